Source: an optimization exercise on an open RTL-to-GDS flow (aim: small area and a short achievable clock period). Production flows keep margins and buffers that such runs may drop.
Where RTL was checked, it was by simulation tests only, not by an equivalence proof against the original.
Runs are listed by start time; runs that overlapped did not see each other's results, and the first one shown may already differ from the original design.
The series may have gaps, and a smaller design here may also do less where the tests do not look.
Only the layout flow was run in runs 7, 12, 18 and 19; the RTL was not checked for function there.
No activity file was given, so power comes from the tool's default toggle rates.

$ cat flow/design.v
module conv_window_reader #(
  parameter int MAX_OUTST = 4
) (
  input  logic               clk_i,
  input  logic               rst_i,
  input  logic               start_i,
  input  logic [31:0]        base_i,
  input  logic [31:0]        iw_i,
  input  logic [31:0]        ih_i,
  input  logic [31:0]        k_i,
  output logic               mem_req_o,
  output logic [31:0]        mem_addr_o,
  input  logic               mem_gnt_i,
  input  logic               mem_rvalid_i,
  output logic signed [31:0] loop_i_o,
  output logic signed [31:0] loop_j_o,
  output logic signed [31:0] loop_wi_o,
  output logic signed [31:0] loop_wj_o,
  output logic               out_valid_o,
  output logic               busy_o,
  output logic               done_o
);
  localparam int CNT_W = $clog2(MAX_OUTST + 1);
  localparam int PTR_W = (MAX_OUTST > 1) ? $clog2(MAX_OUTST) : 1;
  localparam logic [CNT_W-1:0] CNT_MAX = CNT_W'(MAX_OUTST);
  typedef enum logic [1:0] {IDLE, RUN, DRAIN, DONE} state_t;
  state_t state, state_nxt;
  logic [31:0]        base_q;
  logic signed [31:0] iw_q, ih_q, k_q;
  logic signed [31:0] i_q, j_q, wi_q, wj_q;
  logic signed [31:0] i_nxt, j_nxt, wi_nxt, wj_nxt;
  logic               req_q;
  logic [31:0]        addr_q;
  logic [CNT_W-1:0]   cnt_q;
  logic [PTR_W-1:0]   wr_ptr, rd_ptr;
  logic signed [31:0] fifo_i  [MAX_OUTST];
  logic signed [31:0] fifo_j  [MAX_OUTST];
  logic signed [31:0] fifo_wi [MAX_OUTST];
  logic signed [31:0] fifo_wj [MAX_OUTST];
  logic start_acc, cfg_zero, fifo_full, fifo_empty, push, pop;
  logic last_wi, last_wj, last_i, last_j, last_tap;
  logic signed [31:0] tap_x, tap_y;
  logic [31:0]        tap_addr;
  always_comb begin
    tap_x = i_nxt + wi_nxt;
    tap_y = j_nxt + wj_nxt;
    if (tap_x == -32'sd1 || tap_y == -32'sd1 || tap_x >= iw_q || tap_y >= ih_q) tap_addr = base_q;
    else tap_addr = base_q + ((tap_y * iw_q + tap_x) << 2);
  end
  function automatic logic [PTR_W-1:0] ptr_inc(input logic [PTR_W-1:0] p);
    ptr_inc = (p == PTR_W'(MAX_OUTST - 1)) ? '0 : p + PTR_W'(1);
  endfunction
  assign start_acc  = (state == IDLE) && start_i;
  assign cfg_zero   = (iw_i == '0) || (ih_i == '0) || (k_i == '0);
  assign fifo_full  = (cnt_q == CNT_MAX);
  assign fifo_empty = (cnt_q == '0);
  assign mem_req_o  = req_q && !fifo_full;
  assign mem_addr_o = addr_q;
  assign push       = mem_req_o && mem_gnt_i;
  assign pop        = mem_rvalid_i && !fifo_empty;
  assign last_wi  = (wi_q == k_q - 32'sd2);
  assign last_wj  = (wj_q == k_q - 32'sd2);
  assign last_i   = (i_q == iw_q - 32'sd1);
  assign last_j   = (j_q == ih_q - 32'sd1);
  assign last_tap = last_wi && last_wj && last_i && last_j;
  always_comb begin
    wi_nxt = wi_q + 32'sd1;
    wj_nxt = wj_q;
    i_nxt  = i_q;
    j_nxt  = j_q;
    if (last_wi) begin
      wi_nxt = -32'sd1;
      wj_nxt = wj_q + 32'sd1;
      if (last_wj) begin
        wj_nxt = -32'sd1;
        i_nxt  = i_q + 32'sd1;
        if (last_i) begin
          i_nxt = '0;
          j_nxt = j_q + 32'sd1;
        end
      end
    end
  end
  always_ff @(posedge clk_i) begin
    if (start_acc) begin
      base_q <= base_i;
      iw_q   <= iw_i;
      ih_q   <= ih_i;
      k_q    <= k_i;
    end
  end
  always_ff @(posedge clk_i) begin
    if (rst_i) begin
      req_q  <= 1'b0;
      addr_q <= '0;
      i_q    <= '0;
      j_q    <= '0;
      wi_q   <= '0;
      wj_q   <= '0;
    end else if (start_acc) begin
      req_q  <= !cfg_zero;
      addr_q <= base_i;
      i_q    <= '0;
      j_q    <= '0;
      wi_q   <= -32'sd1;
      wj_q   <= -32'sd1;
    end else if (push) begin
      i_q  <= i_nxt;
      j_q  <= j_nxt;
      wi_q <= wi_nxt;
      wj_q <= wj_nxt;
      if (last_tap) req_q <= 1'b0;
      else addr_q <= tap_addr;
    end
  end
  always_ff @(posedge clk_i) begin
    if (push) begin
      fifo_i[wr_ptr]  <= i_q;
      fifo_j[wr_ptr]  <= j_q;
      fifo_wi[wr_ptr] <= wi_q;
      fifo_wj[wr_ptr] <= wj_q;
    end
  end
  always_ff @(posedge clk_i) begin
    if (rst_i) begin
      wr_ptr <= '0;
      rd_ptr <= '0;
      cnt_q  <= '0;
    end else begin
      if (push) wr_ptr <= ptr_inc(wr_ptr);
      if (pop)  rd_ptr <= ptr_inc(rd_ptr);
      case ({push, pop})
        2'b10:   cnt_q <= cnt_q + CNT_W'(1);
        2'b01:   cnt_q <= cnt_q - CNT_W'(1);
        default: cnt_q <= cnt_q;
      endcase
    end
  end
  always_comb begin
    loop_i_o  = '0;
    loop_j_o  = '0;
    loop_wi_o = '0;
    loop_wj_o = '0;
    if (!fifo_empty) begin
      loop_i_o  = fifo_i[rd_ptr];
      loop_j_o  = fifo_j[rd_ptr];
      loop_wi_o = fifo_wi[rd_ptr];
      loop_wj_o = fifo_wj[rd_ptr];
    end
  end
  assign out_valid_o = pop;
  always_ff @(posedge clk_i) begin
    if (rst_i) state <= IDLE;
    else       state <= state_nxt;
  end
  always_comb begin
    state_nxt = state;
    case (state)
      IDLE:    if (start_i) state_nxt = cfg_zero ? DONE : RUN;
      RUN:     if (push && last_tap) state_nxt = DRAIN;
      DRAIN:   if (pop && cnt_q == CNT_W'(1)) state_nxt = DONE;
      DONE:    state_nxt = IDLE;
      default: state_nxt = IDLE;
    endcase
  end
  always_comb begin
    busy_o = (state == RUN) || (state == DRAIN);
    done_o = (state == DONE);
  end
endmodule
$ cat flow/run.sh
#!/bin/bash
# synth_recipe.tcl (not shown) runs the flow's synth.tcl, then flattens the netlist and writes it again
# the make line also repeats each setting of config.mk as NAME=value (left out here)
make -C /OpenROAD-flow-scripts/flow DESIGN_CONFIG=/design/flow/config.mk WORK_HOME=/design/flow/orfs CLKGATE_MAP_FILE= SYNTH_SCRIPT=/design/flow/synth_recipe.tcl finish
$ cat flow/config.mk
export PLATFORM = sky130hd
export DESIGN_NAME = conv_window_reader
export DESIGN_NICKNAME = conv_window_reader
export VERILOG_FILES = /design/flow/design.v
export SDC_FILE = /design/flow/constraint.sdc
export NUM_CORES = 4
export LEC_CHECK = 0
export CAP_MARGIN = 20
export CORE_MARGIN = 2
export CORE_UTILIZATION = 40
export SLEW_MARGIN = 20
$ cat flow/constraint.sdc
create_clock -name core_clock -period 17.0 [get_ports {clk_i}]
set_input_delay 3.4000 -clock core_clock [delete_from_list [all_inputs] [get_ports {clk_i}]]
set_output_delay 3.4000 -clock core_clock [all_outputs]
set_load 0.01 [all_outputs]
==> flow_summary.yaml, run 1 <==
global_route:
  initial_antenna_violation_count: 8
  first_global_vias: 42100
  global_route.overflow_total: 0
  grt_use_total_pct: 24.3
  largest_net_degree_at_the_start_of_global_routing: 86
  grt_first_pass_wirelength_um: 269000
clock_network:
  cts.sink_count: 812
  cts.reportedPaths.clkPinSlew_ns: 0.06
  cts-hold-fix-buffers: 0
  htreeDepth: 3
  clock_path_buffers: 3
  cts_made_buffers: 88
  tritoncts: "built"
  clockRootBuffer: "sky130_fd_sc_hd__clkbuf_16"
  worstSkewPairLatency_ns: 0.73
layout:
  area_delta_synth_final_pct: 14.5
  n_fill_cell: 13300
  layout-drive-gt1-share_pct: 7.88
  ff_latch_area_um2: 22700
  num-nets-final: 6414
  multi_input_area_um2: 32500
setup_path:
  most_frequent_cell_on_the_critical_path: "sky130_fd_sc_hd__fa_1"
  r2r_setup_slack_ns: 1.0
  worst_setup_path_end_kind: "flip-flop"
  crit_slowest_cell: "sky130_fd_sc_hd__xnor2_1"
  start_kind: "flip-flop"
  slowest_delay_ns: 0.81
  worst-setup-path-type: "flip-flop to flip-flop"
  cp.arrival_ns: 16.58
  regToRegStartpoint: "k_q[9]$_DFFE_PP_"
  worst_r2r_endpoint: "addr_q[31]$_SDFFE_PP0P_"
  worstPathBufferInverterCount: 3
  worstPathRequired_ns: 17.57
  critPathMaxFanout: 11
  critical-path-top-delay-family: "XOR/XNOR gates"
  worst_r2r_path_depth: 49
routing:
  routed_wire_length_per_instance_um: 23.8
  drc_errors: 0
  route.antenna.remaining_nets: 0
  detailroute.via_count: 41800
  drt_wl_total_um: 181000
  dr.first_iter.drc_count: 3396
  detail_route.first_pass.iterations: 11
  route.detailed.vias_per_inst: 5.52
yosys:
  syn-mean-instance-area_um2: 10.8
  yosys.cell_count.top_type: "sky130_fd_sc_hd__edfxtp_1"
  synth_warnings: 1
  synth.ff_latch_count: 812
  synth-main-ff-cell: "sky130_fd_sc_hd__edfxtp_1"
  synthDominantCellAreaShare_pct: 33.0
  cell_type_with_the_largest_total_area_after_synthesis: "sky130_fd_sc_hd__edfxtp_1"
  syn_area_um2: 58200
  synthArstFlopShare_pct: 0
  netlist_instances: 5367
  synth-edff-count: 640
  yosysSeqAreaShare_pct: 38.9
  netlist-cell-type-count: 83
  yosys-top-cells-area: "sky130_fd_sc_hd__edfxtp_1, sky130_fd_sc_hd__fa_1, sky130_fd_sc_hd__ha_1, sky130_fd_sc_hd__dfxtp_1, sky130_fd_sc_hd__mux4_2"
  yosys-top-cells-count: "sky130_fd_sc_hd__edfxtp_1, sky130_fd_sc_hd__nand2_1, sky130_fd_sc_hd__inv_1"
outcome:
  outcome: "finished clean"
worst_hold_path:
  whs_endpoint: "addr_q[5]$_SDFFE_PP0P_"
  min-delay-start: "addr_q[5]$_SDFFE_PP0P_"
  hold-path-cell-count: 2
  hp-class: "flip-flop to flip-flop"
sta:
  timing.clock.skew_ns: 0.0464
  totalNegativeSetupSlack_ns: 0
  period_needed_ns: 16.00
  final-max-slew-violation-count: 0
  clock.fmax_mhz: 62.5
  worst_rel_slew_slack_pct: 30.6
  max_slew.worst_pin.slew_ns: 1.03
  layout_worst_path_cycle_share_pct: 94.1
  setup_viol: 0
  timing_hold_violations_final: 0
  setup_repair_after_global_routing_missed_its_margin: "no"
placed_design:
  globalplace.congestion: 0.944
  place_hpwl_um: 136000
  placement.io_buffers: 296
floorplanning:
  core_region_area_um2: 144000
  ios: 297
  die_width_um: 385
  start_util_pct: 40.4
  fp.dieArea_um2: 149000
  die-height_um: 385
  row_count: 139
run:
  max_cap_violations: 0
## cell usage in the layout, fill, tap and decap left out, drive strengths merged, types with 117 or more instances in the layout
| master | instances |
|---|---|
| a21oi | 200 |
| and2 | 355 |
| buf | 117 |
| clkdlybuf4s50 | 295 |
| dfxtp | 172 |
| edfxtp | 640 |
| fa | 383 |
| ha | 299 |
| inv | 571 |
| mux4 | 128 |
| nand2 | 602 |
| nor2 | 217 |
| o21ai | 148 |
| xnor2 | 222 |
| xor2 | 157 |
## worst reg2reg max path: cells and delay by family, from the launching register on
kind	cells	cell delay, ns
XOR/XNOR	18	5.24
buffers and inverters	3	0.19
flip-flops	1	0.46
AO/OA/AOI/OAI	5	0.81
adder cells (fa/ha/maj)	9	4.20
AND/OR/NAND/NOR	14	4.98
## worst max path at each step
stage	start	end	cells after the start
4_1_cts	iw_q[11]$_DFFE_PP_	addr_q[31]$_SDFFE_PP0P_	50
6_report	k_q[9]$_DFFE_PP_	addr_q[31]$_SDFFE_PP0P_	49
3_3_place_gp	k_q[9]$_DFFE_PP_	addr_q[31]$_SDFFE_PP0P_	49
5_1_grt	k_q[9]$_DFFE_PP_	addr_q[31]$_SDFFE_PP0P_	54
2_1_floorplan	k_q[9]$_DFFE_PP_	addr_q[31]$_SDFFE_PP0P_	51
3_5_place_dp	iw_q[11]$_DFFE_PP_	addr_q[31]$_SDFFE_PP0P_	50
## cell families after synthesis
family                     after synthesis  share of synthesized area [%]
AOI/OAI and AO/OA                      674                           7.30
xor gates and xnor gates               425                           7.50
adders and majority gates              682                           19.6
buffers and inverters                  833                           5.46
DFF                                    812                           38.9
muxes                                  167                           5.63
and+or+nand+nor                       1774                           15.6
## cell type report
type / count / area share, %
clock inverter: 59 / 1.12
sequential: 812 / 34.0
clock buffer: 106 / 3.51
timing repair buffer: 412 / 5.77
multi-input combinational: 3722 / 48.8
tap: 1903 / 3.57
antenna: 1 / 0.00376
inverter: 563 / 3.18
## stage by stage
step | util (%) | setup WS [ns] | hold slack (ns) | instances | cell area (µm²)
after global routing | 46.3 | 0.0513 | 0.484 | 7577 | 66600
final | 46.3 | 0.997 | 0.458 | 7578 | 66600
after detailed placement | 44.1 | 1.03 | 0.451 | 7404 | 63400
after CTS | 46.2 | 0.936 | 0.460 | 7569 | 66500
after global placement | 44.1 | 1.19 | 0.444 | 7404 | 63400
after floorplan | - | 2.55 | 0.444 | 5367 | 58200
## layer usage
layer  share of wire (%)  vias up  track usage (%)  routed length [µm]
met1                  41    21000             32.0               74600
met4                 3.3        6             7.72                5890
li1                    -    19000                -                   -
met2                  48     1508             40.6               87500
met5               0.027        -                0                  49
met3                 7.0      294             4.37               12700
## flip-flops by register name, indices dropped and copies added, names as in the netlist, named ones only
signal	count
k_q	32
req_q	1
cnt_q	3
i_q	32
rd_ptr	2
base_q	32
ih_q	32
fifo_wj	128
addr_q	32
state	2
wr_ptr	2
fifo_i	128
fifo_j	128
fifo_wi	128
wj_q	32
wi_q	32
j_q	32
iw_q	32
## repair_timing
action	4_1_cts	5_1_grt
setup endpoints to repair	0	1
setup buffers	0	8
resized for setup	0	1
Power of run 1 is not shown: default switching activity piles up to over one toggle a cycle in this logic, so the estimate is an artifact.
==> run 2: changes to the inputs <==
==> flow/design.v (replaced) <==
module conv_window_reader #(
  parameter int MAX_OUTST = 4
) (
  input  logic               clk_i,
  input  logic               rst_i,
  input  logic               start_i,
  input  logic [31:0]        base_i,
  input  logic [31:0]        iw_i,
  input  logic [31:0]        ih_i,
  input  logic [31:0]        k_i,
  output logic               mem_req_o,
  output logic [31:0]        mem_addr_o,
  input  logic               mem_gnt_i,
  input  logic               mem_rvalid_i,
  output logic signed [31:0] loop_i_o,
  output logic signed [31:0] loop_j_o,
  output logic signed [31:0] loop_wi_o,
  output logic signed [31:0] loop_wj_o,
  output logic               out_valid_o,
  output logic               busy_o,
  output logic               done_o
);
  localparam int CNT_W = $clog2(MAX_OUTST + 1);
  localparam logic [CNT_W-1:0] CNT_MAX = CNT_W'(MAX_OUTST);
  logic st_busy, st_b;
  logic run, idle;
  logic [CNT_W-1:0] cnt_q;
  logic start_acc, cfg_zero, push, pop;
  logic [31:0] base_q;
  logic [9:0]  iw_q;
  logic [3:0]  km1_q;           
  logic [3:0]  wp_q, hp_q;      
  logic [9:0]  dx_q, dy_q;      
  logic        fc_q, fr_q;      
  logic [19:0] t_q;             
  logic [19:0] w_q;             
  logic        pad_q;           
  logic [9:0]  ri_q, rj_q;
  logic [4:0]  rwi_q, rwj_q;
  assign idle      = !st_busy && !st_b;
  assign run       = st_busy && st_b;
  assign start_acc = idle && start_i;
  assign cfg_zero  = (iw_i[9:0] == '0) || (ih_i[9:0] == '0) || (k_i[3:0] == '0);
  assign mem_req_o = run && (cnt_q != CNT_MAX);
  assign push      = mem_req_o && mem_gnt_i;
  assign pop       = mem_rvalid_i && (cnt_q != '0);
  assign out_valid_o = pop;
  assign busy_o    = st_busy;
  assign done_o    = !st_busy && st_b;
  assign mem_addr_o = base_q + {10'b0, (t_q & {20{!pad_q}}), 2'b00};
  logic lw, lh, li, lj, last_tap;
  assign lw = (wp_q == km1_q);
  assign lh = (hp_q == km1_q);
  assign li = (dx_q == 10'd1);
  assign lj = (dy_q == 10'd1);
  assign last_tap = lw && lh && li && lj;
  logic [3:0]  wp_n, hp_n;
  logic [9:0]  dx_n, dy_n;
  logic        fc_n, fr_n, pad_n;
  logic [19:0] t_n, w_n, t_add;
  always_comb begin
    wp_n = wp_q + 4'd1;
    hp_n = hp_q;
    dx_n = dx_q;
    dy_n = dy_q;
    fc_n = fc_q;
    fr_n = fr_q;
    w_n  = w_q;
    t_add = lw ? ({10'b0, iw_q} - {16'b0, km1_q}) : 20'd1;
    t_n  = t_q + t_add;
    if (lw) begin
      wp_n = '0;
      hp_n = hp_q + 4'd1;
      if (lh) begin
        hp_n = '0;
        t_n  = w_q;
        w_n  = w_q + 20'd1;
        fc_n = 1'b0;
        dx_n = dx_q - 10'd1;
        if (li) begin
          fc_n = 1'b1;
          dx_n = iw_q;
          fr_n = 1'b0;
          dy_n = dy_q - 10'd1;
        end
      end
    end
    pad_n = (fc_n && wp_n == '0) || (fr_n && hp_n == '0) ||
            ({6'b0, wp_n} > dx_n) || ({6'b0, hp_n} > dy_n);
  end
  always_ff @(posedge clk_i) begin
    if (start_acc) begin
      base_q <= base_i;
      iw_q   <= iw_i[9:0];
      km1_q  <= k_i[3:0] - 4'd1;
      wp_q   <= '0;
      hp_q   <= '0;
      dx_q   <= iw_i[9:0];
      dy_q   <= ih_i[9:0];
      fc_q   <= 1'b1;
      fr_q   <= 1'b1;
      t_q    <= ~{10'b0, iw_i[9:0]};             
      w_q    <= ~{10'b0, iw_i[9:0]} + 20'd1;     
      pad_q  <= 1'b1;
    end else if (push) begin
      wp_q  <= wp_n;
      hp_q  <= hp_n;
      dx_q  <= dx_n;
      dy_q  <= dy_n;
      fc_q  <= fc_n;
      fr_q  <= fr_n;
      t_q   <= t_n;
      w_q   <= w_n;
      pad_q <= pad_n;
    end
  end
  logic [4:0] rwi_inc, rwj_inc;
  logic [9:0] ri_inc;
  assign rwi_inc = rwi_q + 5'd1;
  assign rwj_inc = rwj_q + 5'd1;
  assign ri_inc  = ri_q + 10'd1;
  always_ff @(posedge clk_i) begin
    if (start_acc) begin
      ri_q  <= '0;
      rj_q  <= '0;
      rwi_q <= '1;
      rwj_q <= '1;
    end else if (pop) begin
      if (rwi_inc[3:0] != km1_q) begin
        rwi_q <= rwi_inc;
      end else begin
        rwi_q <= '1;
        if (rwj_inc[3:0] != km1_q) begin
          rwj_q <= rwj_inc;
        end else begin
          rwj_q <= '1;
          if (ri_inc != iw_q) begin
            ri_q <= ri_inc;
          end else begin
            ri_q <= '0;
            rj_q <= rj_q + 10'd1;
          end
        end
      end
    end
  end
  assign loop_i_o  = {22'b0, ri_q};
  assign loop_j_o  = {22'b0, rj_q};
  assign loop_wi_o = {{27{rwi_q[4]}}, rwi_q};
  assign loop_wj_o = {{27{rwj_q[4]}}, rwj_q};
  always_ff @(posedge clk_i) begin
    if (rst_i) begin
      cnt_q <= '0;
    end else begin
      case ({push, pop})
        2'b10:   cnt_q <= cnt_q + CNT_W'(1);
        2'b01:   cnt_q <= cnt_q - CNT_W'(1);
        default: cnt_q <= cnt_q;
      endcase
    end
  end
  always_ff @(posedge clk_i) begin
    if (rst_i) begin
      st_busy <= 1'b0;
      st_b    <= 1'b0;
    end else begin
      case ({st_busy, st_b})
        2'b00: if (start_i) begin st_busy <= !cfg_zero; st_b <= 1'b1; end
        2'b11: if (push && last_tap) st_b <= 1'b0;
        2'b10: if (pop && cnt_q == CNT_W'(1)) begin st_busy <= 1'b0; st_b <= 1'b1; end
        default: begin st_busy <= 1'b0; st_b <= 1'b0; end
      endcase
    end
  end
endmodule
==> flow_summary.yaml, run 2 <==
yosys:
  synth_warnings: 1
  syn-mean-instance-area_um2: 9.02
  syn_area_um2: 11300
  yosysSeqAreaShare_pct: 36.2
  netlist_instances: 1257
  synth.ff_latch_count: 152
  netlist-cell-type-count: 82
  synthArstFlopShare_pct: 0
  yosys-top-cells-count: "sky130_fd_sc_hd__edfxtp_1, sky130_fd_sc_hd__nor2_1, sky130_fd_sc_hd__nand2_1"
  synth-edff-count: 106
  synth-main-ff-cell: "sky130_fd_sc_hd__edfxtp_1"
  cell_type_with_the_largest_total_area_after_synthesis: "sky130_fd_sc_hd__edfxtp_1"
  yosys-top-cells-area: "sky130_fd_sc_hd__edfxtp_1, sky130_fd_sc_hd__dfxtp_1, sky130_fd_sc_hd__ha_1, sky130_fd_sc_hd__buf_4, sky130_fd_sc_hd__xnor2_1"
  synthDominantCellAreaShare_pct: 28.1
sta:
  final-max-slew-violation-count: 0
  worst_rel_slew_slack_pct: 34.9
  timing.clock.skew_ns: 0.00907
  layout_worst_path_cycle_share_pct: 49.1
  totalNegativeSetupSlack_ns: 0
  setup_viol: 0
  clock.fmax_mhz: 120
  period_needed_ns: 8.34
  timing_hold_violations_final: 0
  max_slew.worst_pin.slew_ns: 0.974
  setup_repair_after_global_routing_missed_its_margin: "no"
clock_network:
  clock_path_buffers: 2
  clockRootBuffer: "sky130_fd_sc_hd__clkbuf_16"
  post_cts.repair.setup_buffers: 0
  cts-hold-fix-buffers: 0
  worstSkewPairLatency_ns: 0.42
  postCtsResizedCells: 0
  tritoncts: "built"
  cts_made_buffers: 17
  htreeDepth: 4
  cts.sink_count: 152
  cts.reportedPaths.clkPinSlew_ns: 0.07
routing:
  detail_route.first_pass.iterations: 5
  route.top_layer_used: "met4"
  drt_wl_total_um: 28200
  route.antenna.remaining_nets: 0
  route.detailed.vias_per_inst: 5.30
  detailroute.via_count: 9257
  routed_wire_length_per_instance_um: 16.1
  met1Wirelength_um: 13800
  dr_wl_met3_um: 1650
  drc_errors: 0
  met2_wirelength_um: 12400
  dr.first_iter.drc_count: 723
layout:
  layout-drive-gt1-share_pct: 4.89
  flip_flop_count_of_the_largest_register_after_layout: 32
  antenna_cells: 0
  num-nets-final: 1561
  area_delta_synth_final_pct: 19.0
  top_register: "base_q"
  most_common_cell_after_layout_fill_and_taps_aside: "sky130_fd_sc_hd__clkdlybuf4s50_1"
  most_frequent_cells_in_the_layout: "sky130_fd_sc_hd__clkdlybuf4s50_1, sky130_fd_sc_hd__edfxtp_1, sky130_fd_sc_hd__nor2_1"
  instances_no_fill: 1748
  layout_top_registers: "base_q x32, t_q x20, w_q x20"
placed_design:
  placement.io_buffers: 180
  globalplace.congestion: 0.847
  place_hpwl_um: 20900
  post-place-cells: 1716
global_route:
  grt_use_total_pct: 18.7
  largest_net_degree_at_the_start_of_global_routing: 82
  global_route.overflow_total: 0
  grt_first_pass_wirelength_um: 44200
  initial_antenna_violation_count: 0
  first_global_vias: 8597
pwr:
  seq_power_share_pct: 40.7
  clock_power_share_pct: 33.2
  powerDensity_nw_per_um2: 87.2
  total_leakage_power_uw: 0.00512
  peakVddDrop_mv: 0.0655
  pwr-share-comb_pct: 26.1
  power_report.internal_total_uw: 822
  power.net_switching_uw: 353
  swShare_pct: 30.0
floorplanning:
  start_util_pct: 40.7
  die-height_um: 172
  row_count: 61
  fp.dieArea_um2: 29700
  core_region_area_um2: 27900
  die_width_um: 172
  ios: 297
setup_path:
  worst-setup-path-type: "flip-flop to primary output"
  start_kind: "flip-flop"
  cp.arrival_ns: 4.94
  worstPathRequired_ns: 13.60
  worst_setup_path_end_kind: "primary output"
  critPathMaxFanout: 23
worst_hold_path:
  hp-class: "flip-flop to flip-flop"
run:
  max_cap_violations: 0
outcome:
  outcome: "finished clean"
[run 2: logic make-up after synthesis]
group                    after synthesis  share of synthesized area [%]
AO/OA/AOI/OAI                        285                           16.9
buffers and inverters                193                           9.85
adder cells (fa/ha/maj)               71                           8.04
other                                  1                         0.0331
XOR/XNOR                             107                           8.39
AND/OR/NAND/NOR                      437                           19.6
multiplexers                          11                           1.00
flip-flops                           152                           36.2
[run 2: worst paths after layout]
path                            cells past startpoint               start               endpoint  slack (ns)
worst min-delay path                                2   fr_q$_SDFFE_PP1P_      fr_q$_SDFFE_PP1P_        0.49
worst min register to register                      2   fr_q$_SDFFE_PP1P_      fr_q$_SDFFE_PP1P_        0.49
worst max register to register                     16  km1_q[0]$_DFFE_PP_  t_q[19]$_SDFFCE_PP1P_       12.25
worst max-delay path                               11  pad_q$_SDFFE_PP1P_         mem_addr_o[23]        8.66
[run 2: cell type report]
| type | count | area (µm²) |
|---|---|---|
| clock buffer | 19 | 464 |
| tap | 378 | 473 |
| clock inverter | 13 | 138 |
| timing repair buffer | 188 | 1860 |
| sequential | 152 | 4100 |
| fill | 2637 | 14400 |
| inverter | 43 | 164 |
| multi-input combinational | 955 | 6280 |
[run 2: layer usage]
| metal | vias up | global-route usage, % |
|---|---|---|
| met5 | - | 0 |
| met4 | 0 | 4.24 |
| met3 | 24 | 3.27 |
| met2 | 246 | 29.6 |
| met1 | 4345 | 26.6 |
| li1 | 4642 | - |
[run 2: through the flow]
| step | total power (µW) | hold slack [ns] | util, % | setup WS [ns] | area, µm² |
|---|---|---|---|---|---|
| 2_1_floorplan | 700 | 0.452 | - | 9.64 | 11500 |
| 3_3_place_gp | 789 | 0.471 | 46.2 | 8.83 | 12900 |
| 3_5_place_dp | 794 | 0.472 | 46.2 | 8.81 | 12900 |
| 4_1_cts | 1190 | 0.484 | 48.4 | 8.55 | 13500 |
| 5_1_grt | 1240 | 0.518 | 48.4 | 8.16 | 13500 |
| 6_report | 1180 | 0.489 | 48.4 | 8.66 | 13500 |
[run 2: critical path, cell delays in order (launching register included)]
cell	delay, ns
sky130_fd_sc_hd__dfxtp_1	0.93
sky130_fd_sc_hd__nand2b_1	0.27
sky130_fd_sc_hd__inv_1	0.06
sky130_fd_sc_hd__ha_1	0.28
sky130_fd_sc_hd__a211oi_1	0.25
sky130_fd_sc_hd__o21bai_1	0.12
sky130_fd_sc_hd__a2111oi_0	0.84
sky130_fd_sc_hd__o31ai_1	0.32
sky130_fd_sc_hd__a211oi_2	0.49
sky130_fd_sc_hd__or2_2	0.25
sky130_fd_sc_hd__o22a_1	0.15
sky130_fd_sc_hd__clkdlybuf4s50_1	0.53
[run 2: power groups by stage]
stage	Sequential [µW]	Combinational [µW]	Clock (µW)
floorplan	475	225	0
global placement	485	304	0
detailed placement	486	308	0
CTS	478	309	398
global route	484	344	414
finish	479	307	390
==> run 3: changes to the inputs <==
==> flow/flow/run.sh (new file) <==
#!/bin/bash
set -euo pipefail
bash standard.sh \
  "BUFFER_PORTS_ARGS=-buffer_cell sky130_fd_sc_hd__buf_1" \
  "SETUP_SLACK_MARGIN=${SETUP_MARGIN_NS:-9.0}" \
  finish > standard_flow.log 2>&1
==> flow/standard.sh (new file) <==
#!/bin/bash
# synth_recipe.tcl (not shown) runs the flow's synth.tcl, then flattens the netlist and writes it again
# the make line also repeats each setting of config.mk as NAME=value (left out here)
make -C /OpenROAD-flow-scripts/flow DESIGN_CONFIG=/design/flow/config.mk WORK_HOME=/design/flow/orfs CLKGATE_MAP_FILE= SYNTH_SCRIPT=/design/flow/synth_recipe.tcl "${@:-finish}"
--- a/flow/config.mk
+++ b/flow/config.mk
@@ -9,3 +9,3 @@
 export CORE_MARGIN = 2
-export CORE_UTILIZATION = 40
+export CORE_UTILIZATION = 65
 export SLEW_MARGIN = 20
removed: flow/run.sh
==> flow_summary.yaml, run 3 <==
yosys:
  netlist-cell-type-count: 82
  synthSimpleGateAreaFrac_pct: 19.6
  yosysSeqAreaShare_pct: 36.2
  synth-main-ff-cell: "sky130_fd_sc_hd__edfxtp_1"
  yosys-top-cells-count: "sky130_fd_sc_hd__edfxtp_1, sky130_fd_sc_hd__nor2_1, sky130_fd_sc_hd__nand2_1"
  synth_xor_area_share_pct: 8.39
  syn-mean-instance-area_um2: 9.02
  netlist_instances: 1257
  adder_cell_fraction_of_synth_area_pct: 8.04
  yosys-top-cells-area: "sky130_fd_sc_hd__edfxtp_1, sky130_fd_sc_hd__dfxtp_1, sky130_fd_sc_hd__ha_1, sky130_fd_sc_hd__buf_4, sky130_fd_sc_hd__xnor2_1"
  cell_type_with_the_largest_total_area_after_synthesis: "sky130_fd_sc_hd__edfxtp_1"
  synthArstFlopShare_pct: 0
  synthDominantCellAreaShare_pct: 28.1
  synth_mux_area_share_pct: 1.00
  synth_warnings: 1
  synth_comb_area_leader: "simple AND/OR/NAND/NOR gates"
  synth-edff-count: 106
  synth.ff_latch_count: 152
  syn_area_um2: 11300
  synth-compound-area-share_pct: 16.9
sta:
  layout_worst_path_cycle_share_pct: 45.3
  timing.clock.skew_ns: 0.0118
  setup_viol: 0
  period_needed_ns: 7.70
  clock.fmax_mhz: 130
  worst_rel_slew_slack_pct: 32.5
  setup_repair_after_global_routing_missed_its_margin: "no"
  max_slew.worst_pin.slew_ns: 1.01
  totalNegativeSetupSlack_ns: 0
  final-max-slew-violation-count: 0
  timing_hold_violations_final: 0
setup_path:
  critPathMaxFanout: 9
  start_kind: "primary input"
  r2r_setup_slack_ns: 12.02
  worst-setup-path-type: "primary input to primary output"
  cp.arrival_ns: 4.30
  worstPathRequired_ns: 13.60
  worst_setup_path_end_kind: "primary output"
global_route:
  grt_first_pass_wirelength_um: 41800
  initial_antenna_violation_count: 0
  grt_use_total_pct: 28.6
  global_route.overflow_total: 0
  first_global_vias: 8431
  largest_net_degree_at_the_start_of_global_routing: 72
clock_network:
  cts_made_buffers: 17
  clock_path_buffers: 2
  tritoncts: "built"
  worstSkewPairLatency_ns: 0.43
  htreeDepth: 4
  cts.sink_count: 152
  cts.reportedPaths.clkPinSlew_ns: 0.06
  clockRootBuffer: "sky130_fd_sc_hd__clkbuf_16"
  post_cts.repair.setup_buffers: 0
placed_design:
  globalplace.congestion: 0.893
  place_hpwl_um: 19400
  placement.io_buffers: 180
  post-place-cells: 1562
layout:
  instances_no_fill: 1594
  layout_top_registers: "base_q x32, t_q x20, w_q x20"
  num-nets-final: 1560
  flip_flop_count_of_the_largest_register_after_layout: 32
  top_register: "base_q"
  most_common_cell_after_layout_fill_and_taps_aside: "sky130_fd_sc_hd__buf_1"
  most_frequent_cells_in_the_layout: "sky130_fd_sc_hd__buf_1, sky130_fd_sc_hd__edfxtp_1, sky130_fd_sc_hd__nor2_1"
  final_util_pct: 70.7
  area_delta_synth_final_pct: 7.19
  antenna_cells: 0
  layout-drive-gt1-share_pct: 4.82
pwr:
  powerDensity_nw_per_um2: 92.1
  total_leakage_power_uw: 0.00458
  p_total_uw: 1120
  peakVddDrop_mv: 0.0714
routing:
  route.detailed.vias_per_inst: 5.95
  drc_errors: 0
  dr.first_iter.drc_count: 779
  drt_wl_total_um: 26600
  route.antenna.remaining_nets: 0
  detailroute.via_count: 9479
  met1Wirelength_um: 12000
  dr_wl_met3_um: 2100
  route.top_layer_used: "met4"
  met2_wirelength_um: 12300
  routed_wire_length_per_instance_um: 16.7
  detail_route.first_pass.iterations: 5
worst_hold_path:
  hp-class: "flip-flop to flip-flop"
floorplanning:
  row_count: 48
  ios: 297
  die_width_um: 136
  start_util_pct: 66.0
  die-height_um: 136
  fp.dieArea_um2: 18500
  core_region_area_um2: 17200
outcome:
  outcome: "finished clean"
run:
  max_cap_violations: 0
==> run 3: cell counts after synthesis <==
Identical to the previous run, type by type.
==> run 3: metrics by stage <==
stage	hold slack, ns	worst slack (ns)	area, µm²
after floorplan	0.452	9.64	11500
after global placement	0.473	9.27	11600
after detailed placement	0.472	9.28	11600
after CTS	0.482	9.01	12100
after global routing	0.545	9.07	12100
final	0.477	9.30	12100
==> run 3: kinds of logic (layout without fill, tap and decap cells) <==
kind of cell	after synthesis	count (layout)
simple gates	437	437
compound gates	285	285
buf+inv	193	262
flops	152	152
xor+xnor	107	107
fa+ha+maj	71	71
mux	11	11
other cells	1	44
==> run 3: final timing paths <==
check	end	from	cells after the start
hold reg to reg	fr_q$_SDFFE_PP1P_	fr_q$_SDFFE_PP1P_	2
hold / removal	fr_q$_SDFFE_PP1P_	fr_q$_SDFFE_PP1P_	2
setup reg to reg	t_q[19]$_SDFFCE_PP1P_	km1_q[0]$_DFFE_PP_	16
setup / recovery	out_valid_o	mem_rvalid_i	3
==> run 3: worst max-delay path, cell delays in order <==
cell,delay (ns)
sky130_fd_sc_hd__buf_1,0.09
sky130_fd_sc_hd__a21boi_1,0.60
sky130_fd_sc_hd__buf_1,0.21
==> run 3: cell type report <==
| cell class | instances | area, µm² |
|---|---|---|
| Clock inverter | 14 | 163 |
| Clock buffer | 18 | 429 |
| Sequential cell | 152 | 4110 |
| Timing Repair Buffer | 187 | 728 |
| Multi-Input combinational cell | 955 | 6280 |
| Inverter | 43 | 164 |
| Tap cell | 225 | 282 |
| Fill cell | 1409 | 5030 |
==> run 3: routing by layer <==
metal,track usage (%),up-vias
li1,-,4635
met3,5.37,23
met2,46.1,355
met1,40.2,4466
met4,6.77,0
met5,0,-
==> run 3: where the power goes <==
group	internal [µW]	switching, µW
logic	103	153
clock network	220	165
registers	438	39.5
==> run 3: repair_timing <==
item,4_1_cts,5_1_grt
gates resized for setup,0,1
hold buffers,0,0
endpoints found under the setup margin,0,6
==> run 4: changes to the inputs <==
==> flow/flow/run.sh (replaced) <==
#!/bin/bash
set -euo pipefail
bash standard.sh \
  "BUFFER_PORTS_ARGS=-buffer_cell sky130_fd_sc_hd__buf_1" \
  "SETUP_SLACK_MARGIN=${SETUP_MARGIN_NS:-9.8}" \
  finish > standard_flow.log 2>&1
==> flow_summary.yaml, run 4 <==
layout:
  n_fill_cell: 1426
  final_util_pct: 71.1
  top_register: "base_q"
  layout-drive-gt1-share_pct: 5.47
  final_area_um2: 12200
  most_common_cell_after_layout_fill_and_taps_aside: "sky130_fd_sc_hd__buf_1"
  num-nets-final: 1563
  antenna_cells: 0
  flip_flop_count_of_the_largest_register_after_layout: 32
  area_delta_synth_final_pct: 7.71
  layout_top_registers: "base_q x32, t_q x20, w_q x20"
  most_frequent_cells_in_the_layout: "sky130_fd_sc_hd__buf_1, sky130_fd_sc_hd__edfxtp_1, sky130_fd_sc_hd__nor2_1"
setup_path:
  worst-setup-path-type: "primary input to primary output"
  worst_setup_path_end_kind: "primary output"
  start_kind: "primary input"
  setup.worst_path.end: "out_valid_o"
  worstPathRequired_ns: 13.60
  cp.arrival_ns: 3.77
  worst_r2r_endpoint: "t_q[19]$_SDFFCE_PP1P_"
  regToRegStartpoint: "km1_q[0]$_DFFE_PP_"
  r2r_setup_slack_ns: 12.00
  worstSetupStartpoint: "mem_rvalid_i"
  worst_r2r_path_depth: 16
  critPathMaxFanout: 2
floorplanning:
  fp.dieArea_um2: 18500
  die_width_um: 136
  row_count: 48
  die-height_um: 136
  ios: 297
  start_util_pct: 66.0
  core_region_area_um2: 17200
sta:
  fin_worst_hold_slack_ns: 0.509
  totalNegativeSetupSlack_ns: 0
  period_needed_ns: 7.17
  max_slew.worst_pin.slew_ns: 0.978
  setup_viol: 0
  setup_repair_after_global_routing_missed_its_margin: "no"
  timing.clock.skew_ns: 0.0123
  layout_worst_path_cycle_share_pct: 42.2
  worst_rel_slew_slack_pct: 34.7
  final-max-slew-violation-count: 0
  timing_hold_violations_final: 0
  clock.fmax_mhz: 139
global_route:
  largest_net_degree_at_the_start_of_global_routing: 72
  grt_first_pass_wirelength_um: 41600
  grt_use_total_pct: 28.5
  first_global_vias: 8202
  global_route.overflow_total: 0
  initial_antenna_violation_count: 0
yosys:
  synth-edff-count: 106
  synth_warnings: 1
  synth-compound-area-share_pct: 16.9
  synthSimpleGateAreaFrac_pct: 19.6
  cell_type_with_the_largest_total_area_after_synthesis: "sky130_fd_sc_hd__edfxtp_1"
  yosysSeqAreaShare_pct: 36.2
  synth_mux_area_share_pct: 1.00
  yosys-top-cells-area: "sky130_fd_sc_hd__edfxtp_1, sky130_fd_sc_hd__dfxtp_1, sky130_fd_sc_hd__ha_1, sky130_fd_sc_hd__buf_4, sky130_fd_sc_hd__xnor2_1"
  synth-main-ff-cell: "sky130_fd_sc_hd__edfxtp_1"
  synth_xor_area_share_pct: 8.39
  netlist_instances: 1257
  syn_area_um2: 11300
  synth.ff_latch_count: 152
  syn-mean-instance-area_um2: 9.02
  synthArstFlopShare_pct: 0
  synth_comb_area_leader: "simple AND/OR/NAND/NOR gates"
  synthDominantCellAreaShare_pct: 28.1
  adder_cell_fraction_of_synth_area_pct: 8.04
  yosys-top-cells-count: "sky130_fd_sc_hd__edfxtp_1, sky130_fd_sc_hd__nor2_1, sky130_fd_sc_hd__nand2_1"
  netlist-cell-type-count: 82
clock_network:
  worstSkewPairLatency_ns: 0.43
  cts.reportedPaths.clkPinSlew_ns: 0.07
  cts.sink_count: 152
  cts_made_buffers: 17
  clock_path_buffers: 2
  htreeDepth: 4
  tritoncts: "built"
  clockRootBuffer: "sky130_fd_sc_hd__clkbuf_16"
pwr:
  peakVddDrop_mv: 0.0732
  total_leakage_power_uw: 0.00464
  powerDensity_nw_per_um2: 91.4
  p_total_uw: 1120
routing:
  route.detailed.vias_per_inst: 5.94
  drt_wl_total_um: 26600
  detailroute.via_count: 9493
  detail_route.first_pass.iterations: 5
  routed_wire_length_per_instance_um: 16.6
  dr.first_iter.drc_count: 649
  drc_errors: 0
  route.antenna.remaining_nets: 0
placed_design:
  globalplace.congestion: 0.877
  place_hpwl_um: 19400
  placement.io_buffers: 180
  dp_area_um2: 11600
worst_hold_path:
  hp-class: "flip-flop to flip-flop"
run:
  max_cap_violations: 0
outcome:
  outcome: "finished clean"
==> run 4: cell counts after synthesis <==
No cell type changed its count.
==> run 4: cells by family (layout without fill, tap and decap cells) <==
| family | after synthesis | count (layout) |
|---|---|---|
| and+or+nand+nor | 437 | 437 |
| muxes | 11 | 11 |
| AOI/OAI and AO/OA | 285 | 285 |
| adders and majority gates | 71 | 71 |
| other | 1 | 44 |
| DFF | 152 | 152 |
| buffers and inverters | 193 | 265 |
| xor gates and xnor gates | 107 | 107 |
==> run 4: worst min path at each step <==
stage | from | endpoint | slack (ns) | cells past startpoint
floorplan | fr_q$_SDFFE_PP1P_ | fr_q$_SDFFE_PP1P_ | 0.45 | 2
global placement | fr_q$_SDFFE_PP1P_ | fr_q$_SDFFE_PP1P_ | 0.48 | 2
detailed placement | fr_q$_SDFFE_PP1P_ | fr_q$_SDFFE_PP1P_ | 0.48 | 2
CTS | rwj_q[1]$_SDFFE_PP1P_ | rwj_q[1]$_SDFFE_PP1P_ | 0.51 | 2
global route | rj_q[1]$_SDFFE_PP0P_ | rj_q[1]$_SDFFE_PP0P_ | 0.54 | 2
finish | rwj_q[1]$_SDFFE_PP1P_ | rwj_q[1]$_SDFFE_PP1P_ | 0.51 | 2
==> run 4: critical path, stage by stage <==
cell                       delay (ns)
sky130_fd_sc_hd__buf_6           0.07
sky130_fd_sc_hd__a21boi_4        0.18
sky130_fd_sc_hd__buf_6           0.12
==> run 4: what timing repair did <==
action / in CTS / in global routing
setup endpoints to repair: 10 / 8
gates cloned: 0 / 0
setup buffers: 2 / 2
pin swaps: 1 / 1
hold buffers: 0 / 0
resized for setup: 5 / 4
==> run 4: final cells by class <==
class	instances	area, µm²	area share [%]
clock buffers	19	475	3.89
clock inverters	13	103	0.840
inverters	43	164	1.34
multi-input cells	955	6310	51.7
flip-flops and latches	152	4110	33.6
well taps	225	282	2.31
repair buffers	190	766	6.27
==> run 4: stage by stage <==
stage | cells | setup slack, ns
CTS | 1595 | 9.78
global route | 1597 | 9.77
detailed placement | 1561 | 9.49
global placement | 1561 | 9.49
floorplan | 1300 | 9.84
finish | 1597 | 9.83
==> run 4: report_power, final <==
group / total, µW / internal, µW / switching, µW
registers: 479 / 438 / 40.4
logic: 262 / 108 / 155
clock network: 374 / 208 / 166
==> run 4: per-layer routing <==
layer  vias to the layer above  share of wire [%]  track usage (%)
met5                         -                  0                0
met2                       379                 44             43.5
met4                         0                1.5             7.87
met1                      4441                 46             41.9
met3                        31                8.5             4.66
li1                       4642                  -                -
==> run 5: changes to the inputs <==
--- a/flow/config.mk
+++ b/flow/config.mk
@@ -7,2 +7,3 @@
 export LEC_CHECK = 0
+export ABC_AREA = 1
 export CAP_MARGIN = 20
==> flow_summary.yaml, run 5 <==
outcome:
  outcome: "finished clean"
placed_design:
  post-place-cells: 1889
  placement.io_buffers: 180
  globalplace.congestion: 0.946
  place_hpwl_um: 22900
global_route:
  first_global_vias: 9540
  grt_first_pass_wirelength_um: 48100
  grt_use_total_pct: 31.0
  global_route.overflow_total: 0
  largest_net_degree_at_the_start_of_global_routing: 62
  initial_antenna_violation_count: 0
routing:
  detail_route.first_pass.iterations: 8
  route.detailed.vias_per_inst: 5.48
  route.top_layer_used: "met4"
  routed_wire_length_per_instance_um: 15.8
  dr.first_iter.drc_count: 879
  dr_wl_met3_um: 2290
  route.antenna.remaining_nets: 0
  detailroute.via_count: 10500
  drc_errors: 0
  drt_wl_total_um: 30400
  met2_wirelength_um: 13700
  met1Wirelength_um: 13500
clock_network:
  cts.reportedPaths.clkPinSlew_ns: 0.07
  cts.sink_count: 152
  htreeDepth: 4
  clockRootBuffer: "sky130_fd_sc_hd__clkbuf_16"
  clock_path_buffers: 2
  tritoncts: "built"
  cts_made_buffers: 17
  worstSkewPairLatency_ns: 0.44
sta:
  setup_repair_after_global_routing_missed_its_margin: "no"
  timing_hold_violations_final: 0
  period_needed_ns: 7.11
  layout_worst_path_cycle_share_pct: 41.8
  totalNegativeSetupSlack_ns: 0
  clock.fmax_mhz: 141
  setup_viol: 0
  max_slew.worst_pin.slew_ns: 0.903
  timing.clock.skew_ns: 0.0100
  final-max-slew-violation-count: 0
  worst_rel_slew_slack_pct: 39.7
layout:
  layout_top_registers: "base_q x32, t_q x20, w_q x20"
  final_util_pct: 71.2
  most_frequent_cells_in_the_layout: "sky130_fd_sc_hd__nand2_1, sky130_fd_sc_hd__inv_1, sky130_fd_sc_hd__buf_1"
  most_common_cell_after_layout_fill_and_taps_aside: "sky130_fd_sc_hd__nand2_1"
  num-nets-final: 1885
  top_register: "base_q"
  area_delta_synth_final_pct: 7.70
  n_fill_cell: 1480
  flip_flop_count_of_the_largest_register_after_layout: 32
  antenna_cells: 0
  instances_no_fill: 1923
  layout-drive-gt1-share_pct: 6.26
floorplanning:
  die-height_um: 139
  ios: 297
  fp.dieArea_um2: 19400
  row_count: 49
  die_width_um: 139
  core_region_area_um2: 18000
  start_util_pct: 66.2
pwr:
  peakVddDrop_mv: 0.104
  power_report.internal_total_uw: 776
  power.net_switching_uw: 410
  clock_power_share_pct: 34.5
  powerDensity_nw_per_um2: 92.7
  pwr-share-comb_pct: 25.4
  swShare_pct: 34.6
  total_leakage_power_uw: 0.00570
  seq_power_share_pct: 40.1
setup_path:
  slowest_delay_ns: 0.12
  worst-setup-path-type: "primary input to primary output"
  critPathMaxFanout: 2
  crit_slowest_cell: "sky130_fd_sc_hd__buf_2"
  crit_chain: "buf_1, nand2_2, inv_2, buf_2"
  regToRegStartpoint: "iw_q[0]$_DFFE_PP_"
  start_kind: "primary input"
  worst_setup_path_end_kind: "primary output"
  worstPathRequired_ns: 13.60
  cp.arrival_ns: 3.71
  worstSetupStartpoint: "mem_rvalid_i"
yosys:
  syn-mean-instance-area_um2: 7.64
  synth_warnings: 1
  synthArstFlopShare_pct: 0
  synth-edff-count: 106
  synthDominantCellAreaShare_pct: 26.8
  synth.ff_latch_count: 152
  netlist_instances: 1556
  syn_area_um2: 11900
  yosysSeqAreaShare_pct: 34.5
  netlist-cell-type-count: 55
  yosys-top-cells-count: "sky130_fd_sc_hd__nand2_1, sky130_fd_sc_hd__inv_1, sky130_fd_sc_hd__nor2_1"
  yosys-top-cells-area: "sky130_fd_sc_hd__edfxtp_1, sky130_fd_sc_hd__nand2_1, sky130_fd_sc_hd__dfxtp_1, sky130_fd_sc_hd__ha_1, sky130_fd_sc_hd__buf_4"
  synth-main-ff-cell: "sky130_fd_sc_hd__edfxtp_1"
  cell_type_with_the_largest_total_area_after_synthesis: "sky130_fd_sc_hd__edfxtp_1"
  yosys.cell_count.top_type: "sky130_fd_sc_hd__nand2_1"
worst_hold_path:
  hp-class: "flip-flop to flip-flop"
  min-delay-start: "fr_q$_SDFFE_PP1P_"
run:
  max_cap_violations: 0
==> run 5: cell types whose count changed after synthesis, moves of 16 or more <==
cell	previous run	this run
sky130_fd_sc_hd__and3_1	20	0
sky130_fd_sc_hd__clkbuf_1	37	12
sky130_fd_sc_hd__inv_1	43	184
sky130_fd_sc_hd__nand2_1	101	337
sky130_fd_sc_hd__nand3_1	33	82
sky130_fd_sc_hd__nand4_1	17	35
sky130_fd_sc_hd__nor2_1	106	141
sky130_fd_sc_hd__nor2b_1	32	1
sky130_fd_sc_hd__nor3_1	37	21
sky130_fd_sc_hd__o21ai_0	55	74
sky130_fd_sc_hd__xnor2_1	68	27
sky130_fd_sc_hd__xor2_1	38	63
==> run 5: power groups by stage <==
| stage | registers [µW] | clock network (µW) | logic [µW] |
|---|---|---|---|
| finish | 476 | 409 | 302 |
| global route | 481 | 426 | 338 |
| CTS | 475 | 411 | 301 |
| global placement | 481 | 0 | 289 |
| floorplan | 477 | 0 | 267 |
| detailed placement | 483 | 0 | 296 |
==> run 5: worst paths after layout <==
check	cells past startpoint	slack, ns	endpoint
max	4	9.89	out_valid_o
min	2	0.45	fr_q$_SDFFE_PP1P_
max reg2reg	18	12.63	t_q[13]$_SDFFCE_PP1P_
min reg2reg	2	0.45	fr_q$_SDFFE_PP1P_
==> run 5: per-stage QoR <==
step	hold slack, ns	total power, µW	worst slack [ns]	cell area [µm²]
2_1_floorplan	0.420	744	9.89	12000
3_3_place_gp	0.437	770	9.55	12200
3_5_place_dp	0.439	779	9.54	12200
4_1_cts	0.451	1190	9.81	12800
5_1_grt	0.484	1250	9.84	12800
6_report	0.451	1190	9.89	12800
==> run 5: area by class of cell <==
cell class / count / area, µm² / area share [%]
sequential: 152 / 4110 / 32.1
clock inverter: 15 / 191 / 1.50
multi-input combinational: 1125 / 6310 / 49.3
inverter: 197 / 739 / 5.78
clock buffer: 17 / 425 / 3.32
timing repair buffer: 188 / 737 / 5.76
tap: 229 / 287 / 2.24
==> run 5: timing repair <==
action	in CTS	in global routing
setup buffers	1	1
hold buffers	0	0
gates resized for setup	3	1
setup endpoints to repair	1	2
cloned	0	0
pin swaps	0	1
==> run 5: critical path, delay by kind of cell <==
| kind | cells | cell delay [ns] |
|---|---|---|
| AND/OR/NAND/NOR | 1 | 0.06 |
| buffers and inverters | 3 | 0.25 |
==> run 5: cells by family after synthesis <==
group,synth area share [%]
xor gates and xnor gates,6.63
other,0.0316
DFF,34.5
buffers and inverters,13.7
adders and majority gates,7.66
and+or+nand+nor,25.3
AOI/OAI and AO/OA,12.1
==> run 5: metal layers <==
| layer | vias to the layer above | track usage [%] |
|---|---|---|
| met5 | - | 0 |
| met4 | 0 | 10.7 |
| li1 | 5291 | - |
| met1 | 4765 | 42.8 |
| met2 | 444 | 49.5 |
| met3 | 46 | 5.68 |
==> run 6: changes to the inputs <==
--- a/flow/config.mk
+++ b/flow/config.mk
@@ -7,3 +7,2 @@
 export LEC_CHECK = 0
-export ABC_AREA = 1
 export CAP_MARGIN = 20
@@ -11,2 +10,3 @@
 export CORE_UTILIZATION = 65
+export CTS_BUF_LIST = sky130_fd_sc_hd__clkbuf_8
 export SLEW_MARGIN = 20
==> flow_summary.yaml, run 6 <==
floorplanning:
  ios: 297
  fp.dieArea_um2: 18500
  row_count: 48
  die_width_um: 136
  start_util_pct: 66.0
  die-height_um: 136
  core_region_area_um2: 17200
setup_path:
  crit_chain: "buf_6, a21boi_4, buf_6"
  worstPathBufferInverterCount: 2
  critPathMaxFanout: 2
  critical-path-top-delay-family: "buffers and inverters"
  crit_slowest_cell: "sky130_fd_sc_hd__a21boi_4"
  regToRegStartpoint: "km1_q[0]$_DFFE_PP_"
  worstSetupStartpoint: "mem_rvalid_i"
  worst-setup-path-type: "primary input to primary output"
  most_frequent_cell_on_the_critical_path: "sky130_fd_sc_hd__buf_6"
  start_kind: "primary input"
  cp.arrival_ns: 3.78
  slowest_delay_ns: 0.18
  worstPathRequired_ns: 13.60
  worst_setup_path_end_kind: "primary output"
routing:
  dr.first_iter.drc_count: 651
  drc_errors: 0
  routed_wire_length_per_instance_um: 16.5
  route.detailed.vias_per_inst: 5.90
  detailroute.via_count: 9422
  detail_route.first_pass.iterations: 5
  drt_wl_total_um: 26300
  route.antenna.remaining_nets: 0
yosys:
  syn_area_um2: 11300
  synth-main-ff-cell: "sky130_fd_sc_hd__edfxtp_1"
  synthDominantCellAreaShare_pct: 28.1
  synth.ff_latch_count: 152
  netlist-cell-type-count: 82
  synth-edff-count: 106
  cell_type_with_the_largest_total_area_after_synthesis: "sky130_fd_sc_hd__edfxtp_1"
  syn-mean-instance-area_um2: 9.02
  synthArstFlopShare_pct: 0
  synth_warnings: 1
  yosys-top-cells-count: "sky130_fd_sc_hd__edfxtp_1, sky130_fd_sc_hd__nor2_1, sky130_fd_sc_hd__nand2_1"
  yosys-top-cells-area: "sky130_fd_sc_hd__edfxtp_1, sky130_fd_sc_hd__dfxtp_1, sky130_fd_sc_hd__ha_1, sky130_fd_sc_hd__buf_4, sky130_fd_sc_hd__xnor2_1"
  netlist_instances: 1257
  yosysSeqAreaShare_pct: 36.2
layout:
  final_area_um2: 12000
  n_fill_cell: 1455
  num-nets-final: 1562
  layout-drive-gt1-share_pct: 5.47
  flip_flop_count_of_the_largest_register_after_layout: 32
  top_register: "base_q"
  most_common_cell_after_layout_fill_and_taps_aside: "sky130_fd_sc_hd__buf_1"
  most_frequent_cells_in_the_layout: "sky130_fd_sc_hd__buf_1, sky130_fd_sc_hd__edfxtp_1, sky130_fd_sc_hd__nor2_1"
  layout_top_registers: "base_q x32, t_q x20, w_q x20"
  area_delta_synth_final_pct: 6.08
  antenna_cells: 0
clock_network:
  cts_made_buffers: 17
  tritoncts: "built"
  cts.reportedPaths.clkPinSlew_ns: 0.09
  cts.sink_count: 152
  htreeDepth: 4
  worstSkewPairLatency_ns: 0.47
  clockRootBuffer: "sky130_fd_sc_hd__clkbuf_8"
  clock_path_buffers: 2
worst_hold_path:
  hp-class: "flip-flop to flip-flop"
  min-delay-start: "fr_q$_SDFFE_PP1P_"
placed_design:
  placement.io_buffers: 180
  place_hpwl_um: 19400
  dp_area_um2: 11600
  globalplace.congestion: 0.877
global_route:
  largest_net_degree_at_the_start_of_global_routing: 72
  grt_use_total_pct: 28.3
  first_global_vias: 8193
  initial_antenna_violation_count: 0
  global_route.overflow_total: 0
  grt_first_pass_wirelength_um: 41400
run:
  max_cap_violations: 0
pwr:
  powerDensity_nw_per_um2: 85.5
  total_leakage_power_uw: 0.00455
  peakVddDrop_mv: 0.0501
sta:
  clock.fmax_mhz: 139
  timing_hold_violations_final: 0
  setup_repair_after_global_routing_missed_its_margin: "no"
  worst_rel_slew_slack_pct: 34.4
  final-max-slew-violation-count: 0
  timing.clock.skew_ns: 0.0208
  setup_viol: 0
  period_needed_ns: 7.18
  layout_worst_path_cycle_share_pct: 42.2
  totalNegativeSetupSlack_ns: 0
  max_slew.worst_pin.slew_ns: 0.982
outcome:
  outcome: "finished clean"
-- run 6: cell types whose count changed after synthesis, moves of 18 or more --
cell / delta
sky130_fd_sc_hd__nand4_1: -18
sky130_fd_sc_hd__and3_1: +20
sky130_fd_sc_hd__o21ai_0: -19
sky130_fd_sc_hd__nor2_1: -35
sky130_fd_sc_hd__inv_1: -141
sky130_fd_sc_hd__clkbuf_1: +25
sky130_fd_sc_hd__xor2_1: -25
sky130_fd_sc_hd__nand2_1: -236
sky130_fd_sc_hd__nor2b_1: +31
sky130_fd_sc_hd__xnor2_1: +41
sky130_fd_sc_hd__nand3_1: -49
-- run 6: layer usage --
layer | routed length [µm] | up-vias | global-route usage [%] | share of wire [%]
met5 | 0 | - | 0 | 0
met4 | 399 | 0 | 8.51 | 1.5
met3 | 1890 | 36 | 4.51 | 7.2
met2 | 11700 | 340 | 42.3 | 44
met1 | 12400 | 4414 | 42.1 | 47
li1 | - | 4632 | - | -
-- run 6: through the flow --
step,power [µW],worst slack [ns],instances,hold WS [ns],utilization [%]
floorplan,701,9.84,1300,0.452,-
global placement,733,9.49,1561,0.476,67.3
detailed placement,741,9.49,1561,0.484,67.3
CTS,1030,9.78,1596,0.497,69.9
global route,1080,9.80,1596,0.545,70.0
finish,1030,9.82,1596,0.496,70.0
-- run 6: area by class of cell --
class / instances / area, µm² / share of cell area, %
multi-input cells: 955 / 6320 / 52.5
flip-flops and latches: 152 / 4110 / 34.2
repair buffers: 189 / 758 / 6.31
well taps: 225 / 282 / 2.34
clock buffers: 17 / 234 / 1.95
inverters: 43 / 164 / 1.36
clock inverters: 15 / 163 / 1.35
-- run 6: path summary, 6_finish.rpt --
path	slack, ns	cells after the start	to
worst min register to register	0.50	2	fr_q$_SDFFE_PP1P_
worst min-delay path	0.50	2	fr_q$_SDFFE_PP1P_
worst max-delay path	9.82	3	out_valid_o
worst max register to register	12.07	16	t_q[19]$_SDFFCE_PP1P_
-- run 6: repair_timing --
item,4_1_cts,5_1_grt
cloned,0,0
gates resized for setup,5,5
setup endpoints to repair,10,8
hold buffers,0,0
setup buffers,3,0
pin swaps,1,0
-- run 6: power by group --
| part | internal [µW] | leakage, µW | switching, µW |
|---|---|---|---|
| sequential | 438 | 0.00137 | 40.4 |
| clock | 134 | 0.000211 | 153 |
| combinational | 108 | 0.00297 | 154 |
| total | 680 | 0.00455 | 348 |
-- run 6: cell families (layout without fill, tap and decap cells) --
family / count (synthesis) / in the layout / synth area share, %
adders and majority gates: 71 / 71 / 8.04
xor gates and xnor gates: 107 / 107 / 8.39
and+or+nand+nor: 437 / 437 / 19.6
buffers and inverters: 193 / 264 / 9.85
other: 1 / 44 / 0.0331
DFF: 152 / 152 / 36.2
AOI/OAI and AO/OA: 285 / 285 / 16.9
muxes: 11 / 11 / 1.00
-- run 6: worst register-to-register path, cell delays in order, from the launching register on --
cell                        delay [ns]
sky130_fd_sc_hd__edfxtp_1         0.53
sky130_fd_sc_hd__ha_1             0.23
sky130_fd_sc_hd__inv_1            0.06
sky130_fd_sc_hd__fa_1             0.41
sky130_fd_sc_hd__a21o_1           0.20
sky130_fd_sc_hd__a2111o_1         0.50
sky130_fd_sc_hd__nor3_1           0.21
sky130_fd_sc_hd__xnor2_1          0.14
sky130_fd_sc_hd__nor2_1           0.06
sky130_fd_sc_hd__ha_1             0.36
sky130_fd_sc_hd__a21oi_1          0.20
sky130_fd_sc_hd__o211ai_1         0.12
sky130_fd_sc_hd__o31ai_1          0.57
sky130_fd_sc_hd__nor2_1           0.11
sky130_fd_sc_hd__a2111oi_0        0.60
sky130_fd_sc_hd__mux2i_1          0.26
sky130_fd_sc_hd__o41ai_1          0.08
==> run 7: changes to the inputs <==
--- a/flow/design.v
+++ b/flow/design.v
@@ -24,2 +24,27 @@
   localparam logic [CNT_W-1:0] CNT_MAX = CNT_W'(MAX_OUTST);
+  function automatic logic [19:0] inc20(input logic [19:0] a);
+    logic c;
+    c = 1'b1;
+    for (int n = 0; n < 20; n++) begin
+      inc20[n] = a[n] ^ c;
+      c = c & a[n];
+    end
+  endfunction
+  function automatic logic [19:0] dec20(input logic [19:0] a);
+    logic c;
+    c = 1'b1;
+    for (int n = 0; n < 20; n++) begin
+      dec20[n] = a[n] ^ c;
+      c = c & ~a[n];
+    end
+  endfunction
+  function automatic logic [19:0] add20(input logic [19:0] a, input logic [19:0] b,
+                                        input logic ci);
+    logic c;
+    c = ci;
+    for (int n = 0; n < 20; n++) begin
+      add20[n] = a[n] ^ b[n] ^ c;
+      c = (a[n] & b[n]) | (c & (a[n] ^ b[n]));
+    end
+  endfunction
   logic st_busy, st_b;
@@ -56,2 +81,11 @@
   assign last_tap = lw && lh && li && lj;
+  logic [19:0] wp_inc, hp_inc, dx_dec, dy_dec, w_inc, c2, t_add, t_sum;
+  assign wp_inc = inc20({16'b0, wp_q});
+  assign hp_inc = inc20({16'b0, hp_q});
+  assign dx_dec = dec20({10'b0, dx_q});
+  assign dy_dec = dec20({10'b0, dy_q});
+  assign w_inc  = inc20(w_q);
+  assign c2     = add20({10'b0, iw_q}, {16'hffff, ~km1_q}, 1'b1);
+  assign t_add  = lw ? c2 : 20'd1;
+  assign t_sum  = add20(t_q, t_add, 1'b0);
   logic [3:0]  wp_n, hp_n;
@@ -59,5 +93,5 @@
   logic        fc_n, fr_n, pad_n;
-  logic [19:0] t_n, w_n, t_add;
+  logic [19:0] t_n, w_n;
   always_comb begin
-    wp_n = wp_q + 4'd1;
+    wp_n = wp_inc[3:0];
     hp_n = hp_q;
@@ -68,13 +102,12 @@
     w_n  = w_q;
-    t_add = lw ? ({10'b0, iw_q} - {16'b0, km1_q}) : 20'd1;
-    t_n  = t_q + t_add;
+    t_n  = t_sum;
     if (lw) begin
       wp_n = '0;
-      hp_n = hp_q + 4'd1;
+      hp_n = hp_inc[3:0];
       if (lh) begin
         hp_n = '0;
-        t_n  = w_q;
-        w_n  = w_q + 20'd1;
+        w_n  = w_inc;
+        t_n  = w_inc;
         fc_n = 1'b0;
-        dx_n = dx_q - 10'd1;
+        dx_n = dx_dec[9:0];
         if (li) begin
@@ -83,3 +116,3 @@
           fr_n = 1'b0;
-          dy_n = dy_q - 10'd1;
+          dy_n = dy_dec[9:0];
         end
@@ -102,3 +135,3 @@
       t_q    <= ~{10'b0, iw_i[9:0]};             
-      w_q    <= ~{10'b0, iw_i[9:0]} + 20'd1;     
+      w_q    <= ~{10'b0, iw_i[9:0]};
       pad_q  <= 1'b1;
@@ -116,7 +149,7 @@
   end
-  logic [4:0] rwi_inc, rwj_inc;
-  logic [9:0] ri_inc;
-  assign rwi_inc = rwi_q + 5'd1;
-  assign rwj_inc = rwj_q + 5'd1;
-  assign ri_inc  = ri_q + 10'd1;
+  logic [19:0] rwi_inc, rwj_inc, ri_inc, rj_inc;
+  assign rwi_inc = inc20({15'b0, rwi_q});
+  assign rwj_inc = inc20({15'b0, rwj_q});
+  assign ri_inc  = inc20({10'b0, ri_q});
+  assign rj_inc  = inc20({10'b0, rj_q});
   always_ff @(posedge clk_i) begin
@@ -129,3 +162,3 @@
       if (rwi_inc[3:0] != km1_q) begin
-        rwi_q <= rwi_inc;
+        rwi_q <= rwi_inc[4:0];
       end else begin
@@ -133,10 +166,10 @@
         if (rwj_inc[3:0] != km1_q) begin
-          rwj_q <= rwj_inc;
+          rwj_q <= rwj_inc[4:0];
         end else begin
           rwj_q <= '1;
-          if (ri_inc != iw_q) begin
-            ri_q <= ri_inc;
+          if (ri_inc[9:0] != iw_q) begin
+            ri_q <= ri_inc[9:0];
           end else begin
             ri_q <= '0;
-            rj_q <= rj_q + 10'd1;
+            rj_q <= rj_inc[9:0];
           end
==> flow_summary.yaml, run 7 <==
outcome:
  outcome: "finished clean"
setup_path:
  cp.arrival_ns: 8.51
  worst_r2r_endpoint: "t_q[19]$_SDFFCE_PP1P_"
  critPathMaxFanout: 4
  slowest_delay_ns: 0.52
  r2r_setup_slack_ns: 8.67
  most_frequent_cell_on_the_critical_path: "sky130_fd_sc_hd__fa_2"
  start_kind: "flip-flop"
  worst-setup-path-type: "flip-flop to flip-flop"
  worst_setup_path_end_kind: "flip-flop"
  setup.worst_path.end: "t_q[19]$_SDFFCE_PP1P_"
  worst_r2r_path_depth: 28
  crit_slowest_cell: "sky130_fd_sc_hd__edfxtp_1"
  worstPathRequired_ns: 17.18
  regToRegStartpoint: "km1_q[0]$_DFFE_PP_"
  worstSetupStartpoint: "km1_q[0]$_DFFE_PP_"
sta:
  totalNegativeSetupSlack_ns: 0
  period_needed_ns: 8.33
  worst_rel_slew_slack_pct: 39.0
  clock.fmax_mhz: 120
  timing.clock.skew_ns: 0.0129
  timing_hold_violations_final: 0
  layout_worst_path_cycle_share_pct: 49.0
  setup_repair_after_global_routing_missed_its_margin: "yes"
  final-max-slew-violation-count: 0
  setup_viol: 0
  fin_worst_hold_slack_ns: 0.475
  max_slew.worst_pin.slew_ns: 0.912
layout:
  ff_latch_area_um2: 4110
  layout-drive-gt1-share_pct: 8.07
  antenna_cells: 0
  n_fill_cell: 1214
  most_common_cell_after_layout_fill_and_taps_aside: "sky130_fd_sc_hd__buf_1"
  final_area_um2: 11100
  layout_top_registers: "base_q x32, t_q x20, w_q x20"
  top_register: "base_q"
  num-nets-final: 1411
  area_delta_synth_final_pct: 8.05
  most_frequent_cells_in_the_layout: "sky130_fd_sc_hd__buf_1, sky130_fd_sc_hd__edfxtp_1, sky130_fd_sc_hd__nor2_1"
  flip_flop_count_of_the_largest_register_after_layout: 32
  multi_input_area_um2: 5230
yosys:
  synthDominantCellAreaShare_pct: 31.1
  synth_mux_area_share_pct: 1.87
  synthSimpleGateAreaFrac_pct: 13.0
  synth-compound-area-share_pct: 10.9
  synth_warnings: 1
  yosys.cell_count.top_type: "sky130_fd_sc_hd__edfxtp_1"
  synth_xor_area_share_pct: 5.47
  netlist_instances: 1028
  syn_area_um2: 10200
  netlist-cell-type-count: 60
  cell_type_with_the_largest_total_area_after_synthesis: "sky130_fd_sc_hd__edfxtp_1"
  yosys-top-cells-count: "sky130_fd_sc_hd__edfxtp_1, sky130_fd_sc_hd__ha_1, sky130_fd_sc_hd__nor2_1"
  synth.ff_latch_count: 152
  yosysSeqAreaShare_pct: 40.0
  synth-edff-count: 106
  yosys-top-cells-area: "sky130_fd_sc_hd__edfxtp_1, sky130_fd_sc_hd__ha_1, sky130_fd_sc_hd__dfxtp_1, sky130_fd_sc_hd__buf_4, sky130_fd_sc_hd__fa_1"
  synth_comb_area_leader: "adder cells"
  adder_cell_fraction_of_synth_area_pct: 17.0
  synthArstFlopShare_pct: 0
  syn-mean-instance-area_um2: 9.97
  synth-main-ff-cell: "sky130_fd_sc_hd__edfxtp_1"
clock_network:
  clockRootBuffer: "sky130_fd_sc_hd__clkbuf_8"
  worstSkewPairLatency_ns: 0.47
  clock_path_buffers: 2
  tritoncts: "built"
  htreeDepth: 4
  cts.sink_count: 152
  cts.reportedPaths.clkPinSlew_ns: 0.09
  cts_made_buffers: 17
floorplanning:
  die_width_um: 130
  row_count: 45
  die-height_um: 130
  ios: 297
  start_util_pct: 66.9
  fp.dieArea_um2: 16800
  core_region_area_um2: 15300
pwr:
  p_total_uw: 998
  peakVddDrop_mv: 0.0654
  powerDensity_nw_per_um2: 90.1
  total_leakage_power_uw: 0.00470
global_route:
  grt_first_pass_wirelength_um: 33800
  first_global_vias: 6827
  global_route.overflow_total: 0
  initial_antenna_violation_count: 0
  grt_use_total_pct: 25.9
  largest_net_degree_at_the_start_of_global_routing: 66
placed_design:
  place_hpwl_um: 15200
  globalplace.congestion: 0.821
  placement.io_buffers: 180
  dp_area_um2: 10500
routing:
  detail_route.first_pass.iterations: 5
  route.detailed.vias_per_inst: 5.39
  routed_wire_length_per_instance_um: 15.3
  route.antenna.remaining_nets: 0
  dr.first_iter.drc_count: 538
  drc_errors: 0
  detailroute.via_count: 7418
  drt_wl_total_um: 21000
run:
  max_cap_violations: 0
worst_hold_path:
  hp-class: "flip-flop to flip-flop"
## run 7: critical path, delay by kind of cell (launching register included)
| family | cells | cell delay, ns |
|---|---|---|
| AOI/OAI and AO/OA | 1 | 0.10 |
| xor gates and xnor gates | 2 | 0.26 |
| adders and majority gates | 20 | 6.88 |
| buffers and inverters | 3 | 0.15 |
| and+or+nand+nor | 2 | 0.14 |
| DFF | 1 | 0.52 |
## run 7: routing by layer
| metal | GRT usage, % | vias to the layer above | share of wire [%] |
|---|---|---|---|
| li1 | - | 3691 | - |
| met1 | 36.5 | 3456 | 45 |
| met2 | 40.8 | 252 | 46 |
| met3 | 6.03 | 19 | 7.1 |
| met4 | 6.58 | 0 | 1.3 |
| met5 | 0 | - | 0 |
## run 7: metrics by stage
stage | std cells | worst slack, ns | utilization (%)
after global placement | 1333 | 8.66 | 68.8
after CTS | 1375 | 8.70 | 72.1
after detailed placement | 1333 | 8.58 | 68.8
final | 1376 | 8.67 | 72.3
after global routing | 1376 | 8.41 | 72.3
after floorplan | 1071 | 9.00 | -
## run 7: worst min-delay path by stage
stage	start	end	slack [ns]	depth (start not counted)
2_1_floorplan	fr_q$_SDFFE_PP1P_	fr_q$_SDFFE_PP1P_	0.44	2
3_3_place_gp	fr_q$_SDFFE_PP1P_	fr_q$_SDFFE_PP1P_	0.45	2
3_5_place_dp	fr_q$_SDFFE_PP1P_	fr_q$_SDFFE_PP1P_	0.46	2
4_1_cts	fr_q$_SDFFE_PP1P_	fr_q$_SDFFE_PP1P_	0.47	2
5_1_grt	fr_q$_SDFFE_PP1P_	fr_q$_SDFFE_PP1P_	0.50	2
6_report	fr_q$_SDFFE_PP1P_	fr_q$_SDFFE_PP1P_	0.48	2
## run 7: where the power goes
part	internal (µW)	switching, µW	total, µW
Sequential	437	27.5	465
Combinational	103	153	256
Clock	121	155	276
Total	661	336	998
## run 7: cell families (layout without fill, tap and decap cells)
group,Yosys count,count (layout)
AND/OR/NAND/NOR,284,284
buffers and inverters,208,302
AO/OA/AOI/OAI,175,175
flip-flops,152,152
adder cells (fa/ha/maj),126,126
XOR/XNOR,64,64
multiplexers,18,18
other,1,44
## run 7: what timing repair did
action | CTS | global route
cloned | 0 | 0
pin swaps | 5 | 2
hold buffers | 0 | 0
resized for setup | 12 | 5
setup buffers | 10 | 1
endpoints found under the setup margin | 10 | 14
## run 7: area by class of cell
cell class / count / area share [%]
clock inverters: 15 / 1.39
flip-flops and latches: 152 / 37.1
multi-input cells: 711 / 47.2
well taps: 211 / 2.38
inverters: 73 / 2.51
repair buffers: 197 / 7.31
clock buffers: 17 / 2.11
==> run 8: changes to the inputs <==
--- a/flow/design.v
+++ b/flow/design.v
@@ -74,3 +74,43 @@
   assign done_o    = !st_busy && st_b;
-  assign mem_addr_o = base_q + {10'b0, (t_q & {20{!pad_q}}), 2'b00};
+  function automatic logic [29:0] add30bk(input logic [29:0] a, input logic [29:0] b);
+    logic [29:0] g, p, x;
+    x = a ^ b;
+    g = a & b;
+    p = x;
+    for (int d = 1; d < 30; d = d * 2) begin
+      for (int n = 2 * d - 1; n < 30; n = n + 2 * d) begin
+        g[n] = g[n] | (p[n] & g[n-d]);
+        p[n] = p[n] & p[n-d];
+      end
+    end
+    for (int d = 8; d >= 1; d = d / 2) begin
+      for (int n = 3 * d - 1; n < 30; n = n + 2 * d) begin
+        g[n] = g[n] | (p[n] & g[n-d]);
+        p[n] = p[n] & p[n-d];
+      end
+    end
+    add30bk = x ^ {g[28:0], 1'b0};
+  endfunction
+  function automatic logic [31:0] add32bk(input logic [31:0] a, input logic [31:0] b);
+    logic [31:0] g, p, x;
+    x = a ^ b;
+    g = a & b;
+    p = x;
+    for (int d = 1; d < 32; d = d * 2) begin
+      for (int n = 2 * d - 1; n < 32; n = n + 2 * d) begin
+        g[n] = g[n] | (p[n] & g[n-d]);
+        p[n] = p[n] & p[n-d];
+      end
+    end
+    for (int d = 8; d >= 1; d = d / 2) begin
+      for (int n = 3 * d - 1; n < 32; n = n + 2 * d) begin
+        g[n] = g[n] | (p[n] & g[n-d]);
+        p[n] = p[n] & p[n-d];
+      end
+    end
+    add32bk = x ^ {g[30:0], 1'b0};
+  endfunction
+  logic [29:0] asum;
+  assign asum = add30bk(base_q[31:2], {10'b0, t_q & {20{!pad_q}}});
+  assign mem_addr_o = {asum, base_q[1:0]};
   logic lw, lh, li, lj, last_tap;
@@ -89,6 +129,8 @@
   assign t_add  = lw ? c2 : 20'd1;
-  assign t_sum  = add20(t_q, t_add, 1'b0);
+  logic [31:0] t_sum32;
+  assign t_sum32 = add32bk({12'b0, t_q}, {12'b0, t_add});
+  assign t_sum = t_sum32[19:0];
   logic [3:0]  wp_n, hp_n;
   logic [9:0]  dx_n, dy_n;
-  logic        fc_n, fr_n, pad_n;
+  logic        fc_n, fr_n, pad_n, ypad_n, ypad_q;
   logic [19:0] t_n, w_n;
@@ -120,4 +162,7 @@
     end
-    pad_n = (fc_n && wp_n == '0) || (fr_n && hp_n == '0) ||
-            ({6'b0, wp_n} > dx_n) || ({6'b0, hp_n} > dy_n);
+    ypad_n = ypad_q;
+    if (!lw)      pad_n = ypad_q || ({6'b0, wp_q} >= dx_q);
+    else if (!lh) begin ypad_n = ({6'b0, hp_q} >= dy_q); pad_n = fc_q || ypad_n; end
+    else if (!li) begin ypad_n = fr_q; pad_n = fr_q; end
+    else          begin ypad_n = 1'b0; pad_n = 1'b1; end
   end
@@ -137,2 +182,3 @@
       pad_q  <= 1'b1;
+      ypad_q <= 1'b1;
     end else if (push) begin
@@ -147,2 +193,3 @@
       pad_q <= pad_n;
+      ypad_q <= ypad_n;
     end
==> flow_summary.yaml, run 8 <==
outcome:
  outcome: "finished clean"
floorplanning:
  core_region_area_um2: 15200
  start_util_pct: 66.6
  fp.dieArea_um2: 16600
  row_count: 45
  die_width_um: 129
  ios: 297
  die-height_um: 129
global_route:
  largest_net_degree_at_the_start_of_global_routing: 73
  global_route.overflow_total: 0
  grt_first_pass_wirelength_um: 30800
  initial_antenna_violation_count: 0
  grt_use_total_pct: 23.8
  first_global_vias: 6342
routing:
  detailroute.via_count: 6998
  drt_wl_total_um: 19600
  drc_errors: 0
  dr.first_iter.drc_count: 441
  detail_route.first_pass.iterations: 4
  route.antenna.remaining_nets: 0
  routed_wire_length_per_instance_um: 15.1
  route.detailed.vias_per_inst: 5.38
yosys:
  synth.ff_latch_count: 153
  synthArstFlopShare_pct: 0
  synth_warnings: 1
  yosys-top-cells-count: "sky130_fd_sc_hd__ha_1, sky130_fd_sc_hd__edfxtp_1, sky130_fd_sc_hd__buf_4"
  syn-mean-instance-area_um2: 10.3
  synth-edff-count: 106
  yosysSeqAreaShare_pct: 40.7
  synth-main-ff-cell: "sky130_fd_sc_hd__edfxtp_1"
  yosys-top-cells-area: "sky130_fd_sc_hd__edfxtp_1, sky130_fd_sc_hd__ha_1, sky130_fd_sc_hd__dfxtp_1, sky130_fd_sc_hd__buf_4, sky130_fd_sc_hd__fa_1"
  cell_type_with_the_largest_total_area_after_synthesis: "sky130_fd_sc_hd__edfxtp_1"
  synthDominantCellAreaShare_pct: 31.4
  yosys.cell_count.top_type: "sky130_fd_sc_hd__ha_1"
  netlist_instances: 979
  netlist-cell-type-count: 55
  syn_area_um2: 10100
worst_hold_path:
  hp-class: "flip-flop to flip-flop"
setup_path:
  worst_setup_path_end_kind: "primary output"
  worst_r2r_path_depth: 26
  r2r_setup_slack_ns: 10.94
  worst_r2r_endpoint: "t_q[19]$_SDFFCE_PP1P_"
  critPathMaxFanout: 2
  worstPathRequired_ns: 13.60
  setup.worst_path.end: "out_valid_o"
  start_kind: "primary input"
  worst-setup-path-type: "primary input to primary output"
  regToRegStartpoint: "km1_q[0]$_DFFE_PP_"
  worstSetupStartpoint: "mem_rvalid_i"
  cp.arrival_ns: 3.77
sta:
  max_slew.worst_pin.slew_ns: 0.889
  timing_hold_violations_final: 0
  totalNegativeSetupSlack_ns: 0
  timing.clock.skew_ns: 0.0121
  period_needed_ns: 7.17
  layout_worst_path_cycle_share_pct: 42.2
  clock.fmax_mhz: 139
  setup_repair_after_global_routing_missed_its_margin: "no"
  setup_viol: 0
  final-max-slew-violation-count: 0
  worst_rel_slew_slack_pct: 40.7
layout:
  instances_no_fill: 1300
  final_util_pct: 71.8
  layout_top_registers: "base_q x32, t_q x20, w_q x20"
  top_register: "base_q"
  ff_latch_area_um2: 4130
  multi_input_area_um2: 5060
  layout-drive-gt1-share_pct: 5.85
  antenna_cells: 0
  most_common_cell_after_layout_fill_and_taps_aside: "sky130_fd_sc_hd__buf_1"
  flip_flop_count_of_the_largest_register_after_layout: 32
  area_delta_synth_final_pct: 7.75
  n_fill_cell: 1170
  most_frequent_cells_in_the_layout: "sky130_fd_sc_hd__buf_1, sky130_fd_sc_hd__ha_1, sky130_fd_sc_hd__edfxtp_1"
  num-nets-final: 1379
pwr:
  powerDensity_nw_per_um2: 92.4
  total_leakage_power_uw: 0.00480
  peakVddDrop_mv: 0.0754
placed_design:
  placement.io_buffers: 180
  post-place-cells: 1263
  place_hpwl_um: 14400
  globalplace.congestion: 0.867
clock_network:
  clockRootBuffer: "sky130_fd_sc_hd__clkbuf_8"
  cts.reportedPaths.clkPinSlew_ns: 0.08
  cts.sink_count: 153
  worstSkewPairLatency_ns: 0.47
  htreeDepth: 4
  tritoncts: "built"
  clock_path_buffers: 2
  cts-hold-fix-buffers: 0
  cts_made_buffers: 17
run:
  max_cap_violations: 0
run 8: cell count changes after synthesis, moves of 7 or more:
cell                       previous run  this run
sky130_fd_sc_hd__xnor2_1             36        29
sky130_fd_sc_hd__xor2_1              28        35
sky130_fd_sc_hd__nor2b_1             10        17
sky130_fd_sc_hd__inv_1               73        66
sky130_fd_sc_hd__nand2_1             72        79
sky130_fd_sc_hd__ha_1               104       124
sky130_fd_sc_hd__nor2_1             104        71
sky130_fd_sc_hd__o21ai_0             40        47
sky130_fd_sc_hd__a211oi_1            21         9
run 8: critical path: stages:
cell	delay, ns
sky130_fd_sc_hd__buf_6	0.10
sky130_fd_sc_hd__o21ai_4	0.05
sky130_fd_sc_hd__clkinv_2	0.09
sky130_fd_sc_hd__buf_6	0.12
run 8: routing by layer:
metal  wire [µm]  global-route usage [%]
met5           0                       0
met4         280                    6.84
met3        1040                    4.53
met2        9210                    38.3
met1        9090                    33.3
run 8: area by class of cell:
class	count	share of cell area, %
Multi-Input combinational cell	671	46.4
Sequential cell	153	37.8
Timing Repair Buffer	189	7.15
Tap cell	188	2.16
Clock buffer	17	2.14
Clock inverter	15	2.03
Inverter	67	2.33
run 8: kinds of logic (layout without fill, tap and decap cells):
group                      count (synthesis)  in the layout  share of synthesized area [%]
other                                      1             44                         0.0370
buffers and inverters                    198            288                           11.3
xor gates and xnor gates                  64             64                           5.54
DFF                                      153            153                           40.7
and+or+nand+nor                          253            253                           12.0
adders and majority gates                147            147                           19.9
muxes                                     11             11                           1.09
AOI/OAI and AO/OA                        152            152                           9.42
run 8: power by group:
group	total (µW)	internal, µW	switching (µW)	leakage, µW
Clock	322	175	147	0.000224
Combinational	221	88.2	133	0.00320
Sequential	465	438	26.3	0.00137
run 8: through the flow:
step	hold slack [ns]	power [µW]	cell area (µm²)	worst slack, ns
global placement	0.455	677	10300	9.50
global route	0.511	1060	10900	9.81
CTS	0.473	1010	10800	9.77
finish	0.474	1010	10900	9.83
floorplan	0.436	656	10300	9.88
detailed placement	0.461	685	10300	9.49
run 8: how the worst min path moves through the flow:
stage | cells past startpoint | slack [ns] | end | from
after global routing | 2 | 0.51 | ypad_q$_SDFFE_PP1P_ | ypad_q$_SDFFE_PP1P_
after detailed placement | 2 | 0.46 | fr_q$_SDFFE_PP1P_ | fr_q$_SDFFE_PP1P_
after CTS | 2 | 0.47 | fr_q$_SDFFE_PP1P_ | fr_q$_SDFFE_PP1P_
final | 2 | 0.47 | fr_q$_SDFFE_PP1P_ | fr_q$_SDFFE_PP1P_
after global placement | 2 | 0.45 | fr_q$_SDFFE_PP1P_ | fr_q$_SDFFE_PP1P_
after floorplan | 2 | 0.44 | fr_q$_SDFFE_PP1P_ | fr_q$_SDFFE_PP1P_
run 8: what timing repair did:
action	4_1_cts	5_1_grt
resized for setup	4	11
endpoints found under the hold margin	0	0
pin swaps	0	4
setup buffers	2	2
setup endpoints to repair	15	11
==> run 9: changes to the inputs <==
--- a/flow/config.mk
+++ b/flow/config.mk
@@ -9,3 +9,3 @@
 export CORE_MARGIN = 2
-export CORE_UTILIZATION = 65
+export CORE_UTILIZATION = 80
 export CTS_BUF_LIST = sky130_fd_sc_hd__clkbuf_8
==> flow_summary.yaml, run 9 <==
layout:
  most_common_cell_after_layout_fill_and_taps_aside: "sky130_fd_sc_hd__buf_1"
  ff_latch_area_um2: 4130
  area_delta_synth_final_pct: 6.30
  layout_top_registers: "base_q x32, t_q x20, w_q x20"
  multi_input_area_um2: 5040
  antenna_cells: 0
  n_fill_cell: 752
  num-nets-final: 1378
  flip_flop_count_of_the_largest_register_after_layout: 32
  layout-drive-gt1-share_pct: 5.13
  top_register: "base_q"
  most_frequent_cells_in_the_layout: "sky130_fd_sc_hd__buf_1, sky130_fd_sc_hd__ha_1, sky130_fd_sc_hd__edfxtp_1"
global_route:
  grt_first_pass_wirelength_um: 31300
  largest_net_degree_at_the_start_of_global_routing: 75
  grt_use_total_pct: 30.0
  global_route.overflow_total: 0
  first_global_vias: 6633
  initial_antenna_violation_count: 0
pwr:
  peakVddDrop_mv: 0.0946
  total_leakage_power_uw: 0.00475
  powerDensity_nw_per_um2: 88.6
setup_path:
  cp.arrival_ns: 3.74
  r2r_setup_slack_ns: 10.79
  start_kind: "primary input"
  worstPathRequired_ns: 13.60
  worst_r2r_path_depth: 26
  worst-setup-path-type: "primary input to primary output"
  setup.worst_path.end: "out_valid_o"
  worst_r2r_endpoint: "t_q[19]$_SDFFCE_PP1P_"
  critPathMaxFanout: 3
  worstSetupStartpoint: "mem_rvalid_i"
  regToRegStartpoint: "km1_q[0]$_DFFE_PP_"
  worst_setup_path_end_kind: "primary output"
placed_design:
  globalplace.congestion: 0.831
  placement.io_buffers: 180
  place_hpwl_um: 14400
routing:
  routed_wire_length_per_instance_um: 15.7
  route.detailed.vias_per_inst: 5.65
  detailroute.via_count: 7253
  route.antenna.remaining_nets: 0
  detail_route.first_pass.iterations: 8
  drc_errors: 0
  dr.first_iter.drc_count: 561
  drt_wl_total_um: 20200
floorplanning:
  die-height_um: 117
  fp.dieArea_um2: 13600
  ios: 297
  core_region_area_um2: 12500
  start_util_pct: 81.2
  die_width_um: 117
  row_count: 41
yosys:
  synthArstFlopShare_pct: 0
  yosys-top-cells-count: "sky130_fd_sc_hd__ha_1, sky130_fd_sc_hd__edfxtp_1, sky130_fd_sc_hd__buf_4"
  syn_area_um2: 10100
  synth-edff-count: 106
  synthDominantCellAreaShare_pct: 31.4
  yosysSeqAreaShare_pct: 40.7
  yosys-top-cells-area: "sky130_fd_sc_hd__edfxtp_1, sky130_fd_sc_hd__ha_1, sky130_fd_sc_hd__dfxtp_1, sky130_fd_sc_hd__buf_4, sky130_fd_sc_hd__fa_1"
  syn-mean-instance-area_um2: 10.3
  yosys.cell_count.top_type: "sky130_fd_sc_hd__ha_1"
  cell_type_with_the_largest_total_area_after_synthesis: "sky130_fd_sc_hd__edfxtp_1"
  netlist_instances: 979
  synth_warnings: 1
  synth.ff_latch_count: 153
  netlist-cell-type-count: 55
  synth-main-ff-cell: "sky130_fd_sc_hd__edfxtp_1"
sta:
  timing_hold_violations_final: 0
  layout_worst_path_cycle_share_pct: 42.0
  fin_worst_hold_slack_ns: 0.475
  period_needed_ns: 7.14
  setup_repair_after_global_routing_missed_its_margin: "no"
  setup_viol: 0
  totalNegativeSetupSlack_ns: 0
  worst_rel_slew_slack_pct: 32.9
  max_slew.worst_pin.slew_ns: 1.00
  clock.fmax_mhz: 140
  timing.clock.skew_ns: 0.0117
  final-max-slew-violation-count: 0
clock_network:
  cts.sink_count: 153
  tritoncts: "built"
  clockRootBuffer: "sky130_fd_sc_hd__clkbuf_8"
  clock_path_buffers: 2
  cts-hold-fix-buffers: 0
  worstSkewPairLatency_ns: 0.46
  htreeDepth: 4
  cts.reportedPaths.clkPinSlew_ns: 0.08
  cts_made_buffers: 17
run:
  max_cap_violations: 0
worst_hold_path:
  hp-class: "flip-flop to flip-flop"
outcome:
  outcome: "finished clean"
-- run 9: what timing repair did --
action                                  CTS  global route
resized for setup                         7             2
pin swaps                                 0             2
setup buffers                             2             2
endpoints found under the setup margin   15             5
-- run 9: power breakdown --
group	total [µW]	switching [µW]	leakage (µW)	internal, µW
Combinational	222	135	0.00318	86.8
Clock	266	135	0.000191	132
Sequential	465	26.8	0.00137	439
-- run 9: layout make-up --
class                           instances  area share, %
Sequential cell                       153           38.4
Timing Repair Buffer                  188           6.98
Inverter                               67           2.37
Clock inverter                         14           1.20
Clock buffer                           18           2.30
Tap cell                              172           2.00
Multi-Input combinational cell        671           46.8
-- run 9: kinds of logic after synthesis --
logic type	synth area share, %
AO/OA/AOI/OAI	9.42
buffers and inverters	11.3
flip-flops	40.7
AND/OR/NAND/NOR	12.0
adder cells (fa/ha/maj)	19.9
XOR/XNOR	5.54
other	0.0370
multiplexers	1.09
-- run 9: metrics by stage --
step	std cells	total power, µW	setup slack, ns	cell area (µm²)	util (%)
finish	1283	954	9.86	10800	86.3
global route	1283	1010	9.80	10800	86.3
CTS	1281	954	9.82	10700	86.2
detailed placement	1247	685	9.51	10300	82.8
global placement	1247	674	9.53	10300	82.8
floorplan	1022	656	9.88	10300	-
-- run 9: per-layer routing --
metal | part of all wire, % | up-vias | GRT usage [%] | wire [µm]
li1 | - | 3499 | - | -
met1 | 42 | 3428 | 39.3 | 8390
met2 | 50 | 290 | 50.0 | 10100
met3 | 6.4 | 36 | 5.40 | 1280
met4 | 1.9 | 0 | 11.9 | 378
met5 | 0 | - | 0 | 0
-- run 9: how the worst min path moves through the flow --
stage / start / end / slack (ns) / cells past startpoint
floorplan: fr_q$_SDFFE_PP1P_ / fr_q$_SDFFE_PP1P_ / 0.44 / 2
detailed placement: fr_q$_SDFFE_PP1P_ / fr_q$_SDFFE_PP1P_ / 0.46 / 2
global placement: fr_q$_SDFFE_PP1P_ / fr_q$_SDFFE_PP1P_ / 0.45 / 2
CTS: fr_q$_SDFFE_PP1P_ / fr_q$_SDFFE_PP1P_ / 0.47 / 2
finish: fr_q$_SDFFE_PP1P_ / fr_q$_SDFFE_PP1P_ / 0.48 / 2
global route: fr_q$_SDFFE_PP1P_ / fr_q$_SDFFE_PP1P_ / 0.50 / 2
-- run 9: worst max-delay path: stages --
cell,delay [ns]
sky130_fd_sc_hd__buf_6,0.10
sky130_fd_sc_hd__o21ai_4,0.06
sky130_fd_sc_hd__inv_4,0.06
sky130_fd_sc_hd__buf_6,0.12
==> run 10: changes to the inputs <==
--- a/flow/config.mk
+++ b/flow/config.mk
@@ -11,2 +11,4 @@
 export CTS_BUF_LIST = sky130_fd_sc_hd__clkbuf_8
+export CTS_CLUSTER_DIAMETER = 150
+export CTS_CLUSTER_SIZE = 40
 export SLEW_MARGIN = 20
==> flow_summary.yaml, run 10 <==
sta:
  timing_hold_violations_final: 0
  setup_viol: 0
  timing.clock.skew_ns: 0.0117
  totalNegativeSetupSlack_ns: 0
  setup_repair_after_global_routing_missed_its_margin: "no"
  clock.fmax_mhz: 140
  fin_worst_hold_slack_ns: 0.475
  period_needed_ns: 7.14
  layout_worst_path_cycle_share_pct: 42.0
  worst_rel_slew_slack_pct: 32.9
  final-max-slew-violation-count: 0
  max_slew.worst_pin.slew_ns: 1.00
clock_network:
  clockRootBuffer: "sky130_fd_sc_hd__clkbuf_8"
  htreeDepth: 4
  clock_path_buffers: 2
  cts-hold-fix-buffers: 0
  cts.reportedPaths.clkPinSlew_ns: 0.08
  cts.sink_count: 153
  worstSkewPairLatency_ns: 0.46
  cts_made_buffers: 17
  tritoncts: "built"
layout:
  top_register: "base_q"
  num-nets-final: 1378
  layout-drive-gt1-share_pct: 5.13
  most_frequent_cells_in_the_layout: "sky130_fd_sc_hd__buf_1, sky130_fd_sc_hd__ha_1, sky130_fd_sc_hd__edfxtp_1"
  area_delta_synth_final_pct: 6.30
  n_fill_cell: 752
  antenna_cells: 0
  layout_top_registers: "base_q x32, t_q x20, w_q x20"
  most_common_cell_after_layout_fill_and_taps_aside: "sky130_fd_sc_hd__buf_1"
  flip_flop_count_of_the_largest_register_after_layout: 32
yosys:
  netlist-cell-type-count: 55
  synth-edff-count: 106
  yosys-top-cells-area: "sky130_fd_sc_hd__edfxtp_1, sky130_fd_sc_hd__ha_1, sky130_fd_sc_hd__dfxtp_1, sky130_fd_sc_hd__buf_4, sky130_fd_sc_hd__fa_1"
  syn-mean-instance-area_um2: 10.3
  synth.ff_latch_count: 153
  cell_type_with_the_largest_total_area_after_synthesis: "sky130_fd_sc_hd__edfxtp_1"
  yosys.cell_count.top_type: "sky130_fd_sc_hd__ha_1"
  yosys-top-cells-count: "sky130_fd_sc_hd__ha_1, sky130_fd_sc_hd__edfxtp_1, sky130_fd_sc_hd__buf_4"
  synth-main-ff-cell: "sky130_fd_sc_hd__edfxtp_1"
  synth_warnings: 1
  yosysSeqAreaShare_pct: 40.7
  synthArstFlopShare_pct: 0
  netlist_instances: 979
  syn_area_um2: 10100
  synthDominantCellAreaShare_pct: 31.4
floorplanning:
  start_util_pct: 81.2
  ios: 297
  die_width_um: 117
  row_count: 41
  die-height_um: 117
  fp.dieArea_um2: 13600
  core_region_area_um2: 12500
routing:
  route.detailed.vias_per_inst: 5.65
  detail_route.first_pass.iterations: 8
  drt_wl_total_um: 20200
  drc_errors: 0
  detailroute.via_count: 7253
  route.antenna.remaining_nets: 0
  dr.first_iter.drc_count: 561
  routed_wire_length_per_instance_um: 15.7
global_route:
  global_route.overflow_total: 0
  initial_antenna_violation_count: 0
  largest_net_degree_at_the_start_of_global_routing: 75
  grt_use_total_pct: 30.0
  grt_first_pass_wirelength_um: 31300
  globalRouteMet1Util_pct: 39.3
  first_global_vias: 6633
  gr-usage-met2_pct: 50.0
  grt-busiest-layer: "met2"
  grt_use_met3_pct: 5.40
setup_path:
  worst-setup-path-type: "primary input to primary output"
  start_kind: "primary input"
  r2r_setup_slack_ns: 10.79
  cp.arrival_ns: 3.74
  worstPathRequired_ns: 13.60
  worst_r2r_path_depth: 26
  regToRegStartpoint: "km1_q[0]$_DFFE_PP_"
  worst_r2r_endpoint: "t_q[19]$_SDFFCE_PP1P_"
  worstSetupStartpoint: "mem_rvalid_i"
  critPathMaxFanout: 3
  worst_setup_path_end_kind: "primary output"
placed_design:
  globalplace.congestion: 0.831
  placement.io_buffers: 180
  place_hpwl_um: 14400
pwr:
  powerDensity_nw_per_um2: 88.6
  p_total_uw: 954
  peakVddDrop_mv: 0.0946
  total_leakage_power_uw: 0.00475
worst_hold_path:
  whs_endpoint: "fr_q$_SDFFE_PP1P_"
  hp-class: "flip-flop to flip-flop"
  min-delay-start: "fr_q$_SDFFE_PP1P_"
  hold-path-cell-count: 2
run:
  max_cap_violations: 0
outcome:
  outcome: "finished clean"
run 10: cell counts in the layout (fill, tap and decap cells not counted):
No cell type changed its count.
run 10: power by group:
part / internal, µW / switching (µW) / leakage [µW]
Sequential: 439 / 26.8 / 0.00137
Combinational: 86.8 / 135 / 0.00318
Clock: 132 / 135 / 0.000191
run 10: critical path, cell delays in order:
cell                      delay [ns]
sky130_fd_sc_hd__buf_6          0.10
sky130_fd_sc_hd__o21ai_4        0.06
sky130_fd_sc_hd__inv_4          0.06
sky130_fd_sc_hd__buf_6          0.12
run 10: worst max-delay path by stage:
| stage | to | slack (ns) | cells past startpoint |
|---|---|---|---|
| floorplan | out_valid_o | 9.88 | 2 |
| detailed placement | out_valid_o | 9.51 | 4 |
| finish | out_valid_o | 9.86 | 4 |
| CTS | out_valid_o | 9.82 | 4 |
| global route | mem_addr_o[31] | 9.80 | 13 |
| global placement | out_valid_o | 9.53 | 4 |
run 10: layout make-up:
cell class | count | area [µm²] | share of cell area [%]
multi-input combinational | 671 | 5040 | 46.8
clock buffer | 18 | 248 | 2.30
clock inverter | 14 | 129 | 1.20
timing repair buffer | 188 | 751 | 6.98
tap | 172 | 215 | 2.00
sequential | 153 | 4130 | 38.4
inverter | 67 | 255 | 2.37
run 10: cell families (layout without fill, tap and decap cells):
group / count (synthesis) / in the layout / share of synthesized area [%]
fa+ha+maj: 147 / 147 / 19.9
other cells: 1 / 44 / 0.0370
flops: 153 / 153 / 40.7
buf+inv: 198 / 287 / 11.3
simple gates: 253 / 253 / 12.0
xor+xnor: 64 / 64 / 5.54
compound gates: 152 / 152 / 9.42
mux: 11 / 11 / 1.09
run 10: per-layer routing:
metal,vias up,wire length (µm)
met3,36,1280
li1,3499,-
met4,0,378
met2,290,10100
met5,-,0
met1,3428,8390
run 10: metrics by stage:
| step | cells | util (%) | setup slack, ns | cell area [µm²] |
|---|---|---|---|---|
| floorplan | 1022 | - | 9.88 | 10300 |
| global placement | 1247 | 82.8 | 9.53 | 10300 |
| detailed placement | 1247 | 82.8 | 9.51 | 10300 |
| CTS | 1281 | 86.2 | 9.82 | 10700 |
| global route | 1283 | 86.3 | 9.80 | 10800 |
| finish | 1283 | 86.3 | 9.86 | 10800 |
run 10: repair_timing:
action | in CTS | in global routing
gates cloned | 0 | 0
setup buffers | 2 | 2
endpoints found under the setup margin | 15 | 5
resized for setup | 7 | 2
pin swaps | 0 | 2
==> run 11: changes to the inputs <==
--- a/flow/config.mk
+++ b/flow/config.mk
@@ -9,6 +9,4 @@
 export CORE_MARGIN = 2
-export CORE_UTILIZATION = 80
+export CORE_UTILIZATION = 90
 export CTS_BUF_LIST = sky130_fd_sc_hd__clkbuf_8
-export CTS_CLUSTER_DIAMETER = 150
-export CTS_CLUSTER_SIZE = 40
 export SLEW_MARGIN = 20
==> flow_summary.yaml, run 11 <==
floorplanning:
  start_util_pct: 93.0
  die-height_um: 110
  row_count: 38
  die_width_um: 110
outcome:
  run.stop_error: "[ERROR GPL-0301] Utilization 100.379 % exceeds 100%."
  outcome: "stopped before the end"
  lastStage: "global placement without I/O (3_1_place_gp_skip_io)"
yosys:
  netlist_instances: 979
  netlist-cell-type-count: 55
  yosysSeqAreaShare_pct: 40.7
  yosys-top-cells-count: "sky130_fd_sc_hd__ha_1, sky130_fd_sc_hd__edfxtp_1, sky130_fd_sc_hd__buf_4"
  synth-main-ff-cell: "sky130_fd_sc_hd__edfxtp_1"
  synth_warnings: 1
  synthDominantCellAreaShare_pct: 31.4
  synth-edff-count: 106
  cell_type_with_the_largest_total_area_after_synthesis: "sky130_fd_sc_hd__edfxtp_1"
  syn-mean-instance-area_um2: 10.3
  yosys.cell_count.top_type: "sky130_fd_sc_hd__ha_1"
  synth.ff_latch_count: 153
  syn_area_um2: 10100
  yosys-top-cells-area: "sky130_fd_sc_hd__edfxtp_1, sky130_fd_sc_hd__ha_1, sky130_fd_sc_hd__dfxtp_1, sky130_fd_sc_hd__buf_4, sky130_fd_sc_hd__fa_1"
  synthArstFlopShare_pct: 0
[run 11: cell families after synthesis]
family / after synthesis / synth area share (%)
buf+inv: 198 / 11.3
compound gates: 152 / 9.42
flops: 153 / 40.7
mux: 11 / 1.09
simple gates: 253 / 12.0
other cells: 1 / 0.0370
xor+xnor: 64 / 5.54
fa+ha+maj: 147 / 19.9
==> run 12: changes to the inputs <==
--- a/flow/design.v
+++ b/flow/design.v
@@ -22,4 +22,2 @@
 );
-  localparam int CNT_W = $clog2(MAX_OUTST + 1);
-  localparam logic [CNT_W-1:0] CNT_MAX = CNT_W'(MAX_OUTST);
   function automatic logic [19:0] inc20(input logic [19:0] a);
@@ -51,3 +49,3 @@
   logic run, idle;
-  logic [CNT_W-1:0] cnt_q;
+  logic [MAX_OUTST:1] cnt_q;    
   logic start_acc, cfg_zero, push, pop;
@@ -68,5 +66,5 @@
   assign cfg_zero  = (iw_i[9:0] == '0) || (ih_i[9:0] == '0) || (k_i[3:0] == '0);
-  assign mem_req_o = run && (cnt_q != CNT_MAX);
+  assign mem_req_o = run && !cnt_q[MAX_OUTST];
   assign push      = mem_req_o && mem_gnt_i;
-  assign pop       = mem_rvalid_i && (cnt_q != '0);
+  assign pop       = mem_rvalid_i && cnt_q[1];
   assign out_valid_o = pop;
@@ -235,4 +233,4 @@
       case ({push, pop})
-        2'b10:   cnt_q <= cnt_q + CNT_W'(1);
-        2'b01:   cnt_q <= cnt_q - CNT_W'(1);
+        2'b10:   cnt_q <= {cnt_q[MAX_OUTST-1:1], 1'b1};
+        2'b01:   cnt_q <= {1'b0, cnt_q[MAX_OUTST:2]};
         default: cnt_q <= cnt_q;
@@ -249,3 +247,3 @@
         2'b11: if (push && last_tap) st_b <= 1'b0;
-        2'b10: if (pop && cnt_q == CNT_W'(1)) begin st_busy <= 1'b0; st_b <= 1'b1; end
+        2'b10: if (pop && !cnt_q[2]) begin st_busy <= 1'b0; st_b <= 1'b1; end
         default: begin st_busy <= 1'b0; st_b <= 1'b0; end
--- a/flow/config.mk
+++ b/flow/config.mk
@@ -9,3 +9,3 @@
 export CORE_MARGIN = 2
-export CORE_UTILIZATION = 90
+export CORE_UTILIZATION = 80
 export CTS_BUF_LIST = sky130_fd_sc_hd__clkbuf_8
==> flow_summary.yaml, run 12 <==
outcome:
  outcome: "finished clean"
yosys:
  yosys.cell_count.top_type: "sky130_fd_sc_hd__ha_1"
  yosys-top-cells-count: "sky130_fd_sc_hd__ha_1, sky130_fd_sc_hd__edfxtp_1, sky130_fd_sc_hd__buf_4"
  yosysSeqAreaShare_pct: 40.6
  syn-mean-instance-area_um2: 10.3
  synth.ff_latch_count: 154
  cell_type_with_the_largest_total_area_after_synthesis: "sky130_fd_sc_hd__edfxtp_1"
  synth-main-ff-cell: "sky130_fd_sc_hd__edfxtp_1"
  yosys-top-cells-area: "sky130_fd_sc_hd__edfxtp_1, sky130_fd_sc_hd__ha_1, sky130_fd_sc_hd__dfxtp_1, sky130_fd_sc_hd__buf_4, sky130_fd_sc_hd__fa_1"
  synthDominantCellAreaShare_pct: 31.2
  synth-edff-count: 106
  netlist_instances: 988
  netlist-cell-type-count: 64
  synthArstFlopShare_pct: 0
  synth_warnings: 1
  syn_area_um2: 10200
setup_path:
  worst_setup_path_end_kind: "primary output"
  worstSetupStartpoint: "mem_rvalid_i"
  critPathMaxFanout: 2
  worstPathRequired_ns: 13.60
  regToRegStartpoint: "km1_q[0]$_DFFE_PP_"
  worst_r2r_path_depth: 23
  start_kind: "primary input"
  setup.worst_path.end: "out_valid_o"
  cp.arrival_ns: 3.78
  worst_r2r_endpoint: "t_q[19]$_SDFFCE_PP1P_"
  worst-setup-path-type: "primary input to primary output"
  r2r_setup_slack_ns: 10.94
placed_design:
  place_worst_setup_slack_ns: 9.51
  dp_area_um2: 10400
  placement.io_buffers: 180
  place_hpwl_um: 15300
  globalplace.congestion: 0.860
global_route:
  first_global_vias: 6963
  globalRouteMet1Util_pct: 40.5
  gr-usage-met2_pct: 53.9
  grt_first_pass_wirelength_um: 33100
  grt_use_total_pct: 31.9
  grt-busiest-layer: "met2"
  grt_use_met3_pct: 6.85
  largest_net_degree_at_the_start_of_global_routing: 87
  global_route.overflow_total: 0
  initial_antenna_violation_count: 0
sta:
  setup_repair_after_global_routing_missed_its_margin: "no"
  layout_worst_path_cycle_share_pct: 42.2
  setup_viol: 0
  timing.final.ws_setup_ns: 9.82
  worst_rel_slew_slack_pct: 29.4
  timing_hold_violations_final: 0
  period_needed_ns: 7.18
  totalNegativeSetupSlack_ns: 0
  max_slew.worst_pin.slew_ns: 1.06
  timing.clock.skew_ns: 0.0112
  clock.fmax_mhz: 139
  final-max-slew-violation-count: 0
  fin_worst_hold_slack_ns: 0.479
routing:
  detailroute.via_count: 7419
  dr.first_iter.drc_count: 555
  routed_wire_length_per_instance_um: 16.6
  detail_route.first_pass.iterations: 5
  route.antenna.remaining_nets: 0
  route.detailed.vias_per_inst: 5.76
  drc_errors: 0
  drt_wl_total_um: 21400
layout:
  antenna_cells: 0
  layout_top_registers: "base_q x32, t_q x20, w_q x20"
  top_register: "base_q"
  final_area_um2: 10800
  area_delta_synth_final_pct: 6.15
  most_frequent_cells_in_the_layout: "sky130_fd_sc_hd__buf_1, sky130_fd_sc_hd__ha_1, sky130_fd_sc_hd__edfxtp_1"
  most_common_cell_after_layout_fill_and_taps_aside: "sky130_fd_sc_hd__buf_1"
  num-nets-final: 1380
  layout-drive-gt1-share_pct: 5.10
  flip_flop_count_of_the_largest_register_after_layout: 32
pwr:
  p_total_uw: 929
  peakVddDrop_mv: 0.0712
  powerDensity_nw_per_um2: 85.7
  total_leakage_power_uw: 0.00475
clock_network:
  clockRootBuffer: "sky130_fd_sc_hd__clkbuf_8"
  htreeDepth: 4
  clock_path_buffers: 2
  cts_made_buffers: 17
  cts-hold-fix-buffers: 0
  cts.reportedPaths.clkPinSlew_ns: 0.09
  worstSkewPairLatency_ns: 0.47
  cts.sink_count: 154
  tritoncts: "built"
worst_hold_path:
  hp-class: "flip-flop to flip-flop"
  min-delay-start: "fc_q$_SDFFE_PP1P_"
floorplanning:
  start_util_pct: 81.6
  row_count: 41
  fp.dieArea_um2: 13700
  core_region_area_um2: 12500
  die_width_um: 117
  ios: 297
  die-height_um: 117
run:
  max_cap_violations: 0
==> run 12: changes by cell type after synthesis, moves of 7 or more <==
cell | before | now
sky130_fd_sc_hd__xnor2_1 | 29 | 22
sky130_fd_sc_hd__nand2_1 | 79 | 101
sky130_fd_sc_hd__nor2_1 | 71 | 50
sky130_fd_sc_hd__o21ai_1 | 1 | 12
sky130_fd_sc_hd__o21ai_0 | 47 | 31
sky130_fd_sc_hd__inv_1 | 66 | 58
sky130_fd_sc_hd__a21oi_1 | 45 | 54
==> run 12: cell type report <==
cell class / instances / area (µm²)
Tap cell: 172 / 215
Timing Repair Buffer: 187 / 736
Inverter: 61 / 230
Clock inverter: 13 / 126
Clock buffer: 19 / 262
Fill cell: 709 / 1680
Sequential cell: 154 / 4150
Multi-Input combinational cell: 683 / 5120
==> run 12: repair_timing <==
item | in CTS | in global routing
setup buffers | 2 | 0
pin swaps | 1 | 0
resized for setup | 4 | 2
endpoints found under the setup margin | 2 | 16
==> run 12: cells by family after synthesis <==
group,share of synthesized area (%)
DFF,40.6
buffers and inverters,11.0
other,0.0367
xor gates and xnor gates,5.23
muxes,1.29
adders and majority gates,19.2
and+or+nand+nor,12.3
AOI/OAI and AO/OA,10.3
==> run 12: routing by layer <==
layer	wire length, µm	up-vias
met1	8780	3478
met5	0	-
met3	1490	55
met4	634	0
li1	-	3551
met2	10500	335
==> run 12: worst min path at each step <==
stage / depth (start not counted) / endpoint / slack [ns]
2_1_floorplan: 1 / fc_q$_SDFFE_PP1P_ / 0.44
3_3_place_gp: 1 / fc_q$_SDFFE_PP1P_ / 0.45
3_5_place_dp: 1 / fc_q$_SDFFE_PP1P_ / 0.45
4_1_cts: 1 / fc_q$_SDFFE_PP1P_ / 0.47
5_1_grt: 1 / fc_q$_SDFFE_PP1P_ / 0.51
6_report: 1 / fc_q$_SDFFE_PP1P_ / 0.48
==> run 12: power by group <==
part	switching, µW	internal [µW]
clock network	144	137
logic	115	65.2
registers	22.9	445
==> run 12: critical path, cell delays in order <==
cell and delay (ns):
sky130_fd_sc_hd__buf_1 0.10, sky130_fd_sc_hd__nand2_2 0.08, sky130_fd_sc_hd__inv_2 0.10, sky130_fd_sc_hd__buf_6 0.11
==> run 12: metrics by stage <==
stage	util (%)	cells
finish	86.6	1289
global route	86.6	1289
floorplan	-	1031
detailed placement	83.2	1255
CTS	86.5	1289
global placement	83.2	1255
==> run 13: changes to the inputs <==
--- a/flow/design.v
+++ b/flow/design.v
@@ -22,2 +22,4 @@
 );
+  localparam int CNT_W = $clog2(MAX_OUTST + 1);
+  localparam logic [CNT_W-1:0] CNT_MAX = CNT_W'(MAX_OUTST);
   function automatic logic [19:0] inc20(input logic [19:0] a);
@@ -49,3 +51,3 @@
   logic run, idle;
-  logic [MAX_OUTST:1] cnt_q;    
+  logic [CNT_W-1:0] cnt_q;
   logic start_acc, cfg_zero, push, pop;
@@ -66,5 +68,5 @@
   assign cfg_zero  = (iw_i[9:0] == '0) || (ih_i[9:0] == '0) || (k_i[3:0] == '0);
-  assign mem_req_o = run && !cnt_q[MAX_OUTST];
+  assign mem_req_o = run && (cnt_q != CNT_MAX);
   assign push      = mem_req_o && mem_gnt_i;
-  assign pop       = mem_rvalid_i && cnt_q[1];
+  assign pop       = mem_rvalid_i && (cnt_q != '0);
   assign out_valid_o = pop;
@@ -233,4 +235,4 @@
       case ({push, pop})
-        2'b10:   cnt_q <= {cnt_q[MAX_OUTST-1:1], 1'b1};
-        2'b01:   cnt_q <= {1'b0, cnt_q[MAX_OUTST:2]};
+        2'b10:   cnt_q <= cnt_q + CNT_W'(1);
+        2'b01:   cnt_q <= cnt_q - CNT_W'(1);
         default: cnt_q <= cnt_q;
@@ -247,3 +249,3 @@
         2'b11: if (push && last_tap) st_b <= 1'b0;
-        2'b10: if (pop && !cnt_q[2]) begin st_busy <= 1'b0; st_b <= 1'b1; end
+        2'b10: if (pop && cnt_q == CNT_W'(1)) begin st_busy <= 1'b0; st_b <= 1'b1; end
         default: begin st_busy <= 1'b0; st_b <= 1'b0; end
--- a/flow/flow/run.sh
+++ b/flow/flow/run.sh
@@ -5,2 +5,4 @@
   "SETUP_SLACK_MARGIN=${SETUP_MARGIN_NS:-9.8}" \
+  "SKIP_REPAIR_TIE_FANOUT=1" \
+  "CTS_ARGS=-sink_clustering_enable -repair_clock_nets -buf_list sky130_fd_sc_hd__clkbuf_8 -sink_clustering_size 30 -sink_clustering_max_diameter 120 -sink_clustering_levels 1" \
   finish > standard_flow.log 2>&1
==> flow_summary.yaml, run 13 <==
layout:
  num-nets-final: 1334
  top_register: "base_q"
  final_util_pct: 85.4
  layout_top_registers: "base_q x32, t_q x20, w_q x20"
  area_delta_synth_final_pct: 5.18
  most_frequent_cells_in_the_layout: "sky130_fd_sc_hd__buf_1, sky130_fd_sc_hd__ha_1, sky130_fd_sc_hd__edfxtp_1"
  most_common_cell_after_layout_fill_and_taps_aside: "sky130_fd_sc_hd__buf_1"
  antenna_cells: 0
  layout-drive-gt1-share_pct: 5.34
  flip_flop_count_of_the_largest_register_after_layout: 32
  final_area_um2: 10600
setup_path:
  worst_setup_path_end_kind: "primary output"
  r2r_setup_slack_ns: 11.07
  worstPathRequired_ns: 13.60
  start_kind: "primary input"
  worst_r2r_path_depth: 26
  critPathMaxFanout: 2
  cp.arrival_ns: 3.81
  worst-setup-path-type: "primary input to primary output"
sta:
  setup_viol: 0
  setup_repair_after_global_routing_missed_its_margin: "yes"
  fin_worst_hold_slack_ns: 0.480
  totalNegativeSetupSlack_ns: 0
  timing_hold_violations_final: 0
  clock.fmax_mhz: 139
  timing.clock.skew_ns: 0.00907
  period_needed_ns: 7.21
  final-max-slew-violation-count: 0
  max_slew.worst_pin.slew_ns: 1.11
  worst_rel_slew_slack_pct: 26.3
  layout_worst_path_cycle_share_pct: 42.4
global_route:
  first_global_vias: 6877
  largest_net_degree_at_the_start_of_global_routing: 73
  initial_antenna_violation_count: 0
  grt_use_total_pct: 30.9
  grt_first_pass_wirelength_um: 32100
  global_route.overflow_total: 0
floorplanning:
  die_width_um: 117
  die-height_um: 117
  ios: 297
  core_region_area_um2: 12500
  fp.dieArea_um2: 13600
  start_util_pct: 81.2
  row_count: 41
run:
  max_cap_violations: 0
clock_network:
  worstSkewPairLatency_ns: 0.48
  cts_made_buffers: 17
  cts.reportedPaths.clkPinSlew_ns: 0.09
  htreeDepth: 4
  clockRootBuffer: "sky130_fd_sc_hd__clkbuf_8"
  cts.sink_count: 153
  cts-hold-fix-buffers: 0
  clock_path_buffers: 2
  tritoncts: "built"
routing:
  drt_wl_total_um: 20800
  dr.first_iter.drc_count: 548
  route.detailed.vias_per_inst: 5.83
  drc_errors: 0
  detailroute.via_count: 7223
  route.antenna.remaining_nets: 0
  detail_route.first_pass.iterations: 6
  routed_wire_length_per_instance_um: 16.8
yosys:
  synth.ff_latch_count: 153
  netlist-cell-type-count: 55
  cell_type_with_the_largest_total_area_after_synthesis: "sky130_fd_sc_hd__edfxtp_1"
  yosys.cell_count.top_type: "sky130_fd_sc_hd__ha_1"
  yosys-top-cells-count: "sky130_fd_sc_hd__ha_1, sky130_fd_sc_hd__edfxtp_1, sky130_fd_sc_hd__buf_4"
  syn_area_um2: 10100
  synth-edff-count: 106
  synthDominantCellAreaShare_pct: 31.4
  synth_warnings: 1
  synth-main-ff-cell: "sky130_fd_sc_hd__edfxtp_1"
  yosys-top-cells-area: "sky130_fd_sc_hd__edfxtp_1, sky130_fd_sc_hd__ha_1, sky130_fd_sc_hd__dfxtp_1, sky130_fd_sc_hd__buf_4, sky130_fd_sc_hd__fa_1"
  netlist_instances: 979
  syn-mean-instance-area_um2: 10.3
  synthArstFlopShare_pct: 0
  yosysSeqAreaShare_pct: 40.7
placed_design:
  placement.io_buffers: 180
  globalplace.congestion: 0.823
  place_hpwl_um: 14800
  dp_area_um2: 10200
outcome:
  outcome: "finished clean"
worst_hold_path:
  hold-path-cell-count: 2
  hp-class: "flip-flop to flip-flop"
pwr:
  p_total_uw: 1010
  peakVddDrop_mv: 0.135
  powerDensity_nw_per_um2: 94.6
  total_leakage_power_uw: 0.00463
run 13: cell types whose count changed in the layout (fill, tap and decap cells not counted), sizes merged, moves of 5 or more:
cell / previous run / this run
nor2: 50 / 72
xnor2: 22 / 29
a21oi: 54 / 45
o211ai: 11 / 6
o21ai: 43 / 48
conb: 44 / 1
inv: 65 / 71
nand2: 103 / 79
run 13: kinds of logic (layout without fill, tap and decap cells):
logic type                 after synthesis  in the layout  synth area share (%)
muxes                                   11             11                  1.09
and+or+nand+nor                        253            253                  12.0
AOI/OAI and AO/OA                      152            152                  9.42
buffers and inverters                  198            286                  11.3
adders and majority gates              147            147                  19.9
DFF                                    153            153                  40.7
other                                    1              1                0.0370
xor gates and xnor gates                64             64                  5.54
run 13: layout make-up:
cell class / instances / area, µm²
timing repair buffer: 187 / 728
inverter: 67 / 254
sequential: 153 / 4130
multi-input combinational: 628 / 4880
clock inverter: 15 / 214
tap: 172 / 215
clock buffer: 17 / 234
fill: 719 / 1820
run 13: power breakdown:
part | internal [µW] | leakage, µW | switching [µW] | total (µW)
clock network | 163 | 0.000224 | 151 | 314
logic | 86.0 | 0.00303 | 141 | 227
registers | 439 | 0.00137 | 27.5 | 466
run 13: worst paths after layout:
| kind | startpoint | end |
|---|---|---|
| hold / removal | fr_q$_SDFFE_PP1P_ | fr_q$_SDFFE_PP1P_ |
| setup / recovery | mem_rvalid_i | out_valid_o |
| setup reg to reg | km1_q[0]$_DFFE_PP_ | t_q[19]$_SDFFCE_PP1P_ |
| hold reg to reg | fr_q$_SDFFE_PP1P_ | fr_q$_SDFFE_PP1P_ |
run 13: timing repair:
action | in CTS | in global routing
pin swaps | 0 | 1
endpoints found under the setup margin | 14 | 12
resized for setup | 1 | 3
setup buffers | 1 | 2
run 13: metrics by stage:
stage / cells / worst slack (ns)
after floorplan: 979 / 9.88
after global placement: 1204 / 9.49
after detailed placement: 1204 / 9.48
after CTS: 1237 / 9.63
after global routing: 1239 / 9.78
final: 1239 / 9.79
run 13: routing by layer:
| layer | vias to the layer above | wire, µm | track usage, % |
|---|---|---|---|
| li1 | 3459 | - | - |
| met1 | 3391 | 8210 | 38.6 |
| met2 | 319 | 10500 | 52.8 |
| met3 | 54 | 1530 | 6.95 |
| met4 | 0 | 531 | 11.7 |
| met5 | - | 0 | 0 |
run 13: worst max-delay path: stages:
cell and delay [ns]:
sky130_fd_sc_hd__buf_1 0.13, sky130_fd_sc_hd__o21ai_4 0.08, sky130_fd_sc_hd__clkinv_2 0.06, sky130_fd_sc_hd__buf_1 0.14
==> run 14: changes to the inputs <==
==> flow/flow/run.sh (replaced) <==
#!/bin/bash
set -euo pipefail
bash standard.sh \
  "BUFFER_PORTS_ARGS=-buffer_cell sky130_fd_sc_hd__buf_1" \
  "SETUP_SLACK_MARGIN=${SETUP_MARGIN_NS:-9.8}" \
  "SKIP_REPAIR_TIE_FANOUT=1" \
  "CTS_ARGS=-sink_clustering_enable -repair_clock_nets -root_buf sky130_fd_sc_hd__clkbuf_8 -buf_list {sky130_fd_sc_hd__clkbuf_4 sky130_fd_sc_hd__clkbuf_8}" \
  finish > standard_flow.log 2>&1
==> flow_summary.yaml, run 14 <==
outcome:
  outcome: "finished clean"
sta:
  setup_viol: 0
  timing.final.ws_setup_ns: 9.79
  worst_rel_slew_slack_pct: 26.3
  timing_hold_violations_final: 0
  final-max-slew-violation-count: 0
  period_needed_ns: 7.21
  totalNegativeSetupSlack_ns: 0
  layout_worst_path_cycle_share_pct: 42.4
  setup_repair_after_global_routing_missed_its_margin: "yes"
  clock.fmax_mhz: 139
  timing.clock.skew_ns: 0.00907
  max_slew.worst_pin.slew_ns: 1.11
layout:
  top_register: "base_q"
  antenna_cells: 0
  instances_no_fill: 1239
  final_area_um2: 10600
  layout-drive-gt1-share_pct: 5.34
  num-nets-final: 1334
  most_frequent_cells_in_the_layout: "sky130_fd_sc_hd__buf_1, sky130_fd_sc_hd__ha_1, sky130_fd_sc_hd__edfxtp_1"
  flip_flop_count_of_the_largest_register_after_layout: 32
  final_util_pct: 85.4
  most_common_cell_after_layout_fill_and_taps_aside: "sky130_fd_sc_hd__buf_1"
  layout_top_registers: "base_q x32, t_q x20, w_q x20"
  area_delta_synth_final_pct: 5.18
setup_path:
  cp.arrival_ns: 3.81
  worstPathBufferInverterCount: 3
  worstPathRequired_ns: 13.60
  crit_chain: "buf_1, o21ai_4, clkinv_2, buf_1"
  slowest_delay_ns: 0.14
  crit_slowest_cell: "sky130_fd_sc_hd__buf_1"
  worst-setup-path-type: "primary input to primary output"
  worst_setup_path_end_kind: "primary output"
  most_frequent_cell_on_the_critical_path: "sky130_fd_sc_hd__buf_1"
  critPathMaxFanout: 2
  start_kind: "primary input"
  critical-path-top-delay-family: "buffers and inverters"
global_route:
  largest_net_degree_at_the_start_of_global_routing: 73
  global_route.overflow_total: 0
  grt_first_pass_wirelength_um: 32100
  first_global_vias: 6877
  grt_use_total_pct: 30.9
  initial_antenna_violation_count: 0
yosys:
  netlist-cell-type-count: 55
  synth_warnings: 1
  synth-edff-count: 106
  synthArstFlopShare_pct: 0
  syn-mean-instance-area_um2: 10.3
  synth.ff_latch_count: 153
  yosys-top-cells-area: "sky130_fd_sc_hd__edfxtp_1, sky130_fd_sc_hd__ha_1, sky130_fd_sc_hd__dfxtp_1, sky130_fd_sc_hd__buf_4, sky130_fd_sc_hd__fa_1"
  cell_type_with_the_largest_total_area_after_synthesis: "sky130_fd_sc_hd__edfxtp_1"
  netlist_instances: 979
  syn_area_um2: 10100
  synthDominantCellAreaShare_pct: 31.4
  synth-main-ff-cell: "sky130_fd_sc_hd__edfxtp_1"
  yosys.cell_count.top_type: "sky130_fd_sc_hd__ha_1"
  yosys-top-cells-count: "sky130_fd_sc_hd__ha_1, sky130_fd_sc_hd__edfxtp_1, sky130_fd_sc_hd__buf_4"
  yosysSeqAreaShare_pct: 40.7
clock_network:
  clock_path_buffers: 2
  cts.sink_count: 153
  cts.reportedPaths.clkPinSlew_ns: 0.09
  cts-hold-fix-buffers: 0
  worstSkewPairLatency_ns: 0.48
  tritoncts: "built"
  htreeDepth: 4
  cts_made_buffers: 17
  clockRootBuffer: "sky130_fd_sc_hd__clkbuf_8"
floorplanning:
  row_count: 41
  die_width_um: 117
  start_util_pct: 81.2
  fp.dieArea_um2: 13600
  core_region_area_um2: 12500
  die-height_um: 117
  ios: 297
placed_design:
  dp_area_um2: 10200
  post-place-cells: 1204
  globalplace.congestion: 0.823
  place_worst_setup_slack_ns: 9.48
  place_hpwl_um: 14800
  placement.io_buffers: 180
pwr:
  peakVddDrop_mv: 0.135
  total_leakage_power_uw: 0.00463
  powerDensity_nw_per_um2: 94.6
routing:
  drt_wl_total_um: 20800
  dr.first_iter.drc_count: 548
  routed_wire_length_per_instance_um: 16.8
  detail_route.first_pass.iterations: 6
  detailroute.via_count: 7223
  route.antenna.remaining_nets: 0
  drc_errors: 0
  route.detailed.vias_per_inst: 5.83
run:
  max_cap_violations: 0
worst_hold_path:
  hp-class: "flip-flop to flip-flop"
## run 14: layer usage
layer,wire (µm),track usage [%],up-vias,part of all wire (%)
li1,-,-,3459,-
met1,8210,38.6,3391,39
met2,10500,52.8,319,51
met5,0,0,-,0
met4,531,11.7,0,2.6
met3,1530,6.95,54,7.4
## run 14: what timing repair did
| item | 4_1_cts | 5_1_grt |
|---|---|---|
| gates resized for setup | 1 | 3 |
| pin swaps | 0 | 1 |
| endpoints found under the hold margin | 0 | 0 |
| setup buffers | 1 | 2 |
| endpoints found under the setup margin | 14 | 12 |
## run 14: cell type report
| type | instances | area [µm²] |
|---|---|---|
| clock buffers | 17 | 234 |
| clock inverters | 15 | 214 |
| fillers | 719 | 1820 |
| inverters | 67 | 254 |
| multi-input cells | 628 | 4880 |
| flip-flops and latches | 153 | 4130 |
| well taps | 172 | 215 |
| repair buffers | 187 | 728 |
## run 14: worst paths after layout
kind / startpoint / to / slack [ns] / cells past startpoint
setup / recovery: mem_rvalid_i / out_valid_o / 9.79 / 4
hold / removal: fr_q$_SDFFE_PP1P_ / fr_q$_SDFFE_PP1P_ / 0.48 / 2
setup reg to reg: km1_q[0]$_DFFE_PP_ / t_q[19]$_SDFFCE_PP1P_ / 11.07 / 26
hold reg to reg: fr_q$_SDFFE_PP1P_ / fr_q$_SDFFE_PP1P_ / 0.48 / 2
## run 14: cell families (layout without fill, tap and decap cells)
family / after synthesis / after routing / share of synthesized area [%]
AOI/OAI and AO/OA: 152 / 152 / 9.42
xor gates and xnor gates: 64 / 64 / 5.54
adders and majority gates: 147 / 147 / 19.9
buffers and inverters: 198 / 286 / 11.3
DFF: 153 / 153 / 40.7
muxes: 11 / 11 / 1.09
other: 1 / 1 / 0.0370
and+or+nand+nor: 253 / 253 / 12.0
## run 14: worst min-delay path, cell delays in order, from the launching register on
cell,delay (ns)
sky130_fd_sc_hd__dfxtp_1,0.34
sky130_fd_sc_hd__nand2_1,0.06
sky130_fd_sc_hd__nand2_1,0.04
## run 14: per-stage QoR
stage / total power [µW] / hold WS [ns]
finish: 1010 / 0.480
global route: 1060 / 0.512
CTS: 1000 / 0.474
detailed placement: 687 / 0.461
global placement: 678 / 0.455
floorplan: 656 / 0.436
## run 14: report_power, final
group          switching (µW)  total [µW]  internal [µW]
combinational             141         227           86.0
sequential               27.5         466            439
clock                     151         314            163
==> run 15: changes to the inputs <==
==> flow/flow/run.sh (replaced) <==
#!/bin/bash
set -euo pipefail
bash standard.sh \
  "BUFFER_PORTS_ARGS=-buffer_cell sky130_fd_sc_hd__buf_1" \
  "SETUP_SLACK_MARGIN=${SETUP_MARGIN_NS:-10.0}" \
  "SKIP_REPAIR_TIE_FANOUT=1" \
  "CTS_ARGS=-sink_clustering_enable -repair_clock_nets -buf_list sky130_fd_sc_hd__clkbuf_8 -sink_clustering_size 30 -sink_clustering_max_diameter 120 -sink_clustering_levels 1" \
  finish > standard_flow.log 2>&1
==> flow_summary.yaml, run 15 <==
pwr:
  p_total_uw: 979
  power.net_switching_uw: 307
  clock_power_share_pct: 29.4
  pwr-share-comb_pct: 22.9
  power_report.internal_total_uw: 672
  swShare_pct: 31.4
  seq_power_share_pct: 47.7
  peakVddDrop_mv: 0.105
  powerDensity_nw_per_um2: 91.3
  total_leakage_power_uw: 0.00467
yosys:
  synthDominantCellAreaShare_pct: 31.4
  synth_warnings: 1
  synth-main-ff-cell: "sky130_fd_sc_hd__edfxtp_1"
  synth-edff-count: 106
  syn_area_um2: 10100
  syn-mean-instance-area_um2: 10.3
  yosys.cell_count.top_type: "sky130_fd_sc_hd__ha_1"
  synthArstFlopShare_pct: 0
  netlist_instances: 979
  yosys-top-cells-count: "sky130_fd_sc_hd__ha_1, sky130_fd_sc_hd__edfxtp_1, sky130_fd_sc_hd__buf_4"
  netlist-cell-type-count: 55
  yosys-top-cells-area: "sky130_fd_sc_hd__edfxtp_1, sky130_fd_sc_hd__ha_1, sky130_fd_sc_hd__dfxtp_1, sky130_fd_sc_hd__buf_4, sky130_fd_sc_hd__fa_1"
  synth.ff_latch_count: 153
  yosysSeqAreaShare_pct: 40.7
  cell_type_with_the_largest_total_area_after_synthesis: "sky130_fd_sc_hd__edfxtp_1"
setup_path:
  worst-setup-path-type: "primary input to primary output"
  worstPathRequired_ns: 13.60
  cp.arrival_ns: 3.78
  crit_chain: "buf_6, o21ai_4, clkinv_4, buf_6"
  worstPathBufferInverterCount: 3
  start_kind: "primary input"
  slowest_delay_ns: 0.12
  worst_setup_path_end_kind: "primary output"
  most_frequent_cell_on_the_critical_path: "sky130_fd_sc_hd__buf_6"
  crit_slowest_cell: "sky130_fd_sc_hd__buf_6"
  critPathMaxFanout: 2
  critical-path-top-delay-family: "buffers and inverters"
sta:
  layout_worst_path_cycle_share_pct: 42.3
  setup_viol: 0
  timing_hold_violations_final: 0
  timing.final.ws_setup_ns: 9.82
  timing.clock.skew_ns: 0.0105
  setup_repair_after_global_routing_missed_its_margin: "yes"
  max_slew.worst_pin.slew_ns: 1.04
  final-max-slew-violation-count: 0
  totalNegativeSetupSlack_ns: 0
  worst_rel_slew_slack_pct: 30.7
  clock.fmax_mhz: 139
  period_needed_ns: 7.18
routing:
  drc_errors: 0
  detailroute.via_count: 7191
  detail_route.first_pass.iterations: 6
  drt_wl_total_um: 20500
  route.detailed.vias_per_inst: 5.78
  dr.first_iter.drc_count: 536
  routed_wire_length_per_instance_um: 16.5
  route.antenna.remaining_nets: 0
clock_network:
  cts_made_buffers: 17
  cts.reportedPaths.clkPinSlew_ns: 0.09
  worstSkewPairLatency_ns: 0.46
  clockRootBuffer: "sky130_fd_sc_hd__clkbuf_8"
  cts.sink_count: 153
  htreeDepth: 4
  tritoncts: "built"
  clock_path_buffers: 2
  cts-hold-fix-buffers: 0
global_route:
  grt_first_pass_wirelength_um: 31700
  initial_antenna_violation_count: 0
  first_global_vias: 6769
  largest_net_degree_at_the_start_of_global_routing: 90
  grt_use_total_pct: 30.2
  global_route.overflow_total: 0
placed_design:
  place_worst_setup_slack_ns: 9.63
  globalplace.congestion: 0.818
  post-place-cells: 1204
  dp_area_um2: 10200
  place_hpwl_um: 14300
  placement.io_buffers: 180
layout:
  most_frequent_cells_in_the_layout: "sky130_fd_sc_hd__buf_1, sky130_fd_sc_hd__ha_1, sky130_fd_sc_hd__edfxtp_1"
  flip_flop_count_of_the_largest_register_after_layout: 32
  antenna_cells: 0
  top_register: "base_q"
  area_delta_synth_final_pct: 5.86
  layout_top_registers: "base_q x32, t_q x20, w_q x20"
  instances_no_fill: 1245
  most_common_cell_after_layout_fill_and_taps_aside: "sky130_fd_sc_hd__buf_1"
  layout-drive-gt1-share_pct: 6.99
  num-nets-final: 1340
  final_area_um2: 10700
floorplanning:
  core_region_area_um2: 12500
  ios: 297
  fp.dieArea_um2: 13600
  die_width_um: 117
  row_count: 41
  die-height_um: 117
  start_util_pct: 81.2
outcome:
  outcome: "finished clean"
run:
  max_cap_violations: 0
worst_hold_path:
  hp-class: "flip-flop to flip-flop"
## run 15: cell counts after synthesis
Identical to the previous run, type by type.
## run 15: worst paths after layout
kind	slack, ns	cells after the start	startpoint	to
max reg2reg	11.00	26	km1_q[0]$_DFFE_PP_	t_q[19]$_SDFFCE_PP1P_
max	9.82	4	mem_rvalid_i	out_valid_o
min	0.48	2	fr_q$_SDFFE_PP1P_	fr_q$_SDFFE_PP1P_
min reg2reg	0.48	2	fr_q$_SDFFE_PP1P_	fr_q$_SDFFE_PP1P_
## run 15: final cells by class
class	count	area (µm²)
Tap cell	172	215
Multi-Input combinational cell	628	4920
Timing Repair Buffer	193	792
Clock inverter	15	173
Sequential cell	153	4130
Fill cell	678	1750
Inverter	67	258
Clock buffer	17	234
## run 15: layer usage
metal	vias up	global-route usage, %	share of wire, %
li1	3465	-	-
met1	3385	38.8	41
met2	297	51.9	49
met3	44	6.33	7.4
met4	0	8.97	2.5
met5	-	0	0
## run 15: tightest hold or removal path, delay by kind of cell, from the launching register on
family,cells,cell delay [ns]
AND/OR/NAND/NOR,2,0.11
flip-flops,1,0.34
## run 15: cells by family (layout without fill, tap and decap cells)
| kind of cell | after synthesis | in the layout | synth area share, % |
|---|---|---|---|
| AOI/OAI and AO/OA | 152 | 152 | 9.42 |
| xor gates and xnor gates | 64 | 64 | 5.54 |
| adders and majority gates | 147 | 147 | 19.9 |
| buffers and inverters | 198 | 292 | 11.3 |
| DFF | 153 | 153 | 40.7 |
| muxes | 11 | 11 | 1.09 |
| other | 1 | 1 | 0.0370 |
| and+or+nand+nor | 253 | 253 | 12.0 |
## run 15: power by group through the flow
stage / Sequential [µW] / Combinational, µW / Clock (µW)
3_5_place_dp: 474 / 214 / 0
2_1_floorplan: 470 / 188 / 0
4_1_cts: 466 / 222 / 289
5_1_grt: 471 / 254 / 303
3_3_place_gp: 473 / 207 / 0
6_report: 467 / 225 / 288
## run 15: through the flow
stage	utilization, %	hold slack [ns]
floorplan	-	0.436
global placement	81.6	0.452
detailed placement	81.6	0.465
CTS	85.4	0.478
global route	86.0	0.508
finish	86.0	0.479
## run 15: what timing repair did
action | in CTS | in global routing
setup endpoints to repair | 21 | 10
resized for setup | 7 | 13
pin swaps | 3 | 4
setup buffers | 6 | 3
hold endpoints to repair | 0 | 0
==> run 16: changes to the inputs <==
--- a/flow/flow/run.sh
+++ b/flow/flow/run.sh
@@ -4,3 +4,3 @@
   "BUFFER_PORTS_ARGS=-buffer_cell sky130_fd_sc_hd__buf_1" \
-  "SETUP_SLACK_MARGIN=${SETUP_MARGIN_NS:-10.0}" \
+  "SETUP_SLACK_MARGIN=${SETUP_MARGIN_NS:-9.9}" \
   "SKIP_REPAIR_TIE_FANOUT=1" \
==> flow_summary.yaml, run 16 <==
routing:
  dr.first_iter.drc_count: 517
  drt_wl_total_um: 21200
  route.detailed.vias_per_inst: 5.85
  routed_wire_length_per_instance_um: 17.1
  route.antenna.remaining_nets: 0
  drc_errors: 0
  detail_route.first_pass.iterations: 5
  detailroute.via_count: 7254
floorplanning:
  row_count: 41
  core_region_area_um2: 12500
  die-height_um: 117
  die_width_um: 117
  ios: 297
  start_util_pct: 81.2
  fp.dieArea_um2: 13600
sta:
  worst_rel_slew_slack_pct: 30.6
  fin_worst_hold_slack_ns: 0.477
  timing.clock.skew_ns: 0.0118
  period_needed_ns: 7.15
  max_slew.worst_pin.slew_ns: 1.04
  timing.final.ws_setup_ns: 9.85
  setup_viol: 0
  setup_repair_after_global_routing_missed_its_margin: "yes"
  layout_worst_path_cycle_share_pct: 42.1
  clock.fmax_mhz: 140
  final-max-slew-violation-count: 0
  totalNegativeSetupSlack_ns: 0
  timing_hold_violations_final: 0
layout:
  antenna_cells: 0
  flip_flop_count_of_the_largest_register_after_layout: 32
  area_delta_synth_final_pct: 5.91
  instances_no_fill: 1241
  layout_top_registers: "base_q x32, t_q x20, w_q x20"
  most_common_cell_after_layout_fill_and_taps_aside: "sky130_fd_sc_hd__buf_1"
  top_register: "base_q"
  layout-drive-gt1-share_pct: 5.89
  num-nets-final: 1336
  most_frequent_cells_in_the_layout: "sky130_fd_sc_hd__buf_1, sky130_fd_sc_hd__ha_1, sky130_fd_sc_hd__edfxtp_1"
global_route:
  grt_use_total_pct: 31.1
  initial_antenna_violation_count: 0
  global_route.overflow_total: 0
  largest_net_degree_at_the_start_of_global_routing: 73
  first_global_vias: 6814
  grt_first_pass_wirelength_um: 32500
placed_design:
  place_hpwl_um: 15000
  post-place-cells: 1204
  placement.io_buffers: 180
  globalplace.congestion: 0.839
  place_worst_setup_slack_ns: 9.56
yosys:
  synth_warnings: 1
  netlist_instances: 979
  synthArstFlopShare_pct: 0
  synth-edff-count: 106
  syn-mean-instance-area_um2: 10.3
  netlist-cell-type-count: 55
  yosys.cell_count.top_type: "sky130_fd_sc_hd__ha_1"
  yosys-top-cells-area: "sky130_fd_sc_hd__edfxtp_1, sky130_fd_sc_hd__ha_1, sky130_fd_sc_hd__dfxtp_1, sky130_fd_sc_hd__buf_4, sky130_fd_sc_hd__fa_1"
  cell_type_with_the_largest_total_area_after_synthesis: "sky130_fd_sc_hd__edfxtp_1"
  synth.ff_latch_count: 153
  synth-main-ff-cell: "sky130_fd_sc_hd__edfxtp_1"
  yosys-top-cells-count: "sky130_fd_sc_hd__ha_1, sky130_fd_sc_hd__edfxtp_1, sky130_fd_sc_hd__buf_4"
  synthDominantCellAreaShare_pct: 31.4
  yosysSeqAreaShare_pct: 40.7
  syn_area_um2: 10100
pwr:
  seq_power_share_pct: 45.7
  power_report.internal_total_uw: 714
  power.net_switching_uw: 306
  clock_power_share_pct: 32.0
  powerDensity_nw_per_um2: 95.1
  swShare_pct: 30.0
  pwr-share-comb_pct: 22.3
  peakVddDrop_mv: 0.114
  total_leakage_power_uw: 0.00467
run:
  max_cap_violations: 0
setup_path:
  worst-setup-path-type: "primary input to primary output"
  cp.arrival_ns: 3.75
  crit_slowest_cell: "sky130_fd_sc_hd__buf_6"
  start_kind: "primary input"
  critPathMaxFanout: 2
  crit_chain: "buf_6, o21ai_4, clkinv_4, buf_6"
  slowest_delay_ns: 0.12
  worstPathBufferInverterCount: 3
  worstPathRequired_ns: 13.60
  most_frequent_cell_on_the_critical_path: "sky130_fd_sc_hd__buf_6"
  worst_setup_path_end_kind: "primary output"
  r2r_setup_slack_ns: 10.86
  critical-path-top-delay-family: "buffers and inverters"
clock_network:
  clock_path_buffers: 2
  worstSkewPairLatency_ns: 0.47
  cts.sink_count: 153
  htreeDepth: 4
  cts_made_buffers: 17
  tritoncts: "built"
  cts-hold-fix-buffers: 0
  cts.reportedPaths.clkPinSlew_ns: 0.08
  clockRootBuffer: "sky130_fd_sc_hd__clkbuf_8"
worst_hold_path:
  hp-class: "flip-flop to flip-flop"
outcome:
  outcome: "finished clean"
==> run 16: timing repair <==
| item | CTS | global route |
|---|---|---|
| pin swaps | 1 | 3 |
| setup endpoints to repair | 17 | 8 |
| setup buffers | 2 | 3 |
| resized for setup | 8 | 7 |
==> run 16: final timing paths <==
kind,cells after the start,startpoint,to
max,4,mem_rvalid_i,out_valid_o
min,2,ypad_q$_SDFFE_PP1P_,ypad_q$_SDFFE_PP1P_
max reg2reg,26,km1_q[0]$_DFFE_PP_,t_q[19]$_SDFFCE_PP1P_
min reg2reg,2,ypad_q$_SDFFE_PP1P_,ypad_q$_SDFFE_PP1P_
==> run 16: cell families after synthesis <==
kind of cell / synth area share [%]
adders and majority gates: 19.9
buffers and inverters: 11.3
AOI/OAI and AO/OA: 9.42
xor gates and xnor gates: 5.54
muxes: 1.09
DFF: 40.7
and+or+nand+nor: 12.0
other: 0.0370
==> run 16: tightest hold or removal path: cells and delay by family (launching register included) <==
| family | cells | cell delay, ns |
|---|---|---|
| flip-flops | 1 | 0.32 |
| AND/OR/NAND/NOR | 2 | 0.11 |
==> run 16: layer usage <==
layer  track usage, %  part of all wire, %  vias to the layer above
met3             7.27                  7.6                       38
met2             54.3                   51                      324
li1                 -                    -                     3452
met1             38.9                   40                     3440
met5                0                    0                        -
met4             8.97                  1.8                        0
==> run 16: layout make-up <==
class | instances | area (µm²)
clock inverter | 15 | 231
multi-input combinational | 628 | 4900
timing repair buffer | 189 | 759
fill | 695 | 1740
inverter | 67 | 258
tap | 172 | 215
sequential | 153 | 4130
clock buffer | 17 | 234
==> run 16: metrics by stage <==
| step | power (µW) | cell area [µm²] | util, % |
|---|---|---|---|
| 2_1_floorplan | 657 | 10100 | - |
| 3_3_place_gp | 679 | 10200 | 81.6 |
| 3_5_place_dp | 691 | 10200 | 81.6 |
| 4_1_cts | 1020 | 10700 | 85.7 |
| 5_1_grt | 1070 | 10700 | 86.0 |
| 6_report | 1020 | 10700 | 86.0 |
==> run 16: power by group through the flow <==
stage / clock network [µW] / registers (µW) / logic (µW)
after floorplan: 0 / 470 / 187
after global placement: 0 / 472 / 207
after detailed placement: 0 / 473 / 218
after CTS: 327 / 465 / 227
after global routing: 342 / 470 / 257
final: 326 / 466 / 228
==> run 17: changes to the inputs <==
==> flow/flow/run.sh (replaced) <==
#!/bin/bash
set -euo pipefail
bash standard.sh \
  "BUFFER_PORTS_ARGS=-buffer_cell sky130_fd_sc_hd__buf_1" \
  "SETUP_SLACK_MARGIN=${SETUP_MARGIN_NS:-9.9}" \
  "SKIP_REPAIR_TIE_FANOUT=1" \
  "CTS_ARGS=-repair_clock_nets -buf_list sky130_fd_sc_hd__clkbuf_8" \
  finish > standard_flow.log 2>&1
==> flow_summary.yaml, run 17 <==
pwr:
  pwr-share-comb_pct: 22.3
  power_report.internal_total_uw: 714
  clock_power_share_pct: 32.0
  p_total_uw: 1020
  power.net_switching_uw: 306
  total_leakage_power_uw: 0.00467
  seq_power_share_pct: 45.7
  peakVddDrop_mv: 0.114
  swShare_pct: 30.0
  powerDensity_nw_per_um2: 95.1
placed_design:
  place_hpwl_um: 15000
  dp_area_um2: 10200
  placement.io_buffers: 180
  place_worst_setup_slack_ns: 9.56
  globalplace.congestion: 0.839
sta:
  max_slew.worst_pin.slew_ns: 1.04
  worst_rel_slew_slack_pct: 30.6
  setup_repair_after_global_routing_missed_its_margin: "yes"
  timing_hold_violations_final: 0
  timing.clock.skew_ns: 0.0118
  timing.final.ws_setup_ns: 9.85
  clock.fmax_mhz: 140
  period_needed_ns: 7.15
  totalNegativeSetupSlack_ns: 0
  fin_worst_hold_slack_ns: 0.477
  setup_viol: 0
  layout_worst_path_cycle_share_pct: 42.1
  final-max-slew-violation-count: 0
layout:
  ff_latch_area_um2: 4130
  antenna_cells: 0
  layout_top_registers: "base_q x32, t_q x20, w_q x20"
  most_frequent_cells_in_the_layout: "sky130_fd_sc_hd__buf_1, sky130_fd_sc_hd__ha_1, sky130_fd_sc_hd__edfxtp_1"
  num-nets-final: 1336
  flip_flop_count_of_the_largest_register_after_layout: 32
  area_delta_synth_final_pct: 5.91
  multi_input_area_um2: 4900
  n_fill_cell: 695
  final_area_um2: 10700
  layout-drive-gt1-share_pct: 5.89
  top_register: "base_q"
  most_common_cell_after_layout_fill_and_taps_aside: "sky130_fd_sc_hd__buf_1"
yosys:
  yosys-top-cells-count: "sky130_fd_sc_hd__ha_1, sky130_fd_sc_hd__edfxtp_1, sky130_fd_sc_hd__buf_4"
  syn_area_um2: 10100
  synthDominantCellAreaShare_pct: 31.4
  synth-edff-count: 106
  netlist-cell-type-count: 55
  synth-main-ff-cell: "sky130_fd_sc_hd__edfxtp_1"
  synth.ff_latch_count: 153
  yosys-top-cells-area: "sky130_fd_sc_hd__edfxtp_1, sky130_fd_sc_hd__ha_1, sky130_fd_sc_hd__dfxtp_1, sky130_fd_sc_hd__buf_4, sky130_fd_sc_hd__fa_1"
  syn-mean-instance-area_um2: 10.3
  yosysSeqAreaShare_pct: 40.7
  synth_warnings: 1
  netlist_instances: 979
  synthArstFlopShare_pct: 0
  cell_type_with_the_largest_total_area_after_synthesis: "sky130_fd_sc_hd__edfxtp_1"
  yosys.cell_count.top_type: "sky130_fd_sc_hd__ha_1"
routing:
  met2_wirelength_um: 10800
  route.top_layer_used: "met4"
  met1Wirelength_um: 8400
  detail_route.first_pass.iterations: 5
  detailroute.via_count: 7254
  routed_wire_length_per_instance_um: 17.1
  dr.first_iter.drc_count: 517
  route.antenna.remaining_nets: 0
  dr_wl_met3_um: 1620
  drt_wl_total_um: 21200
  drc_errors: 0
  route.detailed.vias_per_inst: 5.85
setup_path:
  worstPathRequired_ns: 13.60
  crit_chain: "buf_6, o21ai_4, clkinv_4, buf_6"
  worst-setup-path-type: "primary input to primary output"
  most_frequent_cell_on_the_critical_path: "sky130_fd_sc_hd__buf_6"
  cp.arrival_ns: 3.75
  critical-path-top-delay-family: "buffers and inverters"
  start_kind: "primary input"
  critPathMaxFanout: 2
  worstPathBufferInverterCount: 3
  worst_r2r_path_depth: 26
  critical_path_cell_count: 4
  slowest_delay_ns: 0.12
  worst_setup_path_end_kind: "primary output"
  crit_slowest_cell: "sky130_fd_sc_hd__buf_6"
floorplanning:
  die_width_um: 117
  row_count: 41
  ios: 297
  die-height_um: 117
  start_util_pct: 81.2
  core_region_area_um2: 12500
  fp.dieArea_um2: 13600
clock_network:
  clock_path_buffers: 2
  clockRootBuffer: "sky130_fd_sc_hd__clkbuf_8"
  cts_made_buffers: 17
  cts.reportedPaths.clkPinSlew_ns: 0.08
  tritoncts: "built"
  cts.sink_count: 153
  htreeDepth: 4
  worstSkewPairLatency_ns: 0.47
global_route:
  first_global_vias: 6814
  initial_antenna_violation_count: 0
  largest_net_degree_at_the_start_of_global_routing: 73
  grt_use_total_pct: 31.1
  grt_first_pass_wirelength_um: 32500
  global_route.overflow_total: 0
run:
  max_cap_violations: 0
worst_hold_path:
  hold-path-cell-count: 2
  hp-class: "flip-flop to flip-flop"
outcome:
  outcome: "finished clean"
-- run 17: cell counts after synthesis --
No cell type changed its count.
-- run 17: path summary, 6_finish.rpt --
| path | slack (ns) | start | endpoint |
|---|---|---|---|
| worst min register to register | 0.48 | ypad_q$_SDFFE_PP1P_ | ypad_q$_SDFFE_PP1P_ |
| worst min-delay path | 0.48 | ypad_q$_SDFFE_PP1P_ | ypad_q$_SDFFE_PP1P_ |
| worst max register to register | 10.86 | km1_q[0]$_DFFE_PP_ | t_q[19]$_SDFFCE_PP1P_ |
| worst max-delay path | 9.85 | mem_rvalid_i | out_valid_o |
-- run 17: power groups by stage --
stage / Clock (µW) / Sequential (µW) / Combinational (µW)
2_1_floorplan: 0 / 470 / 187
3_5_place_dp: 0 / 473 / 218
3_3_place_gp: 0 / 472 / 207
6_report: 326 / 466 / 228
5_1_grt: 342 / 470 / 257
4_1_cts: 327 / 465 / 227
-- run 17: timing repair --
item                                    in CTS  in global routing
hold buffers                                 0                  0
pin swaps                                    1                  3
endpoints found under the setup margin      17                  8
resized for setup                            8                  7
endpoints found under the hold margin        0                  0
setup buffers                                2                  3
-- run 17: per-layer routing --
metal / track usage, % / vias to the layer above
met1: 38.9 / 3440
met4: 8.97 / 0
li1: - / 3452
met2: 54.3 / 324
met3: 7.27 / 38
met5: 0 / -
-- run 17: tightest hold or removal path, stage by stage (launching register included) --
cell and delay [ns]:
sky130_fd_sc_hd__dfxtp_1 0.32, sky130_fd_sc_hd__nand2_1 0.05, sky130_fd_sc_hd__nand3_1 0.06
-- run 17: cell families (layout without fill, tap and decap cells) --
family / Yosys count / count (layout) / synth area share [%]
compound gates: 152 / 152 / 9.42
xor+xnor: 64 / 64 / 5.54
fa+ha+maj: 147 / 147 / 19.9
buf+inv: 198 / 288 / 11.3
flops: 153 / 153 / 40.7
mux: 11 / 11 / 1.09
other cells: 1 / 1 / 0.0370
simple gates: 253 / 253 / 12.0
-- run 17: area by class of cell --
| type | instances | share of cell area (%) |
|---|---|---|
| clock buffers | 17 | 2.18 |
| clock inverters | 15 | 2.16 |
| inverters | 67 | 2.40 |
| multi-input cells | 628 | 45.7 |
| flip-flops and latches | 153 | 38.5 |
| well taps | 172 | 2.01 |
| repair buffers | 189 | 7.08 |
-- run 17: through the flow --
stage / util (%) / cells
floorplan: - / 979
global placement: 81.6 / 1204
detailed placement: 81.6 / 1204
CTS: 85.7 / 1238
global route: 86.0 / 1241
finish: 86.0 / 1241
==> run 18: changes to the inputs <==
--- a/flow/design.v
+++ b/flow/design.v
@@ -121,13 +121,11 @@
   assign last_tap = lw && lh && li && lj;
-  logic [19:0] wp_inc, hp_inc, dx_dec, dy_dec, w_inc, c2, t_add, t_sum;
-  assign wp_inc = inc20({16'b0, wp_q});
-  assign hp_inc = inc20({16'b0, hp_q});
-  assign dx_dec = dec20({10'b0, dx_q});
-  assign dy_dec = dec20({10'b0, dy_q});
-  assign w_inc  = inc20(w_q);
-  assign c2     = add20({10'b0, iw_q}, {16'hffff, ~km1_q}, 1'b1);
-  assign t_add  = lw ? c2 : 20'd1;
+  logic [19:0] wp_inc, dx_dec, c2m1, t_a, t_b, t_sum;
+  assign wp_inc = inc20({16'b0, lw ? hp_q : wp_q});
+  assign dx_dec = dec20({10'b0, li ? dy_q : dx_q});
+  assign c2m1   = add20({10'b0, iw_q}, {16'hffff, ~km1_q}, 1'b0);    
+  assign t_a    = (lw && lh) ? w_q : t_q;
+  assign t_b    = (lw && !lh) ? c2m1 : 20'd0;
   logic [31:0] t_sum32;
-  assign t_sum32 = add32bk({12'b0, t_q}, {12'b0, t_add});
-  assign t_sum = t_sum32[19:0];
+  assign t_sum32 = add32bk({11'b0, t_a, 1'b1}, {11'b0, t_b, 1'b1});
+  assign t_sum = t_sum32[20:1];
   logic [3:0]  wp_n, hp_n;
@@ -147,7 +145,6 @@
       wp_n = '0;
-      hp_n = hp_inc[3:0];
+      hp_n = wp_inc[3:0];
       if (lh) begin
         hp_n = '0;
-        w_n  = w_inc;
-        t_n  = w_inc;
+        w_n  = t_sum;
         fc_n = 1'b0;
@@ -158,3 +155,3 @@
           fr_n = 1'b0;
-          dy_n = dy_dec[9:0];
+          dy_n = dx_dec[9:0];
         end
--- a/flow/flow/run.sh
+++ b/flow/flow/run.sh
@@ -6,3 +6,3 @@
   "SKIP_REPAIR_TIE_FANOUT=1" \
-  "CTS_ARGS=-repair_clock_nets -buf_list sky130_fd_sc_hd__clkbuf_8" \
+  "CTS_ARGS=-sink_clustering_enable -repair_clock_nets -buf_list sky130_fd_sc_hd__clkbuf_8 -sink_clustering_size 30 -sink_clustering_max_diameter 120 -sink_clustering_levels 1" \
   finish > standard_flow.log 2>&1
==> flow_summary.yaml, run 18 <==
floorplanning:
  start_util_pct: 81.9
  fp.dieArea_um2: 13200
  row_count: 40
  die_width_um: 115
  ios: 297
  core_region_area_um2: 12000
  die-height_um: 115
global_route:
  global_route.overflow_total: 0
  first_global_vias: 7286
  largest_net_degree_at_the_start_of_global_routing: 63
  initial_antenna_violation_count: 0
  grt_use_total_pct: 34.2
  grt_first_pass_wirelength_um: 35000
yosys:
  syn_area_um2: 9840
  yosysSeqAreaShare_pct: 41.9
  synthArstFlopShare_pct: 0
  yosys-top-cells-area: "sky130_fd_sc_hd__edfxtp_1, sky130_fd_sc_hd__ha_1, sky130_fd_sc_hd__dfxtp_1, sky130_fd_sc_hd__buf_4, sky130_fd_sc_hd__fa_1"
  synth_xor_area_share_pct: 6.06
  yosys-top-cells-count: "sky130_fd_sc_hd__edfxtp_1, sky130_fd_sc_hd__buf_4, sky130_fd_sc_hd__ha_1"
  cell_type_with_the_largest_total_area_after_synthesis: "sky130_fd_sc_hd__edfxtp_1"
  synth_comb_area_leader: "adder cells"
  synth-main-ff-cell: "sky130_fd_sc_hd__edfxtp_1"
  netlist_instances: 930
  synth-compound-area-share_pct: 9.04
  syn-mean-instance-area_um2: 10.6
  synthSimpleGateAreaFrac_pct: 12.4
  yosys.cell_count.top_type: "sky130_fd_sc_hd__edfxtp_1"
  synth_mux_area_share_pct: 3.94
  adder_cell_fraction_of_synth_area_pct: 15.7
  synth.ff_latch_count: 153
  synth_warnings: 1
  synth-edff-count: 106
  netlist-cell-type-count: 63
  synthDominantCellAreaShare_pct: 32.3
routing:
  drt_wl_total_um: 22700
  detailroute.via_count: 7300
  drc_errors: 0
  dr.first_iter.drc_count: 572
  route.detailed.vias_per_inst: 6.22
  detail_route.first_pass.iterations: 5
  route.antenna.remaining_nets: 0
  routed_wire_length_per_instance_um: 19.4
layout:
  layout_top_registers: "base_q x32, t_q x20, w_q x20"
  layout-drive-gt1-share_pct: 10.0
  num-nets-final: 1258
  flip_flop_count_of_the_largest_register_after_layout: 32
  top_register: "base_q"
  most_frequent_cells_in_the_layout: "sky130_fd_sc_hd__buf_1, sky130_fd_sc_hd__edfxtp_1, sky130_fd_sc_hd__ha_1"
  most_common_cell_after_layout_fill_and_taps_aside: "sky130_fd_sc_hd__buf_1"
  antenna_cells: 0
  ff_latch_area_um2: 4130
  area_delta_synth_final_pct: 7.04
  multi_input_area_um2: 4790
  n_fill_cell: 605
clock_network:
  clock_path_buffers: 2
  cts.reportedPaths.clkPinSlew_ns: 0.09
  tritoncts: "built"
  cts_made_buffers: 17
  htreeDepth: 4
  clockRootBuffer: "sky130_fd_sc_hd__clkbuf_8"
  cts.sink_count: 153
  worstSkewPairLatency_ns: 0.48
setup_path:
  worstPathRequired_ns: 13.60
  worst_setup_path_end_kind: "primary output"
  critPathMaxFanout: 2
  cp.arrival_ns: 3.74
  start_kind: "primary input"
  worst-setup-path-type: "primary input to primary output"
pwr:
  total_leakage_power_uw: 0.00441
  powerDensity_nw_per_um2: 104
  p_total_uw: 1090
  peakVddDrop_mv: 0.0906
sta:
  clock.fmax_mhz: 140
  timing.clock.skew_ns: 0.0193
  final-max-slew-violation-count: 0
  max_slew.worst_pin.slew_ns: 1.01
  setup_repair_after_global_routing_missed_its_margin: "yes"
  layout_worst_path_cycle_share_pct: 42.0
  timing.final.ws_setup_ns: 9.86
  setup_viol: 0
  timing_hold_violations_final: 0
  worst_rel_slew_slack_pct: 32.4
  totalNegativeSetupSlack_ns: 0
  period_needed_ns: 7.14
worst_hold_path:
  hp-class: "flip-flop to flip-flop"
placed_design:
  place_worst_setup_slack_ns: 9.69
  place_hpwl_um: 15600
  placement.io_buffers: 180
  globalplace.congestion: 0.888
outcome:
  outcome: "finished clean"
run:
  max_cap_violations: 0
run 18: cell count changes in the layout (fill, tap and decap cells not counted), sizes merged, moves of 9 or more:
cell | before | now
inv | 70 | 41
mux2i | 11 | 23
ha | 124 | 94
o21ai | 48 | 38
mux2 | 0 | 14
a21oi | 45 | 54
run 18: cells by family (layout without fill, tap and decap cells):
| family | after synthesis | after routing |
|---|---|---|
| AND/OR/NAND/NOR | 251 | 251 |
| buffers and inverters | 170 | 266 |
| flip-flops | 153 | 153 |
| AO/OA/AOI/OAI | 142 | 142 |
| adder cells (fa/ha/maj) | 113 | 113 |
| XOR/XNOR | 63 | 63 |
| multiplexers | 37 | 37 |
| other | 1 | 1 |
run 18: routing by layer:
layer	routed length (µm)	global-route usage, %
met1	8500	40.4
met2	11600	59.5
met3	1880	8.49
met4	747	15.3
met5	0	0
run 18: critical path, stage by stage:
cell	delay, ns
sky130_fd_sc_hd__buf_6	0.10
sky130_fd_sc_hd__o21ai_4	0.06
sky130_fd_sc_hd__inv_2	0.06
sky130_fd_sc_hd__buf_6	0.12
run 18: final cells by class:
type	count	area share [%]
Timing Repair Buffer	193	7.51
Clock inverter	15	2.42
Tap cell	147	1.75
Inverter	41	1.46
Clock buffer	17	2.22
Sequential cell	153	39.2
Multi-Input combinational cell	607	45.5
run 18: path summary, 6_finish.rpt:
kind | end | cells past startpoint | startpoint | slack [ns]
hold reg to reg | rwi_q[3]$_SDFFE_PP1P_ | 2 | rwi_q[3]$_SDFFE_PP1P_ | 0.51
hold / removal | rwi_q[3]$_SDFFE_PP1P_ | 2 | rwi_q[3]$_SDFFE_PP1P_ | 0.51
setup / recovery | out_valid_o | 4 | mem_rvalid_i | 9.86
setup reg to reg | t_q[18]$_DFFE_PP_ | 25 | km1_q[0]$_DFFE_PP_ | 10.78
run 18: per-stage QoR:
stage | hold WS (ns) | std cells | utilization (%) | instance area, µm²
final | 0.505 | 1173 | 87.7 | 10500
after global routing | 0.532 | 1173 | 87.7 | 10500
after CTS | 0.509 | 1172 | 87.2 | 10500
after detailed placement | 0.493 | 1133 | 81.9 | 9840
after global placement | 0.460 | 1133 | 81.9 | 9840
after floorplan | 0.428 | 930 | - | 9840
run 18: timing repair:
action | 4_1_cts | 5_1_grt
pin swaps | 6 | 1
setup buffers | 7 | 1
endpoints found under the setup margin | 21 | 17
resized for setup | 24 | 7
hold buffers | 0 | 0
endpoints found under the hold margin | 0 | 0
run 18: power by group:
group	internal (µW)	total, µW	leakage (µW)	switching, µW
registers	442	476	0.00137	34.0
clock network	202	342	0.000242	140
logic	108	275	0.00280	167
total	752	1090	0.00441	341
==> run 19: changes to the inputs <==
--- a/flow/config.mk
+++ b/flow/config.mk
@@ -9,3 +9,3 @@
 export CORE_MARGIN = 2
-export CORE_UTILIZATION = 80
+export CORE_UTILIZATION = 85
 export CTS_BUF_LIST = sky130_fd_sc_hd__clkbuf_8
==> flow_summary.yaml, run 19 <==
sta:
  timing.clock.skew_ns: 0.0168
  timing_hold_violations_final: 0
  final-max-slew-violation-count: 0
  worst_rel_slew_slack_pct: 28.4
  max_slew.worst_pin.slew_ns: 1.07
  setup_viol: 0
  fin_worst_hold_slack_ns: 0.495
  totalNegativeSetupSlack_ns: 0
  clock.fmax_mhz: 138
  setup_repair_after_global_routing_missed_its_margin: "yes"
  layout_worst_path_cycle_share_pct: 42.7
  period_needed_ns: 7.25
yosys:
  synth_warnings: 1
  syn-mean-instance-area_um2: 10.6
  netlist_instances: 930
  synth-main-ff-cell: "sky130_fd_sc_hd__edfxtp_1"
  synthDominantCellAreaShare_pct: 32.3
  yosys-top-cells-area: "sky130_fd_sc_hd__edfxtp_1, sky130_fd_sc_hd__ha_1, sky130_fd_sc_hd__dfxtp_1, sky130_fd_sc_hd__buf_4, sky130_fd_sc_hd__fa_1"
  netlist-cell-type-count: 63
  yosys.cell_count.top_type: "sky130_fd_sc_hd__edfxtp_1"
  cell_type_with_the_largest_total_area_after_synthesis: "sky130_fd_sc_hd__edfxtp_1"
  syn_area_um2: 9840
  yosys-top-cells-count: "sky130_fd_sc_hd__edfxtp_1, sky130_fd_sc_hd__buf_4, sky130_fd_sc_hd__ha_1"
  yosysSeqAreaShare_pct: 41.9
  synth-edff-count: 106
  synth.ff_latch_count: 153
  synthArstFlopShare_pct: 0
setup_path:
  worstSetupStartpoint: "t_q[2]$_DFFE_PP_"
  slowest_delay_ns: 0.40
  setup.worst_path.end: "mem_addr_o[13]"
  cp.arrival_ns: 3.85
  worstPathBufferInverterCount: 2
  crit_slowest_cell: "sky130_fd_sc_hd__edfxtp_1"
  regToRegStartpoint: "km1_q[0]$_DFFE_PP_"
  worst_setup_path_end_kind: "primary output"
  critical-path-top-delay-family: "compound AO/OA/AOI/OAI gates"
  worstPathRequired_ns: 13.60
  worst_r2r_endpoint: "w_q[18]$_DFFE_PP_"
  worst-setup-path-type: "flip-flop to primary output"
  worst_r2r_path_depth: 25
  start_kind: "flip-flop"
  critPathMaxFanout: 2
  most_frequent_cell_on_the_critical_path: "sky130_fd_sc_hd__a21o_1"
  critical_path_cell_count: 13
  crit_chain: "nor2b_1, ha_1, nor2b_2, o21a_2, o21ai_4, a31oi_4, buf_4, or2_2, a21o_1, a21o_1, fa_2, xor2_1, buf_2"
  r2r_setup_slack_ns: 10.67
global_route:
  largest_net_degree_at_the_start_of_global_routing: 63
  grt_first_pass_wirelength_um: 38600
  global_route.overflow_total: 0
  first_global_vias: 7577
  grt_use_total_pct: 39.4
  initial_antenna_violation_count: 0
pwr:
  total_leakage_power_uw: 0.00440
  peakVddDrop_mv: 0.110
  pwr-share-comb_pct: 25.4
  power_report.internal_total_uw: 769
  seq_power_share_pct: 42.5
  powerDensity_nw_per_um2: 107
  swShare_pct: 31.6
  clock_power_share_pct: 32.0
  p_total_uw: 1120
  power.net_switching_uw: 356
layout:
  layout_top_registers: "base_q x32, t_q x20, w_q x20"
  final_area_um2: 10500
  top_register: "base_q"
  layout-drive-gt1-share_pct: 10.5
  ff_latch_area_um2: 4130
  multi_input_area_um2: 4750
  area_delta_synth_final_pct: 7.02
  most_common_cell_after_layout_fill_and_taps_aside: "sky130_fd_sc_hd__buf_1"
  flip_flop_count_of_the_largest_register_after_layout: 32
  most_frequent_cells_in_the_layout: "sky130_fd_sc_hd__buf_1, sky130_fd_sc_hd__edfxtp_1, sky130_fd_sc_hd__ha_1"
  final_util_pct: 92.6
  antenna_cells: 0
  num-nets-final: 1260
  n_fill_cell: 420
worst_hold_path:
  hp-class: "flip-flop to flip-flop"
routing:
  routed_wire_length_per_instance_um: 21.9
  route.antenna.remaining_nets: 0
  detailroute.via_count: 7830
  route.detailed.vias_per_inst: 6.69
  drc_errors: 0
  drt_wl_total_um: 25700
  detail_route.first_pass.iterations: 8
  dr.first_iter.drc_count: 1043
run:
  max_cap_violations: 0
floorplanning:
  die_width_um: 112
  ios: 297
  row_count: 39
  fp.dieArea_um2: 12500
  core_region_area_um2: 11400
  die-height_um: 112
  start_util_pct: 86.6
clock_network:
  clock_path_buffers: 2
  cts.sink_count: 153
  cts_made_buffers: 17
  htreeDepth: 4
  worstSkewPairLatency_ns: 0.49
  cts.reportedPaths.clkPinSlew_ns: 0.10
  clockRootBuffer: "sky130_fd_sc_hd__clkbuf_8"
  tritoncts: "built"
  cts-hold-fix-buffers: 0
outcome:
  outcome: "finished clean"
placed_design:
  globalplace.congestion: 0.921
  place_hpwl_um: 15800
  placement.io_buffers: 180
  dp_area_um2: 9830
[run 19: changes by cell type in the layout (fill, tap and decap cells not counted), sizes merged]
cell    change
clkinv      -1
clkbuf      +3
bufinv      +1
buf         -1
[run 19: what timing repair did]
action / CTS / global route
pin swaps: 2 / 5
setup buffers: 4 / 6
gates resized for setup: 17 / 16
endpoints found under the setup margin: 23 / 10
[run 19: worst min path at each step]
stage / start / endpoint / slack, ns / depth (start not counted)
after floorplan: fc_q$_SDFFE_PP1P_ / fc_q$_SDFFE_PP1P_ / 0.43 / 1
after global routing: fc_q$_SDFFE_PP1P_ / fc_q$_SDFFE_PP1P_ / 0.53 / 1
final: fr_q$_SDFFE_PP1P_ / fr_q$_SDFFE_PP1P_ / 0.50 / 2
after global placement: fr_q$_SDFFE_PP1P_ / fr_q$_SDFFE_PP1P_ / 0.46 / 2
after detailed placement: fr_q$_SDFFE_PP1P_ / fr_q$_SDFFE_PP1P_ / 0.47 / 2
after CTS: fr_q$_SDFFE_PP1P_ / fr_q$_SDFFE_PP1P_ / 0.49 / 2
[run 19: kinds of logic after synthesis]
| kind of cell | after synthesis | synth area share (%) |
|---|---|---|
| AO/OA/AOI/OAI | 142 | 9.04 |
| XOR/XNOR | 63 | 6.06 |
| adder cells (fa/ha/maj) | 113 | 15.7 |
| buffers and inverters | 170 | 10.8 |
| flip-flops | 153 | 41.9 |
| multiplexers | 37 | 3.94 |
| other | 1 | 0.0381 |
| AND/OR/NAND/NOR | 251 | 12.4 |
[run 19: layer usage]
layer | vias to the layer above | share of wire [%] | GRT usage, %
li1 | 3323 | - | -
met2 | 686 | 50 | 69.0
met1 | 3659 | 33 | 47.5
met3 | 162 | 11 | 8.44
met5 | - | 0 | 0
met4 | 0 | 5.8 | 16.6
[run 19: area by class of cell]
cell class	count	share of cell area (%)
multi-input cells	607	45.1
flip-flops and latches	153	39.2
repair buffers	195	7.66
clock inverters	15	2.65
clock buffers	17	2.22
well taps	143	1.70
inverters	41	1.46
[run 19: stage by stage]
step                cells  setup WS, ns
finish               1171          9.75
global route         1171          9.64
CTS                  1165          9.88
detailed placement   1129          9.53
global placement     1129          9.71
floorplan             930          9.98
[run 19: power by group through the flow]
stage	logic (µW)	clock network (µW)	registers (µW)
6_report	286	360	478
4_1_cts	270	357	475
3_3_place_gp	238	0	480
5_1_grt	311	371	482
3_5_place_dp	254	0	483
2_1_floorplan	227	0	476
[run 19: worst min-delay path, cell delays in order (launching register included)]
cell	delay (ns)
sky130_fd_sc_hd__dfxtp_1	0.35
sky130_fd_sc_hd__nand2_1	0.06
sky130_fd_sc_hd__nand2_1	0.05
==> run 20: changes to the inputs <==
--- a/flow/design.v
+++ b/flow/design.v
@@ -57,3 +57,3 @@
   logic [3:0]  wp_q, hp_q;      
-  logic [9:0]  dx_q, dy_q;      
+  logic [9:0]  ndx_q, ndy_q;    
   logic        fc_q, fr_q;      
@@ -118,8 +118,8 @@
   assign lh = (hp_q == km1_q);
-  assign li = (dx_q == 10'd1);
-  assign lj = (dy_q == 10'd1);
+  assign li = (ndx_q == ~10'd1);
+  assign lj = (ndy_q == ~10'd1);
   assign last_tap = lw && lh && li && lj;
-  logic [19:0] wp_inc, dx_dec, c2m1, t_a, t_b, t_sum;
+  logic [19:0] wp_inc, ndx_inc, c2m1, t_a, t_b, t_sum;
   assign wp_inc = inc20({16'b0, lw ? hp_q : wp_q});
-  assign dx_dec = dec20({10'b0, li ? dy_q : dx_q});
+  assign ndx_inc = inc20({10'b0, li ? ndy_q : ndx_q});
   assign c2m1   = add20({10'b0, iw_q}, {16'hffff, ~km1_q}, 1'b0);    
@@ -131,3 +131,3 @@
   logic [3:0]  wp_n, hp_n;
-  logic [9:0]  dx_n, dy_n;
+  logic [9:0]  ndx_n, ndy_n;
   logic        fc_n, fr_n, pad_n, ypad_n, ypad_q;
@@ -137,4 +137,4 @@
     hp_n = hp_q;
-    dx_n = dx_q;
-    dy_n = dy_q;
+    ndx_n = ndx_q;
+    ndy_n = ndy_q;
     fc_n = fc_q;
@@ -150,8 +150,8 @@
         fc_n = 1'b0;
-        dx_n = dx_dec[9:0];
+        ndx_n = ndx_inc[9:0];
         if (li) begin
           fc_n = 1'b1;
-          dx_n = iw_q;
+          ndx_n = ~iw_q;
           fr_n = 1'b0;
-          dy_n = dx_dec[9:0];
+          ndy_n = ndx_inc[9:0];
         end
@@ -160,4 +160,4 @@
     ypad_n = ypad_q;
-    if (!lw)      pad_n = ypad_q || ({6'b0, wp_q} >= dx_q);
-    else if (!lh) begin ypad_n = ({6'b0, hp_q} >= dy_q); pad_n = fc_q || ypad_n; end
+    if (!lw)      pad_n = ypad_q || ({6'b0, wp_q} >= ~ndx_q);
+    else if (!lh) begin ypad_n = ({6'b0, hp_q} >= ~ndy_q); pad_n = fc_q || ypad_n; end
     else if (!li) begin ypad_n = fr_q; pad_n = fr_q; end
@@ -172,4 +172,4 @@
       hp_q   <= '0;
-      dx_q   <= iw_i[9:0];
-      dy_q   <= ih_i[9:0];
+      ndx_q  <= ~iw_i[9:0];
+      ndy_q  <= ~ih_i[9:0];
       fc_q   <= 1'b1;
@@ -183,4 +183,4 @@
       hp_q  <= hp_n;
-      dx_q  <= dx_n;
-      dy_q  <= dy_n;
+      ndx_q <= ndx_n;
+      ndy_q <= ndy_n;
       fc_q  <= fc_n;
--- a/flow/config.mk
+++ b/flow/config.mk
@@ -9,3 +9,3 @@
 export CORE_MARGIN = 2
-export CORE_UTILIZATION = 85
+export CORE_UTILIZATION = 80
 export CTS_BUF_LIST = sky130_fd_sc_hd__clkbuf_8
==> flow_summary.yaml, run 20 <==
setup_path:
  slowest_delay_ns: 0.12
  worst_setup_path_end_kind: "primary output"
  most_frequent_cell_on_the_critical_path: "sky130_fd_sc_hd__buf_6"
  crit_slowest_cell: "sky130_fd_sc_hd__buf_6"
  worst-setup-path-type: "primary input to primary output"
  cp.arrival_ns: 3.74
  critPathMaxFanout: 2
  start_kind: "primary input"
  crit_chain: "buf_6, o21ai_4, inv_2, buf_6"
  worstPathRequired_ns: 13.60
outcome:
  outcome: "finished clean"
clock_network:
  htreeDepth: 4
  cts.sink_count: 153
  tritoncts: "built"
  clock_path_buffers: 2
  cts_made_buffers: 17
  cts-hold-fix-buffers: 0
  cts.reportedPaths.clkPinSlew_ns: 0.08
  worstSkewPairLatency_ns: 0.47
  clockRootBuffer: "sky130_fd_sc_hd__clkbuf_8"
yosys:
  syn_area_um2: 9720
  synth.ff_latch_count: 153
  synth_comb_area_leader: "adder cells"
  yosysSeqAreaShare_pct: 42.4
  synth_xor_area_share_pct: 5.77
  netlist_instances: 920
  synth-edff-count: 106
  synth_mux_area_share_pct: 3.77
  yosys.cell_count.top_type: "sky130_fd_sc_hd__edfxtp_1"
  adder_cell_fraction_of_synth_area_pct: 15.8
  synth-compound-area-share_pct: 9.25
  cell_type_with_the_largest_total_area_after_synthesis: "sky130_fd_sc_hd__edfxtp_1"
  yosys-top-cells-area: "sky130_fd_sc_hd__edfxtp_1, sky130_fd_sc_hd__ha_1, sky130_fd_sc_hd__dfxtp_1, sky130_fd_sc_hd__buf_4, sky130_fd_sc_hd__fa_1"
  synthArstFlopShare_pct: 0
  synth-main-ff-cell: "sky130_fd_sc_hd__edfxtp_1"
  netlist-cell-type-count: 53
  synth_warnings: 1
  yosys-top-cells-count: "sky130_fd_sc_hd__edfxtp_1, sky130_fd_sc_hd__buf_4, sky130_fd_sc_hd__ha_1"
  syn-mean-instance-area_um2: 10.6
  synthSimpleGateAreaFrac_pct: 12.6
  synthDominantCellAreaShare_pct: 32.8
sta:
  period_needed_ns: 7.14
  layout_worst_path_cycle_share_pct: 42.0
  timing.clock.skew_ns: 0.0111
  setup_repair_after_global_routing_missed_its_margin: "yes"
  final-max-slew-violation-count: 0
  setup_viol: 0
  totalNegativeSetupSlack_ns: 0
  worst_rel_slew_slack_pct: 31.4
  timing.final.ws_setup_ns: 9.86
  clock.fmax_mhz: 140
  timing_hold_violations_final: 0
  max_slew.worst_pin.slew_ns: 1.03
floorplanning:
  die_width_um: 114
  fp.dieArea_um2: 13000
  core_region_area_um2: 11900
  ios: 297
  die-height_um: 114
  start_util_pct: 81.6
  row_count: 40
pwr:
  clock_power_share_pct: 25.2
  pwr-share-comb_pct: 27.0
  peakVddDrop_mv: 0.0718
  seq_power_share_pct: 47.8
  power_report.internal_total_uw: 659
  power.net_switching_uw: 333
  powerDensity_nw_per_um2: 97.2
  swShare_pct: 33.6
  total_leakage_power_uw: 0.00435
routing:
  dr.first_iter.drc_count: 551
  detail_route.first_pass.iterations: 7
  route.detailed.vias_per_inst: 6.12
  routed_wire_length_per_instance_um: 18.3
  route.antenna.remaining_nets: 0
  drc_errors: 0
  detailroute.via_count: 7106
  drt_wl_total_um: 21300
layout:
  antenna_cells: 0
  most_common_cell_after_layout_fill_and_taps_aside: "sky130_fd_sc_hd__buf_1"
  layout-drive-gt1-share_pct: 7.39
  most_frequent_cells_in_the_layout: "sky130_fd_sc_hd__buf_1, sky130_fd_sc_hd__edfxtp_1, sky130_fd_sc_hd__ha_1"
  top_register: "base_q"
  area_delta_synth_final_pct: 5.09
  layout_top_registers: "base_q x32, t_q x20, w_q x20"
  num-nets-final: 1247
  flip_flop_count_of_the_largest_register_after_layout: 32
global_route:
  grt_first_pass_wirelength_um: 33700
  first_global_vias: 7098
  largest_net_degree_at_the_start_of_global_routing: 73
  initial_antenna_violation_count: 0
  grt_use_total_pct: 33.5
  global_route.overflow_total: 0
worst_hold_path:
  hp-class: "flip-flop to flip-flop"
placed_design:
  place_hpwl_um: 15200
  globalplace.congestion: 0.858
  place_worst_setup_slack_ns: 9.67
  placement.io_buffers: 180
run:
  max_cap_violations: 0
-- run 20: layout make-up --
type	count	area, µm²
clock buffers	17	234
clock inverters	15	110
fillers	660	1700
inverters	36	135
multi-input cells	603	4640
flip-flops and latches	153	4130
well taps	147	184
repair buffers	191	774
-- run 20: power by group through the flow --
stage	Sequential, µW	Clock (µW)	Combinational [µW]
3_3_place_gp	480	0	235
5_1_grt	479	264	296
3_5_place_dp	483	0	252
6_report	475	250	268
2_1_floorplan	475	0	223
4_1_cts	474	252	264
-- run 20: critical path, delay by kind of cell --
kind	cells	cell delay, ns
AOI/OAI and AO/OA	1	0.06
buffers and inverters	3	0.29
-- run 20: worst paths after layout --
kind	from	end	slack [ns]	cells after the start
max reg2reg	km1_q[0]$_DFFE_PP_	t_q[18]$_DFFE_PP_	11.43	23
min reg2reg	fc_q$_SDFFE_PP1P_	fc_q$_SDFFE_PP1P_	0.48	1
min	fc_q$_SDFFE_PP1P_	fc_q$_SDFFE_PP1P_	0.48	1
max	mem_rvalid_i	out_valid_o	9.86	4
-- run 20: timing repair --
action                     in CTS  in global routing
pin swaps                       3                  5
setup buffers                   4                  3
resized for setup              11                  8
setup endpoints to repair      19                  5
-- run 20: cells by family (layout without fill, tap and decap cells) --
kind of cell | after synthesis | in the layout
simple gates | 250 | 250
buf+inv | 164 | 259
flops | 153 | 153
compound gates | 141 | 141
fa+ha+maj | 112 | 112
xor+xnor | 64 | 64
mux | 35 | 35
other cells | 1 | 1
-- run 20: per-layer routing --
metal	routed length [µm]	GRT usage, %
met1	7970	39.3
met2	10900	57.5
met3	1510	7.09
met4	928	18.8
met5	0	0
-- run 20: stage by stage --
stage / hold WS (ns) / utilization, % / area, µm² / power [µW] / std cells
3_3_place_gp: 0.437 / 81.8 / 9740 / 715 / 1123
4_1_cts: 0.474 / 85.3 / 10200 / 990 / 1159
6_report: 0.478 / 85.7 / 10200 / 993 / 1162
2_1_floorplan: 0.428 / - / 9720 / 698 / 920
3_5_place_dp: 0.452 / 81.8 / 9740 / 735 / 1123
5_1_grt: 0.503 / 85.7 / 10200 / 1040 / 1162
==> run 21: changes to the inputs <==
==> flow/flow/run.sh (replaced) <==
#!/bin/bash
set -euo pipefail
bash standard.sh \
  "BUFFER_PORTS_ARGS=-buffer_cell sky130_fd_sc_hd__buf_1" \
  "SETUP_SLACK_MARGIN=${SETUP_MARGIN_NS:-9.9}" \
  "SKIP_REPAIR_TIE_FANOUT=1" \
  "CTS_ARGS=-sink_clustering_enable -repair_clock_nets -buf_list {sky130_fd_sc_hd__clkbuf_2 sky130_fd_sc_hd__clkbuf_4 sky130_fd_sc_hd__clkbuf_8}" \
  finish > standard_flow.log 2>&1
==> flow_summary.yaml, run 21 <==
outcome:
  outcome: "finished clean"
layout:
  layout_top_registers: "base_q x32, t_q x20, w_q x20"
  multi_input_area_um2: 4640
  most_frequent_cells_in_the_layout: "sky130_fd_sc_hd__buf_1, sky130_fd_sc_hd__edfxtp_1, sky130_fd_sc_hd__ha_1"
  area_delta_synth_final_pct: 5.13
  final_area_um2: 10200
  layout-drive-gt1-share_pct: 7.49
  top_register: "base_q"
  ff_latch_area_um2: 4130
  num-nets-final: 1247
  n_fill_cell: 658
  flip_flop_count_of_the_largest_register_after_layout: 32
  antenna_cells: 0
  final_util_pct: 85.7
  most_common_cell_after_layout_fill_and_taps_aside: "sky130_fd_sc_hd__buf_1"
worst_hold_path:
  hp-class: "flip-flop to flip-flop"
  min-delay-start: "fc_q$_SDFFE_PP1P_"
sta:
  timing_hold_violations_final: 0
  layout_worst_path_cycle_share_pct: 42.0
  max_slew.worst_pin.slew_ns: 1.03
  clock.fmax_mhz: 140
  totalNegativeSetupSlack_ns: 0
  setup_viol: 0
  period_needed_ns: 7.14
  timing.clock.skew_ns: 0.0104
  setup_repair_after_global_routing_missed_its_margin: "yes"
  worst_rel_slew_slack_pct: 31.1
  final-max-slew-violation-count: 0
floorplanning:
  fp.dieArea_um2: 13000
  row_count: 40
  die_width_um: 114
  ios: 297
  die-height_um: 114
  start_util_pct: 81.6
  core_region_area_um2: 11900
setup_path:
  setup.worst_path.end: "out_valid_o"
  worstSetupStartpoint: "mem_rvalid_i"
  worst_setup_path_end_kind: "primary output"
  cp.arrival_ns: 3.74
  worst_r2r_path_depth: 23
  worst_r2r_endpoint: "t_q[18]$_DFFE_PP_"
  regToRegStartpoint: "km1_q[0]$_DFFE_PP_"
  r2r_setup_slack_ns: 11.45
  worstPathRequired_ns: 13.60
  start_kind: "primary input"
  worst-setup-path-type: "primary input to primary output"
  critPathMaxFanout: 2
routing:
  drt_wl_total_um: 21300
  route.antenna.remaining_nets: 0
  detailroute.via_count: 7071
  route.detailed.vias_per_inst: 6.09
  dr.first_iter.drc_count: 556
  detail_route.first_pass.iterations: 7
  drc_errors: 0
  routed_wire_length_per_instance_um: 18.3
placed_design:
  dp_area_um2: 9740
  placement.io_buffers: 180
  globalplace.congestion: 0.858
  place_hpwl_um: 15200
pwr:
  total_leakage_power_uw: 0.00434
  peakVddDrop_mv: 0.0738
  powerDensity_nw_per_um2: 97.4
yosys:
  synthDominantCellAreaShare_pct: 32.8
  yosysSeqAreaShare_pct: 42.4
  synth_warnings: 1
  synth-main-ff-cell: "sky130_fd_sc_hd__edfxtp_1"
  netlist_instances: 920
  yosys-top-cells-count: "sky130_fd_sc_hd__edfxtp_1, sky130_fd_sc_hd__buf_4, sky130_fd_sc_hd__ha_1"
  synth-edff-count: 106
  syn-mean-instance-area_um2: 10.6
  netlist-cell-type-count: 53
  synthArstFlopShare_pct: 0
  syn_area_um2: 9720
  yosys.cell_count.top_type: "sky130_fd_sc_hd__edfxtp_1"
  yosys-top-cells-area: "sky130_fd_sc_hd__edfxtp_1, sky130_fd_sc_hd__ha_1, sky130_fd_sc_hd__dfxtp_1, sky130_fd_sc_hd__buf_4, sky130_fd_sc_hd__fa_1"
  cell_type_with_the_largest_total_area_after_synthesis: "sky130_fd_sc_hd__edfxtp_1"
  synth.ff_latch_count: 153
global_route:
  global_route.overflow_total: 0
  grt_use_total_pct: 33.5
  largest_net_degree_at_the_start_of_global_routing: 73
  initial_antenna_violation_count: 0
  first_global_vias: 7094
  grt_first_pass_wirelength_um: 33700
clock_network:
  worstSkewPairLatency_ns: 0.47
  tritoncts: "built"
  clockRootBuffer: "sky130_fd_sc_hd__clkbuf_8"
  cts_made_buffers: 17
  cts.sink_count: 153
  htreeDepth: 4
  clock_path_buffers: 2
  cts.reportedPaths.clkPinSlew_ns: 0.09
run:
  max_cap_violations: 0
[run 21: how the worst min path moves through the flow]
stage	to	slack [ns]	cells past startpoint
detailed placement	fc_q$_SDFFE_PP1P_	0.45	1
global route	fc_q$_SDFFE_PP1P_	0.50	1
global placement	fc_q$_SDFFE_PP1P_	0.44	1
floorplan	fc_q$_SDFFE_PP1P_	0.43	1
finish	fc_q$_SDFFE_PP1P_	0.48	1
CTS	fc_q$_SDFFE_PP1P_	0.47	1
[run 21: cells by family (layout without fill, tap and decap cells)]
group	Yosys count	count (layout)	synth area share (%)
muxes	35	35	3.77
buffers and inverters	164	259	10.4
and+or+nand+nor	250	250	12.6
DFF	153	153	42.4
xor gates and xnor gates	64	64	5.77
AOI/OAI and AO/OA	141	141	9.25
adders and majority gates	112	112	15.8
other	1	1	0.0386
[run 21: power breakdown]
group	total [µW]	internal, µW	switching [µW]
sequential	475	442	32.9
combinational	268	105	163
clock	253	115	138
[run 21: worst max-delay path, cell delays in order]
cell                      delay [ns]
sky130_fd_sc_hd__buf_6          0.10
sky130_fd_sc_hd__o21ai_4        0.06
sky130_fd_sc_hd__inv_2          0.07
sky130_fd_sc_hd__buf_6          0.12
[run 21: through the flow]
stage	hold WS [ns]	power [µW]	setup WS [ns]	cells
after detailed placement	0.452	735	9.67	1123
final	0.478	995	9.86	1162
after CTS	0.474	992	9.86	1159
after global routing	0.503	1040	9.85	1162
after global placement	0.437	715	9.67	1123
after floorplan	0.428	698	10.0	920
[run 21: layout make-up]
class,count,share of cell area [%]
Inverter,36,1.32
Timing Repair Buffer,191,7.58
Clock inverter,14,1.04
Multi-Input combinational cell,603,45.5
Tap cell,147,1.80
Sequential cell,153,40.4
Clock buffer,18,2.36
[run 21: repair_timing]
item,4_1_cts,5_1_grt
gates cloned,0,0
hold buffers,0,0
endpoints found under the setup margin,19,5
pin swaps,3,5
resized for setup,11,8
setup buffers,4,3
[run 21: layer usage]
layer / up-vias / share of wire, % / global-route usage (%)
met5: - / 0 / 0
met4: 0 / 4.2 / 18.8
met3: 74 / 6.5 / 7.09
met2: 303 / 51 / 57.5
met1: 3401 / 38 / 39.3
li1: 3293 / - / -
==> run 22: changes to the inputs <==
==> flow/flow/run.sh (replaced) <==
#!/bin/bash
# Standard ORFS layout with these changes:
# - synthesis: the standard flow's script, but ABC maps with an area-oriented script (flow/synth.tcl,
#   flow/area.abc); flip-flops are mapped exactly as in the standard synthesis;
# - small (buf_1) port buffers instead of the default delay-cell buffers;
# - a larger setup-repair margin so repair_timing keeps working below the clock period;
# - one shared tie cell; clock tree built from clkbuf_8.
# The design and constraints are the standard flow's, unchanged.
set -euo pipefail
here=$(pwd)
bash standard.sh \
  "SYNTH_SCRIPT=$here/flow/synth.tcl" \
  "FLOW_ABC_SCRIPT=$here/flow/area.abc" \
  "BUFFER_PORTS_ARGS=-buffer_cell sky130_fd_sc_hd__buf_1" \
  "SETUP_SLACK_MARGIN=${SETUP_MARGIN_NS:-9.9}" \
  "SKIP_REPAIR_TIE_FANOUT=1" \
  "CTS_ARGS=-sink_clustering_enable -repair_clock_nets -buf_list sky130_fd_sc_hd__clkbuf_8" \
  finish > standard_flow.log 2>&1
==> flow/flow/area.abc (new file) <==
&get -n
&st
&dch
&nf -R 1000
&put
buffer -c
topo
stime -c
upsize -c
dnsize -c
==> flow/flow/synth.tcl (new file) <==
# The standard flow's synthesis script (synth_recipe.tcl), with one change: ABC maps the logic with
# flow/area.abc (an area-oriented mapping) instead of ORFS's speed script. Everything
# else, including the flip-flop mapping, is the standard synthesis.
proc synth {args} { yosys synth -nofsm -noshare {*}$args }
proc abc {args} {
  set i [lsearch -exact $args -script]
  if { $i >= 0 } { lset args [expr {$i + 1}] $::env(FLOW_ABC_SCRIPT) }
  yosys abc {*}$args
}
source $::env(SCRIPTS_DIR)/synth.tcl
# left out here: clear keep_hierarchy, flatten, clean up, hide names made inside functions, write 1_2_yosys.v
==> flow_summary.yaml, run 22 <==
global_route:
  first_global_vias: 7264
  grt_first_pass_wirelength_um: 37300
  grt_use_met3_pct: 10.3
  grt-busiest-layer: "met2"
  largest_net_degree_at_the_start_of_global_routing: 60
  grt_use_total_pct: 38.2
  initial_antenna_violation_count: 1
  global_route.overflow_total: 0
  gr-usage-met2_pct: 64.3
  globalRouteMet1Util_pct: 45.9
setup_path:
  cp.arrival_ns: 4.11
  setup.worst_path.end: "mem_addr_o[31]"
  regToRegStartpoint: "km1_q[2]$_DFFE_PP_"
  worst_r2r_path_depth: 20
  worst_r2r_endpoint: "t_q[19]$_DFFE_PP_"
  start_kind: "flip-flop"
  worst_setup_path_end_kind: "primary output"
  r2r_setup_slack_ns: 11.01
  worst-setup-path-type: "flip-flop to primary output"
  worstSetupStartpoint: "pad_q$_SDFFE_PP1P_"
  worstPathRequired_ns: 13.60
  critPathMaxFanout: 6
routing:
  route.antenna.remaining_nets: 0
  detail_route.first_pass.iterations: 5
  drc_errors: 0
  routed_wire_length_per_instance_um: 23.0
  detailroute.via_count: 7450
  route.detailed.vias_per_inst: 6.52
  dr.first_iter.drc_count: 953
  drt_wl_total_um: 26300
yosys:
  netlist_instances: 892
  yosys-top-cells-count: "sky130_fd_sc_hd__edfxtp_1, sky130_fd_sc_hd__buf_4, sky130_fd_sc_hd__ha_1"
  synth.ff_latch_count: 153
  syn_area_um2: 9580
  yosys.cell_count.top_type: "sky130_fd_sc_hd__edfxtp_1"
  synthArstFlopShare_pct: 0
  yosysSeqAreaShare_pct: 43.0
  yosys-top-cells-area: "sky130_fd_sc_hd__edfxtp_1, sky130_fd_sc_hd__ha_1, sky130_fd_sc_hd__dfxtp_1, sky130_fd_sc_hd__buf_4, sky130_fd_sc_hd__fa_1"
  synth-main-ff-cell: "sky130_fd_sc_hd__edfxtp_1"
  synthDominantCellAreaShare_pct: 33.2
  synth_warnings: 1
  cell_type_with_the_largest_total_area_after_synthesis: "sky130_fd_sc_hd__edfxtp_1"
  netlist-cell-type-count: 63
  syn-mean-instance-area_um2: 10.7
  synth-edff-count: 106
pwr:
  powerDensity_nw_per_um2: 97.4
  total_leakage_power_uw: 0.00422
  peakVddDrop_mv: 0.107
clock_network:
  cts-hold-fix-buffers: 0
  cts.sink_count: 153
  htreeDepth: 4
  cts.reportedPaths.clkPinSlew_ns: 0.09
  worstSkewPairLatency_ns: 0.50
  clock_path_buffers: 2
  tritoncts: "built"
  clockRootBuffer: "sky130_fd_sc_hd__clkbuf_8"
  cts_made_buffers: 17
run:
  max_cap_violations: 0
floorplanning:
  fp.dieArea_um2: 12900
  die-height_um: 113
  ios: 297
  start_util_pct: 82.9
  core_region_area_um2: 11600
  row_count: 39
  die_width_um: 113
placed_design:
  globalplace.congestion: 0.920
  placement.io_buffers: 180
  place_hpwl_um: 16200
  post-place-cells: 1091
layout:
  most_frequent_cells_in_the_layout: "sky130_fd_sc_hd__buf_1, sky130_fd_sc_hd__edfxtp_1, sky130_fd_sc_hd__ha_1"
  layout-drive-gt1-share_pct: 12.4
  flip_flop_count_of_the_largest_register_after_layout: 32
  top_register: "base_q"
  area_delta_synth_final_pct: 8.23
  instances_no_fill: 1142
  most_common_cell_after_layout_fill_and_taps_aside: "sky130_fd_sc_hd__buf_1"
  antenna_cells: 0
  layout_top_registers: "base_q x32, t_q x20, w_q x20"
  num-nets-final: 1231
sta:
  final-max-slew-violation-count: 0
  setup_repair_after_global_routing_missed_its_margin: "yes"
  period_needed_ns: 7.51
  clock.fmax_mhz: 133
  timing_hold_violations_final: 0
  max_slew.worst_pin.slew_ns: 1.09
  layout_worst_path_cycle_share_pct: 44.2
  worst_rel_slew_slack_pct: 26.6
  setup_viol: 0
  timing.clock.skew_ns: 0.0157
  totalNegativeSetupSlack_ns: 0
outcome:
  outcome: "finished clean"
worst_hold_path:
  hp-class: "flip-flop to flip-flop"
## run 22: cell types whose count changed after synthesis, moves of 7 or more
cell	previous run	this run
sky130_fd_sc_hd__nand2_1	89	46
sky130_fd_sc_hd__a21oi_1	26	54
sky130_fd_sc_hd__o211ai_1	12	2
sky130_fd_sc_hd__xor2_1	41	33
sky130_fd_sc_hd__a32o_1	0	7
sky130_fd_sc_hd__inv_1	35	42
sky130_fd_sc_hd__nor2_1	53	60
sky130_fd_sc_hd__o21ai_0	51	58
## run 22: power breakdown
part / internal (µW) / switching, µW
clock: 133 / 159
sequential: 441 / 33.4
combinational: 91.9 / 152
## run 22: worst max-delay path: stages (launching register included)
cell                      delay (ns)
sky130_fd_sc_hd__dfxtp_4        0.40
sky130_fd_sc_hd__nor2b_4        0.14
sky130_fd_sc_hd__ha_4           0.14
sky130_fd_sc_hd__inv_2          0.03
sky130_fd_sc_hd__fa_2           0.37
sky130_fd_sc_hd__o21ai_4        0.22
sky130_fd_sc_hd__a21o_1         0.18
sky130_fd_sc_hd__a21oi_2        0.06
sky130_fd_sc_hd__inv_2          0.10
sky130_fd_sc_hd__a31oi_4        0.11
sky130_fd_sc_hd__o31ai_4        0.26
sky130_fd_sc_hd__a21o_1         0.22
sky130_fd_sc_hd__a21o_1         0.16
sky130_fd_sc_hd__and3_4         0.19
sky130_fd_sc_hd__and3_4         0.19
sky130_fd_sc_hd__and3_4         0.18
sky130_fd_sc_hd__and3_4         0.19
sky130_fd_sc_hd__ha_4           0.14
sky130_fd_sc_hd__xor2_2         0.16
sky130_fd_sc_hd__buf_2          0.16
## run 22: metal layers
metal	share of wire, %	vias to the layer above
li1	-	3234
met1	35	3532
met2	48	565
met3	11	119
met4	5.4	0
met5	0	-
## run 22: logic make-up (layout without fill, tap and decap cells)
group,count (synthesis),in the layout,synth area share [%]
compound gates,164,164,10.3
xor+xnor,60,60,5.80
fa+ha+maj,112,112,16.0
buf+inv,173,280,11.0
flops,153,153,43.0
mux,32,32,3.53
other cells,1,1,0.0391
simple gates,197,197,10.3
## run 22: how the worst min path moves through the flow
stage / from / end / slack (ns) / depth (start not counted)
global placement: fc_q$_SDFFE_PP1P_ / fc_q$_SDFFE_PP1P_ / 0.43 / 1
CTS: fc_q$_SDFFE_PP1P_ / fc_q$_SDFFE_PP1P_ / 0.48 / 1
global route: fc_q$_SDFFE_PP1P_ / fc_q$_SDFFE_PP1P_ / 0.49 / 1
floorplan: fc_q$_SDFFE_PP1P_ / fc_q$_SDFFE_PP1P_ / 0.42 / 1
finish: rj_q[0]$_SDFFE_PP0P_ / rj_q[0]$_SDFFE_PP0P_ / 0.50 / 1
detailed placement: fc_q$_SDFFE_PP1P_ / fc_q$_SDFFE_PP1P_ / 0.45 / 1
## run 22: per-stage QoR
step	cell area (µm²)	power, µW	hold WS (ns)	setup slack, ns	utilization (%)
2_1_floorplan	9590	672	0.421	9.90	-
3_3_place_gp	9610	686	0.434	9.44	83.1
3_5_place_dp	9610	703	0.451	9.31	83.1
4_1_cts	10200	988	0.480	9.63	88.4
5_1_grt	10400	1040	0.489	9.28	89.7
6_report	10400	1010	0.497	9.49	89.7
## run 22: cell type report
type                    count  area [µm²]
flip-flops and latches    153        4130
multi-input cells         566        4600
well taps                 143         179
repair buffers            203         881
fillers                   510        1190
clock inverters            15         168
inverters                  45         181
clock buffers              17         234
## run 22: repair_timing
item                       CTS  global route
setup buffers               10             9
gates cloned                 0             0
resized for setup           34            20
pin swaps                   14            10
setup endpoints to repair   20             9

[port drivers added, routing unchanged]
The flow's constraints put no driver on any port. The routed layouts listed below were extracted and timed again, unchanged, in two steps. Step 1 sets driving cells, clkbuf_16 on the clock port and buf_2 on the other inputs (assumed; they add their load-dependent delay and slew). Step 2 also shifts input and output timing later by t, the mid clock arrival at the registers, as if the neighbouring blocks saw the same clock. Slacks: ideal / step 1 / step 2; pairs: ideal / step 1.
run | shift t [ns] | setup slack, ns | worst slew at a driven data input, ns
run 1 | 0.776 | 0.997 / 0.997 / 0.997 | 0.07
run 2 | 0.470 | 8.658 / 8.609 / 8.795 | 0.06
run 3 | 0.475 | 9.302 / 9.277 / 9.277 | 0.05
run 4 | 0.473 | 9.828 / 9.791 / 9.791 | 0.05
run 5 | 0.489 | 9.889 / 9.863 / 9.863 | 0.06
run 6 | 0.499 | 9.824 / 9.787 / 9.787 | 0.05
run 7 | 0.508 | 8.668 / 8.668 / 8.668 | 0.05
run 8 | 0.500 | 9.831 / 9.800 / 9.800 | 0.06
run 9 | 0.494 | 9.859 / 9.825 / 9.825 | 0.04
run 10 | 0.494 | 9.859 / 9.825 / 9.825 | 0.04
run 12 | 0.500 | 9.818 / 9.796 / 9.796 | 0.05
run 13 | 0.505 | 9.789 / 9.767 / 9.767 | 0.06
run 14 | 0.505 | 9.789 / 9.767 / 9.767 | 0.06
run 15 | 0.488 | 9.817 / 9.784 / 9.784 | 0.06
run 16 | 0.498 | 9.847 / 9.816 / 9.816 | 0.06
run 17 | 0.498 | 9.847 / 9.816 / 9.816 | 0.06
run 18 | 0.506 | 9.862 / 9.821 / 9.821 | 0.05
run 19 | 0.522 | 9.747 / 9.707 / 9.829 | 0.05
run 20 | 0.508 | 9.856 / 9.814 / 9.814 | 0.05
run 21 | 0.505 | 9.856 / 9.814 / 9.814 | 0.05
run 22 | 0.524 | 9.488 / 9.453 / 9.703 | 0.10
After both steps every run listed still meets setup and hold.
